This is an optimization exercise on Yosys and OpenROAD, whose aim is small area, a short achievable clock period and few clock cycles per item, not a production implementation. In this exercise RTL edits were held to simulation tests only and were not proved equivalent to the original. Runs are listed by start time; runs that overlapped did not see each other's results, and the first one shown may already differ from the original design. The series may have gaps, and a smaller design here may also do less where the tests do not look. Power figures rest on the tool's default switching activity, not on a simulated workload.

## config.mk

```make
export PLATFORM = sky130hd
export DESIGN_NAME = speed_ramp_generator_unit
export DESIGN_NICKNAME = speed_ramp_generator_unit
export VERILOG_FILES = /design/flow/design.v
export SDC_FILE = /design/flow/constraint.sdc
export NUM_CORES = 4
export LEC_CHECK = 0
export CAP_MARGIN = 20
export CORE_MARGIN = 2
export CORE_UTILIZATION = 40
export SLEW_MARGIN = 20
```

## constraint.sdc

```tcl
create_clock -name core_clock -period 12.0 [get_ports {clock}]
set_input_delay 2.4000 -clock core_clock [delete_from_list [all_inputs] [get_ports {clock}]]
set_output_delay 2.4000 -clock core_clock [all_outputs]
set_load 0.01 [all_outputs]
```

## design.v

```verilog
`default_nettype none
package srg_pkg;
   localparam int DATA_W = 32;
   localparam int ELAPSED_W = 31;
   localparam int PROD_W = DATA_W + ELAPSED_W;
   localparam int STEP_W = 34;
   localparam int WIDE_W = 37;
   localparam int CMD_W = 3;
   localparam int MODE_W = 3;
   localparam int CSR_ADDR_W = 4;
   localparam int TIME_SCALE_DEFAULT = 1000000;
   localparam logic [STEP_W-1:0] STEP_CAP = STEP_W'(64'h2_0000_0000);
   localparam logic [CMD_W-1:0] CMD_UPDATE = 3'd0;
   localparam logic [CMD_W-1:0] CMD_BEGIN  = 3'd1;
   localparam logic [CMD_W-1:0] CMD_END    = 3'd2;
   localparam logic [CMD_W-1:0] CMD_GOAL   = 3'd3;
   localparam logic [CMD_W-1:0] CMD_BRAKE  = 3'd4;
   localparam logic [MODE_W-1:0] MODE_IDLE     = 3'd0;
   localparam logic [MODE_W-1:0] MODE_SLOPE    = 3'd1;
   localparam logic [MODE_W-1:0] MODE_CONSTANT = 3'd2;
   localparam logic [MODE_W-1:0] MODE_ENDING   = 3'd3;
   localparam logic [MODE_W-1:0] MODE_BRAKE    = 3'd4;
   localparam logic [1:0] REG_RAMP_RATE  = 2'd0;
   localparam logic [1:0] REG_BRAKE_RATE = 2'd1;
   localparam logic [1:0] REG_TOLERANCE  = 2'd2;
   typedef struct packed {
      logic busy;
      logic done;
   } srg_div_status_type;
endpackage
`default_nettype wire
`default_nettype none
module srg_muldiv
#(
   parameter int TIME_SCALE = 1000000
) (
   input  wire logic [21:0] prod_lo,    
   input  wire logic [15:0] quot_lo,    
   output logic [1:0]       fix
);
   logic [15:0] rem_hi;
   assign rem_hi = prod_lo[21:6] - 16'(quot_lo * 16'd15625);
   assign fix = (rem_hi >= 16'd31250) ? 2'd2 : (rem_hi >= 16'd15625) ? 2'd1 : 2'd0;
endmodule
`default_nettype wire
`default_nettype none
import srg_pkg::*;
module speed_ramp_generator_unit
#(
   parameter int TIME_SCALE = srg_pkg::TIME_SCALE_DEFAULT
) (
   input  wire logic                  clock,
   input  wire logic                  reset,
   input  wire logic                  req_tvalid,
   output logic                       req_tready,
   input  wire logic [63:0]           req_tdata,    
   input  wire logic [srg_pkg::CMD_W-1:0]      req_tuser,    
   output logic                       rsp_tvalid,
   input  wire logic                  rsp_tready,
   output logic [srg_pkg::DATA_W-1:0]          rsp_tdata,    
   output logic [3:0]                 rsp_tuser,    
   input  wire logic                  csr_psel,
   input  wire logic                  csr_penable,
   input  wire logic                  csr_pwrite,
   input  wire logic [srg_pkg::CSR_ADDR_W-1:0] csr_paddr,
   input  wire logic [srg_pkg::DATA_W-1:0]     csr_pwdata,
   output logic [srg_pkg::DATA_W-1:0]          csr_prdata,
   output logic                       csr_pready
);
   localparam logic [1:0] F_IDLE = 2'd0;
   localparam logic [1:0] F_SC   = 2'd1;    
   localparam logic [1:0] F_END  = 2'd2;
   localparam logic [1:0] F_BRK  = 2'd3;
   localparam logic [62:0] CAP_LIM = 63'(64'd1000000 << 33);
   localparam logic [33:0] RECIP = 34'd9007199254;
   logic [DATA_W-1:0] ramp_rate_ff, brake_rate_ff, tolerance_ff;
   logic [1:0]        fmode_ff;
   logic [DATA_W-1:0] start_time_ff;
   logic              stall, hazard, accept, pend;
   logic [2:0]        cmd_in;
   logic [DATA_W-1:0] ts_in, ns_in, elapsed_raw;
   logic              f_apply;
   logic              s1_v, s2_v, s3_v;
   logic [2:0]        s1_cmd, s2_cmd, s3_cmd;
   logic              s1_late, s2_late, s3_late;
   logic              s1_brk;
   logic [30:0]       s1_x;           
   logic              s1_x31, s2_x31;  
   logic [47:0]       s2_pa;          
   logic [46:0]       s2_pb;          
   logic [33:0]       s3_q;           
   logic [21:0]       s3_plo;         
   logic              s3_cap;
   logic [MODE_W-1:0] mode_ff;
   logic [DATA_W-1:0] speed_ff, start_speed_ff, goal_ff;
   logic              te_ff;
   logic              rsp_valid_ff;
   logic [MODE_W-1:0] mode_in;
   logic [DATA_W-1:0] speed_in, start_speed_in, goal_in;
   logic              te_in, commit, done;
   assign stall      = rsp_valid_ff && !rsp_tready;
   assign cmd_in     = req_tuser;
   assign ts_in      = req_tdata[31:0];
   assign ns_in      = req_tdata[63:32];
   assign pend       = s1_v || s2_v || s3_v;
   assign hazard     = (cmd_in == CMD_BEGIN) && fmode_ff[1] && pend;
   assign req_tready = !stall && !hazard;
   assign accept     = req_tvalid && req_tready;
   assign elapsed_raw = ts_in - start_time_ff;
   always_comb begin
      unique case (cmd_in)
         CMD_BEGIN:                    f_apply = (fmode_ff == F_IDLE);
         CMD_END, CMD_BRAKE, CMD_GOAL: f_apply = (fmode_ff == F_SC);
         default:                      f_apply = 1'b0;
      endcase
   end
   always_ff @(posedge clock) begin
      if (reset) begin
         fmode_ff      <= F_IDLE;
         start_time_ff <= '0;
      end else begin
         if (accept && f_apply) begin
            start_time_ff <= ts_in;
            unique case (cmd_in)
               CMD_END:   fmode_ff <= F_END;
               CMD_BRAKE: fmode_ff <= F_BRK;
               default:   fmode_ff <= F_SC;
            endcase
         end else if (commit && (s3_cmd == CMD_UPDATE) && done &&
                      ((mode_ff == MODE_ENDING) || (mode_ff == MODE_BRAKE))) begin
            fmode_ff <= F_IDLE;
         end
      end
   end
   always_ff @(posedge clock) begin
      if (reset) begin
         s1_v <= 1'b0;
         s2_v <= 1'b0;
         s3_v <= 1'b0;
      end else if (!stall) begin
         s1_v <= accept;
         s2_v <= s1_v;
         s3_v <= s2_v;
      end
   end
   always_ff @(posedge clock) begin
      if (!stall) begin
         s1_cmd  <= cmd_in;
         s1_late <= elapsed_raw[DATA_W-1];
         s1_brk  <= (fmode_ff == F_BRK);
         s1_x31  <= ns_in[31];
         if (cmd_in == CMD_GOAL) begin
            s1_x <= ns_in[30:0];
         end else begin
            s1_x <= elapsed_raw[DATA_W-1] ? '0 : elapsed_raw[ELAPSED_W-1:0];
         end
      end
   end
   logic [DATA_W-1:0] rate_op;
   always_comb begin
      if (s1_cmd == CMD_GOAL) begin
         rate_op = 32'd1;
      end else begin
         rate_op = s1_brk ? brake_rate_ff : ramp_rate_ff;
      end
   end
   always_ff @(posedge clock) begin
      if (!stall) begin
         s2_cmd  <= s1_cmd;
         s2_late <= s1_late;
         s2_pa   <= 48'(rate_op) * 48'(s1_x[15:0]);
         s2_pb   <= 47'(rate_op) * 47'(s1_x[30:16]);
         s2_x31  <= s1_x31;
      end
   end
   logic [62:0] prod;
   logic [33:0] p_hi;
   logic [67:0] est_wide;
   assign prod     = 63'(s2_pa) + {s2_pb, 16'd0};
   assign p_hi     = prod[52:19];
   assign est_wide = (68'(p_hi) << 33) + (68'(p_hi) << 29) - (68'(p_hi) << 27)
                   + (68'(p_hi) << 24) - (68'(p_hi) << 21) - (68'(p_hi) << 16)
                   - (68'(p_hi) << 12) + (68'(p_hi) << 10) + (68'(p_hi) << 5)
                   - (68'(p_hi) << 3) - (68'(p_hi) << 1);
   always_ff @(posedge clock) begin
      if (!stall) begin
         s3_cmd  <= s2_cmd;
         s3_late <= s2_late;
         s3_cap  <= (prod >= CAP_LIM);
         s3_plo  <= prod[21:0];
         s3_q    <= (s2_cmd == CMD_GOAL) ? {2'b00, s2_x31, prod[30:0]} : est_wide[67:34];
      end
   end
   logic [1:0]  fix;
   logic [33:0] step;
   logic [35:0] step_w, d_up, d_dn, d_e, d_sel;
   logic        c_up, c_dn;
   logic [DATA_W-1:0] v_up, v_dn;
   srg_muldiv #(
      .TIME_SCALE(TIME_SCALE)
   ) u_fix (
      .prod_lo(s3_plo),
      .quot_lo(s3_q[15:0]),
      .fix    (fix)
   );
   assign step   = s3_cap ? 34'h2_0000_0000 : (s3_q + 34'(fix));
   assign step_w = 36'(step);
   assign d_up   = 36'(goal_ff) - 36'(start_speed_ff) - 36'(tolerance_ff);
   assign d_dn   = 36'(start_speed_ff) - 36'(goal_ff) - 36'(tolerance_ff);
   assign d_e    = 36'(start_speed_ff) - 36'(tolerance_ff);
   assign c_up   = !d_up[35] && (d_up != 36'd0);
   assign c_dn   = !d_dn[35] && (d_dn != 36'd0);
   assign d_sel  = (mode_ff == MODE_SLOPE) ? (c_up ? d_up : d_dn) : d_e;
   assign done   = d_sel[35] || (step_w > d_sel);    
   assign v_up   = start_speed_ff + step[DATA_W-1:0];
   assign v_dn   = start_speed_ff - step[DATA_W-1:0];
   assign commit = s3_v && !stall;
   always_comb begin
      mode_in        = mode_ff;
      speed_in       = speed_ff;
      start_speed_in = start_speed_ff;
      goal_in        = goal_ff;
      te_in          = 1'b0;
      unique case (s3_cmd)
         CMD_UPDATE: begin
            if (mode_ff == MODE_SLOPE) begin
               te_in = s3_late;
               if ((c_up || c_dn) && !done) begin
                  speed_in = c_up ? v_up : v_dn;
               end else begin
                  speed_in = goal_ff;
                  mode_in  = MODE_CONSTANT;
               end
            end else if ((mode_ff == MODE_ENDING) || (mode_ff == MODE_BRAKE)) begin
               te_in = s3_late;
               if (done) begin
                  speed_in = '0;
                  mode_in  = MODE_IDLE;
               end else begin
                  speed_in = v_dn;
               end
            end
         end
         CMD_BEGIN: begin
            if (mode_ff == MODE_IDLE) begin
               mode_in        = MODE_SLOPE;
               start_speed_in = speed_ff;
            end
         end
         CMD_END, CMD_BRAKE: begin
            if ((mode_ff == MODE_SLOPE) || (mode_ff == MODE_CONSTANT)) begin
               mode_in        = (s3_cmd == CMD_END) ? MODE_ENDING : MODE_BRAKE;
               start_speed_in = speed_ff;
            end
         end
         CMD_GOAL: begin
            goal_in = s3_q[DATA_W-1:0];
            if ((mode_ff == MODE_SLOPE) || (mode_ff == MODE_CONSTANT)) begin
               mode_in        = MODE_SLOPE;
               start_speed_in = speed_ff;
            end
         end
         default: begin
         end
      endcase
   end
   always_ff @(posedge clock) begin
      if (reset) begin
         mode_ff        <= MODE_IDLE;
         speed_ff       <= '0;
         start_speed_ff <= '0;
         goal_ff        <= '0;
         te_ff          <= 1'b0;
         rsp_valid_ff   <= 1'b0;
      end else begin
         if (commit) begin
            mode_ff        <= mode_in;
            speed_ff       <= speed_in;
            start_speed_ff <= start_speed_in;
            goal_ff        <= goal_in;
            te_ff          <= te_in;
            rsp_valid_ff   <= 1'b1;
         end else if (rsp_tready) begin
            rsp_valid_ff <= 1'b0;
         end
      end
   end
   assign rsp_tvalid = rsp_valid_ff;
   assign rsp_tdata  = speed_ff;
   assign rsp_tuser  = {te_ff, mode_ff};
   logic              csr_write;
   logic [DATA_W-1:0] prdata_ff;
   assign csr_pready = 1'b1;
   assign csr_write  = csr_psel && csr_penable && csr_pwrite;
   always_ff @(posedge clock) begin
      if (reset) begin
         ramp_rate_ff  <= '0;
         brake_rate_ff <= '0;
         tolerance_ff  <= '0;
      end else if (csr_write) begin
         unique case (csr_paddr[3:2])
            REG_RAMP_RATE:  ramp_rate_ff  <= csr_pwdata;
            REG_BRAKE_RATE: brake_rate_ff <= csr_pwdata;
            REG_TOLERANCE:  tolerance_ff  <= csr_pwdata;
            default: begin
            end
         endcase
      end
   end
   always_ff @(posedge clock) begin
      unique case (csr_paddr[3:2])
         REG_RAMP_RATE:  prdata_ff <= ramp_rate_ff;
         REG_BRAKE_RATE: prdata_ff <= brake_rate_ff;
         REG_TOLERANCE:  prdata_ff <= tolerance_ff;
         default:        prdata_ff <= '0;
      endcase
   end
   assign csr_prdata = prdata_ff;
endmodule
`default_nettype wire
```

## run.sh

```bash
#!/bin/bash
# synth_recipe.tcl (not shown) runs the flow's synth.tcl, then flattens the netlist and writes it again
# the make line also repeats each setting of config.mk as NAME=value (left out here)
make -C /OpenROAD-flow-scripts/flow DESIGN_CONFIG=/design/flow/config.mk WORK_HOME=/design/flow/orfs CLKGATE_MAP_FILE= SYNTH_SCRIPT=/design/flow/synth_recipe.tcl finish
```

==> results of run 1 <==
## cell type report
| cell class | count | area share |
|---|---|---|
| inverters | 1452 | 0.0636 |
| clock buffers | 77 | 0.0189 |
| diodes | 3 | 0.0000874 |
| flip-flops and latches | 458 | 0.129 |
| multi-input cells | 6918 | 0.713 |
| well taps | 2640 | 0.0385 |
| repair buffers | 321 | 0.0336 |
| clock inverters | 26 | 0.00348 |
## stage by stage
step | cell area, um^2 | hold WS (ns) | utilization | instances
6_report | 85900 | 0.426 | 0.436 | 11900
5_1_grt | 85900 | 0.456 | 0.436 | 11900
4_1_cts | 85800 | 0.427 | 0.436 | 11900
3_5_place_dp | 83900 | 0.413 | 0.426 | 11800
3_3_place_gp | 83900 | 0.413 | 0.426 | 11800
2_1_floorplan | 79200 | 0.400 | - | 9237
## flip-flops by register name, indices dropped and copies added (netlist names), 32 cells and up
name and count:
goal_ff 32, ramp_rate_ff 32, start_time_ff 32, s3_q 34, start_speed_ff 32, prdata_ff 32, brake_rate_ff 32, s2_pb 47
speed_ff 32, tolerance_ff 32, s2_pa 48
## what timing repair did
item	4_1_cts	5_1_grt
endpoints found under the setup margin	0	22
endpoints found under the hold margin	0	0
setup buffers	0	6
gates resized for setup	0	5
## layout by cell type, fill, tap and decap left out, types with 57 or more instances in the layout
cell                n
a211oi_1           62
a21o_1            202
a21oi_1           616
and2_1            396
and3_1             58
buf_4             141
clkbuf_16          58
clkdlybuf4s50_1   175
dfxtp_1           266
edfxtp_1          192
fa_1             1095
ha_1              860
inv_1            1450
mux2i_1           131
nand2_1          1235
nand2b_1           76
nand3_1           111
nor2_1            456
nor2b_1            57
nor3_1             89
o21a_1             73
o21ai_0           273
o21bai_1           79
o31ai_1            58
xnor2_1           253
xor2_1            150
## per-layer routing
layer | global-route usage | share of wire | vias to the layer above
li1 | - | - | 30000
met1 | 0.322 | 0.43 | 32100
met2 | 0.401 | 0.47 | 2301
met3 | 0.0314 | 0.067 | 418
met4 | 0.0896 | 0.040 | 0
met5 | 0 | 0 | -
## how the worst max path moves through the flow
stage | end | startpoint
3_5_place_dp | speed_ff[29]$_SDFFE_PP0P_ | s3_q[2]$_DFFE_PN_
6_report | speed_ff[30]$_SDFFE_PP0P_ | start_speed_ff[1]$_SDFFE_PP0P_
4_1_cts | speed_ff[12]$_SDFFE_PP0P_ | s3_q[2]$_DFFE_PN_
5_1_grt | speed_ff[5]$_SDFFE_PP0P_ | s3_q[0]$_DFFE_PN_
2_1_floorplan | speed_ff[30]$_SDFFE_PP0P_ | s3_q[0]$_DFFE_PN_
3_3_place_gp | speed_ff[12]$_SDFFE_PP0P_ | s3_q[2]$_DFFE_PN_
## critical path, delay by kind of cell (launching register included)
family                     cells  cell delay (ns)
xor gates and xnor gates       1             0.22
AOI/OAI and AO/OA             21             5.72
adders and majority gates      3             1.07
and+or+nand+nor               14             2.57
DFF                            1             0.58
buffers and inverters          4             0.81
## cell families after synthesis
family,count (synthesis),share of synthesized area
buffers and inverters,1861,0.0891
XOR/XNOR,406,0.0449
AND/OR/NAND/NOR,2726,0.160
adder cells (fa/ha/maj),1955,0.413
other,1,0.0000474
flip-flops,458,0.140
AO/OA/AOI/OAI,1695,0.136
multiplexers,135,0.0171
==> metrics.yaml, run 1 <==
status:
  status: "complete, no violations"
placed_design:
  dp_hpwl_um: 195000
  port_buffers: 177
  gp_congestion: 0.959
  place_ws_ns: 0.564
cts:
  clockRootBuffer: "clkbuf_16"
  numCtsBuffers: 55
  clk_latency_ns: 0.69
  cts.clk_slew.worst_paths_ns: 0.06
  clockBufferDepth: 3
  cts_htree_levels: 2
  cts_tree: "built"
  cts_hold_buffers: 0
  clkSinkCount: 458
worst_hold_path:
  min_to: "s3_late$_DFFE_PN_"
  hold_class: "reg -> reg"
  holdPathStages: 0
  worstHoldStart: "s2_late$_DFFE_PN_"
timing:
  rsz0062_at_grt: "no"
  max_slew_margin: 0.264
  fin_worst_skew_ns: 0.0391
  finalHoldViolCount: 0
  tightest_slew_ns: 1.10
  fin_crit_ns: 11.12
  fin_crit_sh: 0.926
  setup_tns_ns: 0
  max_clock_freq_ghz: 0.0900
  finalSetupViolCount: 0
  worst_slack_ns: 0.885
  slew_viol_final: 0
job:
  max_cap_viol_count: 0
grt:
  grt_pass1_vias: 66300
  grt_max_degree: 151
  gr-usage-all-layers: 0.242
  grt_pass1_wl_um: 383000
  antenna_found_initial: 4
  overflow: 0
critical_path:
  crit_arrival_ns: 11.64
  crit_type: "reg -> reg"
  end_kind: "flop"
  rr_startpoint: "start_speed_ff[1]$_SDFFE_PP0P_"
  timing.rr.end: "speed_ff[30]$_SDFFE_PP0P_"
  crit_fanout: 28
  worstPathRequired_ns: 12.53
  critPathSlowestCell: "o21ai_4"
  start_kind: "flop"
  cp_slowest_stage_delay_ns: 0.83
  rrSetupSlack_ns: 0.88
  path_common_cell: "o21ai_0"
  r2r_cells: 43
cells_and_area:
  final_nets: 11300
  fillerInstances: 19500
  drive_gt1_frac: 0.0393
  seq_area_um2: 11100
  multi_input_area_um2: 61200
  area_growth_pct: 8.49
drt:
  vias: 64800
  drtIter0Drc: 4776
  drt_drc_violations_left: 0
  first_pass_iters: 6
  routedWlPerCell_um: 20.7
  ant_nets: 0
  viasPerCell: 5.45
  wl_um: 246000
synthesis:
  syn_area_per_cell_um2: 8.57
  yosysWarnings: 1
  synthMostInstantiatedCell: "inv_1"
  synth.largest_area_cell: "fa_1"
  synthTopCellsByArea: "fa_1 28%, ha_1 14%, edfxtp_1 7.3%"
  synthTopCellsByCount: "1452 x inv_1, 1236 x nand2_1, 1095 x fa_1, 860 x ha_1, 616 x a21oi_1"
  netlist_instances: 9237
  syn-num-nets: 11300
  synthArstFlopShare: 0
  synth_edf_count: 192
  synth_top_flop_cell: "dfxtp_1"
  yosysSeqAreaShare: 0.140
  syn_area_um2: 79200
  ys_ff_latch: 458
  synth_top_area_frac: 0.277
  ys_types: 93
floorplan:
  core_um2: 197000
  initial_core_util: 0.402
  die_h_um: 449
  chipWidth_um: 449
  fp.dieArea_um2: 201000
  ios: 181
  rows: 163
Testbench counts, summed over its fixed seeds: cycles 11,348, items 9,924.
Power of run 1 is not shown: default switching activity piles up to over one toggle a cycle in this logic, so the estimate is an artifact.
--- run 2: outline of the changes from run 1 ---
design.v: 320 -> 3929 lines; modules unchanged: 0
  srg_mul_cs: new, 2707 lines, shown in part
  srg_recip_cs: new, 600 lines, not shown
  srg_fix: new, 267 lines
  speed_ramp_generator_unit: edited, 272 -> 319 lines
  removed: srg_muldiv
==> module srg_mul_cs as of run 2, first 50 of 2707 lines <==
module srg_mul_cs (
   input  wire logic [31:0] a,
   input  wire logic [30:0] b,
   output logic [62:0]      s,
   output logic [62:0]      c
);
   wire [31:0] pp0 = a & {32{b[0]}};
   wire [31:0] pp1 = a & {32{b[1]}};
   wire [31:0] pp2 = a & {32{b[2]}};
   wire [31:0] pp3 = a & {32{b[3]}};
   wire [31:0] pp4 = a & {32{b[4]}};
   wire [31:0] pp5 = a & {32{b[5]}};
   wire [31:0] pp6 = a & {32{b[6]}};
   wire [31:0] pp7 = a & {32{b[7]}};
   wire [31:0] pp8 = a & {32{b[8]}};
   wire [31:0] pp9 = a & {32{b[9]}};
   wire [31:0] pp10 = a & {32{b[10]}};
   wire [31:0] pp11 = a & {32{b[11]}};
   wire [31:0] pp12 = a & {32{b[12]}};
   wire [31:0] pp13 = a & {32{b[13]}};
   wire [31:0] pp14 = a & {32{b[14]}};
   wire [31:0] pp15 = a & {32{b[15]}};
   wire [31:0] pp16 = a & {32{b[16]}};
   wire [31:0] pp17 = a & {32{b[17]}};
   wire [31:0] pp18 = a & {32{b[18]}};
   wire [31:0] pp19 = a & {32{b[19]}};
   wire [31:0] pp20 = a & {32{b[20]}};
   wire [31:0] pp21 = a & {32{b[21]}};
   wire [31:0] pp22 = a & {32{b[22]}};
   wire [31:0] pp23 = a & {32{b[23]}};
   wire [31:0] pp24 = a & {32{b[24]}};
   wire [31:0] pp25 = a & {32{b[25]}};
   wire [31:0] pp26 = a & {32{b[26]}};
   wire [31:0] pp27 = a & {32{b[27]}};
   wire [31:0] pp28 = a & {32{b[28]}};
   wire [31:0] pp29 = a & {32{b[29]}};
   wire [31:0] pp30 = a & {32{b[30]}};
   wire m0 = pp0[28] ^ pp1[27];
   wire m1 = pp0[28] & pp1[27];
   wire m2 = pp0[29] ^ pp1[28];
   wire m3 = m2 ^ pp2[27];
   wire m4 = (pp0[29] & pp1[28]) | (pp2[27] & m2);
   wire m5 = pp3[26] ^ pp4[25];
   wire m6 = pp3[26] & pp4[25];
   wire m7 = pp0[30] ^ pp1[29];
   wire m8 = m7 ^ pp2[28];
   wire m9 = (pp0[30] & pp1[29]) | (pp2[28] & m7);
   wire m10 = pp3[27] ^ pp4[26];
   wire m11 = m10 ^ pp5[25];
   wire m12 = (pp3[27] & pp4[26]) | (pp5[25] & m10);
==> module srg_fix as of run 2 <==
module srg_fix (
   input  wire logic [19:0] e0,
   input  wire logic [19:0] e1,
   input  wire logic [15:0] plo,
   output logic [1:0]       fix
);
   wire       cin = (5'(e0[3:0]) + 5'(e1[3:0])) > 5'd15;
   wire f0 = plo[14] ^ ~e0[4];
   wire f1 = f0 ^ e0[8];
   wire f2 = (plo[14] & ~e0[4]) | (e0[8] & f0);
   wire f3 = ~e0[10] ^ ~e0[15];
   wire f4 = ~e0[10] & ~e0[15];
   wire f5 = plo[15] ^ ~e0[5];
   wire f6 = f5 ^ e0[9];
   wire f7 = (plo[15] & ~e0[5]) | (e0[9] & f5);
   wire f8 = ~e0[11] ^ ~e0[16];
   wire f9 = f8 ^ ~e0[19];
   wire f10 = (~e0[11] & ~e0[16]) | (~e0[19] & f8);
   wire f11 = ~e1[5] ^ e1[9];
   wire f12 = f11 ^ ~e1[11];
   wire f13 = (~e1[5] & e1[9]) | (~e1[11] & f11);
   wire f14 = plo[4] ^ ~e0[5];
   wire f15 = plo[4] & ~e0[5];
   wire f16 = plo[5] ^ ~e0[6];
   wire f17 = plo[5] & ~e0[6];
   wire f18 = plo[6] ^ ~e0[7];
   wire f19 = plo[6] & ~e0[7];
   wire f20 = plo[7] ^ ~e0[8];
   wire f21 = plo[7] & ~e0[8];
   wire f22 = plo[8] ^ ~e0[4];
   wire f23 = f22 ^ ~e0[9];
   wire f24 = (plo[8] & ~e0[4]) | (~e0[9] & f22);
   wire f25 = plo[9] ^ ~e0[5];
   wire f26 = f25 ^ ~e0[10];
   wire f27 = (plo[9] & ~e0[5]) | (~e0[10] & f25);
   wire f28 = ~e0[13] ^ ~e1[5];
   wire f29 = f28 ^ ~e1[10];
   wire f30 = (~e0[13] & ~e1[5]) | (~e1[10] & f28);
   wire f31 = plo[10] ^ e0[4];
   wire f32 = f31 ^ ~e0[6];
   wire f33 = (plo[10] & e0[4]) | (~e0[6] & f31);
   wire f34 = ~e0[11] ^ ~e0[14];
   wire f35 = f34 ^ e1[4];
   wire f36 = (~e0[11] & ~e0[14]) | (e1[4] & f34);
   wire f37 = ~e1[6] ^ ~e1[11];
   wire f38 = ~e1[6] & ~e1[11];
   wire f39 = plo[11] ^ e0[5];
   wire f40 = f39 ^ ~e0[7];
   wire f41 = (plo[11] & e0[5]) | (~e0[7] & f39);
   wire f42 = ~e0[12] ^ ~e0[15];
   wire f43 = f42 ^ e1[5];
   wire f44 = (~e0[12] & ~e0[15]) | (e1[5] & f42);
   wire f45 = ~e1[7] ^ ~e1[12];
   wire f46 = f45 ^ ~e1[15];
   wire f47 = (~e1[7] & ~e1[12]) | (~e1[15] & f45);
   wire f48 = plo[12] ^ e0[6];
   wire f49 = f48 ^ ~e0[8];
   wire f50 = (plo[12] & e0[6]) | (~e0[8] & f48);
   wire f51 = ~e0[13] ^ ~e0[16];
   wire f52 = f51 ^ e1[6];
   wire f53 = (~e0[13] & ~e0[16]) | (e1[6] & f51);
   wire f54 = ~e1[8] ^ ~e1[13];
   wire f55 = f54 ^ ~e1[16];
   wire f56 = (~e1[8] & ~e1[13]) | (~e1[16] & f54);
   wire f57 = plo[13] ^ e0[7];
   wire f58 = f57 ^ ~e0[9];
   wire f59 = (plo[13] & e0[7]) | (~e0[9] & f57);
   wire f60 = ~e0[14] ^ ~e0[17];
   wire f61 = f60 ^ e1[7];
   wire f62 = (~e0[14] & ~e0[17]) | (e1[7] & f60);
   wire f63 = ~e1[9] ^ ~e1[14];
   wire f64 = f63 ^ ~e1[17];
   wire f65 = (~e1[9] & ~e1[14]) | (~e1[17] & f63);
   wire f66 = ~e0[18] ^ ~e1[4];
   wire f67 = f66 ^ e1[8];
   wire f68 = (~e0[18] & ~e1[4]) | (e1[8] & f66);
   wire f69 = ~e1[10] ^ ~e1[15];
   wire f70 = f69 ^ ~e1[18];
   wire f71 = (~e1[10] & ~e1[15]) | (~e1[18] & f69);
   wire f72 = cin ^ f1;
   wire f73 = f72 ^ f3;
   wire f74 = (cin & f1) | (f3 & f72);
   wire f75 = ~e1[16] ^ ~e1[19];
   wire f76 = f75 ^ cin;
   wire f77 = (~e1[16] & ~e1[19]) | (cin & f75);
   wire f78 = 1'b1 ^ f6;
   wire f79 = f78 ^ f9;
   wire f80 = (1'b1 & f6) | (f9 & f78);
   wire f81 = f12 ^ f2;
   wire f82 = f81 ^ f4;
   wire f83 = (f12 & f2) | (f4 & f81);
   wire f84 = plo[1] ^ ~e0[5];
   wire f85 = plo[1] & ~e0[5];
   wire f86 = plo[2] ^ ~e0[6];
   wire f87 = plo[2] & ~e0[6];
   wire f88 = plo[3] ^ ~e0[4];
   wire f89 = f88 ^ ~e0[7];
   wire f90 = (plo[3] & ~e0[4]) | (~e0[7] & f88);
   wire f91 = ~e0[8] ^ ~e1[5];
   wire f92 = f91 ^ ~e1[8];
   wire f93 = (~e0[8] & ~e1[5]) | (~e1[8] & f91);
   wire f94 = cin ^ 1'b1;
   wire f95 = cin & 1'b1;
   wire f96 = ~e0[9] ^ ~e1[6];
   wire f97 = f96 ^ ~e1[9];
   wire f98 = (~e0[9] & ~e1[6]) | (~e1[9] & f96);
   wire f99 = cin ^ f16;
   wire f100 = f99 ^ f15;
   wire f101 = (cin & f16) | (f15 & f99);
   wire f102 = ~e0[10] ^ ~e1[7];
   wire f103 = f102 ^ ~e1[10];
   wire f104 = (~e0[10] & ~e1[7]) | (~e1[10] & f102);
   wire f105 = cin ^ f18;
   wire f106 = f105 ^ f17;
   wire f107 = (cin & f18) | (f17 & f105);
   wire f108 = ~e0[11] ^ ~e1[8];
   wire f109 = f108 ^ ~e1[11];
   wire f110 = (~e0[11] & ~e1[8]) | (~e1[11] & f108);
   wire f111 = cin ^ f20;
   wire f112 = f111 ^ f19;
   wire f113 = (cin & f20) | (f19 & f111);
   wire f114 = ~e0[12] ^ ~e1[4];
   wire f115 = f114 ^ ~e1[9];
   wire f116 = (~e0[12] & ~e1[4]) | (~e1[9] & f114);
   wire f117 = ~e1[12] ^ f23;
   wire f118 = f117 ^ f21;
   wire f119 = (~e1[12] & f23) | (f21 & f117);
   wire f120 = ~e1[13] ^ cin;
   wire f121 = f120 ^ 1'b1;
   wire f122 = (~e1[13] & cin) | (1'b1 & f120);
   wire f123 = f26 ^ f29;
   wire f124 = f123 ^ f24;
   wire f125 = (f26 & f29) | (f24 & f123);
   wire f126 = ~e1[14] ^ f32;
   wire f127 = f126 ^ f35;
   wire f128 = (~e1[14] & f32) | (f35 & f126);
   wire f129 = f37 ^ f27;
   wire f130 = f129 ^ f30;
   wire f131 = (f37 & f27) | (f30 & f129);
   wire f132 = f40 ^ f43;
   wire f133 = f132 ^ f46;
   wire f134 = (f40 & f43) | (f46 & f132);
   wire f135 = f33 ^ f36;
   wire f136 = f135 ^ f38;
   wire f137 = (f33 & f36) | (f38 & f135);
   wire f138 = f49 ^ f52;
   wire f139 = f138 ^ f55;
   wire f140 = (f49 & f52) | (f55 & f138);
   wire f141 = f41 ^ f44;
   wire f142 = f141 ^ f47;
   wire f143 = (f41 & f44) | (f47 & f141);
   wire f144 = f58 ^ f61;
   wire f145 = f144 ^ f64;
   wire f146 = (f58 & f61) | (f64 & f144);
   wire f147 = f50 ^ f53;
   wire f148 = f147 ^ f56;
   wire f149 = (f50 & f53) | (f56 & f147);
   wire f150 = f67 ^ f70;
   wire f151 = f150 ^ f73;
   wire f152 = (f67 & f70) | (f73 & f150);
   wire f153 = f59 ^ f62;
   wire f154 = f153 ^ f65;
   wire f155 = (f59 & f62) | (f65 & f153);
   wire f156 = f76 ^ f79;
   wire f157 = f156 ^ f82;
   wire f158 = (f76 & f79) | (f82 & f156);
   wire f159 = f68 ^ f71;
   wire f160 = f159 ^ f74;
   wire f161 = (f68 & f71) | (f74 & f159);
   wire f162 = plo[0] ^ ~e0[4];
   wire f163 = plo[0] & ~e0[4];
   wire f164 = ~e1[5] ^ cin;
   wire f165 = f164 ^ 1'b1;
   wire f166 = (~e1[5] & cin) | (1'b1 & f164);
   wire f167 = ~e1[6] ^ cin;
   wire f168 = f167 ^ f86;
   wire f169 = (~e1[6] & cin) | (f86 & f167);
   wire f170 = ~e1[4] ^ ~e1[7];
   wire f171 = f170 ^ f89;
   wire f172 = (~e1[4] & ~e1[7]) | (f89 & f170);
   wire f173 = f14 ^ f92;
   wire f174 = f173 ^ f94;
   wire f175 = (f14 & f92) | (f94 & f173);
   wire f176 = f97 ^ f100;
   wire f177 = f176 ^ f93;
   wire f178 = (f97 & f100) | (f93 & f176);
   wire f179 = f103 ^ f106;
   wire f180 = f179 ^ f98;
   wire f181 = (f103 & f106) | (f98 & f179);
   wire f182 = f109 ^ f112;
   wire f183 = f182 ^ f104;
   wire f184 = (f109 & f112) | (f104 & f182);
   wire f185 = f115 ^ f118;
   wire f186 = f185 ^ f110;
   wire f187 = (f115 & f118) | (f110 & f185);
   wire f188 = f121 ^ f124;
   wire f189 = f188 ^ f116;
   wire f190 = (f121 & f124) | (f116 & f188);
   wire f191 = f127 ^ f130;
   wire f192 = f191 ^ f122;
   wire f193 = (f127 & f130) | (f122 & f191);
   wire f194 = f133 ^ f136;
   wire f195 = f194 ^ f128;
   wire f196 = (f133 & f136) | (f128 & f194);
   wire f197 = f139 ^ f142;
   wire f198 = f197 ^ f134;
   wire f199 = (f139 & f142) | (f134 & f197);
   wire f200 = f145 ^ f148;
   wire f201 = f200 ^ f140;
   wire f202 = (f145 & f148) | (f140 & f200);
   wire f203 = f151 ^ f154;
   wire f204 = f203 ^ f146;
   wire f205 = (f151 & f154) | (f146 & f203);
   wire f206 = f157 ^ f160;
   wire f207 = f206 ^ f152;
   wire f208 = (f157 & f160) | (f152 & f206);
   wire f209 = ~e1[4] ^ cin;
   wire f210 = ~e1[4] & cin;
   wire f211 = f84 ^ f165;
   wire f212 = f211 ^ f163;
   wire f213 = (f84 & f165) | (f163 & f211);
   wire f214 = f85 ^ f168;
   wire f215 = f214 ^ f166;
   wire f216 = (f85 & f168) | (f166 & f214);
   wire f217 = f87 ^ f171;
   wire f218 = f217 ^ f169;
   wire f219 = (f87 & f171) | (f169 & f217);
   wire f220 = f90 ^ f174;
   wire f221 = f220 ^ f172;
   wire f222 = (f90 & f174) | (f172 & f220);
   wire f223 = f95 ^ f177;
   wire f224 = f223 ^ f175;
   wire f225 = (f95 & f177) | (f175 & f223);
   wire f226 = f101 ^ f180;
   wire f227 = f226 ^ f178;
   wire f228 = (f101 & f180) | (f178 & f226);
   wire f229 = f107 ^ f183;
   wire f230 = f229 ^ f181;
   wire f231 = (f107 & f183) | (f181 & f229);
   wire f232 = f113 ^ f186;
   wire f233 = f232 ^ f184;
   wire f234 = (f113 & f186) | (f184 & f232);
   wire f235 = f119 ^ f189;
   wire f236 = f235 ^ f187;
   wire f237 = (f119 & f189) | (f187 & f235);
   wire f238 = f125 ^ f192;
   wire f239 = f238 ^ f190;
   wire f240 = (f125 & f192) | (f190 & f238);
   wire f241 = f131 ^ f195;
   wire f242 = f241 ^ f193;
   wire f243 = (f131 & f195) | (f193 & f241);
   wire f244 = f137 ^ f198;
   wire f245 = f244 ^ f196;
   wire f246 = (f137 & f198) | (f196 & f244);
   wire f247 = f143 ^ f201;
   wire f248 = f247 ^ f199;
   wire f249 = (f143 & f201) | (f199 & f247);
   wire f250 = f149 ^ f204;
   wire f251 = f250 ^ f202;
   wire f252 = (f149 & f204) | (f202 & f250);
   wire f253 = f155 ^ f207;
   wire f254 = f253 ^ f205;
   wire f255 = (f155 & f207) | (f205 & f253);
   wire [15:0] rem = {f254, f251, f248, f245, f242, f239, f236, f233, f230, f227, f224, f221, f218, f215, f212, f162} + {f252, f249, f246, f243, f240, f237, f234, f231, f228, f225, f222, f219, f216, f213, f210, f209};
   assign fix = (rem >= 16'd46875) ? 2'b11 : (rem >= 16'd31250) ? 2'd2 :
                (rem >= 16'd15625) ? 2'd1 : 2'd0;
endmodule
==> module speed_ramp_generator_unit as of run 2 <==
module speed_ramp_generator_unit
#(
   parameter int TIME_SCALE = srg_pkg::TIME_SCALE_DEFAULT
) (
   input  wire logic                  clock,
   input  wire logic                  reset,
   input  wire logic                  req_tvalid,
   output logic                       req_tready,
   input  wire logic [63:0]           req_tdata,    
   input  wire logic [srg_pkg::CMD_W-1:0]      req_tuser,    
   output logic                       rsp_tvalid,
   input  wire logic                  rsp_tready,
   output logic [srg_pkg::DATA_W-1:0]          rsp_tdata,    
   output logic [3:0]                 rsp_tuser,    
   input  wire logic                  csr_psel,
   input  wire logic                  csr_penable,
   input  wire logic                  csr_pwrite,
   input  wire logic [srg_pkg::CSR_ADDR_W-1:0] csr_paddr,
   input  wire logic [srg_pkg::DATA_W-1:0]     csr_pwdata,
   output logic [srg_pkg::DATA_W-1:0]          csr_prdata,
   output logic                       csr_pready
);
   localparam logic [1:0] F_IDLE = 2'd0;
   localparam logic [1:0] F_SC   = 2'd1;    
   localparam logic [1:0] F_END  = 2'd2;
   localparam logic [1:0] F_BRK  = 2'd3;
   localparam logic [62:0] CAP_LIM = 63'(64'd1000000 << 33);
   localparam logic [33:0] RECIP = 34'd9007199254;
   logic [DATA_W-1:0] ramp_rate_ff, brake_rate_ff, tolerance_ff;
   logic [1:0]        fmode_ff;
   logic [DATA_W-1:0] start_time_ff;
   logic              stall, hazard, accept, pend;
   logic [2:0]        cmd_in;
   logic [DATA_W-1:0] ts_in, ns_in, elapsed_raw;
   logic              f_apply;
   logic              s1_v, s2_v, s3_v, s4_v;
   logic              s1_risky, s2_risky, s3_risky, s4_risky;   
   logic [2:0]        s1_cmd, s2_cmd, s3_cmd, s4_cmd;
   logic              s1_late, s2_late, s3_late, s4_late;
   logic              s1_brk;
   logic [30:0]       s1_x;           
   logic              s1_x31, s2_x31, s3_x31;  
   logic [62:0]       s2_ms, s2_mc;   
   logic [37:0]       s3_e0, s3_e1;   
   logic [30:0]       s3_plo;         
   logic              s3_cap, s4_cap;
   logic [33:0]       s4_q;           
   logic [1:0]        s4_fix;         
   logic [MODE_W-1:0] mode_ff;
   logic [DATA_W-1:0] speed_ff, start_speed_ff, goal_ff;
   logic              te_ff;
   logic              rsp_valid_ff;
   logic [MODE_W-1:0] mode_in;
   logic [DATA_W-1:0] speed_in, start_speed_in, goal_in;
   logic              te_in, commit, done;
   assign stall      = rsp_valid_ff && !rsp_tready;
   assign cmd_in     = req_tuser;
   assign ts_in      = req_tdata[31:0];
   assign ns_in      = req_tdata[63:32];
   assign pend       = (s1_v && s1_risky) || (s2_v && s2_risky) || (s3_v && s3_risky) ||
                       (s4_v && s4_risky);
   assign hazard     = (cmd_in == CMD_BEGIN) && fmode_ff[1] && pend;
   assign req_tready = !stall && !hazard;
   assign accept     = req_tvalid && req_tready;
   assign elapsed_raw = ts_in - start_time_ff;
   always_comb begin
      unique case (cmd_in)
         CMD_BEGIN:                    f_apply = (fmode_ff == F_IDLE);
         CMD_END, CMD_BRAKE, CMD_GOAL: f_apply = (fmode_ff == F_SC);
         default:                      f_apply = 1'b0;
      endcase
   end
   always_ff @(posedge clock) begin
      if (reset) begin
         fmode_ff      <= F_IDLE;
         start_time_ff <= '0;
      end else begin
         if (accept && f_apply) begin
            start_time_ff <= ts_in;
            unique case (cmd_in)
               CMD_END:   fmode_ff <= F_END;
               CMD_BRAKE: fmode_ff <= F_BRK;
               default:   fmode_ff <= F_SC;
            endcase
         end else if (commit && (s4_cmd == CMD_UPDATE) && done &&
                      ((mode_ff == MODE_ENDING) || (mode_ff == MODE_BRAKE))) begin
            fmode_ff <= F_IDLE;
         end
      end
   end
   always_ff @(posedge clock) begin
      if (reset) begin
         s1_v <= 1'b0;
         s2_v <= 1'b0;
         s3_v <= 1'b0;
         s4_v <= 1'b0;
      end else if (!stall) begin
         s1_v <= accept;
         s2_v <= s1_v;
         s3_v <= s2_v;
         s4_v <= s3_v;
      end
   end
   always_ff @(posedge clock) begin
      if (!stall) begin
         s1_cmd   <= cmd_in;
         s1_risky <= (cmd_in == CMD_UPDATE) && fmode_ff[1];
         s1_late  <= elapsed_raw[DATA_W-1];
         s1_brk   <= (fmode_ff == F_BRK);
         s1_x31   <= ns_in[31];
         if (cmd_in == CMD_GOAL) begin
            s1_x <= ns_in[30:0];
         end else begin
            s1_x <= elapsed_raw[DATA_W-1] ? '0 : elapsed_raw[ELAPSED_W-1:0];
         end
      end
   end
   logic [DATA_W-1:0] rate_op;
   logic [62:0]       ms, mc;
   always_comb begin
      if (s1_cmd == CMD_GOAL) begin
         rate_op = 32'd1;
      end else begin
         rate_op = s1_brk ? brake_rate_ff : ramp_rate_ff;
      end
   end
   srg_mul_cs u_mul (
      .a(rate_op),
      .b(s1_x),
      .s(ms),
      .c(mc)
   );
   always_ff @(posedge clock) begin
      if (!stall) begin
         s2_cmd   <= s1_cmd;
         s2_risky <= s1_risky;
         s2_late  <= s1_late;
         s2_x31   <= s1_x31;
         s2_ms    <= ms;
         s2_mc    <= mc;
      end
   end
   logic [62:0] prod;
   logic [37:0] e0, e1;
   assign prod = s2_ms + s2_mc;
   srg_recip_cs u_recip (
      .p(prod[52:19]),
      .s(e0),
      .c(e1)
   );
   always_ff @(posedge clock) begin
      if (!stall) begin
         s3_cmd   <= s2_cmd;
         s3_risky <= s2_risky;
         s3_late  <= s2_late;
         s3_x31   <= s2_x31;
         s3_cap   <= (prod[62:39] >= 24'd15625);
         s3_plo   <= prod[30:0];
         s3_e0    <= e0;
         s3_e1    <= e1;
      end
   end
   logic [37:0] est;
   logic [1:0]  fix;
   assign est = s3_e0 + s3_e1;
   srg_fix u_fix (
      .e0 (s3_e0[19:0]),
      .e1 (s3_e1[19:0]),
      .plo(s3_plo[21:6]),
      .fix(fix)
   );
   always_ff @(posedge clock) begin
      if (!stall) begin
         s4_cmd   <= s3_cmd;
         s4_risky <= s3_risky;
         s4_late  <= s3_late;
         s4_cap   <= s3_cap;
         s4_fix   <= fix;
         s4_q     <= (s3_cmd == CMD_GOAL) ? {2'b00, s3_x31, s3_plo} : est[37:4];
      end
   end
   logic [33:0] step;
   logic [35:0] step_w;
   logic [DATA_W-1:0] v_up, v_dn;
   logic [35:0] dsel_ff, d_up_n, d_dn_n, d_sl_n, dsel_n;
   logic        up_ff, ramp_ff, up_n, ramp_n, slope_n;
   logic [DATA_W-1:0] ss_n, g_n;
   assign ss_n = commit ? start_speed_in : start_speed_ff;
   assign g_n  = commit ? goal_in : goal_ff;
   always_comb begin
      slope_n = (mode_ff == MODE_SLOPE);
      if (commit) begin
         unique case (s4_cmd)
            CMD_BEGIN:          slope_n = (mode_ff == MODE_IDLE) || (mode_ff == MODE_SLOPE);
            CMD_END, CMD_BRAKE: slope_n = 1'b0;
            CMD_GOAL:           slope_n = (mode_ff == MODE_SLOPE) || (mode_ff == MODE_CONSTANT);
            default:            slope_n = (mode_ff == MODE_SLOPE);
         endcase
      end
   end
   assign up_n   = g_n > ss_n;
   assign d_up_n = 36'(g_n) - 36'(ss_n) - 36'(tolerance_ff);
   assign d_dn_n = 36'(ss_n) - 36'(g_n) - 36'(tolerance_ff);
   assign d_sl_n = up_n ? d_up_n : d_dn_n;
   assign ramp_n = !d_sl_n[35] && (d_sl_n != 36'd0);
   assign dsel_n = slope_n ? d_sl_n : (36'(ss_n) - 36'(tolerance_ff));
   always_ff @(posedge clock) begin
      dsel_ff <= dsel_n;
      up_ff   <= up_n;
      ramp_ff <= ramp_n;
   end
   assign step   = s4_cap ? 34'h2_0000_0000 : (s4_q + {{32{s4_fix[1] & s4_fix[0]}}, s4_fix});
   assign step_w = 36'(step);
   assign done   = dsel_ff[35] || (step_w > dsel_ff);    
   assign v_up   = start_speed_ff + step[DATA_W-1:0];
   assign v_dn   = start_speed_ff - step[DATA_W-1:0];
   assign commit = s4_v && !stall;
   always_comb begin
      mode_in        = mode_ff;
      speed_in       = speed_ff;
      start_speed_in = start_speed_ff;
      goal_in        = goal_ff;
      te_in          = 1'b0;
      unique case (s4_cmd)
         CMD_UPDATE: begin
            if (mode_ff == MODE_SLOPE) begin
               te_in = s4_late;
               if (ramp_ff && !done) begin
                  speed_in = up_ff ? v_up : v_dn;
               end else begin
                  speed_in = goal_ff;
                  mode_in  = MODE_CONSTANT;
               end
            end else if ((mode_ff == MODE_ENDING) || (mode_ff == MODE_BRAKE)) begin
               te_in = s4_late;
               if (done) begin
                  speed_in = '0;
                  mode_in  = MODE_IDLE;
               end else begin
                  speed_in = v_dn;
               end
            end
         end
         CMD_BEGIN: begin
            if (mode_ff == MODE_IDLE) begin
               mode_in        = MODE_SLOPE;
               start_speed_in = speed_ff;
            end
         end
         CMD_END, CMD_BRAKE: begin
            if ((mode_ff == MODE_SLOPE) || (mode_ff == MODE_CONSTANT)) begin
               mode_in        = (s4_cmd == CMD_END) ? MODE_ENDING : MODE_BRAKE;
               start_speed_in = speed_ff;
            end
         end
         CMD_GOAL: begin
            goal_in = s4_q[DATA_W-1:0];
            if ((mode_ff == MODE_SLOPE) || (mode_ff == MODE_CONSTANT)) begin
               mode_in        = MODE_SLOPE;
               start_speed_in = speed_ff;
            end
         end
         default: begin
         end
      endcase
   end
   always_ff @(posedge clock) begin
      if (reset) begin
         mode_ff        <= MODE_IDLE;
         speed_ff       <= '0;
         start_speed_ff <= '0;
         goal_ff        <= '0;
         te_ff          <= 1'b0;
         rsp_valid_ff   <= 1'b0;
      end else begin
         if (commit) begin
            mode_ff        <= mode_in;
            speed_ff       <= speed_in;
            start_speed_ff <= start_speed_in;
            goal_ff        <= goal_in;
            te_ff          <= te_in;
            rsp_valid_ff   <= 1'b1;
         end else if (rsp_tready) begin
            rsp_valid_ff <= 1'b0;
         end
      end
   end
   assign rsp_tvalid = rsp_valid_ff;
   assign rsp_tdata  = speed_ff;
   assign rsp_tuser  = {te_ff, mode_ff};
   logic              csr_write;
   logic [DATA_W-1:0] prdata_ff;
   assign csr_pready = 1'b1;
   assign csr_write  = csr_psel && csr_penable && csr_pwrite;
   always_ff @(posedge clock) begin
      if (reset) begin
         ramp_rate_ff  <= '0;
         brake_rate_ff <= '0;
         tolerance_ff  <= '0;
      end else if (csr_write) begin
         unique case (csr_paddr[3:2])
            REG_RAMP_RATE:  ramp_rate_ff  <= csr_pwdata;
            REG_BRAKE_RATE: brake_rate_ff <= csr_pwdata;
            REG_TOLERANCE:  tolerance_ff  <= csr_pwdata;
            default: begin
            end
         endcase
      end
   end
   always_ff @(posedge clock) begin
      unique case (csr_paddr[3:2])
         REG_RAMP_RATE:  prdata_ff <= ramp_rate_ff;
         REG_BRAKE_RATE: prdata_ff <= brake_rate_ff;
         REG_TOLERANCE:  prdata_ff <= tolerance_ff;
         default:        prdata_ff <= '0;
      endcase
   end
   assign csr_prdata = prdata_ff;
endmodule
--- a/config.mk
+++ b/config.mk
@@ -10,2 +10,3 @@
 export CORE_UTILIZATION = 40
+export SETUP_SLACK_MARGIN = 5
 export SLEW_MARGIN = 20
==> metrics.yaml, run 2 <==
synthesis:
  yosysSeqAreaShare: 0.205
  synthTopCellsByCount: "1532 x inv_1, 1099 x fa_1, 961 x and2_1, 541 x nand2_1, 495 x ha_1"
  synth_edf_count: 322
  ys_types: 98
  syn_area_per_cell_um2: 9.17
  synth.largest_area_cell: "fa_1"
  netlist_instances: 8378
  ys_ff_latch: 625
  syn-num-nets: 10100
  synthArstFlopShare: 0
  yosysWarnings: 1
  synth_top_flop_cell: "edfxtp_1"
  synth_top_area_frac: 0.287
  syn_area_um2: 76800
  synthMostInstantiatedCell: "inv_1"
  synthTopCellsByArea: "fa_1 29%, edfxtp_1 13%, ha_1 8.1%"
critical_path:
  critPathSlowestCell: "a2111oi_0"
  crit_type: "in -> reg"
  crit_arrival_ns: 9.01
  r2r_cells: 32
  end_kind: "flop"
  cp_slowest_stage_delay_ns: 0.45
  start_kind: "input port"
  worstPathRequired_ns: 12.56
  crit_fanout: 6
timing:
  rsz0062_at_grt: "yes"
  max_clock_freq_ghz: 0.118
  tightest_slew_ns: 1.03
  worst_slack_ns: 3.55
  finalSetupViolCount: 0
  max_slew_margin: 0.312
  fin_crit_sh: 0.704
  setup_tns_ns: 0
  fin_worst_skew_ns: 0.0482
  finalHoldViolCount: 0
  slew_viol_final: 0
  fin_crit_ns: 8.45
cells_and_area:
  regMostFlops: "s2_ms"
  design_area_um2: 86900
  fin_cells: 11100
  area_growth_pct: 13.2
  final_nets: 10200
  largestRegisters: "s2_ms x62, s2_mc x61, s3_e1 x38"
  drive_gt1_frac: 0.0797
  layout_common_cells: "1524 x inv_1, 1097 x fa_1, 958 x and2_1, 537 x nand2_1, 459 x ha_1"
  largest_reg_flops: 62
  layout_commonest_cell: "inv_1"
grt:
  antenna_found_initial: 9
  grt_max_degree: 94
  grt.busiest_layer: "met2"
  grt_pass1_vias: 61500
  met1_usage: 0.328
  gr-usage-met2: 0.436
  grt_pass1_wl_um: 382000
  grt_use_met3: 0.0348
  overflow: 0
  gr-usage-all-layers: 0.257
cts:
  clockBufferDepth: 3
  cts_hold_buffers: 0
  clk_latency_ns: 0.72
  clkSinkCount: 625
  cts.clk_slew.worst_paths_ns: 0.06
  cts_htree_levels: 3
  numCtsBuffers: 80
  clockRootBuffer: "clkbuf_16"
  cts_tree: "built"
placed_design:
  dp_hpwl_um: 185000
  dpl_cell_area_um2: 81600
  place_ws_ns: 1.11
  gp_congestion: 0.937
  port_buffers: 177
  dp.cells: 10800
power:
  power_mw: 20.8
  powerDensity_nw_per_um2: 240
  leakagePower_nw: 37.2
  ir_drop_mv: 0.881
floorplan:
  die_h_um: 442
  chipWidth_um: 442
  fp.dieArea_um2: 195000
  rows: 160
  initial_core_util: 0.403
  ios: 181
  core_um2: 190000
drt:
  viasPerCell: 5.37
  first_pass_iters: 7
  wl_um: 254000
  routedWlPerCell_um: 23.0
  drt_drc_violations_left: 0
  vias: 59400
  ant_nets: 0
  drtIter0Drc: 4235
job:
  max_cap_viol_count: 0
worst_hold_path:
  holdPathStages: 0
  hold_class: "reg -> reg"
status:
  status: "complete, no violations"
[run 2: changes by cell type in the layout (fill, tap and decap cells not counted), sizes merged, moves of 70 or more]
cell / previous run / this run
a21oi: 621 / 474
and2: 398 / 962
buf: 146 / 233
edfxtp: 192 / 322
ha: 860 / 495
inv: 1455 / 1540
nand2: 1237 / 541
nor2: 490 / 420
xnor2: 256 / 180
[run 2: routing by layer]
metal | vias up | part of all wire
li1 | 26800 | -
met1 | 30000 | 0.41
met2 | 1964 | 0.48
met3 | 566 | 0.057
met4 | 4 | 0.048
met5 | - | 0.00011
[run 2: final timing paths]
check	from	endpoint	slack (ns)
max	rsp_tready	ramp_ff$_DFF_P_	3.55
min	s3_cap$_DFFE_PN_	s4_cap$_DFFE_PN_	0.42
max reg2reg	s4_cmd[1]$_DFFE_PN_	ramp_ff$_DFF_P_	4.25
min reg2reg	s3_cap$_DFFE_PN_	s4_cap$_DFFE_PN_	0.42
[run 2: cells by family after synthesis]
logic type / count (synthesis) / share of synthesized area
and+or+nand+nor: 2379 / 0.161
buffers and inverters: 1926 / 0.0945
adders and majority gates: 1594 / 0.367
AOI/OAI and AO/OA: 1359 / 0.113
DFF: 625 / 0.205
xor gates and xnor gates: 294 / 0.0335
muxes: 200 / 0.0262
other: 1 / 0.0000488
[run 2: worst max-delay path: cells and delay by family]
| kind | cells | cell delay [ns] |
|---|---|---|
| AOI/OAI and AO/OA | 12 | 2.57 |
| and+or+nand+nor | 11 | 2.03 |
| adders and majority gates | 3 | 0.94 |
| buffers and inverters | 6 | 0.67 |
| muxes | 1 | 0.20 |
| xor gates and xnor gates | 1 | 0.17 |
[run 2: repair_timing]
item | CTS | global route
endpoints found under the setup margin | 66 | 72
gates cloned | 4 | 0
hold endpoints to repair | 0 | 0
setup buffers | 72 | 36
pin swaps | 69 | 66
gates resized for setup | 194 | 128
[run 2: through the flow]
step                utilization  hold slack [ns]
finish                    0.456            0.417
global route              0.456            0.422
CTS                       0.452            0.418
detailed placement        0.429            0.405
global placement          0.429            0.402
floorplan                     -            0.400
[run 2: power breakdown]
| group | internal, mW | leakage (nW) | switching (mW) |
|---|---|---|---|
| logic | 6.22 | 29.8 | 8.83 |
| clock network | 1.47 | 1.30 | 1.05 |
| registers | 2.91 | 6.13 | 0.365 |
| total | 10.6 | 37.2 | 10.2 |
[run 2: area by class of cell]
cell class | instances | area, um^2
multi-input cells | 5828 | 55700
inverters | 1534 | 5770
well taps | 2511 | 3140
diodes | 6 | 15.0
clock buffers | 105 | 2180
fillers | 18100 | 103000
clock inverters | 42 | 510
flip-flops and latches | 625 | 15700
repair buffers | 408 | 3800
Testbench counts for the RTL of run 2, summed over its fixed seeds: cycles 11,407, items 9,924.
==> run 3: changes to the inputs <==
--- a/config.mk
+++ b/config.mk
@@ -10,3 +10,3 @@
 export CORE_UTILIZATION = 40
-export SETUP_SLACK_MARGIN = 5
+export SETUP_SLACK_MARGIN = 3
 export SLEW_MARGIN = 20
==> metrics.yaml, run 3 <==
synthesis:
  synth.largest_area_cell: "fa_1"
  synthArstFlopShare: 0
  syn-num-nets: 10100
  synthMostInstantiatedCell: "inv_1"
  synth_edf_count: 322
  synth_top_flop_cell: "edfxtp_1"
  syn_area_um2: 76800
  ys_types: 98
  yosysWarnings: 1
  syn_area_per_cell_um2: 9.17
  synthTopCellsByCount: "1532 x inv_1, 1099 x fa_1, 961 x and2_1, 541 x nand2_1, 495 x ha_1"
  netlist_instances: 8378
  ys_ff_latch: 625
  synthTopCellsByArea: "fa_1 29%, edfxtp_1 13%, ha_1 8.1%"
  yosysSeqAreaShare: 0.205
  synth_top_area_frac: 0.287
grt:
  grt_max_degree: 135
  gr-usage-all-layers: 0.258
  grt_pass1_vias: 61700
  overflow: 0
  grt_pass1_wl_um: 382000
  antenna_found_initial: 14
cells_and_area:
  regMostFlops: "s2_ms"
  drive_gt1_frac: 0.0557
  layout_commonest_cell: "inv_1"
  fillerInstances: 18300
  design_area_um2: 85000
  fin_cells: 11000
  area_growth_pct: 10.7
  largestRegisters: "s2_ms x62, s2_mc x61, s3_e1 x38"
  utilization: 0.447
  largest_reg_flops: 62
  layout_common_cells: "1529 x inv_1, 1099 x fa_1, 959 x and2_1, 541 x nand2_1, 476 x ha_1"
  final_nets: 10100
critical_path:
  rrSetupSlack_ns: 4.11
  cp_slowest_stage_delay_ns: 0.40
  crit_type: "in -> reg"
  rr_startpoint: "s4_cmd[1]$_DFFE_PN_"
  worstPathRequired_ns: 12.58
  critPathBufInv: 6
  start_kind: "input port"
  crit_arrival_ns: 9.26
  worst-path-stages: 33
  critPathTopFamily: "compound AO/OA/AOI/OAI gates"
  startpoint: "rsp_tready"
  r2r_cells: 29
  critPathSlowestCell: "a221o_1"
  crit_fanout: 15
  end_kind: "flop"
power:
  cellInternalPower_mw: 10.5
  powerDensity_nw_per_um2: 248
  p_seq_frac: 0.153
  ir_drop_mv: 0.833
  comb_power_share: 0.722
  p_sw_frac: 0.502
  clockPowerShare: 0.124
  netSwitchingPower_mw: 10.6
  leakagePower_nw: 36.8
worst_hold_path:
  hold_class: "reg -> reg"
  holdPathStages: 0
  worstHoldStart: "s1_x31$_DFFE_PN_"
timing:
  setup_tns_ns: 0
  finalHoldViolCount: 0
  fin_worst_skew_ns: 0.0378
  fin_crit_ns: 8.68
  max_clock_freq_ghz: 0.115
  hold-worst-slack_ns: 0.414
  tightest_slew_ns: 1.14
  finalSetupViolCount: 0
  fin_crit_sh: 0.723
  rsz0062_at_grt: "no"
  max_slew_margin: 0.236
  slew_viol_final: 0
placed_design:
  dpl_cell_area_um2: 81400
  dp.cells: 10800
  dp_hpwl_um: 185000
  gp_congestion: 0.945
  port_buffers: 177
status:
  status: "complete, no violations"
drt:
  ant_nets: 0
  viasPerCell: 5.40
  drtIter0Drc: 4796
  wl_um: 253000
  vias: 59400
  drt_drc_violations_left: 0
  first_pass_iters: 8
  routedWlPerCell_um: 23.0
cts:
  clockBufferDepth: 3
  clk_latency_ns: 0.74
  cts_htree_levels: 3
  cts_tree: "built"
  clkSinkCount: 625
  cts.clk_slew.worst_paths_ns: 0.06
  clockRootBuffer: "clkbuf_16"
  numCtsBuffers: 80
floorplan:
  die_h_um: 442
  ios: 181
  rows: 160
  fp.dieArea_um2: 195000
  initial_core_util: 0.403
  core_um2: 190000
  chipWidth_um: 442
job:
  max_cap_viol_count: 0
==> run 3: what timing repair did <==
item,in CTS,in global routing
hold buffers,0,0
setup buffers,12,26
pin swaps,7,23
gates cloned,2,0
endpoints found under the setup margin,15,7
gates resized for setup,22,51
==> run 3: final timing paths <==
kind,to
worst max-delay path,ramp_ff$_DFF_P_
worst min-delay path,s2_x31$_DFFE_PN_
worst max register to register,ramp_ff$_DFF_P_
worst min register to register,s2_x31$_DFFE_PN_
==> run 3: cell type report <==
cell class              count  area (um^2)  share of cell area
diodes                     15         37.5            0.000441
clock buffers             100         2230              0.0262
clock inverters            50          614             0.00722
inverters                1534         5760              0.0678
multi-input cells        5828        54500               0.641
flip-flops and latches    625        15700               0.185
well taps                2511         3140              0.0369
repair buffers            335         3040              0.0358
==> run 3: metrics by stage <==
stage | total power [mW] | worst slack, ns
2_1_floorplan | 14.3 | -1.12
3_3_place_gp | 18.0 | 1.33
3_5_place_dp | 18.2 | 1.26
4_1_cts | 21.0 | 3.00
5_1_grt | 23.0 | 3.07
6_report | 21.1 | 3.32
==> run 3: kinds of logic (layout without fill, tap and decap cells) <==
kind of cell | after synthesis | after routing | share of synthesized area
other cells | 1 | 16 | 0.0000488
simple gates | 2379 | 2380 | 0.161
flops | 625 | 625 | 0.205
fa+ha+maj | 1594 | 1594 | 0.367
compound gates | 1359 | 1359 | 0.113
mux | 200 | 200 | 0.0262
buf+inv | 1926 | 2019 | 0.0945
xor+xnor | 294 | 294 | 0.0335
==> run 3: worst reg2reg max path, delay by kind of cell (launching register included) <==
| family | cells | cell delay [ns] |
|---|---|---|
| AO/OA/AOI/OAI | 15 | 3.30 |
| XOR/XNOR | 2 | 0.44 |
| adder cells (fa/ha/maj) | 2 | 0.66 |
| buffers and inverters | 4 | 0.70 |
| flip-flops | 1 | 0.63 |
| multiplexers | 2 | 0.64 |
| AND/OR/NAND/NOR | 4 | 1.40 |
==> run 3: metal layers <==
layer / up-vias / wire length (um) / global-route usage
met3: 610 / 15500 / 0.0377
met5: - / 21 / 0
met2: 2107 / 122000 / 0.438
met4: 4 / 12300 / 0.117
met1: 29900 / 103000 / 0.324
li1: 26700 / - / -
==> run 3: power groups by stage <==
stage	combinational, mW	clock (mW)	sequential (mW)
after floorplan	11.2	0	3.09
after global placement	14.7	0	3.27
after detailed placement	15.0	0	3.26
after CTS	15.1	2.68	3.22
after global routing	17.0	2.75	3.23
final	15.2	2.62	3.23
## Run 4: large edit since run 3, in outline
design.v: 3929 -> 2769 lines; modules unchanged: 2
  srg_mul_cs: edited, 2707 -> 1513 lines, shown in part
  speed_ramp_generator_unit: edited, 319 -> 353 lines
==> module srg_mul_cs as of run 4, first 34 of 1513 lines <==
module srg_mul_cs (
   input  wire logic [31:0] a,
   input  wire logic [30:0] b,
   output logic [62:0]      s,
   output logic [62:0]      c
);
   wire [33:0] bx = {2'b00, b, 1'b0};
   wire one0 = bx[1] ^ bx[0];
   wire two0 = (bx[2] & ~bx[1] & ~bx[0]) | (~bx[2] & bx[1] & bx[0]);
   wire neg0 = bx[2] & ~(bx[1] & bx[0]);
   wire [32:0] pm0 = (({33{one0}} & {1'b0, a}) | ({33{two0}} & {a, 1'b0})) ^ {33{neg0}};
   wire one1 = bx[3] ^ bx[2];
   wire two1 = (bx[4] & ~bx[3] & ~bx[2]) | (~bx[4] & bx[3] & bx[2]);
   wire neg1 = bx[4] & ~(bx[3] & bx[2]);
   wire [32:0] pm1 = (({33{one1}} & {1'b0, a}) | ({33{two1}} & {a, 1'b0})) ^ {33{neg1}};
   wire one2 = bx[5] ^ bx[4];
   wire two2 = (bx[6] & ~bx[5] & ~bx[4]) | (~bx[6] & bx[5] & bx[4]);
   wire neg2 = bx[6] & ~(bx[5] & bx[4]);
   wire [32:0] pm2 = (({33{one2}} & {1'b0, a}) | ({33{two2}} & {a, 1'b0})) ^ {33{neg2}};
   wire one3 = bx[7] ^ bx[6];
   wire two3 = (bx[8] & ~bx[7] & ~bx[6]) | (~bx[8] & bx[7] & bx[6]);
   wire neg3 = bx[8] & ~(bx[7] & bx[6]);
   wire [32:0] pm3 = (({33{one3}} & {1'b0, a}) | ({33{two3}} & {a, 1'b0})) ^ {33{neg3}};
   wire one4 = bx[9] ^ bx[8];
   wire two4 = (bx[10] & ~bx[9] & ~bx[8]) | (~bx[10] & bx[9] & bx[8]);
   wire neg4 = bx[10] & ~(bx[9] & bx[8]);
   wire [32:0] pm4 = (({33{one4}} & {1'b0, a}) | ({33{two4}} & {a, 1'b0})) ^ {33{neg4}};
   wire one5 = bx[11] ^ bx[10];
   wire two5 = (bx[12] & ~bx[11] & ~bx[10]) | (~bx[12] & bx[11] & bx[10]);
   wire neg5 = bx[12] & ~(bx[11] & bx[10]);
   wire [32:0] pm5 = (({33{one5}} & {1'b0, a}) | ({33{two5}} & {a, 1'b0})) ^ {33{neg5}};
   wire one6 = bx[13] ^ bx[12];
   wire two6 = (bx[14] & ~bx[13] & ~bx[12]) | (~bx[14] & bx[13] & bx[12]);
   wire neg6 = bx[14] & ~(bx[13] & bx[12]);
==> module speed_ramp_generator_unit, changes in run 4 <==
@@ -179,28 +179,52 @@
          s4_q     <= (s3_cmd == CMD_GOAL) ? {2'b00, s3_x31, s3_plo} : est[37:4];
+         s4_setss <= s3_setss;
+         s4_slope <= s3_slope;
       end
    end
-   logic [33:0] step;
-   logic [35:0] step_w;
-   logic [DATA_W-1:0] v_up, v_dn;
-   logic [35:0] dsel_ff, d_up_n, d_dn_n, d_sl_n, dsel_n;
-   logic        up_ff, ramp_ff, up_n, ramp_n, slope_n;
-   logic [DATA_W-1:0] ss_n, g_n;
-   assign ss_n = commit ? start_speed_in : start_speed_ff;
-   assign g_n  = commit ? goal_in : goal_ff;
+   logic [MODE_W-1:0] m4n;
+   logic              m4n_sc, s3_setss, s3_slope, s4_setss, s4_slope;
    always_comb begin
-      slope_n = (mode_ff == MODE_SLOPE);
-      if (commit) begin
+      m4n = mode_ff;
+      if (s4_v) begin
          unique case (s4_cmd)
-            CMD_BEGIN:          slope_n = (mode_ff == MODE_IDLE) || (mode_ff == MODE_SLOPE);
-            CMD_END, CMD_BRAKE: slope_n = 1'b0;
-            CMD_GOAL:           slope_n = (mode_ff == MODE_SLOPE) || (mode_ff == MODE_CONSTANT);
-            default:            slope_n = (mode_ff == MODE_SLOPE);
+            CMD_BEGIN: if (mode_ff == MODE_IDLE) m4n = MODE_SLOPE;
+            CMD_END:   if ((mode_ff == MODE_SLOPE) || (mode_ff == MODE_CONSTANT)) m4n = MODE_ENDING;
+            CMD_BRAKE: if ((mode_ff == MODE_SLOPE) || (mode_ff == MODE_CONSTANT)) m4n = MODE_BRAKE;
+            CMD_GOAL:  if ((mode_ff == MODE_SLOPE) || (mode_ff == MODE_CONSTANT)) m4n = MODE_SLOPE;
+            default: begin
+            end
          endcase
       end
+      m4n_sc = (m4n == MODE_SLOPE) || (m4n == MODE_CONSTANT);
+      unique case (s3_cmd)
+         CMD_BEGIN: begin
+            s3_setss = (m4n == MODE_IDLE);
+            s3_slope = (m4n == MODE_IDLE) || (m4n == MODE_SLOPE);
+         end
+         CMD_END, CMD_BRAKE: begin
+            s3_setss = m4n_sc;
+            s3_slope = 1'b0;
+         end
+         CMD_GOAL: begin
+            s3_setss = m4n_sc;
+            s3_slope = m4n_sc;
+         end
+         default: begin
+            s3_setss = 1'b0;
+            s3_slope = (m4n == MODE_SLOPE);
+         end
+      endcase
    end
+   logic [33:0] step;
+   logic [DATA_W-1:0] v_up, v_dn;
+   logic [35:0] dsel_ff, d_up_n, d_dn_n, d_sl_n, dsel_n;
+   logic        up_ff, ramp, up_n, slope_n;
+   logic [DATA_W-1:0] ss_n, g_n;
+   assign ss_n    = (s4_v && s4_setss) ? speed_ff : start_speed_ff;
+   assign g_n     = (s4_v && (s4_cmd == CMD_GOAL)) ? s4_q[DATA_W-1:0] : goal_ff;
+   assign slope_n = s4_v ? s4_slope : (mode_ff == MODE_SLOPE);
    assign up_n   = g_n > ss_n;
-   assign d_up_n = 36'(g_n) - 36'(ss_n) - 36'(tolerance_ff);
-   assign d_dn_n = 36'(ss_n) - 36'(g_n) - 36'(tolerance_ff);
+   assign d_up_n = 36'(g_n) + {4'hF, ~ss_n} + {4'hF, ~tolerance_ff} + 36'd2;
+   assign d_dn_n = 36'(ss_n) + {4'hF, ~g_n} + {4'hF, ~tolerance_ff} + 36'd2;
    assign d_sl_n = up_n ? d_up_n : d_dn_n;
-   assign ramp_n = !d_sl_n[35] && (d_sl_n != 36'd0);
    assign dsel_n = slope_n ? d_sl_n : (36'(ss_n) - 36'(tolerance_ff));
@@ -209,7 +233,19 @@
       up_ff   <= up_n;
-      ramp_ff <= ramp_n;
    end
+   logic [35:0] x;
+   logic        x_pos, x_big;
+   assign ramp   = !dsel_ff[35] && (dsel_ff != 36'd0);
    assign step   = s4_cap ? 34'h2_0000_0000 : (s4_q + {{32{s4_fix[1] & s4_fix[0]}}, s4_fix});
-   assign step_w = 36'(step);
-   assign done   = dsel_ff[35] || (step_w > dsel_ff);    
+   assign x      = 36'(s4_q) - dsel_ff;
+   assign x_pos  = !x[35] && (x[34:0] != 35'd0);       
+   assign x_big  = !x[35] && (x[34:1] != 34'd0);       
+   always_comb begin
+      unique case (s4_fix)
+         2'b11:   done = x_big;                        
+         2'b00:   done = x_pos;                        
+         2'b01:   done = !x[35];                       
+         default: done = !x[35] || (x == '1);          
+      endcase
+      done = done || s4_cap;                           
+   end
    assign v_up   = start_speed_ff + step[DATA_W-1:0];
@@ -227,3 +263,3 @@
                te_in = s4_late;
-               if (ramp_ff && !done) begin
+               if (ramp && !done) begin
                   speed_in = up_ff ? v_up : v_dn;
@@ -291,3 +327,2 @@
    logic              csr_write;
-   logic [DATA_W-1:0] prdata_ff;
    assign csr_pready = 1'b1;
@@ -309,11 +344,10 @@
    end
-   always_ff @(posedge clock) begin
+   always_comb begin
       unique case (csr_paddr[3:2])
-         REG_RAMP_RATE:  prdata_ff <= ramp_rate_ff;
-         REG_BRAKE_RATE: prdata_ff <= brake_rate_ff;
-         REG_TOLERANCE:  prdata_ff <= tolerance_ff;
-         default:        prdata_ff <= '0;
+         REG_RAMP_RATE:  csr_prdata = ramp_rate_ff;
+         REG_BRAKE_RATE: csr_prdata = brake_rate_ff;
+         REG_TOLERANCE:  csr_prdata = tolerance_ff;
+         default:        csr_prdata = '0;
       endcase
    end
-   assign csr_prdata = prdata_ff;
 endmodule
--- a/config.mk
+++ b/config.mk
@@ -10,3 +10,3 @@
 export CORE_UTILIZATION = 40
-export SETUP_SLACK_MARGIN = 3
+export SETUP_SLACK_MARGIN = 5
 export SLEW_MARGIN = 20
==> metrics.yaml, run 4 <==
placed_design:
  dp_hpwl_um: 178000
  port_buffers: 177
  dpl_cell_area_um2: 77800
  dp.cells: 10400
  gp_congestion: 0.948
drt:
  drtIter0Drc: 5430
  viasPerCell: 5.79
  wl_um: 251000
  drt_drc_violations_left: 0
  ant_nets: 0
  first_pass_iters: 8
  vias: 61000
  routedWlPerCell_um: 23.8
timing:
  max_slew_margin: 0.249
  finalSetupViolCount: 0
  finalHoldViolCount: 0
  fin_worst_skew_ns: 0.0463
  fin_crit_ns: 6.94
  rsz0062_at_grt: "yes"
  fin_crit_sh: 0.579
  slew_viol_final: 0
  max_clock_freq_ghz: 0.144
  setup_tns_ns: 0
  tightest_slew_ns: 1.13
grt:
  grt_pass1_vias: 61500
  overflow: 0
  grt_pass1_wl_um: 377000
  gr-usage-all-layers: 0.265
  antenna_found_initial: 5
  grt_max_degree: 162
synthesis:
  yosysSeqAreaShare: 0.208
  synth_top_flop_cell: "edfxtp_1"
  synth_top_area_frac: 0.204
  syn_area_um2: 73400
  synthTopCellsByArea: "fa_1 20%, edfxtp_1 13%, ha_1 9.2%"
  synthArstFlopShare: 0
  netlist_instances: 8159
  yosysWarnings: 1
  ys_types: 106
  synthMostInstantiatedCell: "inv_1"
  syn_area_per_cell_um2: 9.00
  synthTopCellsByCount: "1106 x inv_1, 747 x fa_1, 619 x nand2_1, 547 x a21oi_1, 541 x ha_1"
  ys_ff_latch: 598
  syn-num-nets: 9557
  synth.largest_area_cell: "fa_1"
  synth_edf_count: 326
cells_and_area:
  largestRegisters: "s2_ms x63, s2_mc x62, s3_e1 x38"
  regMostFlops: "s2_ms"
  largest_reg_flops: 63
  utilization: 0.441
  fin_cells: 10500
  drive_gt1_frac: 0.0560
  layout_common_cells: "1106 x inv_1, 747 x fa_1, 618 x nand2_1, 546 x a21oi_1, 527 x ha_1"
  layout_commonest_cell: "inv_1"
  final_nets: 9483
  design_area_um2: 80500
  area_growth_pct: 9.67
cts:
  cts_tree: "built"
  clockBufferDepth: 3
  cts_hold_buffers: 0
  clkSinkCount: 598
  numCtsBuffers: 77
  cts.clk_slew.worst_paths_ns: 0.06
  clockRootBuffer: "clkbuf_16"
  clk_latency_ns: 0.72
  cts_htree_levels: 3
floorplan:
  fp.dieArea_um2: 187000
  rows: 157
  ios: 181
  initial_core_util: 0.402
  core_um2: 183000
  chipWidth_um: 432
  die_h_um: 432
critical_path:
  critPathTopFamily: "buffers and inverters"
  crit_fanout: 37
  critPathBufInv: 4
  crit_arrival_ns: 4.54
  worstPathRequired_ns: 9.60
  path_common_cell: "clkdlybuf4s50_1"
  path_cells: "clkdlybuf4s50_1, buf_8, nor2b_4, buf_4, nand2_1, o21ai_0, clkdlybuf4s50_1"
  crit_type: "in -> out"
  cp_slowest_stage_delay_ns: 0.64
  start_kind: "input port"
  critPathSlowestCell: "clkdlybuf4s50_1"
  end_kind: "output port"
status:
  status: "complete, no violations"
worst_hold_path:
  hold_class: "reg -> reg"
job:
  max_cap_viol_count: 0
## run 4: path summary, 6_finish.rpt
path | from | to | slack (ns) | depth (start not counted)
worst max-delay path | csr_paddr[3] | csr_prdata[12] | 5.06 | 7
worst min register to register | s2_cmd[1]$_DFFE_PN_ | s3_cmd[1]$_DFFE_PN_ | 0.42 | 0
worst min-delay path | s2_cmd[1]$_DFFE_PN_ | s3_cmd[1]$_DFFE_PN_ | 0.42 | 0
worst max register to register | s4_fix[1]$_SDFFCE_PP1N_ | speed_ff[26]$_SDFFE_PP0P_ | 5.22 | 23
## run 4: final cells by class
type	instances	area [um^2]
diodes	5	12.5
clock buffers	96	2160
clock inverters	47	447
flip-flops and latches	598	15200
well taps	2385	2980
multi-input cells	5980	52600
inverters	1109	4180
repair buffers	319	2870
fillers	17700	102000
## run 4: repair_timing
item,in CTS,in global routing
setup endpoints to repair,43,30
resized for setup,9,18
endpoints found under the hold margin,0,0
setup buffers,1,0
## run 4: routing by layer
metal  vias up  global-route usage  routed length, um
met5         -            0.000260                 58
met4         2               0.155              17100
met3       731              0.0475              19600
met2      2819               0.420             114000
met1     29900               0.338             101000
li1      27500                   -                  -
## run 4: cell families after synthesis
kind of cell	Yosys count	share of synthesized area
buffers and inverters	1581	0.0816
AO/OA/AOI/OAI	1980	0.179
flip-flops	598	0.208
other	1	0.0000511
adder cells (fa/ha/maj)	1288	0.296
XOR/XNOR	824	0.0983
AND/OR/NAND/NOR	1651	0.105
multiplexers	236	0.0328
## run 4: worst register-to-register path: stages, from the launching register on
cell       delay, ns
edfxtp_1        0.53
ha_1            0.22
buf_4           0.32
ha_1            0.35
a21o_1          0.20
a21oi_1         0.31
o21ai_0         0.27
a2111oi_2       0.49
o31ai_1         0.20
o41ai_2         0.46
xnor2_1         0.19
nand2_1         0.11
ha_1            0.58
a21oi_1         0.07
or2_2           0.30
nor3_1          0.27
a211oi_1        0.17
a2111oi_2       0.46
a221oi_2        0.13
mux2_2          0.31
xnor2_1         0.16
nor2_1          0.06
a211o_1         0.28
a311oi_1        0.26
## run 4: per-stage QoR
step / setup slack [ns] / hold slack (ns)
floorplan: 5.72 / 0.400
global placement: 4.33 / 0.403
detailed placement: 4.35 / 0.405
CTS: 5.05 / 0.419
global route: 4.91 / 0.428
finish: 5.06 / 0.422
Testbench counts for the RTL of run 4, summed over its fixed seeds: cycles 11,407, items 9,924.
Power of run 4 is not shown: default switching activity piles up to over one toggle a cycle in this logic, so the estimate is an artifact.
==> run 5: changes to the inputs <==
--- a/config.mk
+++ b/config.mk
@@ -9,3 +9,3 @@
 export CORE_MARGIN = 2
-export CORE_UTILIZATION = 40
+export CORE_UTILIZATION = 60
 export SETUP_SLACK_MARGIN = 5
==> metrics.yaml, run 5 <==
synthesis:
  synthMostInstantiatedCell: "inv_1"
  synthArstFlopShare: 0
  ys_types: 106
  synth_edf_count: 326
  synthTopCellsByArea: "fa_1 20%, edfxtp_1 13%, ha_1 9.2%"
  ys_ff_latch: 598
  syn_area_per_cell_um2: 9.00
  synthTopCellsByCount: "1106 x inv_1, 747 x fa_1, 619 x nand2_1, 547 x a21oi_1, 541 x ha_1"
  synth_top_flop_cell: "edfxtp_1"
  netlist_instances: 8159
  synth_top_area_frac: 0.204
  yosysSeqAreaShare: 0.208
  syn_area_um2: 73400
  yosysWarnings: 1
  syn-num-nets: 9557
  synth.largest_area_cell: "fa_1"
drt:
  viasPerCell: 6.30
  drtIter0Drc: 6163
  met1Wirelength_um: 94800
  routedWlPerCell_um: 24.6
  top_layer_used: "met5"
  drt_drc_violations_left: 0
  ant_nets: 0
  route.met3.wl_um: 26200
  first_pass_iters: 7
  dr_wl_met2_um: 106000
  vias: 61600
  wl_um: 241000
timing:
  fin_worst_skew_ns: 0.0464
  max_slew_margin: 0.226
  rsz0062_at_grt: "yes"
  finalSetupViolCount: 0
  max_clock_freq_ghz: 0.143
  setup_tns_ns: 0
  tightest_slew_ns: 1.16
  fin_crit_ns: 6.98
  slew_viol_final: 0
  finalHoldViolCount: 0
  fin_crit_sh: 0.582
placed_design:
  dpl_cell_area_um2: 76800
  dp_hpwl_um: 175000
  port_buffers: 177
  gp_congestion: 0.991
critical_path:
  crit_type: "in -> out"
  worstPathRequired_ns: 9.60
  rr_startpoint: "s4_v$_SDFFE_PP0N_"
  start_kind: "input port"
  crit_arrival_ns: 4.58
  r2r_cells: 19
  timing.rr.end: "dsel_ff[34]$_DFF_P_"
  rrSetupSlack_ns: 5.19
  end_kind: "output port"
  crit_fanout: 37
floorplan:
  fp.dieArea_um2: 125000
  initial_core_util: 0.604
  core_um2: 122000
  rows: 128
  ios: 181
  chipWidth_um: 354
  die_h_um: 354
grt:
  grt_max_degree: 120
  antenna_found_initial: 14
  gr-usage-all-layers: 0.379
  grt_pass1_vias: 61000
  overflow: 0
  grt_pass1_wl_um: 363000
worst_hold_path:
  worstHoldStart: "s3_cap$_DFFE_PN_"
  hold_class: "reg -> reg"
  min_to: "s4_cap$_DFFE_PN_"
  holdPathStages: 0
cts:
  clockBufferDepth: 3
  clockRootBuffer: "clkbuf_16"
  cts_htree_levels: 3
  cts_tree: "built"
  clkSinkCount: 598
  cts_hold_buffers: 0
  numCtsBuffers: 75
  clk_latency_ns: 0.71
  cts.clk_slew.worst_paths_ns: 0.06
cells_and_area:
  fillerInstances: 10100
  layout_commonest_cell: "inv_1"
  layout_common_cells: "1106 x inv_1, 747 x fa_1, 618 x nand2_1, 547 x a21oi_1, 532 x ha_1"
  design_area_um2: 79500
  regMostFlops: "s2_ms"
  largestRegisters: "s2_ms x63, s2_mc x62, s3_e1 x38"
  area_growth_pct: 8.34
  final_nets: 9487
  drive_gt1_frac: 0.0566
  largest_reg_flops: 63
status:
  status: "complete, no violations"
job:
  max_cap_viol_count: 0
-- run 5: cell counts after synthesis --
No cell type changed its count.
-- run 5: repair_timing --
item	CTS	global route
setup endpoints to repair	31	19
pin swaps	0	1
endpoints found under the hold margin	0	0
resized for setup	6	11
setup buffers	3	4
-- run 5: area by class of cell --
| cell class | instances | area [um^2] | share of cell area |
|---|---|---|---|
| diodes | 6 | 15.0 | 0.000189 |
| clock buffers | 96 | 2130 | 0.0268 |
| clock inverters | 44 | 450 | 0.00567 |
| inverters | 1109 | 4180 | 0.0526 |
| multi-input cells | 5980 | 52600 | 0.661 |
| flip-flops and latches | 598 | 15200 | 0.192 |
| well taps | 1625 | 2030 | 0.0256 |
| repair buffers | 325 | 2910 | 0.0366 |
-- run 5: cell families after synthesis --
group                      Yosys count  share of synthesized area
AOI/OAI and AO/OA                 1980                      0.179
other                                1                  0.0000511
muxes                              236                     0.0328
buffers and inverters             1581                     0.0816
xor gates and xnor gates           824                     0.0983
adders and majority gates         1288                      0.296
DFF                                598                      0.208
and+or+nand+nor                   1651                      0.105
-- run 5: critical path: stages --
cell and delay (ns):
clkdlybuf4s50_1 0.49, buf_8 0.25, nor2b_4 0.21, buf_6 0.26, nand2_1 0.08, o21ai_0 0.21
clkdlybuf4s50_1 0.64
-- run 5: worst max path at each step --
stage                     slack [ns]               startpoint                   endpoint  cells past startpoint
after CTS                       4.99             csr_paddr[3]             csr_prdata[15]                      7
after floorplan                 5.72       s2_ms[8]$_DFFE_PN_         s3_e0[2]$_DFFE_PN_                     18
after detailed placement        4.54             csr_paddr[3]             csr_prdata[15]                      7
after global routing            4.95  s4_fix[1]$_SDFFCE_PP1N_  speed_ff[26]$_SDFFE_PP0P_                     29
final                           5.02             csr_paddr[3]              csr_prdata[9]                      7
after global placement          4.54             csr_paddr[3]             csr_prdata[15]                      7
-- run 5: through the flow --
stage / setup slack (ns) / instances / utilization / hold slack [ns]
after global placement: 4.54 / 9629 / 0.631 / 0.401
final: 5.02 / 9783 / 0.654 / 0.416
after CTS: 4.99 / 9772 / 0.653 / 0.421
after global routing: 4.95 / 9778 / 0.654 / 0.431
after detailed placement: 4.54 / 9629 / 0.632 / 0.408
after floorplan: 5.72 / 8159 / - / 0.400
-- run 5: layer usage --
metal  GRT usage  up-vias
met4       0.187        8
li1            -    27500
met1       0.492    29900
met2       0.587     3329
met3       0.101      795
met5           0        -
Power of run 5 is left out for the same reason.
==> run 6: changes to the inputs <==
--- a/design.v
+++ b/design.v
@@ -2450,2 +2450,5 @@
    logic              f_apply;
+   logic              pb_ff, resolve, pb_apply;
+   logic [DATA_W-1:0] pbts_ff, st_eff;
+   logic [1:0]        fm_eff;
    logic              s1_v, s2_v, s3_v, s4_v;
@@ -2476,10 +2479,14 @@
                        (s4_v && s4_risky);
-   assign hazard     = (cmd_in == CMD_BEGIN) && fmode_ff[1] && pend;
+   assign hazard     = pb_ff && pend;
+   assign resolve    = pb_ff && !pend;
+   assign pb_apply   = resolve && (fmode_ff == F_IDLE);
+   assign fm_eff     = pb_apply ? F_SC : fmode_ff;
+   assign st_eff     = pb_apply ? pbts_ff : start_time_ff;
    assign req_tready = !stall && !hazard;
    assign accept     = req_tvalid && req_tready;
-   assign elapsed_raw = ts_in - start_time_ff;
+   assign elapsed_raw = ts_in - st_eff;
    always_comb begin
       unique case (cmd_in)
-         CMD_BEGIN:                    f_apply = (fmode_ff == F_IDLE);
-         CMD_END, CMD_BRAKE, CMD_GOAL: f_apply = (fmode_ff == F_SC);
+         CMD_BEGIN:                    f_apply = (fm_eff == F_IDLE);
+         CMD_END, CMD_BRAKE, CMD_GOAL: f_apply = (fm_eff == F_SC);
          default:                      f_apply = 1'b0;
@@ -2491,5 +2498,8 @@
          start_time_ff <= '0;
+         pb_ff         <= 1'b0;
       end else begin
-         if (accept && f_apply) begin
-            start_time_ff <= ts_in;
+         if (commit && (s4_cmd == CMD_UPDATE) && done &&
+             ((mode_ff == MODE_ENDING) || (mode_ff == MODE_BRAKE))) begin
+            fmode_ff <= F_IDLE;
+         end else if (accept && f_apply) begin
             unique case (cmd_in)
@@ -2499,6 +2509,20 @@
             endcase
-         end else if (commit && (s4_cmd == CMD_UPDATE) && done &&
-                      ((mode_ff == MODE_ENDING) || (mode_ff == MODE_BRAKE))) begin
-            fmode_ff <= F_IDLE;
+         end else begin
+            fmode_ff <= fm_eff;
          end
+         if (accept && f_apply) begin
+            start_time_ff <= ts_in;
+         end else begin
+            start_time_ff <= st_eff;
+         end
+         if (accept && (cmd_in == CMD_BEGIN) && fm_eff[1] && pend) begin
+            pb_ff <= 1'b1;
+         end else if (resolve) begin
+            pb_ff <= 1'b0;
+         end
+      end
+   end
+   always_ff @(posedge clock) begin
+      if (accept) begin
+         pbts_ff <= ts_in;
       end
@@ -2521,5 +2545,5 @@
          s1_cmd   <= cmd_in;
-         s1_risky <= (cmd_in == CMD_UPDATE) && fmode_ff[1];
+         s1_risky <= (cmd_in == CMD_UPDATE) && fm_eff[1];
          s1_late  <= elapsed_raw[DATA_W-1];
-         s1_brk   <= (fmode_ff == F_BRK);
+         s1_brk   <= (fm_eff == F_BRK);
          s1_x31   <= ns_in[31];
@@ -2609,2 +2633,6 @@
             default: begin
+               if ((s4_cmd == CMD_UPDATE) && done &&
+                   ((mode_ff == MODE_ENDING) || (mode_ff == MODE_BRAKE))) begin
+                  m4n = MODE_IDLE;
+               end
             end
@@ -2632,3 +2660,3 @@
    end
-   logic [33:0] step;
+   logic [DATA_W-1:0] fix_w;
    logic [DATA_W-1:0] v_up, v_dn;
@@ -2652,3 +2680,2 @@
    assign ramp   = !dsel_ff[35] && (dsel_ff != 36'd0);
-   assign step   = s4_cap ? 34'h2_0000_0000 : (s4_q + {{32{s4_fix[1] & s4_fix[0]}}, s4_fix});
    assign x      = 36'(s4_q) - dsel_ff;
@@ -2665,4 +2692,5 @@
    end
-   assign v_up   = start_speed_ff + step[DATA_W-1:0];
-   assign v_dn   = start_speed_ff - step[DATA_W-1:0];
+   assign fix_w  = {{30{s4_fix[1] & s4_fix[0]}}, s4_fix};
+   assign v_up   = start_speed_ff + s4_q[DATA_W-1:0] + fix_w;
+   assign v_dn   = start_speed_ff + ~s4_q[DATA_W-1:0] + ~fix_w + 32'd2;
    assign commit = s4_v && !stall;
==> flow/run.sh (new file) <==
#!/bin/bash
set -euo pipefail
bash standard.sh SETUP_SLACK_MARGIN=6 finish > flow_make.log 2>&1
==> standard.sh (new file) <==
#!/bin/bash
# synth_recipe.tcl (not shown) runs the flow's synth.tcl, then flattens the netlist and writes it again
# the make line also repeats each setting of config.mk as NAME=value (left out here)
make -C /OpenROAD-flow-scripts/flow DESIGN_CONFIG=/design/flow/config.mk WORK_HOME=/design/flow/orfs CLKGATE_MAP_FILE= SYNTH_SCRIPT=/design/flow/synth_recipe.tcl "${@:-finish}"
--- a/config.mk
+++ b/config.mk
@@ -9,4 +9,3 @@
 export CORE_MARGIN = 2
-export CORE_UTILIZATION = 60
-export SETUP_SLACK_MARGIN = 5
+export CORE_UTILIZATION = 40
 export SLEW_MARGIN = 20
removed: run.sh
==> metrics.yaml, run 6 <==
cts:
  clkSinkCount: 631
  cts_htree_levels: 3
  cts_tree: "built"
  clk_latency_ns: 0.72
  numCtsBuffers: 78
  cts.clk_slew.worst_paths_ns: 0.06
  clockRootBuffer: "clkbuf_16"
  clockBufferDepth: 3
drt:
  wl_um: 249000
  drt_drc_violations_left: 0
  first_pass_iters: 6
  routedWlPerCell_um: 24.1
  vias: 59700
  drtIter0Drc: 5173
  viasPerCell: 5.78
  ant_nets: 0
grt:
  grt_use_met3: 0.0415
  grt.busiest_layer: "met2"
  grt_max_degree: 90
  grt_pass1_vias: 60600
  overflow: 0
  met1_usage: 0.331
  gr-usage-met2: 0.443
  grt_pass1_wl_um: 372000
  antenna_found_initial: 4
  gr-usage-all-layers: 0.263
timing:
  fin_worst_skew_ns: 0.0324
  slew_viol_final: 0
  fin_crit_ns: 6.04
  hold-worst-slack_ns: 0.420
  finalHoldViolCount: 0
  finalSetupViolCount: 0
  tightest_slew_ns: 1.09
  max_clock_freq_ghz: 0.165
  setup_tns_ns: 0
  fin_crit_sh: 0.504
  rsz0062_at_grt: "yes"
  max_slew_margin: 0.276
placed_design:
  gp_congestion: 0.948
  port_buffers: 177
  dp_hpwl_um: 180000
  dpl_cell_area_um2: 77500
synthesis:
  synth_top_area_frac: 0.222
  syn_area_per_cell_um2: 9.30
  syn_area_um2: 72900
  yosysWarnings: 1
  syn-num-nets: 9263
  synthArstFlopShare: 0
  netlist_instances: 7836
  synthMostInstantiatedCell: "inv_1"
  ys_types: 90
  synthTopCellsByArea: "fa_1 22%, edfxtp_1 15%, ha_1 8.8%"
  yosysSeqAreaShare: 0.222
  synth_edf_count: 358
  synth.largest_area_cell: "fa_1"
  ys_ff_latch: 631
  synth_top_flop_cell: "edfxtp_1"
  synthTopCellsByCount: "1091 x inv_1, 807 x fa_1, 611 x nand2_1, 510 x ha_1, 469 x a22oi_1"
critical_path:
  path_common_cell: "buf_12"
  crit_fanout: 10
  critPathTopFamily: "buffers and inverters"
  path_cells: "clkdlybuf4s15_2, buf_12, nor2b_4, buf_4, buf_12, nand2_1, o21ai_0, buf_2"
  rrSetupSlack_ns: 6.11
  critPathBufInv: 5
  cp_slowest_stage_delay_ns: 0.24
  critPathSlowestCell: "clkdlybuf4s15_2"
  worstPathRequired_ns: 9.60
  end_kind: "output port"
  crit_arrival_ns: 3.64
  crit_type: "in -> out"
  start_kind: "input port"
cells_and_area:
  largest_reg_flops: 63
  largestRegisters: "s2_ms x63, s2_mc x62, s3_e1 x38"
  drive_gt1_frac: 0.0865
  regMostFlops: "s2_ms"
  final_nets: 9319
  design_area_um2: 81900
  layout_common_cells: "1082 x inv_1, 806 x fa_1, 608 x nand2_1, 476 x ha_1, 469 x a22oi_1"
  area_growth_pct: 12.3
  layout_commonest_cell: "inv_1"
status:
  status: "complete, no violations"
worst_hold_path:
  hold_class: "reg -> reg"
floorplan:
  fp.dieArea_um2: 186000
  initial_core_util: 0.403
  rows: 156
  chipWidth_um: 431
  ios: 181
  core_um2: 181000
  die_h_um: 431
job:
  max_cap_viol_count: 0
run 6: changes by cell type after synthesis, moves of 22 or more:
cell	change
ha_1	-31
fa_1	+60
a211oi_1	+36
xor2_1	-31
o31a_1	+26
nand3_1	-22
a21o_1	-24
a21oi_1	-82
nor2_1	-78
edfxtp_1	+32
nand4_1	-23
xnor2_1	-42
run 6: layout make-up:
type | count | area, um^2
fillers | 17200 | 99100
multi-input cells | 5689 | 52500
flip-flops and latches | 631 | 16200
inverters | 1094 | 4140
repair buffers | 398 | 3500
well taps | 2370 | 2970
clock buffers | 98 | 2070
clock inverters | 48 | 527
diodes | 2 | 5.00
run 6: metal layers:
| layer | share of wire | vias to the layer above |
|---|---|---|
| met4 | 0.052 | 2 |
| met3 | 0.071 | 688 |
| met5 | 0.000076 | - |
| met1 | 0.40 | 29700 |
| li1 | - | 26700 |
| met2 | 0.48 | 2573 |
run 6: kinds of logic after synthesis:
group           share of synthesized area
simple gates                       0.0950
fa+ha+maj                           0.309
compound gates                      0.173
mux                                0.0314
xor+xnor                           0.0902
buf+inv                            0.0784
other cells                     0.0000514
flops                               0.222
run 6: what timing repair did:
action,4_1_cts,5_1_grt
pin swaps,27,52
resized for setup,232,156
endpoints found under the setup margin,205,158
gates cloned,2,2
setup buffers,37,42
hold buffers,0,0
run 6: per-stage QoR:
| stage | std cells | worst slack [ns] | util |
|---|---|---|---|
| after floorplan | 7836 | 3.68 | - |
| after global placement | 10100 | 4.41 | 0.428 |
| after detailed placement | 10100 | 4.43 | 0.428 |
| after CTS | 10300 | 5.89 | 0.448 |
| after global routing | 10300 | 5.80 | 0.453 |
| final | 10300 | 5.96 | 0.453 |
run 6: worst paths after layout:
kind                                           from                  end  depth (start not counted)
worst min-delay path            s2_cmd[1]$_DFFE_PN_  s3_cmd[1]$_DFFE_PN_                          0
worst max register to register   s2_ms[0]$_DFFE_PN_   s3_e0[6]$_DFFE_PN_                         21
worst max-delay path                   csr_paddr[3]       csr_prdata[16]                          8
worst min register to register  s2_cmd[1]$_DFFE_PN_  s3_cmd[1]$_DFFE_PN_                          0
run 6: worst register-to-register path, cell delays in order (launching register included):
cell,delay [ns]
edfxtp_1,0.39
ha_2,0.22
ha_2,0.21
a211oi_4,0.31
nor4b_2,0.11
o21ai_2,0.20
a211oi_2,0.09
buf_4,0.16
o21ai_4,0.17
nand2_2,0.08
a21o_1,0.18
a21o_1,0.18
and2_2,0.23
a221oi_2,0.28
xnor2_1,0.15
buf_4,0.17
fa_1,0.46
fa_1,0.50
fa_1,0.51
fa_1,0.55
inv_1,0.05
fa_1,0.47
Testbench counts for the RTL of run 6, summed over its fixed seeds: cycles 11,058, items 9,924.
Power of run 6 is left out for the same reason.
==> run 7: changes to the inputs <==
--- a/design.v
+++ b/design.v
@@ -2457,3 +2457,3 @@
    logic              s1_late, s2_late, s3_late, s4_late;
-   logic              s1_brk;
+   logic              s1_brk, s1_zero;
    logic [30:0]       s1_x;           
@@ -2547,2 +2547,3 @@
          s1_late  <= elapsed_raw[DATA_W-1];
+         s1_zero  <= elapsed_raw[DATA_W-1] && (cmd_in != CMD_GOAL);
          s1_brk   <= (fm_eff == F_BRK);
@@ -2552,3 +2553,3 @@
          end else begin
-            s1_x <= elapsed_raw[DATA_W-1] ? '0 : elapsed_raw[ELAPSED_W-1:0];
+            s1_x <= elapsed_raw[ELAPSED_W-1:0];    
          end
@@ -2567,3 +2568,3 @@
       .a(rate_op),
-      .b(s1_x),
+      .b(s1_x & ~{31{s1_zero}}),
       .s(ms),
@@ -2619,2 +2620,3 @@
          s4_setss <= s3_setss;
+         s4_goal  <= (s3_cmd == CMD_GOAL);
          s4_slope <= s3_slope;
@@ -2623,3 +2625,3 @@
    logic [MODE_W-1:0] m4n;
-   logic              m4n_sc, s3_setss, s3_slope, s4_setss, s4_slope;
+   logic              m4n_sc, s3_setss, s3_slope, s4_setss, s4_slope, s4_goal;
    always_comb begin
@@ -2662,3 +2664,4 @@
    logic [DATA_W-1:0] v_up, v_dn;
-   logic [35:0] dsel_ff, d_up_n, d_dn_n, d_sl_n, dsel_n;
+   logic [35:0] dsel_ff, dsel_n, d_up_n, d_dn_n;
+   logic [DATA_W-1:0] d_b;
    logic        up_ff, ramp, up_n, slope_n;
@@ -2666,9 +2669,9 @@
    assign ss_n    = (s4_v && s4_setss) ? speed_ff : start_speed_ff;
-   assign g_n     = (s4_v && (s4_cmd == CMD_GOAL)) ? s4_q[DATA_W-1:0] : goal_ff;
+   assign g_n     = (s4_v && s4_goal) ? s4_q[DATA_W-1:0] : goal_ff;
    assign slope_n = s4_v ? s4_slope : (mode_ff == MODE_SLOPE);
    assign up_n   = g_n > ss_n;
+   assign d_b    = slope_n ? g_n : '0;
    assign d_up_n = 36'(g_n) + {4'hF, ~ss_n} + {4'hF, ~tolerance_ff} + 36'd2;
-   assign d_dn_n = 36'(ss_n) + {4'hF, ~g_n} + {4'hF, ~tolerance_ff} + 36'd2;
-   assign d_sl_n = up_n ? d_up_n : d_dn_n;
-   assign dsel_n = slope_n ? d_sl_n : (36'(ss_n) - 36'(tolerance_ff));
+   assign d_dn_n = 36'(ss_n) + {4'hF, ~d_b} + {4'hF, ~tolerance_ff} + 36'd2;
+   assign dsel_n = (slope_n && up_n) ? d_up_n : d_dn_n;
    always_ff @(posedge clock) begin
==> metrics.yaml, run 7 <==
timing:
  rsz0062_at_grt: "yes"
  max_slew_margin: 0.257
  tightest_slew_ns: 1.11
  fin_crit_sh: 0.498
  fin_worst_skew_ns: 0.0320
  finalHoldViolCount: 0
  fin_crit_ns: 5.97
  finalSetupViolCount: 0
  slew_viol_final: 0
  max_clock_freq_ghz: 0.167
  setup_tns_ns: 0
synthesis:
  synth.largest_area_cell: "fa_1"
  synth_compound_area_frac: 0.163
  synth_edf_count: 360
  muxShareOfSynthArea: 0.0344
  synthTopCellsByArea: "fa_1 22%, edfxtp_1 15%, ha_1 8.3%"
  synth_fa_ha_area_frac: 0.300
  syn-num-nets: 9147
  yosysSeqAreaShare: 0.227
  synthMostInstantiatedCell: "inv_1"
  synthArstFlopShare: 0
  netlist_instances: 7784
  synth_comb_area_leader: "adder cells"
  ys_types: 99
  synthTopCellsByCount: "1113 x inv_1, 776 x fa_1, 603 x nand2_1, 483 x a21oi_1, 477 x ha_1"
  ys_ff_latch: 633
  yosysWarnings: 1
  syn_area_per_cell_um2: 9.21
  synth_top_area_frac: 0.217
  synthSimpleGateAreaFrac: 0.101
  syn_area_um2: 71700
  synth_xor_xnor_area_share: 0.0937
  synth_top_flop_cell: "edfxtp_1"
cells_and_area:
  utilization: 0.450
  layout_common_cells: "1096 x inv_1, 769 x fa_1, 600 x nand2_1, 476 x a21oi_1, 467 x a22oi_1"
  final_nets: 9177
  drive_gt1_frac: 0.0857
  area_growth_pct: 11.9
  layout_commonest_cell: "inv_1"
  largestRegisters: "s2_ms x63, s2_mc x62, s3_e1 x38"
  largest_reg_flops: 63
  regMostFlops: "s2_ms"
grt:
  overflow: 0
  antenna_found_initial: 2
  grt_pass1_vias: 59900
  grt_max_degree: 136
  gr-usage-all-layers: 0.261
  grt_pass1_wl_um: 364000
cts:
  clockBufferDepth: 3
  clkSinkCount: 633
  cts.clk_slew.worst_paths_ns: 0.06
  clockRootBuffer: "clkbuf_16"
  cts_hold_buffers: 0
  clk_latency_ns: 0.70
  numCtsBuffers: 76
  cts_tree: "built"
  cts_htree_levels: 3
critical_path:
  crit_arrival_ns: 3.57
  startpoint: "csr_paddr[2]"
  critPathTopFamily: "buffers and inverters"
  r2r_cells: 19
  rrSetupSlack_ns: 6.14
  path_common_cell: "buf_12"
  critPathBufInv: 6
  path_cells: "buf_2, buf_12, nor2b_4, buf_12, buf_12, buf_16, nand2_1, o21ai_0, buf_2"
  worstPathRequired_ns: 9.60
  timing.rr.end: "s3_e0[2]$_DFFE_PN_"
  cp_slowest_stage_delay_ns: 0.18
  end_kind: "output port"
  start_kind: "input port"
  crit_type: "in -> out"
  crit_fanout: 16
  rr_startpoint: "s2_ms[3]$_DFFE_PN_"
  critPathSlowestCell: "buf_2"
drt:
  viasPerCell: 5.72
  drt_drc_violations_left: 0
  routedWlPerCell_um: 23.4
  ant_nets: 0
  wl_um: 240000
  vias: 58500
  first_pass_iters: 6
  drtIter0Drc: 5044
floorplan:
  die_h_um: 427
  ios: 181
  core_um2: 178000
  initial_core_util: 0.402
  rows: 155
  fp.dieArea_um2: 183000
  chipWidth_um: 427
job:
  max_cap_viol_count: 0
placed_design:
  port_buffers: 177
  dp_hpwl_um: 169000
  gp_congestion: 0.942
worst_hold_path:
  holdPathStages: 0
  min_to: "s3_cmd[2]$_DFFE_PN_"
  worstHoldStart: "s2_cmd[2]$_DFFE_PN_"
  hold_class: "reg -> reg"
status:
  status: "complete, no violations"
run 7: changes by cell type after synthesis, moves of 18 or more:
| cell | previous run | this run |
|---|---|---|
| nor2_1 | 355 | 415 |
| mux2_2 | 5 | 51 |
| nor2b_1 | 68 | 106 |
| mux2i_1 | 223 | 189 |
| ha_1 | 510 | 477 |
| fa_1 | 807 | 776 |
| o31a_1 | 35 | 5 |
| xor2_1 | 420 | 449 |
| o31ai_1 | 47 | 20 |
| o21a_1 | 67 | 43 |
| inv_1 | 1091 | 1113 |
| a31oi_1 | 54 | 35 |
| nand3_1 | 62 | 81 |
| a21oi_1 | 465 | 483 |
run 7: area by class of cell:
cell class	instances	area, um^2
sequential	633	16300
fill	16900	98000
tap	2355	2950
multi-input combinational	5604	50800
timing repair buffer	383	3490
clock inverter	41	407
inverter	1116	4230
clock buffer	99	2110
antenna	1	2.50
run 7: cells by family (layout without fill, tap and decap cells):
kind of cell | count (synthesis) | after routing
XOR/XNOR | 767 | 767
adder cells (fa/ha/maj) | 1253 | 1253
multiplexers | 240 | 240
flip-flops | 633 | 633
AND/OR/NAND/NOR | 1569 | 1571
other | 1 | 2
AO/OA/AOI/OAI | 1772 | 1772
buffers and inverters | 1549 | 1639
run 7: how the worst max path moves through the flow:
| stage | end | depth (start not counted) | slack (ns) |
|---|---|---|---|
| final | csr_prdata[3] | 9 | 6.03 |
| after floorplan | speed_ff[31]$_SDFFE_PP0P_ | 7 | 3.60 |
| after detailed placement | csr_prdata[30] | 7 | 4.83 |
| after global placement | csr_prdata[1] | 7 | 4.84 |
| after CTS | csr_prdata[30] | 7 | 5.97 |
| after global routing | s4_fix[0]$_SDFFCE_PP1N_ | 25 | 5.93 |
run 7: worst register-to-register path, delay by kind of cell, from the launching register on:
family                     cells  cell delay (ns)
xor gates and xnor gates       1             0.21
and+or+nand+nor                2             0.59
AOI/OAI and AO/OA              6             1.26
buffers and inverters          4             0.41
DFF                            1             0.41
adders and majority gates      6             2.74
run 7: timing repair:
| item | in CTS | in global routing |
|---|---|---|
| setup endpoints to repair | 165 | 217 |
| gates resized for setup | 252 | 98 |
| setup buffers | 46 | 35 |
| pin swaps | 37 | 34 |
| cloned | 2 | 5 |
run 7: layer usage:
layer / vias to the layer above / wire, um / global-route usage
li1: 26300 / - / -
met3: 735 / 17100 / 0.0416
met1: 29000 / 98300 / 0.335
met4: 2 / 13900 / 0.130
met5: - / 13 / 0
met2: 2573 / 111000 / 0.427
run 7: through the flow:
| step | hold WS [ns] | setup slack [ns] | cells | instance area [um^2] |
|---|---|---|---|---|
| final | 0.417 | 6.03 | 10200 | 80300 |
| after global routing | 0.422 | 5.93 | 10200 | 80300 |
| after CTS | 0.415 | 5.97 | 10200 | 79500 |
| after detailed placement | 0.407 | 4.83 | 10000 | 76000 |
| after global placement | 0.405 | 4.84 | 10000 | 76000 |
| after floorplan | 0.400 | 3.60 | 7784 | 71800 |
Testbench counts for the RTL of run 7, summed over its fixed seeds: cycles 11,058, items 9,924.
Power of run 7 is left out for the same reason.
==> run 8: changes to the inputs <==
--- a/design.v
+++ b/design.v
@@ -2146,4 +2146,3 @@
 module srg_fix (
-   input  wire logic [19:0] e0,
-   input  wire logic [19:0] e1,
+   input  wire logic [15:0] q,
    input  wire logic [15:0] plo,
@@ -2151,260 +2150,113 @@
 );
-   wire       cin = (5'(e0[3:0]) + 5'(e1[3:0])) > 5'd15;
-   wire f0 = plo[14] ^ ~e0[4];
-   wire f1 = f0 ^ e0[8];
-   wire f2 = (plo[14] & ~e0[4]) | (e0[8] & f0);
-   wire f3 = ~e0[10] ^ ~e0[15];
-   wire f4 = ~e0[10] & ~e0[15];
-   wire f5 = plo[15] ^ ~e0[5];
-   wire f6 = f5 ^ e0[9];
-   wire f7 = (plo[15] & ~e0[5]) | (e0[9] & f5);
-   wire f8 = ~e0[11] ^ ~e0[16];
-   wire f9 = f8 ^ ~e0[19];
-   wire f10 = (~e0[11] & ~e0[16]) | (~e0[19] & f8);
-   wire f11 = ~e1[5] ^ e1[9];
-   wire f12 = f11 ^ ~e1[11];
-   wire f13 = (~e1[5] & e1[9]) | (~e1[11] & f11);
-   wire f14 = plo[4] ^ ~e0[5];
-   wire f15 = plo[4] & ~e0[5];
-   wire f16 = plo[5] ^ ~e0[6];
-   wire f17 = plo[5] & ~e0[6];
-   wire f18 = plo[6] ^ ~e0[7];
-   wire f19 = plo[6] & ~e0[7];
-   wire f20 = plo[7] ^ ~e0[8];
-   wire f21 = plo[7] & ~e0[8];
-   wire f22 = plo[8] ^ ~e0[4];
-   wire f23 = f22 ^ ~e0[9];
-   wire f24 = (plo[8] & ~e0[4]) | (~e0[9] & f22);
-   wire f25 = plo[9] ^ ~e0[5];
-   wire f26 = f25 ^ ~e0[10];
-   wire f27 = (plo[9] & ~e0[5]) | (~e0[10] & f25);
-   wire f28 = ~e0[13] ^ ~e1[5];
-   wire f29 = f28 ^ ~e1[10];
-   wire f30 = (~e0[13] & ~e1[5]) | (~e1[10] & f28);
-   wire f31 = plo[10] ^ e0[4];
-   wire f32 = f31 ^ ~e0[6];
-   wire f33 = (plo[10] & e0[4]) | (~e0[6] & f31);
-   wire f34 = ~e0[11] ^ ~e0[14];
-   wire f35 = f34 ^ e1[4];
-   wire f36 = (~e0[11] & ~e0[14]) | (e1[4] & f34);
-   wire f37 = ~e1[6] ^ ~e1[11];
-   wire f38 = ~e1[6] & ~e1[11];
-   wire f39 = plo[11] ^ e0[5];
-   wire f40 = f39 ^ ~e0[7];
-   wire f41 = (plo[11] & e0[5]) | (~e0[7] & f39);
-   wire f42 = ~e0[12] ^ ~e0[15];
-   wire f43 = f42 ^ e1[5];
-   wire f44 = (~e0[12] & ~e0[15]) | (e1[5] & f42);
-   wire f45 = ~e1[7] ^ ~e1[12];
-   wire f46 = f45 ^ ~e1[15];
-   wire f47 = (~e1[7] & ~e1[12]) | (~e1[15] & f45);
-   wire f48 = plo[12] ^ e0[6];
-   wire f49 = f48 ^ ~e0[8];
-   wire f50 = (plo[12] & e0[6]) | (~e0[8] & f48);
-   wire f51 = ~e0[13] ^ ~e0[16];
-   wire f52 = f51 ^ e1[6];
-   wire f53 = (~e0[13] & ~e0[16]) | (e1[6] & f51);
-   wire f54 = ~e1[8] ^ ~e1[13];
-   wire f55 = f54 ^ ~e1[16];
-   wire f56 = (~e1[8] & ~e1[13]) | (~e1[16] & f54);
-   wire f57 = plo[13] ^ e0[7];
-   wire f58 = f57 ^ ~e0[9];
-   wire f59 = (plo[13] & e0[7]) | (~e0[9] & f57);
-   wire f60 = ~e0[14] ^ ~e0[17];
-   wire f61 = f60 ^ e1[7];
-   wire f62 = (~e0[14] & ~e0[17]) | (e1[7] & f60);
-   wire f63 = ~e1[9] ^ ~e1[14];
-   wire f64 = f63 ^ ~e1[17];
-   wire f65 = (~e1[9] & ~e1[14]) | (~e1[17] & f63);
-   wire f66 = ~e0[18] ^ ~e1[4];
-   wire f67 = f66 ^ e1[8];
-   wire f68 = (~e0[18] & ~e1[4]) | (e1[8] & f66);
-   wire f69 = ~e1[10] ^ ~e1[15];
-   wire f70 = f69 ^ ~e1[18];
-   wire f71 = (~e1[10] & ~e1[15]) | (~e1[18] & f69);
-   wire f72 = cin ^ f1;
-   wire f73 = f72 ^ f3;
-   wire f74 = (cin & f1) | (f3 & f72);
-   wire f75 = ~e1[16] ^ ~e1[19];
-   wire f76 = f75 ^ cin;
-   wire f77 = (~e1[16] & ~e1[19]) | (cin & f75);
-   wire f78 = 1'b1 ^ f6;
-   wire f79 = f78 ^ f9;
-   wire f80 = (1'b1 & f6) | (f9 & f78);
-   wire f81 = f12 ^ f2;
-   wire f82 = f81 ^ f4;
-   wire f83 = (f12 & f2) | (f4 & f81);
-   wire f84 = plo[1] ^ ~e0[5];
-   wire f85 = plo[1] & ~e0[5];
-   wire f86 = plo[2] ^ ~e0[6];
-   wire f87 = plo[2] & ~e0[6];
-   wire f88 = plo[3] ^ ~e0[4];
-   wire f89 = f88 ^ ~e0[7];
-   wire f90 = (plo[3] & ~e0[4]) | (~e0[7] & f88);
-   wire f91 = ~e0[8] ^ ~e1[5];
-   wire f92 = f91 ^ ~e1[8];
-   wire f93 = (~e0[8] & ~e1[5]) | (~e1[8] & f91);
-   wire f94 = cin ^ 1'b1;
-   wire f95 = cin & 1'b1;
-   wire f96 = ~e0[9] ^ ~e1[6];
-   wire f97 = f96 ^ ~e1[9];
-   wire f98 = (~e0[9] & ~e1[6]) | (~e1[9] & f96);
-   wire f99 = cin ^ f16;
-   wire f100 = f99 ^ f15;
-   wire f101 = (cin & f16) | (f15 & f99);
-   wire f102 = ~e0[10] ^ ~e1[7];
-   wire f103 = f102 ^ ~e1[10];
-   wire f104 = (~e0[10] & ~e1[7]) | (~e1[10] & f102);
-   wire f105 = cin ^ f18;
-   wire f106 = f105 ^ f17;
-   wire f107 = (cin & f18) | (f17 & f105);
-   wire f108 = ~e0[11] ^ ~e1[8];
-   wire f109 = f108 ^ ~e1[11];
-   wire f110 = (~e0[11] & ~e1[8]) | (~e1[11] & f108);
-   wire f111 = cin ^ f20;
-   wire f112 = f111 ^ f19;
-   wire f113 = (cin & f20) | (f19 & f111);
-   wire f114 = ~e0[12] ^ ~e1[4];
-   wire f115 = f114 ^ ~e1[9];
-   wire f116 = (~e0[12] & ~e1[4]) | (~e1[9] & f114);
-   wire f117 = ~e1[12] ^ f23;
-   wire f118 = f117 ^ f21;
-   wire f119 = (~e1[12] & f23) | (f21 & f117);
-   wire f120 = ~e1[13] ^ cin;
-   wire f121 = f120 ^ 1'b1;
-   wire f122 = (~e1[13] & cin) | (1'b1 & f120);
-   wire f123 = f26 ^ f29;
-   wire f124 = f123 ^ f24;
-   wire f125 = (f26 & f29) | (f24 & f123);
-   wire f126 = ~e1[14] ^ f32;
-   wire f127 = f126 ^ f35;
-   wire f128 = (~e1[14] & f32) | (f35 & f126);
-   wire f129 = f37 ^ f27;
-   wire f130 = f129 ^ f30;
-   wire f131 = (f37 & f27) | (f30 & f129);
-   wire f132 = f40 ^ f43;
-   wire f133 = f132 ^ f46;
-   wire f134 = (f40 & f43) | (f46 & f132);
-   wire f135 = f33 ^ f36;
-   wire f136 = f135 ^ f38;
-   wire f137 = (f33 & f36) | (f38 & f135);
-   wire f138 = f49 ^ f52;
-   wire f139 = f138 ^ f55;
-   wire f140 = (f49 & f52) | (f55 & f138);
-   wire f141 = f41 ^ f44;
-   wire f142 = f141 ^ f47;
-   wire f143 = (f41 & f44) | (f47 & f141);
-   wire f144 = f58 ^ f61;
-   wire f145 = f144 ^ f64;
-   wire f146 = (f58 & f61) | (f64 & f144);
-   wire f147 = f50 ^ f53;
-   wire f148 = f147 ^ f56;
-   wire f149 = (f50 & f53) | (f56 & f147);
-   wire f150 = f67 ^ f70;
-   wire f151 = f150 ^ f73;
-   wire f152 = (f67 & f70) | (f73 & f150);
-   wire f153 = f59 ^ f62;
-   wire f154 = f153 ^ f65;
-   wire f155 = (f59 & f62) | (f65 & f153);
-   wire f156 = f76 ^ f79;
-   wire f157 = f156 ^ f82;
-   wire f158 = (f76 & f79) | (f82 & f156);
-   wire f159 = f68 ^ f71;
-   wire f160 = f159 ^ f74;
-   wire f161 = (f68 & f71) | (f74 & f159);
-   wire f162 = plo[0] ^ ~e0[4];
-   wire f163 = plo[0] & ~e0[4];
-   wire f164 = ~e1[5] ^ cin;
-   wire f165 = f164 ^ 1'b1;
-   wire f166 = (~e1[5] & cin) | (1'b1 & f164);
-   wire f167 = ~e1[6] ^ cin;
-   wire f168 = f167 ^ f86;
-   wire f169 = (~e1[6] & cin) | (f86 & f167);
-   wire f170 = ~e1[4] ^ ~e1[7];
-   wire f171 = f170 ^ f89;
-   wire f172 = (~e1[4] & ~e1[7]) | (f89 & f170);
-   wire f173 = f14 ^ f92;
-   wire f174 = f173 ^ f94;
-   wire f175 = (f14 & f92) | (f94 & f173);
-   wire f176 = f97 ^ f100;
-   wire f177 = f176 ^ f93;
-   wire f178 = (f97 & f100) | (f93 & f176);
-   wire f179 = f103 ^ f106;
-   wire f180 = f179 ^ f98;
-   wire f181 = (f103 & f106) | (f98 & f179);
-   wire f182 = f109 ^ f112;
-   wire f183 = f182 ^ f104;
-   wire f184 = (f109 & f112) | (f104 & f182);
-   wire f185 = f115 ^ f118;
-   wire f186 = f185 ^ f110;
-   wire f187 = (f115 & f118) | (f110 & f185);
-   wire f188 = f121 ^ f124;
-   wire f189 = f188 ^ f116;
-   wire f190 = (f121 & f124) | (f116 & f188);
-   wire f191 = f127 ^ f130;
-   wire f192 = f191 ^ f122;
-   wire f193 = (f127 & f130) | (f122 & f191);
-   wire f194 = f133 ^ f136;
-   wire f195 = f194 ^ f128;
-   wire f196 = (f133 & f136) | (f128 & f194);
-   wire f197 = f139 ^ f142;
-   wire f198 = f197 ^ f134;
-   wire f199 = (f139 & f142) | (f134 & f197);
-   wire f200 = f145 ^ f148;
-   wire f201 = f200 ^ f140;
-   wire f202 = (f145 & f148) | (f140 & f200);
-   wire f203 = f151 ^ f154;
-   wire f204 = f203 ^ f146;
-   wire f205 = (f151 & f154) | (f146 & f203);
-   wire f206 = f157 ^ f160;
-   wire f207 = f206 ^ f152;
-   wire f208 = (f157 & f160) | (f152 & f206);
-   wire f209 = ~e1[4] ^ cin;
-   wire f210 = ~e1[4] & cin;
-   wire f211 = f84 ^ f165;
-   wire f212 = f211 ^ f163;
-   wire f213 = (f84 & f165) | (f163 & f211);
-   wire f214 = f85 ^ f168;
-   wire f215 = f214 ^ f166;
-   wire f216 = (f85 & f168) | (f166 & f214);
-   wire f217 = f87 ^ f171;
-   wire f218 = f217 ^ f169;
-   wire f219 = (f87 & f171) | (f169 & f217);
-   wire f220 = f90 ^ f174;
-   wire f221 = f220 ^ f172;
-   wire f222 = (f90 & f174) | (f172 & f220);
-   wire f223 = f95 ^ f177;
-   wire f224 = f223 ^ f175;
-   wire f225 = (f95 & f177) | (f175 & f223);
-   wire f226 = f101 ^ f180;
-   wire f227 = f226 ^ f178;
-   wire f228 = (f101 & f180) | (f178 & f226);
-   wire f229 = f107 ^ f183;
-   wire f230 = f229 ^ f181;
-   wire f231 = (f107 & f183) | (f181 & f229);
-   wire f232 = f113 ^ f186;
-   wire f233 = f232 ^ f184;
-   wire f234 = (f113 & f186) | (f184 & f232);
-   wire f235 = f119 ^ f189;
-   wire f236 = f235 ^ f187;
-   wire f237 = (f119 & f189) | (f187 & f235);
-   wire f238 = f125 ^ f192;
-   wire f239 = f238 ^ f190;
-   wire f240 = (f125 & f192) | (f190 & f238);
-   wire f241 = f131 ^ f195;
-   wire f242 = f241 ^ f193;
-   wire f243 = (f131 & f195) | (f193 & f241);
-   wire f244 = f137 ^ f198;
-   wire f245 = f244 ^ f196;
-   wire f246 = (f137 & f198) | (f196 & f244);
-   wire f247 = f143 ^ f201;
-   wire f248 = f247 ^ f199;
-   wire f249 = (f143 & f201) | (f199 & f247);
-   wire f250 = f149 ^ f204;
-   wire f251 = f250 ^ f202;
-   wire f252 = (f149 & f204) | (f202 & f250);
-   wire f253 = f155 ^ f207;
-   wire f254 = f253 ^ f205;
-   wire f255 = (f155 & f207) | (f205 & f253);
-   wire [15:0] rem = {f254, f251, f248, f245, f242, f239, f236, f233, f230, f227, f224, f221, f218, f215, f212, f162} + {f252, f249, f246, f243, f240, f237, f234, f231, f228, f225, f222, f219, f216, f213, f210, f209};
+   wire f0 = plo[14] ^ ~q[0];
+   wire f1 = plo[14] & ~q[0];
+   wire f2 = plo[15] ^ ~q[1];
+   wire f3 = plo[15] & ~q[1];
+   wire f4 = plo[8] ^ ~q[0];
+   wire f5 = plo[8] & ~q[0];
+   wire f6 = plo[9] ^ ~q[1];
+   wire f7 = plo[9] & ~q[1];
+   wire f8 = plo[10] ^ q[0];
+   wire f9 = f8 ^ ~q[2];
+   wire f10 = (plo[10] & q[0]) | (~q[2] & f8);
+   wire f11 = plo[11] ^ q[1];
+   wire f12 = f11 ^ ~q[3];
+   wire f13 = (plo[11] & q[1]) | (~q[3] & f11);
+   wire f14 = plo[12] ^ q[2];
+   wire f15 = f14 ^ ~q[4];
+   wire f16 = (plo[12] & q[2]) | (~q[4] & f14);
+   wire f17 = plo[13] ^ q[3];
+   wire f18 = f17 ^ ~q[5];
+   wire f19 = (plo[13] & q[3]) | (~q[5] & f17);
+   wire f20 = q[4] ^ ~q[6];
+   wire f21 = f20 ^ ~q[11];
+   wire f22 = (q[4] & ~q[6]) | (~q[11] & f20);
+   wire f23 = ~q[14] ^ 1'b1;
+   wire f24 = ~q[14] & 1'b1;
+   wire f25 = q[5] ^ ~q[7];
+   wire f26 = f25 ^ ~q[12];
+   wire f27 = (q[5] & ~q[7]) | (~q[12] & f25);
+   wire f28 = ~q[15] ^ f2;
+   wire f29 = f28 ^ f1;
+   wire f30 = (~q[15] & f2) | (f1 & f28);
+   wire f31 = plo[3] ^ ~q[0];
+   wire f32 = plo[3] & ~q[0];
+   wire f33 = plo[4] ^ ~q[1];
+   wire f34 = plo[4] & ~q[1];
+   wire f35 = plo[5] ^ ~q[2];
+   wire f36 = plo[5] & ~q[2];
+   wire f37 = plo[6] ^ ~q[3];
+   wire f38 = plo[6] & ~q[3];
+   wire f39 = plo[7] ^ ~q[4];
+   wire f40 = plo[7] & ~q[4];
+   wire f41 = ~q[5] ^ ~q[8];
+   wire f42 = f41 ^ 1'b1;
+   wire f43 = (~q[5] & ~q[8]) | (1'b1 & f41);
+   wire f44 = ~q[6] ^ ~q[9];
+   wire f45 = f44 ^ f6;
+   wire f46 = (~q[6] & ~q[9]) | (f6 & f44);
+   wire f47 = ~q[7] ^ ~q[10];
+   wire f48 = f47 ^ f9;
+   wire f49 = (~q[7] & ~q[10]) | (f9 & f47);
+   wire f50 = ~q[8] ^ ~q[11];
+   wire f51 = f50 ^ f12;
+   wire f52 = (~q[8] & ~q[11]) | (f12 & f50);
+   wire f53 = ~q[9] ^ ~q[12];
+   wire f54 = f53 ^ f15;
+   wire f55 = (~q[9] & ~q[12]) | (f15 & f53);
+   wire f56 = ~q[10] ^ ~q[13];
+   wire f57 = f56 ^ f18;
+   wire f58 = (~q[10] & ~q[13]) | (f18 & f56);
+   wire f59 = f0 ^ f21;
+   wire f60 = f59 ^ f23;
+   wire f61 = (f0 & f21) | (f23 & f59);
+   wire f62 = f26 ^ f29;
+   wire f63 = f62 ^ f22;
+   wire f64 = (f26 & f29) | (f22 & f62);
+   wire f65 = plo[0] ^ ~q[0];
+   wire f66 = plo[0] & ~q[0];
+   wire f67 = plo[1] ^ ~q[1];
+   wire f68 = plo[1] & ~q[1];
+   wire f69 = plo[2] ^ ~q[2];
+   wire f70 = plo[2] & ~q[2];
+   wire f71 = ~q[3] ^ 1'b1;
+   wire f72 = f71 ^ f31;
+   wire f73 = (~q[3] & 1'b1) | (f31 & f71);
+   wire f74 = ~q[4] ^ f33;
+   wire f75 = f74 ^ f32;
+   wire f76 = (~q[4] & f33) | (f32 & f74);
+   wire f77 = ~q[5] ^ f35;
+   wire f78 = f77 ^ f34;
+   wire f79 = (~q[5] & f35) | (f34 & f77);
+   wire f80 = ~q[6] ^ f37;
+   wire f81 = f80 ^ f36;
+   wire f82 = (~q[6] & f37) | (f36 & f80);
+   wire f83 = ~q[7] ^ f39;
+   wire f84 = f83 ^ f38;
+   wire f85 = (~q[7] & f39) | (f38 & f83);
+   wire f86 = f4 ^ f42;
+   wire f87 = f86 ^ f40;
+   wire f88 = (f4 & f42) | (f40 & f86);
+   wire f89 = f5 ^ f45;
+   wire f90 = f89 ^ f43;
+   wire f91 = (f5 & f45) | (f43 & f89);
+   wire f92 = f7 ^ f48;
+   wire f93 = f92 ^ f46;
+   wire f94 = (f7 & f48) | (f46 & f92);
+   wire f95 = f10 ^ f51;
+   wire f96 = f95 ^ f49;
+   wire f97 = (f10 & f51) | (f49 & f95);
+   wire f98 = f13 ^ f54;
+   wire f99 = f98 ^ f52;
+   wire f100 = (f13 & f54) | (f52 & f98);
+   wire f101 = f16 ^ f57;
+   wire f102 = f101 ^ f55;
+   wire f103 = (f16 & f57) | (f55 & f101);
+   wire f104 = f19 ^ f60;
+   wire f105 = f104 ^ f58;
+   wire f106 = (f19 & f60) | (f58 & f104);
+   wire f107 = f24 ^ f63;
+   wire f108 = f107 ^ f61;
+   wire f109 = (f24 & f63) | (f61 & f107);
+   wire [15:0] rem = {f108, f105, f102, f99, f96, f93, f90, f87, f84, f81, f78, f75, f72, f69, f67, 1'b1} + {f106, f103, f100, f97, f94, f91, f88, f85, f82, f79, f76, f73, f70, f68, f66, f65};
    assign fix = (rem >= 16'd46875) ? 2'b11 : (rem >= 16'd31250) ? 2'd2 :
@@ -2606,4 +2458,3 @@
    srg_fix u_fix (
-      .e0 (s3_e0[19:0]),
-      .e1 (s3_e1[19:0]),
+      .q  (est[19:4]),
       .plo(s3_plo[21:6]),
@@ -2663,6 +2514,7 @@
    logic [DATA_W-1:0] fix_w;
-   logic [DATA_W-1:0] v_up, v_dn;
+   logic [DATA_W-1:0] v_sum;
+   logic              v_add;
    logic [35:0] dsel_ff, dsel_n, d_up_n, d_dn_n;
    logic [DATA_W-1:0] d_b;
-   logic        up_ff, ramp, up_n, slope_n;
+   logic        ramp, up_n, slope_n;
    logic [DATA_W-1:0] ss_n, g_n;
@@ -2678,3 +2530,3 @@
       dsel_ff <= dsel_n;
-      up_ff   <= up_n;
+      v_add   <= slope_n && up_n;
    end
@@ -2696,4 +2548,4 @@
    assign fix_w  = {{30{s4_fix[1] & s4_fix[0]}}, s4_fix};
-   assign v_up   = start_speed_ff + s4_q[DATA_W-1:0] + fix_w;
-   assign v_dn   = start_speed_ff + ~s4_q[DATA_W-1:0] + ~fix_w + 32'd2;
+   assign v_sum  = start_speed_ff + (s4_q[DATA_W-1:0] ^ {32{!v_add}}) + (fix_w ^ {32{!v_add}}) +
+                   (v_add ? 32'd0 : 32'd2);
    assign commit = s4_v && !stall;
@@ -2710,3 +2562,3 @@
                if (ramp && !done) begin
-                  speed_in = up_ff ? v_up : v_dn;
+                  speed_in = v_sum;
                end else begin
@@ -2721,3 +2573,3 @@
                end else begin
-                  speed_in = v_dn;
+                  speed_in = v_sum;
                end
==> metrics.yaml, run 8 <==
timing:
  finalHoldViolCount: 0
  setup_tns_ns: 0
  max_slew_margin: 0.177
  hold-worst-slack_ns: 0.404
  rsz0062_at_grt: "yes"
  max_clock_freq_ghz: 0.160
  finalSetupViolCount: 0
  fin_worst_skew_ns: 0.0668
  fin_crit_ns: 6.27
  slew_viol_final: 0
  tightest_slew_ns: 1.23
  fin_crit_sh: 0.522
critical_path:
  worstPathRequired_ns: 12.41
  r2r_cells: 21
  rrSetupSlack_ns: 5.73
  crit_arrival_ns: 6.67
  rr_startpoint: "s2_ms[11]$_DFFE_PN_"
  timing.rr.end: "s3_e0[6]$_DFFE_PN_"
  start_kind: "flop"
  crit_fanout: 3
  crit_type: "reg -> reg"
  end_kind: "flop"
cts:
  clkSinkCount: 633
  cts.clk_slew.worst_paths_ns: 0.06
  clockRootBuffer: "clkbuf_16"
  numCtsBuffers: 79
  clk_latency_ns: 0.72
  cts_htree_levels: 3
  cts_tree: "built"
  cts_hold_buffers: 0
  clockBufferDepth: 3
synthesis:
  yosysWarnings: 1
  synthArstFlopShare: 0
  synth_top_area_frac: 0.209
  ys_types: 86
  synth.largest_area_cell: "fa_1"
  ys_ff_latch: 633
  syn_area_per_cell_um2: 9.44
  yosysSeqAreaShare: 0.243
  syn-num-nets: 8350
  syn_area_um2: 67000
  synthTopCellsByCount: "889 x inv_1, 699 x fa_1, 564 x nand2_1, 464 x a22oi_1, 448 x ha_1"
  netlist_instances: 7093
  synthTopCellsByArea: "fa_1 21%, edfxtp_1 16%, ha_1 8.4%"
  synthMostInstantiatedCell: "inv_1"
  synth_edf_count: 360
  synth_top_flop_cell: "edfxtp_1"
floorplan:
  rows: 150
  fp.dieArea_um2: 171000
  die_h_um: 413
  core_um2: 167000
  initial_core_util: 0.402
  ios: 181
  chipWidth_um: 413
placed_design:
  dpl_cell_area_um2: 71300
  port_buffers: 177
  dp_hpwl_um: 154000
  gp_congestion: 0.925
drt:
  vias: 54000
  dr_wl_met2_um: 104000
  drtIter0Drc: 4731
  routedWlPerCell_um: 23.9
  top_layer_used: "met5"
  drt_drc_violations_left: 0
  wl_um: 224000
  route.met3.wl_um: 18400
  viasPerCell: 5.75
  ant_nets: 0
  first_pass_iters: 6
  met1Wirelength_um: 91000
cells_and_area:
  largest_reg_flops: 63
  area_growth_pct: 12.5
  largestRegisters: "s2_ms x63, s2_mc x62, s3_e1 x38"
  design_area_um2: 75400
  drive_gt1_frac: 0.0922
  final_nets: 8380
  layout_common_cells: "871 x inv_1, 676 x fa_1, 561 x nand2_1, 464 x a22oi_1, 426 x a21oi_1"
  regMostFlops: "s2_ms"
  layout_commonest_cell: "inv_1"
grt:
  gr-usage-all-layers: 0.259
  grt_pass1_wl_um: 336000
  grt_max_degree: 163
  grt_pass1_vias: 54900
  antenna_found_initial: 7
  overflow: 0
worst_hold_path:
  holdPathStages: 0
  worstHoldStart: "s3_late$_DFFE_PN_"
  hold_class: "reg -> reg"
  min_to: "s4_late$_DFFE_PN_"
job:
  max_cap_viol_count: 0
status:
  status: "complete, no violations"
run 8: worst max-delay path, stage by stage, from the launching register on:
cell      delay, ns
edfxtp_1       0.42
ha_4           0.27
a21o_1         0.17
a21o_1         0.15
a221o_1        0.38
a21oi_4        0.17
o221ai_2       0.13
a21o_1         0.17
a21o_1         0.18
a21oi_2        0.13
o21bai_2       0.09
a221o_1        0.37
a221o_1        0.35
a21o_1         0.17
a21o_4         0.22
xor2_4         0.22
fa_1           0.47
fa_1           0.51
fa_1           0.44
fa_1           0.51
inv_1          0.05
fa_2           0.41
run 8: timing repair:
| action | CTS | global route |
|---|---|---|
| hold endpoints to repair | 0 | 0 |
| cloned | 1 | 6 |
| setup endpoints to repair | 114 | 124 |
| setup buffers | 30 | 32 |
| pin swaps | 36 | 42 |
| gates resized for setup | 175 | 140 |
run 8: logic make-up after synthesis:
kind of cell    count (synthesis)  synth area share
fa+ha+maj                    1147             0.293
compound gates               1600             0.161
mux                           210            0.0321
flops                         633             0.243
simple gates                 1414            0.0956
xor+xnor                      770             0.101
other cells                     1         0.0000560
buf+inv                      1318            0.0745
run 8: through the flow:
stage          instances   util  setup WS (ns)
2_1_floorplan       7093      -           5.87
3_3_place_gp        9176  0.428           4.57
3_5_place_dp        9176  0.428           4.60
4_1_cts             9352  0.448           5.76
5_1_grt             9393  0.452           5.55
6_report            9393  0.452           5.73
run 8: worst max-delay path by stage:
stage,from,end,slack (ns),depth (start not counted)
2_1_floorplan,s2_mc[11]$_DFFE_PN_,s3_e0[6]$_DFFE_PN_,5.87,21
5_1_grt,s2_ms[11]$_DFFE_PN_,s3_e0[6]$_DFFE_PN_,5.55,21
3_5_place_dp,csr_paddr[3],csr_prdata[0],4.60,7
6_report,s2_ms[11]$_DFFE_PN_,s3_e0[6]$_DFFE_PN_,5.73,21
3_3_place_gp,csr_paddr[3],csr_prdata[0],4.57,7
4_1_cts,s2_ms[11]$_DFFE_PN_,s3_e0[6]$_DFFE_PN_,5.76,21
run 8: layout make-up:
| class | instances | area, um^2 |
|---|---|---|
| Fill cell | 15900 | 91300 |
| Multi-Input combinational cell | 5143 | 46800 |
| Sequential cell | 633 | 16300 |
| Inverter | 892 | 3380 |
| Timing Repair Buffer | 374 | 3370 |
| Tap cell | 2204 | 2760 |
| Clock buffer | 107 | 2220 |
| Clock inverter | 38 | 509 |
| Antenna cell | 2 | 5.00 |
run 8: metal layers:
metal / track usage / up-vias
met5: 0 / -
met4: 0.121 / 2
met3: 0.0473 / 721
met2: 0.421 / 2480
met1: 0.334 / 26700
li1: - / 24100
Testbench counts for the RTL of run 8, summed over its fixed seeds: cycles 11,058, items 9,924.
Power of run 8 is left out for the same reason.
==> run 9: changes to the inputs <==
--- a/design.v
+++ b/design.v
@@ -2625,2 +2625,3 @@
    logic              csr_write;
+   logic [DATA_W-1:0] prdata_ff;
    assign csr_pready = 1'b1;
@@ -2642,10 +2643,11 @@
    end
-   always_comb begin
+   always_ff @(posedge clock) begin
       unique case (csr_paddr[3:2])
-         REG_RAMP_RATE:  csr_prdata = ramp_rate_ff;
-         REG_BRAKE_RATE: csr_prdata = brake_rate_ff;
-         REG_TOLERANCE:  csr_prdata = tolerance_ff;
-         default:        csr_prdata = '0;
+         REG_RAMP_RATE:  prdata_ff <= ramp_rate_ff;
+         REG_BRAKE_RATE: prdata_ff <= brake_rate_ff;
+         REG_TOLERANCE:  prdata_ff <= tolerance_ff;
+         default:        prdata_ff <= '0;
       endcase
    end
+   assign csr_prdata = prdata_ff;
 endmodule
==> flow/run.sh (replaced) <==
#!/bin/bash
set -euo pipefail
bash standard.sh SETUP_SLACK_MARGIN=6.5 finish > flow_make.log 2>&1
==> metrics.yaml, run 9 <==
timing:
  max_slew_margin: 0.247
  max_clock_freq_ghz: 0.169
  tightest_slew_ns: 1.13
  finalHoldViolCount: 0
  finalSetupViolCount: 0
  fin_worst_skew_ns: 0.0401
  setup_tns_ns: 0
  slew_viol_final: 0
  hold-worst-slack_ns: 0.418
  worst_slack_ns: 6.10
  fin_crit_sh: 0.492
  rsz0062_at_grt: "yes"
  fin_crit_ns: 5.90
cells_and_area:
  regMostFlops: "s2_ms"
  layout_common_cells: "823 x inv_1, 647 x fa_1, 580 x nand2_1, 450 x a22oi_1, 415 x ha_1"
  largestRegisters: "s2_ms x63, s2_mc x62, s3_e1 x38"
  area_growth_pct: 15.2
  largest_reg_flops: 63
  layout_commonest_cell: "inv_1"
  final_nets: 8532
  drive_gt1_frac: 0.117
  fin_cells: 9558
critical_path:
  startpoint: "s2_ms[0]$_DFFE_PN_"
  start_kind: "flop"
  critPathSlowestCell: "fa_2"
  timing.rr.end: "s3_e0[3]$_DFFE_PN_"
  path_cells: "ha_4, ha_4, a211oi_4, nor2_2, o311a_1, nor4_4, buf_4, nor4_4, or4b_4, a41o_4, a311o_1, a21oi_4, xor2_4, buf_6, buf_6, fa_1, fa_2, fa_1, inv_1, fa_2"
  crit_type: "reg -> reg"
  crit_arrival_ns: 6.32
  critPathTopFamily: "adder cells"
  worstPathRequired_ns: 12.41
  r2r_cells: 20
  crit_fanout: 4
  cp_slowest_stage_delay_ns: 0.57
  critPathBufInv: 4
  rr_startpoint: "s2_ms[0]$_DFFE_PN_"
  rrSetupSlack_ns: 6.10
  end_kind: "flop"
cts:
  clockRootBuffer: "clkbuf_16"
  cts_htree_levels: 3
  clkSinkCount: 665
  cts_tree: "built"
  clk_latency_ns: 0.69
  cts_hold_buffers: 0
  clockBufferDepth: 3
  numCtsBuffers: 79
  cts.clk_slew.worst_paths_ns: 0.06
grt:
  grt_pass1_wl_um: 346000
  antenna_found_initial: 4
  grt_max_degree: 161
  grt_pass1_vias: 56300
  overflow: 0
  gr-usage-all-layers: 0.261
drt:
  wl_um: 231000
  drtIter0Drc: 5295
  drt_drc_violations_left: 0
  routedWlPerCell_um: 24.1
  ant_nets: 0
  vias: 55200
  viasPerCell: 5.78
  first_pass_iters: 6
status:
  status: "complete, no violations"
floorplan:
  initial_core_util: 0.402
  fp.dieArea_um2: 173000
  ios: 181
  rows: 151
  die_h_um: 416
  core_um2: 169000
  chipWidth_um: 416
job:
  max_cap_viol_count: 0
worst_hold_path:
  hold_class: "reg -> reg"
  worstHoldStart: "s2_cmd[0]$_DFFE_PN_"
  holdPathStages: 0
  min_to: "s3_cmd[0]$_DFFE_PN_"
synthesis:
  synth_top_area_frac: 0.206
  yosysWarnings: 1
  ys_ff_latch: 665
  synthMostInstantiatedCell: "inv_1"
  syn_area_per_cell_um2: 9.46
  synth_edf_count: 360
  synth_top_flop_cell: "edfxtp_1"
  synthArstFlopShare: 0
  synth.largest_area_cell: "fa_1"
  synthTopCellsByArea: "fa_1 21%, edfxtp_1 16%, dfxtp_1 9.0%"
  syn-num-nets: 8433
  syn_area_um2: 67900
  ys_types: 92
  synthTopCellsByCount: "885 x inv_1, 699 x fa_1, 584 x nand2_1, 466 x a22oi_1, 448 x ha_1"
  netlist_instances: 7176
  yosysSeqAreaShare: 0.249
placed_design:
  place_ws_ns: 5.19
  gp_congestion: 0.931
  port_buffers: 177
  dp.cells: 9261
  dp_hpwl_um: 156000
## run 9: cells by family (layout without fill, tap and decap cells)
kind of cell	Yosys count	count (layout)	share of synthesized area
AOI/OAI and AO/OA	1645	1645	0.162
xor gates and xnor gates	760	760	0.0983
adders and majority gates	1147	1147	0.289
buffers and inverters	1313	1474	0.0732
DFF	665	665	0.249
muxes	206	206	0.0311
other	1	2	0.0000553
and+or+nand+nor	1439	1441	0.0974
## run 9: worst max path at each step
| stage | end | slack [ns] | cells past startpoint |
|---|---|---|---|
| floorplan | te_ff$_SDFFE_PP0P_ | 3.65 | 8 |
| global placement | s3_e0[12]$_DFFE_PN_ | 5.19 | 17 |
| detailed placement | s3_e0[12]$_DFFE_PN_ | 5.19 | 17 |
| CTS | s3_e0[3]$_DFFE_PN_ | 6.13 | 19 |
| global route | s3_e0[9]$_DFFE_PN_ | 5.96 | 20 |
| finish | s3_e0[3]$_DFFE_PN_ | 6.10 | 20 |
## run 9: per-stage QoR
step | util | cell area [um^2]
floorplan | - | 68300
global placement | 0.428 | 72200
detailed placement | 0.428 | 72300
CTS | 0.454 | 76800
global route | 0.463 | 78200
finish | 0.463 | 78200
## run 9: layout make-up
type / count / area, um^2
clock inverters: 42 / 383
inverters: 887 / 3390
clock buffers: 103 / 2230
diodes: 1 / 2.50
well taps: 2218 / 2780
multi-input cells: 5200 / 48100
repair buffers: 442 / 4440
flip-flops and latches: 665 / 16900
fillers: 16000 / 90700
## run 9: worst reg2reg max path, cell delays in order (launching register included)
cell      delay [ns]
edfxtp_1        0.42
ha_4            0.19
ha_4            0.16
a211oi_4        0.24
nor2_2          0.07
o311a_1         0.41
nor4_4          0.14
buf_4           0.18
nor4_4          0.05
or4b_4          0.55
a41o_4          0.29
a311o_1         0.39
a21oi_4         0.19
xor2_4          0.25
buf_6           0.13
buf_6           0.09
fa_1            0.43
fa_2            0.57
fa_1            0.39
inv_1           0.08
fa_2            0.42
## run 9: timing repair
item,CTS,global route
setup buffers,86,55
setup endpoints to repair,173,136
gates cloned,3,6
pin swaps,125,114
resized for setup,260,217
## run 9: layer usage
metal	vias up	track usage	share of wire	wire length [um]
met5	-	0	0.000056	13
met4	2	0.136	0.057	13200
met3	735	0.0461	0.079	18300
met2	2559	0.425	0.46	106000
met1	27300	0.331	0.40	92900
li1	24600	-	-	-
Testbench counts for the RTL of run 9, summed over its fixed seeds: cycles 11,058, items 9,924.
Power of run 9 is left out for the same reason.
==> run 10: changes to the inputs <==
==> flow/run.sh (replaced) <==
#!/bin/bash
set -euo pipefail
bash standard.sh SETUP_SLACK_MARGIN=6.5 TNS_END_PERCENT=0 finish > flow_make.log 2>&1
==> metrics.yaml, run 10 <==
floorplan:
  fp.dieArea_um2: 173000
  die_h_um: 416
  initial_core_util: 0.402
  rows: 151
  core_um2: 169000
  chipWidth_um: 416
  ios: 181
timing:
  setup_tns_ns: 0
  slew_viol_final: 0
  max_slew_margin: 0.274
  max_clock_freq_ghz: 0.166
  finalSetupViolCount: 0
  fin_crit_ns: 6.04
  rsz0062_at_grt: "yes"
  tightest_slew_ns: 1.09
  fin_crit_sh: 0.503
  finalHoldViolCount: 0
  fin_worst_skew_ns: 0.0388
worst_hold_path:
  holdPathStages: 0
  worstHoldStart: "s2_cmd[0]$_DFFE_PN_"
  hold_class: "reg -> reg"
cells_and_area:
  drive_gt1_frac: 0.0737
  fillerInstances: 16300
  fin_cells: 9465
  regMostFlops: "s2_ms"
  seq_area_um2: 16900
  layout_commonest_cell: "inv_1"
  layout_common_cells: "874 x inv_1, 698 x fa_1, 583 x nand2_1, 465 x a22oi_1, 429 x ha_1"
  final_nets: 8438
  largestRegisters: "s2_ms x63, s2_mc x62, s3_e1 x38"
  multi_input_area_um2: 46800
  area_growth_pct: 11.3
  largest_reg_flops: 63
synthesis:
  yosysSeqAreaShare: 0.249
  synthTopCellsByCount: "885 x inv_1, 699 x fa_1, 584 x nand2_1, 466 x a22oi_1, 448 x ha_1"
  synth_edf_count: 360
  syn_area_per_cell_um2: 9.46
  synthMostInstantiatedCell: "inv_1"
  synthArstFlopShare: 0
  syn_area_um2: 67900
  netlist_instances: 7176
  synthTopCellsByArea: "fa_1 21%, edfxtp_1 16%, dfxtp_1 9.0%"
  synth_top_area_frac: 0.206
  synth.largest_area_cell: "fa_1"
  yosysWarnings: 1
  syn-num-nets: 8433
  ys_ff_latch: 665
  ys_types: 92
  synth_top_flop_cell: "edfxtp_1"
drt:
  wl_um: 225000
  drt_drc_violations_left: 0
  first_pass_iters: 6
  vias: 54500
  routedWlPerCell_um: 23.8
  drtIter0Drc: 4879
  ant_nets: 0
  viasPerCell: 5.75
cts:
  clockRootBuffer: "clkbuf_16"
  clk_latency_ns: 0.70
  numCtsBuffers: 79
  cts.clk_slew.worst_paths_ns: 0.07
  cts_htree_levels: 3
  clockBufferDepth: 3
  cts_hold_buffers: 0
  clkSinkCount: 665
  cts_tree: "built"
critical_path:
  r2r_cells: 21
  crit_fanout: 5
  startpoint: "s2_mc[11]$_DFFE_PN_"
  rr_startpoint: "s2_mc[11]$_DFFE_PN_"
  crit_type: "reg -> reg"
  end_kind: "flop"
  crit_arrival_ns: 6.43
  worstPathRequired_ns: 12.39
  start_kind: "flop"
status:
  status: "complete, no violations"
grt:
  grt_pass1_wl_um: 342000
  grt_pass1_vias: 55200
  overflow: 0
  grt_max_degree: 127
  gr-usage-all-layers: 0.258
  antenna_found_initial: 3
placed_design:
  dp.cells: 9268
  port_buffers: 177
  gp_congestion: 0.917
  dp_hpwl_um: 156000
job:
  max_cap_viol_count: 0
run 10: cell families after synthesis:
group | after synthesis | synth area share
AND/OR/NAND/NOR | 1439 | 0.0974
adder cells (fa/ha/maj) | 1147 | 0.289
buffers and inverters | 1313 | 0.0732
multiplexers | 206 | 0.0311
AO/OA/AOI/OAI | 1645 | 0.162
XOR/XNOR | 760 | 0.0983
flip-flops | 665 | 0.249
other | 1 | 0.0000553
run 10: critical path: stages, from the launching register on:
cell        delay [ns]
edfxtp_1          0.42
ha_4              0.26
and2_4            0.17
a22o_1            0.20
a21o_1            0.20
buf_4             0.16
nor4_4            0.21
buf_4             0.18
nor4_4            0.05
or4b_4            0.59
a41o_4            0.29
a21o_1            0.18
a21oi_2           0.19
xor2_2            0.14
buf_4             0.16
clkinvlp_4        0.12
buf_4             0.16
fa_1              0.53
fa_1              0.45
fa_1              0.54
inv_1             0.05
fa_1              0.50
run 10: metal layers:
metal  vias to the layer above  wire length (um)  share of wire  GRT usage
met4                         2             12500          0.055      0.125
met1                     26900             91700           0.41      0.335
met3                       688             17100          0.076     0.0415
met2                      2472            104000           0.46      0.418
met5                         -                13       0.000058          0
li1                      24400                 -              -          -
run 10: timing repair:
item,4_1_cts,5_1_grt
resized for setup,85,13
endpoints found under the setup margin,233,300
pin swaps,55,15
setup buffers,43,5
hold endpoints to repair,0,0
run 10: cell type report:
type	count	area share
Timing Repair Buffer	350	0.0417
Sequential cell	665	0.224
Tap cell	2218	0.0367
Multi-Input combinational cell	5198	0.619
Inverter	887	0.0445
Clock buffer	107	0.0291
Antenna cell	4	0.000132
Clock inverter	36	0.00503
run 10: final timing paths:
path / end / slack, ns
worst max-delay path: s3_e0[3]$_DFFE_PN_ / 5.96
worst min register to register: s3_cmd[0]$_DFFE_PN_ / 0.41
worst min-delay path: s3_cmd[0]$_DFFE_PN_ / 0.41
worst max register to register: s3_e0[3]$_DFFE_PN_ / 5.96
run 10: through the flow:
stage	utilization	area [um^2]	hold slack [ns]	setup slack (ns)
floorplan	-	68000	0.400	3.65
global placement	0.427	72100	0.403	4.92
detailed placement	0.427	72100	0.408	4.95
CTS	0.446	75400	0.414	5.98
global route	0.447	75500	0.427	5.75
finish	0.447	75600	0.414	5.96
Power of run 10 is left out for the same reason.
==> run 11: changes to the inputs <==
==> flow/run.sh (replaced) <==
#!/bin/bash
set -euo pipefail
bash standard.sh SETUP_SLACK_MARGIN=6.5 TNS_END_PERCENT=10 finish > flow_make.log 2>&1
==> metrics.yaml, run 11 <==
drt:
  ant_nets: 0
  routedWlPerCell_um: 23.8
  drtIter0Drc: 5248
  viasPerCell: 5.76
  drt_drc_violations_left: 0
  first_pass_iters: 6
  wl_um: 227000
  vias: 54900
timing:
  max_clock_freq_ghz: 0.165
  tightest_slew_ns: 1.09
  fin_crit_sh: 0.505
  fin_crit_ns: 6.06
  fin_worst_skew_ns: 0.0459
  max_slew_margin: 0.267
  rsz0062_at_grt: "yes"
  hold-worst-slack_ns: 0.422
  worst_slack_ns: 5.94
  finalSetupViolCount: 0
  setup_tns_ns: 0
  finalHoldViolCount: 0
  slew_viol_final: 0
cts:
  cts_hold_buffers: 0
  clockRootBuffer: "clkbuf_16"
  clockBufferDepth: 3
  numCtsBuffers: 80
  cts.clk_slew.worst_paths_ns: 0.06
  cts_tree: "built"
  cts_htree_levels: 3
  clk_latency_ns: 0.70
  clkSinkCount: 665
synthesis:
  synth_top_area_frac: 0.206
  syn_area_per_cell_um2: 9.46
  synth_edf_count: 360
  syn-num-nets: 8433
  ys_ff_latch: 665
  synthTopCellsByCount: "885 x inv_1, 699 x fa_1, 584 x nand2_1, 466 x a22oi_1, 448 x ha_1"
  synthTopCellsByArea: "fa_1 21%, edfxtp_1 16%, dfxtp_1 9.0%"
  syn_area_um2: 67900
  ys_types: 92
  synth.largest_area_cell: "fa_1"
  netlist_instances: 7176
  yosysSeqAreaShare: 0.249
  synth_top_flop_cell: "edfxtp_1"
  synthMostInstantiatedCell: "inv_1"
  synthArstFlopShare: 0
  yosysWarnings: 1
floorplan:
  core_um2: 169000
  rows: 151
  fp.dieArea_um2: 173000
  chipWidth_um: 416
  initial_core_util: 0.402
  die_h_um: 416
  ios: 181
cells_and_area:
  layout_common_cells: "864 x inv_1, 678 x fa_1, 579 x nand2_1, 459 x a22oi_1, 429 x ha_1"
  largestRegisters: "s2_ms x63, s2_mc x62, s3_e1 x38"
  layout_commonest_cell: "inv_1"
  drive_gt1_frac: 0.0940
  final_nets: 8505
  fin_cells: 9533
  largest_reg_flops: 63
  fillerInstances: 16000
  regMostFlops: "s2_ms"
  area_growth_pct: 13.8
critical_path:
  crit_arrival_ns: 6.47
  r2r_cells: 20
  end_kind: "flop"
  startpoint: "s2_mc[12]$_DFFE_PN_"
  rr_startpoint: "s2_mc[12]$_DFFE_PN_"
  cp-endpoint: "s3_e0[6]$_DFFE_PN_"
  timing.rr.end: "s3_e0[6]$_DFFE_PN_"
  crit_type: "reg -> reg"
  rrSetupSlack_ns: 5.94
  crit_fanout: 7
  worstPathRequired_ns: 12.41
  start_kind: "flop"
job:
  max_cap_viol_count: 0
placed_design:
  port_buffers: 177
  dp_hpwl_um: 154000
  place_ws_ns: 4.86
  gp_congestion: 0.943
  dp.cells: 9264
grt:
  grt_max_degree: 143
  overflow: 0
  grt_pass1_wl_um: 340000
  gr-usage-all-layers: 0.256
  antenna_found_initial: 7
  met1_usage: 0.333
  grt_pass1_vias: 55100
  grt_use_met3: 0.0453
  grt.busiest_layer: "met2"
  gr-usage-met2: 0.416
status:
  status: "complete, no violations"
worst_hold_path:
  hold_class: "reg -> reg"
  worstHoldStart: "s2_cmd[0]$_DFFE_PN_"
[run 11: cell count changes in the layout (fill, tap and decap cells not counted), moves of 9 or more]
cell	previous run	this run
buf_12	2	21
buf_6	10	31
buf_8	1	10
clkbuf_16	79	88
fa_1	698	678
fa_2	1	21
inv_1	874	864
mux2i_1	167	151
mux2i_2	1	10
[run 11: stage by stage]
stage                     utilization  cell area [um^2]
final                           0.457             77200
after global routing            0.457             77200
after CTS                       0.449             75800
after global placement          0.426             72000
after floorplan                     -             68000
after detailed placement        0.426             72000
[run 11: worst min path at each step]
stage	end	slack [ns]	cells after the start
global route	s3_cmd[0]$_DFFE_PN_	0.43	0
finish	s3_cmd[0]$_DFFE_PN_	0.42	0
CTS	s2_x31$_DFFE_PN_	0.42	0
detailed placement	s2_x31$_DFFE_PN_	0.41	0
floorplan	s2_late$_DFFE_PN_	0.40	0
global placement	s3_cmd[0]$_DFFE_PN_	0.40	0
[run 11: layout make-up]
cell class                 count  area [um^2]  share of cell area
tap                         2218         2780              0.0359
sequential                   665        16900               0.219
multi-input combinational   5200        47300               0.613
clock buffer                 107         2280              0.0295
timing repair buffer         414         4120              0.0533
clock inverter                38          423             0.00548
inverter                     887         3370              0.0436
antenna                        4         10.0            0.000130
[run 11: logic make-up (layout without fill, tap and decap cells)]
| family | Yosys count | count (layout) | share of synthesized area |
|---|---|---|---|
| AO/OA/AOI/OAI | 1645 | 1645 | 0.162 |
| XOR/XNOR | 760 | 760 | 0.0983 |
| adder cells (fa/ha/maj) | 1147 | 1147 | 0.289 |
| buffers and inverters | 1313 | 1446 | 0.0732 |
| flip-flops | 665 | 665 | 0.249 |
| multiplexers | 206 | 206 | 0.0311 |
| other | 1 | 5 | 0.0000553 |
| AND/OR/NAND/NOR | 1439 | 1441 | 0.0974 |
[run 11: per-layer routing]
metal,vias to the layer above,part of all wire
li1,24600,-
met1,27100,0.41
met2,2491,0.46
met3,696,0.079
met4,2,0.052
met5,-,0.000057
[run 11: repair_timing]
action                                  4_1_cts  5_1_grt
setup buffers                                62       51
pin swaps                                    60       61
cloned                                        0        6
endpoints found under the hold margin         0        0
gates resized for setup                     117      219
endpoints found under the setup margin      175      181
[run 11: critical path: stages (launching register included)]
cell	delay (ns)
edfxtp_1	0.41
ha_4	0.26
and2_4	0.16
a22o_1	0.20
a21o_1	0.20
buf_4	0.14
nor2_1	0.31
nor4_4	0.11
or4b_4	0.60
a41o_1	0.28
a21oi_2	0.16
o21ai_1	0.10
xnor2_1	0.16
buf_4	0.19
clkinvlp_4	0.28
fa_2	0.66
inv_2	0.04
fa_1	0.49
fa_1	0.52
inv_1	0.05
fa_1	0.45
Power of run 11 is left out for the same reason.
==> run 12: changes to the inputs <==
==> flow/run.sh (replaced) <==
#!/bin/bash
set -euo pipefail
bash standard.sh SETUP_SLACK_MARGIN=7 TNS_END_PERCENT=0 finish > flow_make.log 2>&1
==> metrics.yaml, run 12 <==
synthesis:
  netlist_instances: 7176
  synthTopCellsByCount: "885 x inv_1, 699 x fa_1, 584 x nand2_1, 466 x a22oi_1, 448 x ha_1"
  synth_top_area_frac: 0.206
  synthArstFlopShare: 0
  syn-num-nets: 8433
  yosysWarnings: 1
  ys_ff_latch: 665
  synth.largest_area_cell: "fa_1"
  syn_area_um2: 67900
  yosysSeqAreaShare: 0.249
  synth_top_flop_cell: "edfxtp_1"
  synthMostInstantiatedCell: "inv_1"
  ys_types: 92
  syn_area_per_cell_um2: 9.46
  synth_edf_count: 360
  synthTopCellsByArea: "fa_1 21%, edfxtp_1 16%, dfxtp_1 9.0%"
cells_and_area:
  drive_gt1_frac: 0.0737
  layout_common_cells: "874 x inv_1, 698 x fa_1, 583 x nand2_1, 465 x a22oi_1, 429 x ha_1"
  largestRegisters: "s2_ms x63, s2_mc x62, s3_e1 x38"
  design_area_um2: 75600
  regMostFlops: "s2_ms"
  largest_reg_flops: 63
  area_growth_pct: 11.3
  layout_commonest_cell: "inv_1"
  final_nets: 8438
worst_hold_path:
  hold_class: "reg -> reg"
timing:
  setup_tns_ns: 0
  worst_slack_ns: 5.96
  fin_worst_skew_ns: 0.0388
  max_clock_freq_ghz: 0.166
  tightest_slew_ns: 1.09
  rsz0062_at_grt: "yes"
  slew_viol_final: 0
  max_slew_margin: 0.274
  finalSetupViolCount: 0
  hold-worst-slack_ns: 0.414
  fin_crit_ns: 6.04
  fin_crit_sh: 0.503
  finalHoldViolCount: 0
drt:
  drt_drc_violations_left: 0
  viasPerCell: 5.75
  routedWlPerCell_um: 23.8
  drtIter0Drc: 4879
  vias: 54500
  first_pass_iters: 6
  wl_um: 225000
  ant_nets: 0
floorplan:
  chipWidth_um: 416
  ios: 181
  rows: 151
  initial_core_util: 0.402
  fp.dieArea_um2: 173000
  core_um2: 169000
  die_h_um: 416
critical_path:
  start_kind: "flop"
  worstPathRequired_ns: 12.39
  path_cells: "ha_4, and2_4, a22o_1, a21o_1, buf_4, nor4_4, buf_4, nor4_4, or4b_4, a41o_4, a21o_1, a21oi_2, xor2_2, buf_4, clkinvlp_4, buf_4, fa_1, fa_1, fa_1, inv_1, fa_1"
  crit_arrival_ns: 6.43
  cp_slowest_stage_delay_ns: 0.59
  crit_fanout: 5
  end_kind: "flop"
  critPathBufInv: 6
  critPathTopFamily: "adder cells"
  critPathSlowestCell: "or4b_4"
  crit_type: "reg -> reg"
grt:
  grt_pass1_wl_um: 342000
  grt_pass1_vias: 55200
  antenna_found_initial: 3
  overflow: 0
  grt_max_degree: 127
  gr-usage-all-layers: 0.258
cts:
  numCtsBuffers: 79
  clkSinkCount: 665
  cts_htree_levels: 3
  cts_tree: "built"
  clockRootBuffer: "clkbuf_16"
  clockBufferDepth: 3
  cts.clk_slew.worst_paths_ns: 0.07
  clk_latency_ns: 0.70
placed_design:
  port_buffers: 177
  gp_congestion: 0.917
  place_ws_ns: 4.95
  dp_hpwl_um: 156000
  dpl_cell_area_um2: 72100
job:
  max_cap_viol_count: 0
status:
  status: "complete, no violations"
==> run 12: stage by stage <==
step / cells / utilization
after floorplan: 7176 / -
after global placement: 9268 / 0.427
after detailed placement: 9268 / 0.427
after CTS: 9454 / 0.446
after global routing: 9461 / 0.447
final: 9465 / 0.447
==> run 12: repair_timing <==
| action | 4_1_cts | 5_1_grt |
|---|---|---|
| setup buffers | 43 | 5 |
| hold buffers | 0 | 0 |
| resized for setup | 85 | 13 |
| setup endpoints to repair | 352 | 350 |
| pin swaps | 55 | 15 |
==> run 12: area by class of cell <==
type,count,area (um^2)
Sequential cell,665,16900
Clock inverter,36,380
Multi-Input combinational cell,5198,46800
Clock buffer,107,2200
Fill cell,16300,93300
Inverter,887,3360
Antenna cell,4,10.0
Timing Repair Buffer,350,3150
Tap cell,2218,2780
==> run 12: kinds of logic (layout without fill, tap and decap cells) <==
family,after synthesis,after routing,synth area share
AO/OA/AOI/OAI,1645,1645,0.162
XOR/XNOR,760,760,0.0983
adder cells (fa/ha/maj),1147,1147,0.289
buffers and inverters,1313,1380,0.0732
flip-flops,665,665,0.249
multiplexers,206,206,0.0311
other,1,5,0.0000553
AND/OR/NAND/NOR,1439,1439,0.0974
==> run 12: path summary, 6_finish.rpt <==
kind | startpoint | endpoint | slack (ns) | depth (start not counted)
setup / recovery | s2_mc[11]$_DFFE_PN_ | s3_e0[3]$_DFFE_PN_ | 5.96 | 21
hold / removal | s2_cmd[0]$_DFFE_PN_ | s3_cmd[0]$_DFFE_PN_ | 0.41 | 0
setup reg to reg | s2_mc[11]$_DFFE_PN_ | s3_e0[3]$_DFFE_PN_ | 5.96 | 21
hold reg to reg | s2_cmd[0]$_DFFE_PN_ | s3_cmd[0]$_DFFE_PN_ | 0.41 | 0
==> run 12: per-layer routing <==
layer  routed length, um  GRT usage  vias to the layer above
li1                    -          -                    24400
met5                  13          0                        -
met4               12500      0.125                        2
met3               17100     0.0415                      688
met2              104000      0.418                     2472
met1               91700      0.335                    26900
Power of run 12 is left out for the same reason.
==> run 13: changes to the inputs <==
==> flow/run.sh (replaced) <==
#!/bin/bash
set -euo pipefail
bash standard.sh SETUP_SLACK_MARGIN=6.2 TNS_END_PERCENT=0 finish > flow_make.log 2>&1
==> metrics.yaml, run 13 <==
grt:
  met1_usage: 0.335
  antenna_found_initial: 3
  overflow: 0
  grt_max_degree: 127
  gr-usage-all-layers: 0.258
  grt_pass1_vias: 55200
  grt_pass1_wl_um: 342000
  grt_use_met3: 0.0415
  grt.busiest_layer: "met2"
  gr-usage-met2: 0.418
cells_and_area:
  regMostFlops: "s2_ms"
  final_nets: 8438
  drive_gt1_frac: 0.0737
  largest_reg_flops: 63
  layout_commonest_cell: "inv_1"
  fillerInstances: 16300
  layout_common_cells: "874 x inv_1, 698 x fa_1, 583 x nand2_1, 465 x a22oi_1, 429 x ha_1"
  area_growth_pct: 11.3
  seq_area_um2: 16900
  multi_input_area_um2: 46800
  largestRegisters: "s2_ms x63, s2_mc x62, s3_e1 x38"
floorplan:
  chipWidth_um: 416
  ios: 181
  die_h_um: 416
  initial_core_util: 0.402
  fp.dieArea_um2: 173000
  rows: 151
  core_um2: 169000
worst_hold_path:
  hold_class: "reg -> reg"
synthesis:
  muxShareOfSynthArea: 0.0311
  synth_compound_area_frac: 0.162
  synth_edf_count: 360
  synth_top_flop_cell: "edfxtp_1"
  yosysWarnings: 1
  syn_area_um2: 67900
  synth.largest_area_cell: "fa_1"
  synth_fa_ha_area_frac: 0.289
  yosysSeqAreaShare: 0.249
  ys_ff_latch: 665
  synth_comb_area_leader: "adder cells"
  syn-num-nets: 8433
  synthSimpleGateAreaFrac: 0.0974
  netlist_instances: 7176
  synth_xor_xnor_area_share: 0.0983
  synthArstFlopShare: 0
  synthTopCellsByCount: "885 x inv_1, 699 x fa_1, 584 x nand2_1, 466 x a22oi_1, 448 x ha_1"
  synthTopCellsByArea: "fa_1 21%, edfxtp_1 16%, dfxtp_1 9.0%"
  syn_area_per_cell_um2: 9.46
  synthMostInstantiatedCell: "inv_1"
  synth_top_area_frac: 0.206
  ys_types: 92
drt:
  drt_drc_violations_left: 0
  ant_nets: 0
  drtIter0Drc: 4879
  viasPerCell: 5.75
  vias: 54500
  routedWlPerCell_um: 23.8
  first_pass_iters: 6
  wl_um: 225000
critical_path:
  timing.rr.end: "s3_e0[3]$_DFFE_PN_"
  start_kind: "flop"
  end_kind: "flop"
  cp_slowest_stage_delay_ns: 0.59
  worstPathRequired_ns: 12.39
  worst-path-stages: 21
  critPathBufInv: 6
  r2r_cells: 21
  startpoint: "s2_mc[11]$_DFFE_PN_"
  rr_startpoint: "s2_mc[11]$_DFFE_PN_"
  rrSetupSlack_ns: 5.96
  critPathSlowestCell: "or4b_4"
  crit_arrival_ns: 6.43
  crit_fanout: 5
  crit_type: "reg -> reg"
  path_cells: "ha_4, and2_4, a22o_1, a21o_1, buf_4, nor4_4, buf_4, nor4_4, or4b_4, a41o_4, a21o_1, a21oi_2, xor2_2, buf_4, clkinvlp_4, buf_4, fa_1, fa_1, fa_1, inv_1, fa_1"
  critPathTopFamily: "adder cells"
  cp-endpoint: "s3_e0[3]$_DFFE_PN_"
timing:
  slew_viol_final: 0
  finalSetupViolCount: 0
  max_clock_freq_ghz: 0.166
  tightest_slew_ns: 1.09
  rsz0062_at_grt: "yes"
  setup_tns_ns: 0
  fin_worst_skew_ns: 0.0388
  max_slew_margin: 0.274
  fin_crit_ns: 6.04
  fin_crit_sh: 0.503
  finalHoldViolCount: 0
placed_design:
  dp_hpwl_um: 156000
  gp_congestion: 0.917
  port_buffers: 177
cts:
  numCtsBuffers: 79
  cts_htree_levels: 3
  clockBufferDepth: 3
  cts_tree: "built"
  cts.clk_slew.worst_paths_ns: 0.07
  clkSinkCount: 665
  clockRootBuffer: "clkbuf_16"
  clk_latency_ns: 0.70
  cts_hold_buffers: 0
status:
  status: "complete, no violations"
job:
  max_cap_viol_count: 0
## run 13: cell counts after synthesis
No cell type changed its count.
## run 13: what timing repair did
item / CTS / global route
setup buffers: 43 / 5
resized for setup: 85 / 13
pin swaps: 55 / 15
endpoints found under the setup margin: 122 / 141
## run 13: layer usage
layer	wire (um)	share of wire	up-vias
li1	-	-	24400
met1	91700	0.41	26900
met2	104000	0.46	2472
met3	17100	0.076	688
met4	12500	0.055	2
met5	13	0.000058	-
## run 13: metrics by stage
step	worst slack, ns	area [um^2]	util	std cells	hold slack, ns
after floorplan	3.65	68000	-	7176	0.400
after global placement	4.92	72100	0.427	9268	0.403
after detailed placement	4.95	72100	0.427	9268	0.408
after CTS	5.98	75400	0.446	9454	0.414
after global routing	5.75	75500	0.447	9461	0.427
final	5.96	75600	0.447	9465	0.414
## run 13: cell type report
cell class | count | area share
inverter | 887 | 0.0445
tap | 2218 | 0.0367
clock buffer | 107 | 0.0291
sequential | 665 | 0.224
clock inverter | 36 | 0.00503
multi-input combinational | 5198 | 0.619
antenna | 4 | 0.000132
timing repair buffer | 350 | 0.0417
## run 13: worst min-delay path by stage
stage | start | endpoint | slack [ns] | cells after the start
detailed placement | s2_cmd[1]$_DFFE_PN_ | s3_cmd[1]$_DFFE_PN_ | 0.41 | 0
finish | s2_cmd[0]$_DFFE_PN_ | s3_cmd[0]$_DFFE_PN_ | 0.41 | 0
global route | s2_cmd[0]$_DFFE_PN_ | s3_cmd[0]$_DFFE_PN_ | 0.43 | 0
floorplan | s1_late$_DFFE_PN_ | s2_late$_DFFE_PN_ | 0.40 | 0
global placement | s2_cmd[2]$_DFFE_PN_ | s3_cmd[2]$_DFFE_PN_ | 0.40 | 0
CTS | s2_cmd[0]$_DFFE_PN_ | s3_cmd[0]$_DFFE_PN_ | 0.41 | 0
## run 13: cells by family after synthesis
kind of cell | Yosys count
muxes | 206
DFF | 665
AOI/OAI and AO/OA | 1645
other | 1
and+or+nand+nor | 1439
xor gates and xnor gates | 760
adders and majority gates | 1147
buffers and inverters | 1313
Power of run 13 is left out for the same reason.
==> run 14: changes to the inputs <==
--- a/design.v
+++ b/design.v
@@ -2625,3 +2625,2 @@
    logic              csr_write;
-   logic [DATA_W-1:0] prdata_ff;
    assign csr_pready = 1'b1;
@@ -2643,11 +2642,10 @@
    end
-   always_ff @(posedge clock) begin
+   always_comb begin
       unique case (csr_paddr[3:2])
-         REG_RAMP_RATE:  prdata_ff <= ramp_rate_ff;
-         REG_BRAKE_RATE: prdata_ff <= brake_rate_ff;
-         REG_TOLERANCE:  prdata_ff <= tolerance_ff;
-         default:        prdata_ff <= '0;
+         REG_RAMP_RATE:  csr_prdata = ramp_rate_ff;
+         REG_BRAKE_RATE: csr_prdata = brake_rate_ff;
+         REG_TOLERANCE:  csr_prdata = tolerance_ff;
+         default:        csr_prdata = '0;
       endcase
    end
-   assign csr_prdata = prdata_ff;
 endmodule
==> flow/run.sh (replaced) <==
#!/bin/bash
set -euo pipefail
bash standard.sh SETUP_SLACK_MARGIN=6.5 TNS_END_PERCENT=0 finish > flow_make.log 2>&1
==> metrics.yaml, run 14 <==
status:
  status: "complete, no violations"
floorplan:
  rows: 150
  core_um2: 167000
  fp.dieArea_um2: 171000
  initial_core_util: 0.402
  chipWidth_um: 413
  ios: 181
  die_h_um: 413
drt:
  wl_um: 221000
  vias: 53500
  routedWlPerCell_um: 23.6
  drtIter0Drc: 4743
  drt_drc_violations_left: 0
  viasPerCell: 5.72
  ant_nets: 0
  first_pass_iters: 6
cells_and_area:
  final_nets: 8341
  layout_common_cells: "887 x inv_1, 699 x fa_1, 562 x nand2_1, 464 x a22oi_1, 431 x a21oi_1"
  largestRegisters: "s2_ms x63, s2_mc x62, s3_e1 x38"
  largest_reg_flops: 63
  layout_commonest_cell: "inv_1"
  area_growth_pct: 11.3
  regMostFlops: "s2_ms"
  drive_gt1_frac: 0.0720
  fin_cells: 9354
placed_design:
  port_buffers: 177
  gp_congestion: 0.931
  place_ws_ns: 4.49
  dp.cells: 9177
  dp_hpwl_um: 153000
synthesis:
  yosysSeqAreaShare: 0.243
  ys_types: 86
  synth_edf_count: 360
  synthTopCellsByArea: "fa_1 21%, edfxtp_1 16%, ha_1 8.4%"
  synth_top_flop_cell: "edfxtp_1"
  synth.largest_area_cell: "fa_1"
  ys_ff_latch: 633
  syn_area_per_cell_um2: 9.44
  synthTopCellsByCount: "889 x inv_1, 699 x fa_1, 564 x nand2_1, 464 x a22oi_1, 448 x ha_1"
  syn_area_um2: 67000
  yosysWarnings: 1
  synthMostInstantiatedCell: "inv_1"
  synthArstFlopShare: 0
  synth_top_area_frac: 0.209
  syn-num-nets: 8350
  netlist_instances: 7093
cts:
  numCtsBuffers: 82
  cts_hold_buffers: 0
  cts_htree_levels: 3
  cts_tree: "built"
  cts.clk_slew.worst_paths_ns: 0.06
  clockRootBuffer: "clkbuf_16"
  clk_latency_ns: 0.73
  clkSinkCount: 633
  clockBufferDepth: 3
timing:
  fin_crit_sh: 0.527
  max_slew_margin: 0.262
  finalSetupViolCount: 0
  setup_tns_ns: 0
  tightest_slew_ns: 1.11
  rsz0062_at_grt: "yes"
  finalHoldViolCount: 0
  fin_worst_skew_ns: 0.0601
  slew_viol_final: 0
  worst_slack_ns: 5.68
  fin_crit_ns: 6.32
  max_clock_freq_ghz: 0.158
critical_path:
  end_kind: "flop"
  critPathBufInv: 1
  critPathSlowestCell: "fa_1"
  critPathTopFamily: "compound AO/OA/AOI/OAI gates"
  start_kind: "flop"
  worstPathRequired_ns: 12.42
  crit_arrival_ns: 6.74
  path_cells: "ha_4, a21o_1, a21o_1, a221o_1, a21oi_4, o221ai_2, a21o_1, a21o_1, a21oi_2, o21bai_2, a221o_1, a221o_1, a21o_1, a21o_4, xor2_4, fa_1, fa_1, fa_1, fa_1, inv_1, fa_1"
  cp_slowest_stage_delay_ns: 0.55
  crit_type: "reg -> reg"
  crit_fanout: 3
grt:
  grt_pass1_wl_um: 335000
  gr-usage-all-layers: 0.258
  antenna_found_initial: 11
  overflow: 0
  grt_pass1_vias: 54700
  grt_max_degree: 171
job:
  max_cap_viol_count: 0
worst_hold_path:
  hold_class: "reg -> reg"
run 14: cell families after synthesis:
logic type	after synthesis	synth area share
compound gates	1600	0.161
fa+ha+maj	1147	0.293
buf+inv	1318	0.0745
flops	633	0.243
xor+xnor	770	0.101
mux	210	0.0321
simple gates	1414	0.0956
other cells	1	0.0000560
run 14: path summary, 6_finish.rpt:
check             cells after the start  slack [ns]           startpoint                   to
hold / removal                        0        0.42  s2_cmd[2]$_DFFE_PN_  s3_cmd[2]$_DFFE_PN_
setup reg to reg                     21        5.68  s2_ms[11]$_DFFE_PN_   s3_e0[6]$_DFFE_PN_
setup / recovery                     21        5.68  s2_ms[11]$_DFFE_PN_   s3_e0[6]$_DFFE_PN_
hold reg to reg                       0        0.42  s2_cmd[2]$_DFFE_PN_  s3_cmd[2]$_DFFE_PN_
run 14: worst reg2reg max path, delay by kind of cell (launching register included):
kind	cells	cell delay, ns
adder cells (fa/ha/maj)	6	2.65
AO/OA/AOI/OAI	13	2.68
flip-flops	1	0.42
buffers and inverters	1	0.05
XOR/XNOR	1	0.23
run 14: cell type report:
class                      instances  area [um^2]
sequential                       633        16300
fill                           16100        92100
clock buffer                     113         2320
timing repair buffer             332         3000
tap                             2204         2760
multi-input combinational       5143        46400
antenna                            1         2.50
clock inverter                    36          467
inverter                         892         3370
run 14: repair_timing:
action | 4_1_cts | 5_1_grt
pin swaps | 16 | 9
setup buffers | 23 | 1
resized for setup | 82 | 12
endpoints found under the setup margin | 205 | 237
gates cloned | 2 | 0
run 14: metal layers:
metal | global-route usage | wire (um) | vias up
li1 | - | - | 24000
met1 | 0.334 | 90600 | 26300
met2 | 0.417 | 101000 | 2484
met3 | 0.0533 | 18400 | 703
met4 | 0.112 | 10700 | 12
met5 | 0 | 78 | -
run 14: through the flow:
step / instance area (um^2) / utilization / hold WS (ns)
5_1_grt: 74600 / 0.447 / 0.420
2_1_floorplan: 67000 / - / 0.400
4_1_cts: 74500 / 0.447 / 0.417
3_3_place_gp: 71300 / 0.428 / 0.403
3_5_place_dp: 71300 / 0.428 / 0.405
6_report: 74600 / 0.447 / 0.418
Testbench counts for the RTL of run 14, summed over its fixed seeds: cycles 11,058, items 9,924.
Power of run 14 is left out for the same reason.
==> run 15: changes to the inputs <==
--- a/design.v
+++ b/design.v
@@ -2625,2 +2625,3 @@
    logic              csr_write;
+   logic [DATA_W-1:0] prdata_ff;
    assign csr_pready = 1'b1;
@@ -2642,10 +2643,11 @@
    end
-   always_comb begin
+   always_ff @(posedge clock) begin
       unique case (csr_paddr[3:2])
-         REG_RAMP_RATE:  csr_prdata = ramp_rate_ff;
-         REG_BRAKE_RATE: csr_prdata = brake_rate_ff;
-         REG_TOLERANCE:  csr_prdata = tolerance_ff;
-         default:        csr_prdata = '0;
+         REG_RAMP_RATE:  prdata_ff <= ramp_rate_ff;
+         REG_BRAKE_RATE: prdata_ff <= brake_rate_ff;
+         REG_TOLERANCE:  prdata_ff <= tolerance_ff;
+         default:        prdata_ff <= '0;
       endcase
    end
+   assign csr_prdata = prdata_ff;
 endmodule
--- a/config.mk
+++ b/config.mk
@@ -9,3 +9,3 @@
 export CORE_MARGIN = 2
-export CORE_UTILIZATION = 40
+export CORE_UTILIZATION = 50
 export SLEW_MARGIN = 20
==> metrics.yaml, run 15 <==
critical_path:
  end_kind: "flop"
  crit_fanout: 2
  path_common_cell: "buf_4"
  critPathSlowestCell: "edfxtp_1"
  worstPathRequired_ns: 12.42
  crit_arrival_ns: 6.66
  cp_slowest_stage_delay_ns: 0.42
  start_kind: "flop"
  r2r_cells: 45
  crit_type: "reg -> reg"
synthesis:
  synth_top_area_frac: 0.206
  yosysWarnings: 1
  syn_area_per_cell_um2: 9.46
  synthTopCellsByArea: "fa_1 21%, edfxtp_1 16%, dfxtp_1 9.0%"
  synth.largest_area_cell: "fa_1"
  ys_types: 92
  synth_edf_count: 360
  synth_top_flop_cell: "edfxtp_1"
  ys_ff_latch: 665
  syn-num-nets: 8433
  syn_area_um2: 67900
  yosysSeqAreaShare: 0.249
  synthArstFlopShare: 0
  synthTopCellsByCount: "885 x inv_1, 699 x fa_1, 584 x nand2_1, 466 x a22oi_1, 448 x ha_1"
  synthMostInstantiatedCell: "inv_1"
  netlist_instances: 7176
worst_hold_path:
  hold_class: "reg -> reg"
  holdPathStages: 0
timing:
  max_slew_margin: 0.157
  finalHoldViolCount: 0
  fin_worst_skew_ns: 0.0625
  fin_crit_ns: 6.24
  max_clock_freq_ghz: 0.160
  tightest_slew_ns: 1.26
  hold-worst-slack_ns: 0.417
  slew_viol_final: 0
  fin_crit_sh: 0.520
  rsz0062_at_grt: "yes"
  setup_tns_ns: 0
  finalSetupViolCount: 0
cells_and_area:
  num_antenna_cells: 0
  layout_commonest_cell: "inv_1"
  area_growth_pct: 11.4
  largestRegisters: "s2_ms x63, s2_mc x62, s3_e1 x38"
  layout_common_cells: "874 x inv_1, 699 x fa_1, 581 x nand2_1, 465 x a22oi_1, 428 x ha_1"
  largest_reg_flops: 63
  regMostFlops: "s2_ms"
  design_area_um2: 75600
  fillerInstances: 12100
  drive_gt1_frac: 0.0791
  final_nets: 8479
cts:
  clk_latency_ns: 0.71
  clkSinkCount: 665
  clockRootBuffer: "clkbuf_16"
  cts.clk_slew.worst_paths_ns: 0.06
  clockBufferDepth: 3
  numCtsBuffers: 81
  cts_htree_levels: 3
  cts_tree: "built"
  cts_hold_buffers: 0
grt:
  grt_pass1_vias: 55000
  antenna_found_initial: 5
  overflow: 0
  gr-usage-all-layers: 0.322
  grt_pass1_wl_um: 337000
  grt_max_degree: 164
placed_design:
  gp_congestion: 0.925
  port_buffers: 177
  dp_hpwl_um: 154000
  dpl_cell_area_um2: 71500
drt:
  first_pass_iters: 7
  wl_um: 223000
  drtIter0Drc: 4956
  drt_drc_violations_left: 0
  ant_nets: 0
  viasPerCell: 5.97
  vias: 54200
  routedWlPerCell_um: 24.6
job:
  max_cap_viol_count: 0
floorplan:
  die_h_um: 372
  fp.dieArea_um2: 139000
  core_um2: 135000
  initial_core_util: 0.502
  chipWidth_um: 372
  rows: 135
  ios: 181
status:
  status: "complete, no violations"
run 15: cell count changes after synthesis, moves of 13 or more:
cell and delta:
a32oi_1 +30, nor2_1 -19, a211oi_1 +38, nor3_1 -27, dfxtp_1 +32, and2_1 +13, a221oi_2 -26, nand2_1 +20
a31oi_1 +18, a21oi_1 -14
run 15: cell type report:
cell class              count  area, um^2  area share
multi-input cells        5200       46800       0.619
flip-flops and latches    665       16900       0.224
repair buffers            387        3500      0.0463
inverters                 887        3360      0.0444
well taps                1781        2230      0.0295
clock buffers             103        2200      0.0291
clock inverters            48         563     0.00745
run 15: layer usage:
metal	routed length, um	GRT usage
met1	91100	0.417
met2	102000	0.513
met3	18900	0.0726
met5	36	0
met4	11400	0.147
run 15: critical path: cells and delay by family, from the launching register on:
family                     cells  cell delay [ns]
DFF                            1             0.42
and+or+nand+nor                1             0.07
adders and majority gates      2             0.38
buffers and inverters         39             4.62
AOI/OAI and AO/OA              3             0.47
run 15: kinds of logic (layout without fill, tap and decap cells):
logic type | Yosys count | after routing | synth area share
other | 1 | 1 | 0.0000553
AOI/OAI and AO/OA | 1645 | 1645 | 0.162
adders and majority gates | 1147 | 1147 | 0.289
xor gates and xnor gates | 760 | 760 | 0.0983
DFF | 665 | 665 | 0.249
and+or+nand+nor | 1439 | 1441 | 0.0974
muxes | 206 | 206 | 0.0311
buffers and inverters | 1313 | 1425 | 0.0732
run 15: timing repair:
item                                    4_1_cts  5_1_grt
setup buffers                                80       10
resized for setup                            87       30
pin swaps                                    34       23
cloned                                        2        1
endpoints found under the setup margin      275      251
run 15: final timing paths:
path / startpoint / endpoint / slack (ns)
setup reg to reg: s2_ms[0]$_DFFE_PN_ / s3_plo[6]$_DFFE_PN_ / 5.76
setup / recovery: s2_ms[0]$_DFFE_PN_ / s3_plo[6]$_DFFE_PN_ / 5.76
hold / removal: s1_late$_DFFE_PN_ / s2_late$_DFFE_PN_ / 0.42
hold reg to reg: s1_late$_DFFE_PN_ / s2_late$_DFFE_PN_ / 0.42
run 15: per-stage QoR:
| stage | utilization | setup WS, ns | std cells |
|---|---|---|---|
| after floorplan | - | 3.65 | 7176 |
| after CTS | 0.558 | 6.02 | 9060 |
| final | 0.559 | 5.76 | 9071 |
| after global routing | 0.559 | 5.67 | 9071 |
| after global placement | 0.529 | 5.10 | 8827 |
| after detailed placement | 0.529 | 5.08 | 8827 |
Testbench counts for the RTL of run 15, summed over its fixed seeds: cycles 11,058, items 9,924.
Power of run 15 is left out for the same reason.

[re-timing with driven ports]
The flow's constraints put no driver on any port. The routed layouts listed below were extracted and timed again, unchanged, in two steps.
Step 1 (the two cells are an assumption about what drives the block):
set clk [get_ports {clock}]
set_driving_cell -lib_cell sky130_fd_sc_hd__clkbuf_16 $clk
set_driving_cell -lib_cell sky130_fd_sc_hd__buf_2 [delete_from_list [all_inputs] $clk]
Step 2 adds t to the input delays and takes it off the output delays; t is the mean of the earliest and latest rising clock arrival at the registers after step 1. Input paths then give back, and output paths get back, about the clock's delay inside the block.
Three values: ideal, step 1, step 2; two values: the first two.
run | t, ns | slack for setup (ns) | cell pins on the clock port's net
run 1 | 0.759 | 0.885 / 0.885 / 0.885 | 1
run 2 | 0.802 | 3.554 / 3.598 / 2.796 | 1
run 3 | 0.810 | 3.321 / 3.392 / 2.581 | 1
run 4 | 0.790 | 5.057 / 5.033 / 5.033 | 1
run 5 | 0.770 | 5.015 / 4.992 / 4.992 | 1
run 6 | 0.791 | 5.958 / 5.926 / 5.364 | 1
run 7 | 0.770 | 6.029 / 6.010 / 5.433 | 1
run 8 | 0.762 | 5.733 / 5.733 / 5.440 | 1
run 9 | 0.748 | 6.097 / 6.097 / 5.937 | 1
run 10 | 0.760 | 5.959 / 5.959 / 5.422 | 1
run 11 | 0.764 | 5.941 / 5.941 / 5.416 | 1
run 12 | 0.760 | 5.959 / 5.959 / 5.422 | 1
run 13 | 0.760 | 5.959 / 5.959 / 5.422 | 1
run 14 | 0.785 | 5.680 / 5.671 / 5.012 | 1
run 15 | 0.772 | 5.763 / 5.763 / 5.387 | 1
After both steps setup and hold are still met in every run listed. The setup slack of run 2, which loses most, moves by +0.044 ns with the drivers and by -0.758 ns with both steps.
